This is an optimization exercise on Yosys and OpenROAD, whose aim is small area, a short achievable clock period and few clock cycles per item, not a production implementation.
Where RTL was checked, it was by simulation tests only, not by an equivalence proof against the original.
Runs are listed by start time; runs that overlapped did not see each other's results, and the first one shown may already differ from the original design.
The series may have gaps, and a smaller design here may also do less where the tests do not look.
Only the layout flow was run in run 6; the RTL was not checked for function there.

===== flow/config.mk =====
export PLATFORM = sky130hd
export DESIGN_NAME = sorted_stream_merge_core
export DESIGN_NICKNAME = sorted_stream_merge_core
export VERILOG_FILES = /design/flow/design.v
export SDC_FILE = /design/flow/constraint.sdc
export NUM_CORES = 4
export LEC_CHECK = 0
export CAP_MARGIN = 20
export CORE_MARGIN = 2
export CORE_UTILIZATION = 40
export PLACE_DENSITY = 0.6
export SLEW_MARGIN = 20

===== flow/constraint.sdc =====
create_clock -name core_clock -period 8.0 [get_ports {clk}]
set_input_delay 1.6000 -clock core_clock [delete_from_list [all_inputs] [get_ports {clk}]]
set_output_delay 1.6000 -clock core_clock [all_outputs]
set_load 0.01 [all_outputs]

===== flow/design.v =====
package ssm_pkg;
  localparam int QUEUE_DEPTH = 16;
  localparam int PTR_W       = $clog2(QUEUE_DEPTH);
  localparam int CNT_W       = $clog2(QUEUE_DEPTH + 1);
  localparam int VALUE_W     = 32;
  localparam logic LIST_A = 1'b0;
  localparam logic LIST_B = 1'b1;
  typedef struct packed {
    logic                      list_select;
    logic signed [VALUE_W-1:0] element_value;
    logic                      list_end;
  } ssm_in_t;
  typedef struct packed {
    logic signed [VALUE_W-1:0] merged_value;
    logic                      source_list;
    logic                      merge_last;
    logic                      overflow;
  } ssm_out_t;
endpackage
module sorted_stream_merge_core (
  input  logic        clk,
  input  logic        rst,
  input  logic        push_valid,
  output logic        push_ready,
  input  logic [33:0] push_data,
  output logic        merge_valid,
  input  logic        merge_ready,
  output logic [34:0] merge_data
);
  ssm_pkg::ssm_in_t  push_req;
  ssm_pkg::ssm_out_t merge_res;
  assign push_req   = push_data;
  assign merge_data = merge_res;
  localparam logic [1:0] S_IDLE = 2'd0;
  localparam logic [1:0] S_PICK = 2'd1;
  localparam logic [1:0] S_SEND = 2'd2;
  localparam logic [ssm_pkg::CNT_W-1:0] CNT_FULL = ssm_pkg::CNT_W'(ssm_pkg::QUEUE_DEPTH);
  localparam logic [ssm_pkg::PTR_W-1:0] PTR_LAST = ssm_pkg::PTR_W'(ssm_pkg::QUEUE_DEPTH - 1);
  logic [1:0]       state, state_next;
  logic [ssm_pkg::PTR_W-1:0] head_a, head_a_next, head_b, head_b_next;
  logic [ssm_pkg::CNT_W-1:0] cnt_a, cnt_a_next, cnt_b, cnt_b_next;
  logic             ended_a, ended_a_next, ended_b, ended_b_next;
  ssm_pkg::ssm_out_t         result, result_next;
  logic signed [ssm_pkg::VALUE_W-1:0] store_a [ssm_pkg::QUEUE_DEPTH];
  logic signed [ssm_pkg::VALUE_W-1:0] store_b [ssm_pkg::QUEUE_DEPTH];
  logic             push_acc;
  logic [ssm_pkg::PTR_W-1:0] sel_head;
  logic [ssm_pkg::CNT_W-1:0] sel_cnt;
  logic [ssm_pkg::CNT_W:0]   tail_sum;
  logic [ssm_pkg::PTR_W-1:0] tail;
  logic             sel_full;
  logic             wr_a, wr_b;
  logic signed [ssm_pkg::VALUE_W-1:0] head_val_a, head_val_b;
  logic             have_a, have_b, b_less;
  logic             pop_a, pop_b;
  logic [ssm_pkg::CNT_W-1:0] cnt_a_pop, cnt_b_pop;
  logic             last_now;
  assign push_ready  = (state == S_IDLE);
  assign merge_valid = (state == S_SEND);
  assign merge_res   = result;
  assign push_acc    = push_valid && push_ready;
  assign sel_head = (push_req.list_select == ssm_pkg::LIST_B) ? head_b : head_a;
  assign sel_cnt  = (push_req.list_select == ssm_pkg::LIST_B) ? cnt_b : cnt_a;
  assign sel_full = (sel_cnt == CNT_FULL);
  assign tail_sum = {1'b0, ssm_pkg::CNT_W'(sel_head)} + {1'b0, sel_cnt};
  assign tail     = (tail_sum >= (ssm_pkg::CNT_W+1)'(ssm_pkg::QUEUE_DEPTH))
                    ? ssm_pkg::PTR_W'(tail_sum - (ssm_pkg::CNT_W+1)'(ssm_pkg::QUEUE_DEPTH))
                    : ssm_pkg::PTR_W'(tail_sum);
  assign wr_a     = push_acc && !sel_full && (push_req.list_select == ssm_pkg::LIST_A);
  assign wr_b     = push_acc && !sel_full && (push_req.list_select == ssm_pkg::LIST_B);
  assign head_val_a = store_a[head_a];
  assign head_val_b = store_b[head_b];
  assign have_a     = (cnt_a != '0);
  assign have_b     = (cnt_b != '0);
  assign b_less     = (head_val_b < head_val_a);
  always_comb begin
    pop_a = 1'b0;
    pop_b = 1'b0;
    if (have_a && have_b) begin
      pop_b = b_less;
      pop_a = !b_less;
    end else if (have_a && ended_b) begin
      pop_a = 1'b1;
    end else if (have_b && ended_a) begin
      pop_b = 1'b1;
    end
  end
  assign cnt_a_pop = pop_a ? cnt_a - ssm_pkg::CNT_W'(1) : cnt_a;
  assign cnt_b_pop = pop_b ? cnt_b - ssm_pkg::CNT_W'(1) : cnt_b;
  assign last_now  = ended_a && ended_b && (cnt_a_pop == '0) && (cnt_b_pop == '0);
  always_comb begin
    state_next   = state;
    head_a_next  = head_a;
    head_b_next  = head_b;
    cnt_a_next   = cnt_a;
    cnt_b_next   = cnt_b;
    ended_a_next = ended_a;
    ended_b_next = ended_b;
    result_next  = result;
    unique case (state)
      S_IDLE: begin
        if (push_acc) begin
          if (sel_full) begin
            result_next          = '0;
            result_next.overflow = 1'b1;
            state_next           = S_SEND;
          end else begin
            if (push_req.list_select == ssm_pkg::LIST_B) begin
              cnt_b_next   = cnt_b + ssm_pkg::CNT_W'(1);
              ended_b_next = ended_b || push_req.list_end;
            end else begin
              cnt_a_next   = cnt_a + ssm_pkg::CNT_W'(1);
              ended_a_next = ended_a || push_req.list_end;
            end
            state_next = S_PICK;
          end
        end
      end
      S_PICK: begin
        if (pop_a || pop_b) begin
          result_next.merged_value = pop_b ? head_val_b : head_val_a;
          result_next.source_list  = pop_b ? ssm_pkg::LIST_B : ssm_pkg::LIST_A;
          result_next.merge_last   = last_now;
          result_next.overflow     = 1'b0;
          cnt_a_next = cnt_a_pop;
          cnt_b_next = cnt_b_pop;
          if (pop_a) begin
            head_a_next = (head_a == PTR_LAST) ? '0 : head_a + ssm_pkg::PTR_W'(1);
          end
          if (pop_b) begin
            head_b_next = (head_b == PTR_LAST) ? '0 : head_b + ssm_pkg::PTR_W'(1);
          end
          if (last_now) begin
            ended_a_next = 1'b0;
            ended_b_next = 1'b0;
          end
          state_next = S_SEND;
        end else begin
          state_next = S_IDLE;
        end
      end
      S_SEND: begin
        if (merge_ready) begin
          state_next = S_PICK;
        end
      end
      default: begin
        state_next = S_IDLE;
      end
    endcase
  end
  always_ff @(posedge clk) begin
    if (rst) begin
      state   <= S_IDLE;
      head_a  <= '0;
      head_b  <= '0;
      cnt_a   <= '0;
      cnt_b   <= '0;
      ended_a <= 1'b0;
      ended_b <= 1'b0;
    end else begin
      state   <= state_next;
      head_a  <= head_a_next;
      head_b  <= head_b_next;
      cnt_a   <= cnt_a_next;
      cnt_b   <= cnt_b_next;
      ended_a <= ended_a_next;
      ended_b <= ended_b_next;
    end
  end
  always_ff @(posedge clk) begin
    result <= result_next;
    if (wr_a) begin
      store_a[tail] <= push_req.element_value;
    end
    if (wr_b) begin
      store_b[tail] <= push_req.element_value;
    end
  end
endmodule

===== flow/run.sh =====
#!/bin/bash
# synth_recipe.tcl (not shown) runs the flow's synth.tcl, then flattens the netlist and writes it again
# the make line also repeats each setting of config.mk as NAME=value (left out here)
make -C /OpenROAD-flow-scripts/flow DESIGN_CONFIG=/design/flow/config.mk WORK_HOME=/design/flow/orfs CLKGATE_MAP_FILE= SYNTH_SCRIPT=/design/flow/synth_recipe.tcl finish

==> report_table.html, run 1 <==
<table>
<tr><th>Metric</th><th>Value</th></tr>
<tr><th colspan="2">Setup path</th></tr>
<tr><td>Most prevalent standard cell on the critical path</td><td>sky130_fd_sc_hd__buf_4</td></tr>
<tr><td>Crit path largest cell delay</td><td>1050 ps</td></tr>
<tr><td>Data required time of the worst path</td><td>8420 ps</td></tr>
<tr><td>Crit path max-delay cell type</td><td>sky130_fd_sc_hd__dfxtp_4</td></tr>
<tr><td>Cell Chain, Critical Path</td><td>buf_4, mux4_2, mux4_2, ha_1, a2111oi_0, o21ai_0, a21oi_1, o41ai_2, buf_4, or4_4, a21oi_4, buf_4, nand2_1, a21oi_1</td></tr>
<tr><td>Endpoint type of the worst setup path</td><td>register</td></tr>
<tr><td>Critical-path maximum fanout</td><td>65</td></tr>
<tr><td>Cell depth of the worst flop-to-flop path</td><td>14</td></tr>
<tr><td>Critical path data arrival time</td><td>6450 ps</td></tr>
<tr><td>Internal reg-to-reg setup slack</td><td>1970 ps</td></tr>
<tr><td>Critical path class</td><td>register to register</td></tr>
<tr><td>Startpoint type of the worst setup path</td><td>register</td></tr>
<tr><th colspan="2">CTS</th></tr>
<tr><td>Clock Tree Root</td><td>sky130_fd_sc_hd__clkbuf_16</td></tr>
<tr><td>Maximum buffer depth of the clock tree</td><td>3</td></tr>
<tr><td>Setup repair bufs after CTS</td><td>0</td></tr>
<tr><td>Clock latency on the worst-skew pair</td><td>670 ps</td></tr>
<tr><td>Register clock-pin slew on the reported worst setup and hold paths</td><td>60 ps</td></tr>
<tr><td>Number of hold buffers added after CTS</td><td>0</td></tr>
<tr><td>Number of gates resized after cts</td><td>0</td></tr>
<tr><td>Clock sinks</td><td>1089</td></tr>
<tr><td>Cts bufs inserted</td><td>105</td></tr>
<tr><td>Clock tree from TritonCTS</td><td>built</td></tr>
<tr><td>Number of levels the H-tree was split into</td><td>3</td></tr>
<tr><th colspan="2">Min path</th></tr>
<tr><td>Type of the tightest min-delay check</td><td>register to register</td></tr>
<tr><td>Number of cells on the worst hold path</td><td>2</td></tr>
<tr><th colspan="2">STA</th></tr>
<tr><td>Tmin final</td><td>6030 ps</td></tr>
<tr><td>Final Hold Viols</td><td>0</td></tr>
<tr><td>Fmax</td><td>166 MHz</td></tr>
<tr><td>Slew HR</td><td>26.5%</td></tr>
<tr><td>PnR worst setup slack</td><td>1970 ps</td></tr>
<tr><td>Final-report max-slew violation count</td><td>0</td></tr>
<tr><td>Setup repair after global routing missed its margin</td><td>no</td></tr>
<tr><td>Share of the clock period used by the worst path</td><td>75.4%</td></tr>
<tr><td>Final-report setup violation count</td><td>0</td></tr>
<tr><td>Clk_skew</td><td>32.5 ps</td></tr>
<tr><td>Final total negative setup slack</td><td>0 ps</td></tr>
<tr><td>Worst Max-Slew Pin Slew</td><td>1100 ps</td></tr>
<tr><th colspan="2">GRT</th></tr>
<tr><td>Global-route layer with the greatest usage</td><td>met2</td></tr>
<tr><td>Global routing met3 resource utilization</td><td>3.10%</td></tr>
<tr><td>Number of antenna violations at the first check in global routing</td><td>0</td></tr>
<tr><td>Pin count of the biggest net entering global routing</td><td>66</td></tr>
<tr><td>Global-route usage over all layers</td><td>18.5%</td></tr>
<tr><td>GR Layer Usage met1</td><td>25.9%</td></tr>
<tr><td>Global-route wire length before repair</td><td>149000 microns</td></tr>
<tr><td>Grt met2 use</td><td>30.3%</td></tr>
<tr><td>Number of global-route vias before repair</td><td>21100</td></tr>
<tr><td>Global route total overflow</td><td>0</td></tr>
<tr><th colspan="2">Yosys</th></tr>
<tr><td>Simple-gate portion of the synthesized area</td><td>2.45%</td></tr>
<tr><td>Post-synthesis cell area</td><td>42900 sq um</td></tr>
<tr><td>Proportion of synthesized area in mux cells</td><td>17.2%</td></tr>
<tr><td>Post-synth EDFFs</td><td>1059</td></tr>
<tr><td>Share of synthesized cell area in full adder, half adder and majority cells</td><td>1.21%</td></tr>
<tr><td>Count of different cell masters after synthesis</td><td>64</td></tr>
<tr><td>Main combinational cell family by area after synthesis</td><td>multiplexers</td></tr>
<tr><td>Compound-gate portion of the synthesized area</td><td>2.07%</td></tr>
<tr><td>Leading register cell type out of synthesis</td><td>sky130_fd_sc_hd__edfxtp_1</td></tr>
<tr><td>Xor/xnor cell area share of the yosys netlist</td><td>0.204%</td></tr>
<tr><td>Mean instance size in the synthesized netlist</td><td>21.5 sq um</td></tr>
<tr><td>Synthesized instance count</td><td>1991</td></tr>
<tr><td>Syn_nets</td><td>2070</td></tr>
<tr><td>Count of state elements after synthesis</td><td>1089</td></tr>
<tr><td>Fraction of registers with async set/reset</td><td>0%</td></tr>
<tr><td>Seq/Total Area, Yosys</td><td>75.6%</td></tr>
<tr><td>Number of warning messages in the yosys log</td><td>1</td></tr>
<tr><th colspan="2">Routing</th></tr>
<tr><td>Avg Vias per Cell</td><td>5.68</td></tr>
<tr><td>Remaining design rule violation count</td><td>0</td></tr>
<tr><td>First-iteration detailed-routing DRC count</td><td>2103</td></tr>
<tr><td>Via count of the routed design</td><td>20600</td></tr>
<tr><td>DRT antenna net count</td><td>0</td></tr>
<tr><td>Final WL</td><td>102000 microns</td></tr>
<tr><td>Length of the first detailed-routing pass in iterations</td><td>7</td></tr>
<tr><td>Wire length per cell</td><td>28.0 microns</td></tr>
<tr><th colspan="2">Floorplanning</th></tr>
<tr><td>Placement row count</td><td>120</td></tr>
<tr><td>Effective utilization at floorplan</td><td>40.2%</td></tr>
<tr><td>Chip height</td><td>331 microns</td></tr>
<tr><td>IO Count</td><td>75</td></tr>
<tr><td>Total Die Area</td><td>110000 sq um</td></tr>
<tr><td>Die Width</td><td>331 microns</td></tr>
<tr><td>Core region area</td><td>107000 sq um</td></tr>
<tr><th colspan="2">Layout</th></tr>
<tr><td>Growth of design area from synthesis to finish</td><td>14.3%</td></tr>
<tr><td>Fin util</td><td>46.0%</td></tr>
<tr><td># nets final</td><td>2222</td></tr>
<tr><td>Fraction of final layout cells sized beyond drive strength 1</td><td>27.4%</td></tr>
<tr><td>Number of inserted filler cells in the final layout</td><td>8815</td></tr>
<tr><td>Number of diodes added for antenna fixing</td><td>0</td></tr>
<tr><th colspan="2">Job</th></tr>
<tr><td>Number of violations of the max-capacitance limit</td><td>0</td></tr>
<tr><th colspan="2">Placed design</th></tr>
<tr><td>GPL Wtd Cong</td><td>0.859</td></tr>
<tr><td>Dpl hpwl</td><td>61600 microns</td></tr>
<tr><td>Count of input and output buffers</td><td>74</td></tr>
<tr><td>Worst slack at placement</td><td>1470 ps</td></tr>
<tr><th colspan="2">Status</th></tr>
<tr><td>Run status</td><td>no timing/DRC/antenna violations</td></tr>
</table>
-- Yosys cell counts (5+ instances only) --
cell type,number,share of area [%]
sky130_fd_sc_hd__a31oi_1,6,0.088
sky130_fd_sc_hd__o21ai_0,25,0.29
sky130_fd_sc_hd__xor2_1,5,0.10
sky130_fd_sc_hd__nand4_1,6,0.088
sky130_fd_sc_hd__ha_1,40,1.2
sky130_fd_sc_hd__nor3_1,15,0.18
sky130_fd_sc_hd__mux4_2,318,17
sky130_fd_sc_hd__edfxtp_1,1059,74
sky130_fd_sc_hd__nor2_1,56,0.49
sky130_fd_sc_hd__dfxtp_1,30,1.4
sky130_fd_sc_hd__inv_1,48,0.42
sky130_fd_sc_hd__mux2_2,7,0.18
sky130_fd_sc_hd__a21o_1,5,0.088
sky130_fd_sc_hd__a21oi_1,61,0.71
sky130_fd_sc_hd__nand2_1,91,0.80
sky130_fd_sc_hd__clkbuf_1,70,0.61
sky130_fd_sc_hd__mux2i_1,11,0.26
sky130_fd_sc_hd__nand3_1,16,0.19
sky130_fd_sc_hd__xnor2_1,5,0.10
sky130_fd_sc_hd__buf_1,28,0.25
sky130_fd_sc_hd__or3_1,12,0.18
-- area by class of cell --
cell class              count  area (sq um)  area share [%]
multi-input cells         753         10200            20.7
repair buffers            146          1300            2.65
clock buffers             132          2770            5.66
inverters                  48           180           0.368
flip-flops and latches   1089         32400            66.2
clock inverters            57           419           0.855
well taps                1403          1760            3.58
-- path summary, 6_finish.rpt --
path                            startpoint    endpoint
worst max-delay path              register  result[29]
worst min-delay path             head_b[3]    register
worst max register to register    register  result[29]
worst min register to register   head_b[3]    register
-- worst max-delay path, delay by kind of cell (launching register included) --
kind,cells,cell delay [ps]
muxes,2,900
DFF,1,1050
AOI/OAI and AO/OA,6,1800
and+or+nand+nor,2,650
buffers and inverters,3,980
adders and majority gates,1,340
-- per-stage QoR --
step	cells	cell area (sq um)	hold WS, ps
floorplan	1991	42900	484
global placement	3437	45800	505
detailed placement	3439	45900	536
CTS	3628	49000	546
global route	3628	49000	590
finish	3628	49000	543
-- metal layers --
metal / vias up / wire [microns]
li1: 8649 / -
met1: 11100 / 43800
met2: 703 / 50000
met3: 150 / 5720
met4: 0 / 2210
met5: - / 0
-- sequential cells by signal, summed over array words and instances, names as in the netlist, named ones only --
signal and cells:
store_b 512, result 35, cnt_a 5, store_a 512
ended_a 1, head_b 4, state 2, head_a 4
cnt_b 5, ended_b 1
-- cells in the final DEF, fill, tap and decap left out, types with 4 or more instances in the layout --
cell type	netlist	final
sky130_fd_sc_hd__buf_4	1	64
sky130_fd_sc_hd__mux4_2	318	318
sky130_fd_sc_hd__nor2b_1	4	4
sky130_fd_sc_hd__ha_1	40	40
sky130_fd_sc_hd__buf_2	2	20
sky130_fd_sc_hd__or3_1	12	12
sky130_fd_sc_hd__nand2b_1	4	4
sky130_fd_sc_hd__clkinv_2	0	14
sky130_fd_sc_hd__o21ai_0	25	25
sky130_fd_sc_hd__clkbuf_16	0	107
sky130_fd_sc_hd__mux2_2	7	7
sky130_fd_sc_hd__nor3_1	15	11
sky130_fd_sc_hd__and2_1	4	4
sky130_fd_sc_hd__clkdlybuf4s50_1	0	54
sky130_fd_sc_hd__xor2_1	5	5
sky130_fd_sc_hd__a31oi_1	6	6
sky130_fd_sc_hd__xnor2_1	5	5
sky130_fd_sc_hd__nor2_1	56	28
sky130_fd_sc_hd__inv_1	48	47
sky130_fd_sc_hd__nand4_1	6	6
sky130_fd_sc_hd__bufinv_16	0	6
sky130_fd_sc_hd__a21o_1	5	5
sky130_fd_sc_hd__buf_12	0	6
sky130_fd_sc_hd__o21a_1	4	4
sky130_fd_sc_hd__clkinvlp_4	0	4
sky130_fd_sc_hd__nor2_4	0	28
sky130_fd_sc_hd__edfxtp_1	1059	1059
sky130_fd_sc_hd__mux2i_1	11	11
sky130_fd_sc_hd__dfxtp_4	0	6
sky130_fd_sc_hd__clkinv_1	0	30
sky130_fd_sc_hd__nand2_1	91	90
sky130_fd_sc_hd__nor3_2	0	4
sky130_fd_sc_hd__dfxtp_1	30	22
sky130_fd_sc_hd__nand3_1	16	16
sky130_fd_sc_hd__clkbuf_1	70	25
sky130_fd_sc_hd__a21oi_1	61	60
-- logic make-up after synthesis --
group | count (synthesis)
XOR/XNOR | 10
flip-flops | 1089
adder cells (fa/ha/maj) | 41
multiplexers | 336
AND/OR/NAND/NOR | 227
AO/OA/AOI/OAI | 139
buffers and inverters | 149
Testbench counts, summed over its fixed seeds: cycles 16,944, items 4,231.
Power of run 1 is not shown: the default activity estimate is doubtful for this run.
==> run 2, diff against run 1 <==
==> flow/design.v (replaced) <==
package ssm_pkg;
  localparam int QUEUE_DEPTH = 16;
  localparam int PTR_W       = $clog2(QUEUE_DEPTH);
  localparam int CNT_W       = $clog2(QUEUE_DEPTH + 1);
  localparam int VALUE_W     = 32;
  localparam logic LIST_A = 1'b0;
  localparam logic LIST_B = 1'b1;
  typedef struct packed {
    logic                      list_select;
    logic signed [VALUE_W-1:0] element_value;
    logic                      list_end;
  } ssm_in_t;
  typedef struct packed {
    logic signed [VALUE_W-1:0] merged_value;
    logic                      source_list;
    logic                      merge_last;
    logic                      overflow;
  } ssm_out_t;
endpackage
module sorted_stream_merge_core (
  input  logic        clk,
  input  logic        rst,
  input  logic        push_valid,
  output logic        push_ready,
  input  logic [33:0] push_data,
  output logic        merge_valid,
  input  logic        merge_ready,
  output logic [34:0] merge_data
);
  localparam int DEPTH = ssm_pkg::QUEUE_DEPTH;
  localparam int PTR_W = ssm_pkg::PTR_W;
  localparam int CNT_W = ssm_pkg::CNT_W;
  localparam int VW    = ssm_pkg::VALUE_W;
  logic          s_valid;
  logic [33:0]   s_data;
  logic          p_valid;
  logic          p_list;
  logic signed [VW-1:0] p_val;
  logic          p_end;
  logic          r_valid;
  logic [34:0]   r_data;
  logic signed [VW-1:0] mem [DEPTH];
  logic [PTR_W-1:0] rd, wr;
  logic [CNT_W-1:0] cnt;
  logic             own;
  logic             end_a, end_b;
  assign push_ready  = !s_valid;
  assign merge_valid = r_valid;
  assign merge_data  = r_data;
  logic          rfree;
  logic signed [VW-1:0] head;
  logic          have, full, end_own, end_oth, drain, end_p, end_np, head_wins;
  assign rfree     = !r_valid || merge_ready;
  assign head      = mem[rd];
  assign have      = (cnt != '0);
  assign full      = (cnt == CNT_W'(DEPTH));
  assign end_own   = own ? end_b : end_a;
  assign end_oth   = own ? end_a : end_b;
  assign drain     = have && end_oth;
  assign end_p     = p_list ? end_b : end_a;
  assign end_np    = p_list ? end_a : end_b;
  assign head_wins = own ? (head < p_val) : !(p_val < head);
  logic          emit, e_src, e_last, e_ovf;
  logic [VW-1:0] e_val;
  logic          pop, write, p_take, set_end, clr_end, own_set;
  always_comb begin
    emit    = 1'b0;
    e_val   = head;
    e_src   = own;
    e_last  = 1'b0;
    e_ovf   = 1'b0;
    pop     = 1'b0;
    write   = 1'b0;
    p_take  = 1'b0;
    set_end = 1'b0;
    clr_end = 1'b0;
    own_set = 1'b0;
    if (drain) begin
      if (rfree) begin
        emit    = 1'b1;
        pop     = 1'b1;
        e_last  = (cnt == CNT_W'(1)) && end_own;
        clr_end = e_last;
      end
    end else if (p_valid) begin
      if (!have) begin
        if (end_np) begin
          if (rfree) begin
            emit    = 1'b1;
            e_val   = p_val;
            e_src   = p_list;
            e_last  = end_p || p_end;
            clr_end = e_last;
            p_take  = 1'b1;
          end
        end else begin
          write   = 1'b1;
          own_set = 1'b1;
          set_end = p_end;
          p_take  = 1'b1;
        end
      end else if (own == p_list) begin
        if (full) begin
          if (rfree) begin
            emit   = 1'b1;
            e_val  = '0;
            e_src  = 1'b0;
            e_ovf  = 1'b1;
            p_take = 1'b1;
          end
        end else begin
          write   = 1'b1;
          set_end = p_end;
          p_take  = 1'b1;
        end
      end else begin
        if (rfree) begin
          emit = 1'b1;
          if (head_wins) begin
            pop = 1'b1;
            if ((cnt == CNT_W'(1)) && !end_own) begin
              write   = 1'b1;
              own_set = 1'b1;
              set_end = p_end;
              p_take  = 1'b1;
            end
          end else begin
            e_val   = p_val;
            e_src   = p_list;
            set_end = p_end;
            p_take  = 1'b1;
          end
        end
      end
    end
  end
  always_ff @(posedge clk) begin
    if (rst) begin
      s_valid <= 1'b0;
      p_valid <= 1'b0;
      r_valid <= 1'b0;
      rd      <= '0;
      wr      <= '0;
      cnt     <= '0;
      end_a   <= 1'b0;
      end_b   <= 1'b0;
    end else begin
      if (!p_valid || p_take) begin
        p_valid <= s_valid || push_valid;
        s_valid <= 1'b0;
      end else if (push_valid && !s_valid) begin
        s_valid <= 1'b1;
      end
      if (emit) begin
        r_valid <= 1'b1;
      end else if (merge_ready) begin
        r_valid <= 1'b0;
      end
      if (pop)   rd <= rd + PTR_W'(1);
      if (write) wr <= wr + PTR_W'(1);
      cnt <= cnt + CNT_W'(write) - CNT_W'(pop);
      if (clr_end) begin
        end_a <= 1'b0;
        end_b <= 1'b0;
      end else if (set_end) begin
        if (p_list) end_b <= 1'b1;
        else        end_a <= 1'b1;
      end
    end
  end
  always_ff @(posedge clk) begin
    if (!p_valid || p_take) begin
      if (s_valid) begin
        {p_list, p_val, p_end} <= s_data;
      end else begin
        {p_list, p_val, p_end} <= push_data;
      end
    end
    if (push_valid && !s_valid) begin
      s_data <= push_data;
    end
    if (emit) begin
      r_data <= {e_val, e_src, e_last, e_ovf};
    end
    if (own_set) begin
      own <= p_list;
    end
    if (write) begin
      mem[wr] <= p_val;
    end
  end
endmodule
==> report_table.html, run 2 <==
<table>
<tr><th>Metric</th><th>Value</th></tr>
<tr><th colspan="2">Setup path</th></tr>
<tr><td>Critical-path maximum fanout</td><td>56</td></tr>
<tr><td>Startpoint type of the worst setup path</td><td>register</td></tr>
<tr><td>Endpoint type of the worst setup path</td><td>register</td></tr>
<tr><td>Critical path data arrival time</td><td>6860 ps</td></tr>
<tr><td>Critical path class</td><td>register to register</td></tr>
<tr><td>Internal reg-to-reg setup slack</td><td>1580 ps</td></tr>
<tr><td>Data required time of the worst path</td><td>8450 ps</td></tr>
<tr><th colspan="2">Yosys</th></tr>
<tr><td>Share of Yosys cell area claimed by the top area cell type</td><td>71.3%</td></tr>
<tr><td>Synth top area cells</td><td>sky130_fd_sc_hd__edfxtp_1 71%, sky130_fd_sc_hd__mux4_2 14%, sky130_fd_sc_hd__ha_1 2.1%, sky130_fd_sc_hd__a21oi_1 1.8%, sky130_fd_sc_hd__dfxtp_1 1.7%</td></tr>
<tr><td>Syn_nets</td><td>1443</td></tr>
<tr><td>Post-synthesis cell area</td><td>26000 sq um</td></tr>
<tr><td>Leading cell types by count after synthesis</td><td>616 x sky130_fd_sc_hd__edfxtp_1, 160 x sky130_fd_sc_hd__mux4_2, 92 x sky130_fd_sc_hd__a21oi_1</td></tr>
<tr><td>Number of warning messages in the yosys log</td><td>1</td></tr>
<tr><td>Fraction of registers with async set/reset</td><td>0%</td></tr>
<tr><td>Mean instance size in the synthesized netlist</td><td>19.1 sq um</td></tr>
<tr><td>Most instantiated library cell after synthesis</td><td>sky130_fd_sc_hd__edfxtp_1</td></tr>
<tr><td>Count of different cell masters after synthesis</td><td>57</td></tr>
<tr><td>Leading register cell type out of synthesis</td><td>sky130_fd_sc_hd__edfxtp_1</td></tr>
<tr><td>Yosys top cell by area</td><td>sky130_fd_sc_hd__edfxtp_1</td></tr>
<tr><td>Post-synth EDFFs</td><td>616</td></tr>
<tr><td>Seq/Total Area, Yosys</td><td>73.0%</td></tr>
<tr><td>Count of state elements after synthesis</td><td>638</td></tr>
<tr><td>Synthesized instance count</td><td>1361</td></tr>
<tr><th colspan="2">STA</th></tr>
<tr><td>Final total negative setup slack</td><td>0 ps</td></tr>
<tr><td>Worst Max-Slew Pin Slew</td><td>1030 ps</td></tr>
<tr><td>Share of the clock period used by the worst path</td><td>80.2%</td></tr>
<tr><td>Tmin final</td><td>6420 ps</td></tr>
<tr><td>Setup repair after global routing missed its margin</td><td>no</td></tr>
<tr><td>Fmax</td><td>156 MHz</td></tr>
<tr><td>Clk_skew</td><td>24.5 ps</td></tr>
<tr><td>Slew HR</td><td>31.3%</td></tr>
<tr><td>Final-report max-slew violation count</td><td>0</td></tr>
<tr><td>Final-report setup violation count</td><td>0</td></tr>
<tr><td>Final Hold Viols</td><td>0</td></tr>
<tr><th colspan="2">Floorplanning</th></tr>
<tr><td>Effective utilization at floorplan</td><td>40.3%</td></tr>
<tr><td>IO Count</td><td>75</td></tr>
<tr><td>Chip height</td><td>259 microns</td></tr>
<tr><td>Die Width</td><td>259 microns</td></tr>
<tr><td>Placement row count</td><td>93</td></tr>
<tr><td>Total Die Area</td><td>66900 sq um</td></tr>
<tr><td>Core region area</td><td>64300 sq um</td></tr>
<tr><th colspan="2">CTS</th></tr>
<tr><td>Register clock-pin slew on the reported worst setup and hold paths</td><td>60 ps</td></tr>
<tr><td>Clock tree from TritonCTS</td><td>built</td></tr>
<tr><td>Number of levels the H-tree was split into</td><td>3</td></tr>
<tr><td>Number of hold buffers added after CTS</td><td>0</td></tr>
<tr><td>Maximum buffer depth of the clock tree</td><td>3</td></tr>
<tr><td>Number of gates resized after cts</td><td>0</td></tr>
<tr><td>Clock latency on the worst-skew pair</td><td>600 ps</td></tr>
<tr><td>Clock sinks</td><td>638</td></tr>
<tr><td>Cts bufs inserted</td><td>68</td></tr>
<tr><td>Setup repair bufs after CTS</td><td>0</td></tr>
<tr><td>Clock Tree Root</td><td>sky130_fd_sc_hd__clkbuf_16</td></tr>
<tr><th colspan="2">Routing</th></tr>
<tr><td>DRT antenna net count</td><td>0</td></tr>
<tr><td>Via count of the routed design</td><td>13500</td></tr>
<tr><td>Avg Vias per Cell</td><td>5.65</td></tr>
<tr><td>Remaining design rule violation count</td><td>0</td></tr>
<tr><td>Wire length per cell</td><td>25.6 microns</td></tr>
<tr><td>First-iteration detailed-routing DRC count</td><td>1319</td></tr>
<tr><td>Final WL</td><td>61000 microns</td></tr>
<tr><td>Length of the first detailed-routing pass in iterations</td><td>7</td></tr>
<tr><th colspan="2">GRT</th></tr>
<tr><td>Number of antenna violations at the first check in global routing</td><td>1</td></tr>
<tr><td>Pin count of the biggest net entering global routing</td><td>57</td></tr>
<tr><td>Global-route usage over all layers</td><td>18.5%</td></tr>
<tr><td>Global-route wire length before repair</td><td>90200 microns</td></tr>
<tr><td>Number of global-route vias before repair</td><td>13800</td></tr>
<tr><td>Global route total overflow</td><td>0</td></tr>
<tr><th colspan="2">Job</th></tr>
<tr><td>Number of violations of the max-capacitance limit</td><td>0</td></tr>
<tr><th colspan="2">Layout</th></tr>
<tr><td>Footprint of the flip-flops and latches</td><td>18900 sq um</td></tr>
<tr><td>Number of flip-flops under the largest register name</td><td>512</td></tr>
<tr><td># nets final</td><td>1562</td></tr>
<tr><td>Number of diodes added for antenna fixing</td><td>0</td></tr>
<tr><td>Growth of design area from synthesis to finish</td><td>15.7%</td></tr>
<tr><td>Number of inserted filler cells in the final layout</td><td>5327</td></tr>
<tr><td>Area occupied by multi-input gates</td><td>6610 sq um</td></tr>
<tr><td>Most used cells in the layout excluding fill and tap cells</td><td>616 x sky130_fd_sc_hd__edfxtp_1, 160 x sky130_fd_sc_hd__mux4_2, 91 x sky130_fd_sc_hd__a21oi_1, 74 x sky130_fd_sc_hd__clkdlybuf4s50_1, 71 x sky130_fd_sc_hd__clkbuf_16</td></tr>
<tr><td>Biggest registers after layout</td><td>mem x512, r_data x35, s_data x34</td></tr>
<tr><td>Register with the highest flop count</td><td>mem</td></tr>
<tr><td>Leading cell type in the layout, fill and taps excluded</td><td>sky130_fd_sc_hd__edfxtp_1</td></tr>
<tr><td>Fraction of final layout cells sized beyond drive strength 1</td><td>24.4%</td></tr>
<tr><th colspan="2">Placed design</th></tr>
<tr><td>Count of input and output buffers</td><td>74</td></tr>
<tr><td>Dpl hpwl</td><td>35700 microns</td></tr>
<tr><td>GPL Wtd Cong</td><td>0.797</td></tr>
<tr><th colspan="2">Status</th></tr>
<tr><td>Run status</td><td>no timing/DRC/antenna violations</td></tr>
<tr><th colspan="2">Min path</th></tr>
<tr><td>Critical hold path startpoint</td><td>rd[1]</td></tr>
<tr><td>Type of the tightest min-delay check</td><td>register to register</td></tr>
</table>
## run 2: cell types whose count changed in the layout (fill, tap and decap cells not counted), moves of 20 or more
cell | before | now
sky130_fd_sc_hd__edfxtp_1 | 1059 | 616
sky130_fd_sc_hd__clkinv_1 | 30 | 8
sky130_fd_sc_hd__nand3_1 | 16 | 46
sky130_fd_sc_hd__a21oi_1 | 60 | 91
sky130_fd_sc_hd__nand2_1 | 90 | 30
sky130_fd_sc_hd__clkbuf_16 | 107 | 71
sky130_fd_sc_hd__clkdlybuf4s50_1 | 54 | 74
sky130_fd_sc_hd__mux4_2 | 318 | 160
sky130_fd_sc_hd__mux2_2 | 7 | 38
sky130_fd_sc_hd__nor2_4 | 28 | 4
sky130_fd_sc_hd__nor2_1 | 28 | 57
sky130_fd_sc_hd__buf_4 | 64 | 41
sky130_fd_sc_hd__buf_2 | 20 | 0
## run 2: cells by family (layout without fill, tap and decap cells)
| logic type | count (synthesis) | after routing | share of synthesized area (%) |
|---|---|---|---|
| flops | 638 | 638 | 73.0 |
| simple gates | 191 | 191 | 3.58 |
| mux | 201 | 201 | 15.6 |
| xor+xnor | 7 | 7 | 0.236 |
| buf+inv | 119 | 284 | 1.92 |
| compound gates | 161 | 161 | 3.50 |
| fa+ha+maj | 44 | 44 | 2.15 |
## run 2: per-stage QoR
step                setup slack, ps  area (sq um)  hold slack (ps)  util, %  instances
finish                         1580         30000              529     46.7       2381
detailed placement             1570         27900              534     43.4       2265
floorplan                      1580         26000              421        -       1361
global placement               1610         27900              518     43.4       2265
global route                   1170         30000              559     46.7       2381
CTS                            1540         30000              545     46.7       2381
## run 2: final cells by class
cell class	count	share of cell area, %
flip-flops and latches	638	63.1
well taps	855	3.56
multi-input cells	604	22.0
clock buffers	86	6.10
repair buffers	118	3.69
clock inverters	30	0.950
inverters	50	0.625
## run 2: routing by layer
| metal | share of wire (%) | global-route usage, % | wire length, microns | vias up |
|---|---|---|---|---|
| met5 | 0.016 | 0 | 10 | - |
| met4 | 2.3 | 5.20 | 1390 | 2 |
| met3 | 7.3 | 4.24 | 4460 | 102 |
| met2 | 47 | 28.4 | 28400 | 528 |
| met1 | 44 | 26.5 | 26800 | 7046 |
| li1 | - | - | - | 5775 |
## run 2: final timing paths
path / end / depth (start not counted)
max: cnt[4] / 22
min: register / 2
max reg2reg: cnt[4] / 22
min reg2reg: register / 2
## run 2: worst max-delay path: stages, from the launching register on
cell,delay (ps)
sky130_fd_sc_hd__dfxtp_4,690
sky130_fd_sc_hd__buf_12,460
sky130_fd_sc_hd__mux4_2,570
sky130_fd_sc_hd__mux4_2,460
sky130_fd_sc_hd__inv_1,110
sky130_fd_sc_hd__ha_1,240
sky130_fd_sc_hd__nand2_1,180
sky130_fd_sc_hd__o21ai_0,190
sky130_fd_sc_hd__a221oi_1,600
sky130_fd_sc_hd__nor3_1,190
sky130_fd_sc_hd__o41ai_2,690
sky130_fd_sc_hd__a21oi_2,330
sky130_fd_sc_hd__inv_1,120
sky130_fd_sc_hd__ha_1,230
sky130_fd_sc_hd__inv_1,60
sky130_fd_sc_hd__ha_1,160
sky130_fd_sc_hd__inv_1,60
sky130_fd_sc_hd__fa_1,420
sky130_fd_sc_hd__inv_1,70
sky130_fd_sc_hd__a21oi_1,60
sky130_fd_sc_hd__nor2_1,110
sky130_fd_sc_hd__or3_1,110
sky130_fd_sc_hd__a21oi_1,50
Testbench counts for the RTL of run 2, summed over its fixed seeds: cycles 5,696, items 4,231.
Power of run 2 is not shown: the default activity estimate is doubtful for this run.
==> run 3, diff against run 2 <==
==> flow/design.v (replaced) <==
package ssm_pkg;
  localparam int QUEUE_DEPTH = 16;
  localparam int PTR_W       = $clog2(QUEUE_DEPTH);
  localparam int CNT_W       = $clog2(QUEUE_DEPTH + 1);
  localparam int VALUE_W     = 32;
  localparam logic LIST_A = 1'b0;
  localparam logic LIST_B = 1'b1;
  typedef struct packed {
    logic                      list_select;
    logic signed [VALUE_W-1:0] element_value;
    logic                      list_end;
  } ssm_in_t;
  typedef struct packed {
    logic signed [VALUE_W-1:0] merged_value;
    logic                      source_list;
    logic                      merge_last;
    logic                      overflow;
  } ssm_out_t;
endpackage
module sorted_stream_merge_core (
  input  logic        clk,
  input  logic        rst,
  input  logic        push_valid,
  output logic        push_ready,
  input  logic [33:0] push_data,
  output logic        merge_valid,
  input  logic        merge_ready,
  output logic [34:0] merge_data
);
  localparam int DEPTH = ssm_pkg::QUEUE_DEPTH;
  localparam int PTR_W = ssm_pkg::PTR_W;
  localparam int CNT_W = ssm_pkg::CNT_W;
  localparam int VW    = ssm_pkg::VALUE_W;
  logic          s_valid;
  logic          s_list;
  logic [VW-1:0] s_val;
  logic          s_end;
  logic          p_valid;
  logic          p_list;
  logic [VW-1:0] p_val;
  logic          p_end;
  logic          r_valid;
  logic [34:0]   r_data;
  logic [VW-1:0]    mem [DEPTH];
  logic [VW-1:0]    head;       
  logic [PTR_W-1:0] rn, wr;     
  logic [CNT_W-1:0] cnt;        
  logic [CNT_W-1:0] tot;        
  logic [CNT_W-1:0] owed;       
  logic             owed_src;
  logic             owed_last;
  logic             own;
  logic             end_a, end_b;
  assign push_ready  = !s_valid;
  assign merge_valid = r_valid;
  assign merge_data  = r_data;
  function automatic logic slt(input logic [VW-1:0] x, input logic [VW-1:0] y);
    logic [VW-1:0] lt, eq;
    logic [VW-1:0] xu, yu;
    integer l, i;
    xu = {~x[VW-1], x[VW-2:0]};
    yu = {~y[VW-1], y[VW-2:0]};
    lt = ~xu & yu;
    eq = ~(xu ^ yu);
    for (l = 0; l < 5; l = l + 1) begin
      for (i = 0; i < VW / 2; i = i + 1) begin
        if (i < ((VW / 2) >> l)) begin
          lt[i] = lt[2*i+1] | (eq[2*i+1] & lt[2*i]);
          eq[i] = eq[2*i+1] & eq[2*i];
        end
      end
    end
    slt = lt[0];
  endfunction
  logic rfree, have, full, space, busy, end_own, end_p, end_np, head_wins;
  logic p_vs;    
  assign rfree     = !r_valid || merge_ready;
  assign have      = (cnt != '0);
  assign full      = (cnt == CNT_W'(DEPTH));
  assign space     = (tot != CNT_W'(DEPTH));
  assign busy      = (owed != '0);
  assign end_own   = own ? end_b : end_a;
  assign end_p     = p_list ? end_b : end_a;
  assign end_np    = p_list ? end_a : end_b;
  assign p_vs      = p_valid && have && (own != p_list);
  assign head_wins = own ? slt(head, p_val) : !slt(p_val, head);
  logic s_cand;
  assign s_cand = s_valid && (s_list == own) && !end_own && !full && space;
  logic          emit, e_src, e_last, e_ovf, e_held;
  logic          pop, owed_pop, live_pop, write, p_take, s_take;
  logic          set_end, clr_end, own_set, to_owed;
  always_comb begin
    emit     = 1'b0;
    e_held   = 1'b0;    
    e_src    = own;
    e_last   = 1'b0;
    e_ovf    = 1'b0;
    owed_pop = 1'b0;
    live_pop = 1'b0;
    write    = 1'b0;
    p_take   = 1'b0;
    s_take   = 1'b0;
    set_end  = 1'b0;
    clr_end  = 1'b0;
    own_set  = 1'b0;
    to_owed  = 1'b0;
    if (busy && rfree) begin
      emit     = 1'b1;
      owed_pop = 1'b1;
      e_src    = owed_src;
      e_last   = (owed == CNT_W'(1)) && owed_last;
    end
    if (p_valid) begin
      if (!have) begin
        if (end_np) begin
          if (!busy && rfree) begin
            emit    = 1'b1;
            e_held  = 1'b1;
            e_src   = p_list;
            e_last  = end_p || p_end;
            clr_end = e_last;
            p_take  = 1'b1;
          end
        end else if (space) begin
          write   = 1'b1;
          own_set = 1'b1;
          set_end = p_end;
          p_take  = 1'b1;
        end
      end else if (own == p_list) begin
        if (full) begin
          if (rfree) begin
            emit   = 1'b1;
            e_src  = 1'b0;
            e_ovf  = 1'b1;
            p_take = 1'b1;
          end
        end else if (space) begin
          write   = 1'b1;
          set_end = p_end;
          p_take  = 1'b1;
        end
      end else if (!busy && rfree) begin
        emit = 1'b1;
        if (head_wins) begin
          live_pop = 1'b1;
          if (s_cand) begin
            write  = 1'b1;
            s_take = 1'b1;
          end else if ((cnt == CNT_W'(1)) && !end_own) begin
            write   = 1'b1;
            own_set = 1'b1;
            set_end = p_end;
            p_take  = 1'b1;
          end
        end else begin
          e_held = 1'b1;
          e_src  = p_list;
          p_take = 1'b1;
          if (end_p || p_end) begin
            to_owed = 1'b1;
            clr_end = end_own;
            set_end = !end_own;
          end
        end
      end else if (s_cand) begin
        write  = 1'b1;
        s_take = 1'b1;
      end
    end
  end
  assign pop = owed_pop || live_pop;
  logic          w_from_s;
  logic [VW-1:0] wdata;
  assign w_from_s = p_vs && s_cand;
  assign wdata    = w_from_s ? s_val : p_val;
  always_ff @(posedge clk) begin
    if (rst) begin
      s_valid <= 1'b0;
      p_valid <= 1'b0;
      r_valid <= 1'b0;
      rn      <= PTR_W'(1);
      wr      <= '0;
      cnt     <= '0;
      tot     <= '0;
      owed    <= '0;
      end_a   <= 1'b0;
      end_b   <= 1'b0;
    end else begin
      if (!p_valid || p_take) begin
        p_valid <= s_valid || push_valid;
        s_valid <= 1'b0;
      end else if (s_take) begin
        s_valid <= 1'b0;
      end else if (push_valid && !s_valid) begin
        s_valid <= 1'b1;
      end
      if (emit) begin
        r_valid <= 1'b1;
      end else if (merge_ready) begin
        r_valid <= 1'b0;
      end
      if (pop)   rn <= rn + PTR_W'(1);
      if (write) wr <= wr + PTR_W'(1);
      tot <= tot + CNT_W'(write) - CNT_W'(pop);
      if (to_owed) begin
        owed <= cnt;
        cnt  <= '0;
      end else begin
        owed <= owed - CNT_W'(owed_pop);
        cnt  <= cnt + CNT_W'(write) - CNT_W'(live_pop);
      end
      if (clr_end) begin
        end_a <= 1'b0;
        end_b <= 1'b0;
      end else if (set_end) begin
        if (p_list) end_b <= 1'b1;
        else        end_a <= 1'b1;
      end else if (s_take && s_end) begin
        if (s_list) end_b <= 1'b1;
        else        end_a <= 1'b1;
      end
    end
  end
  always_ff @(posedge clk) begin
    if (!p_valid || p_take) begin
      if (s_valid) begin
        {p_list, p_val, p_end} <= {s_list, s_val, s_end};
      end else begin
        {p_list, p_val, p_end} <= push_data;
      end
    end
    if (push_valid && !s_valid) begin
      {s_list, s_val, s_end} <= push_data;
    end
    if (rfree) begin
      r_data <= {e_ovf ? VW'(0) : (e_held ? p_val : head), e_src, e_last, e_ovf};
    end
    if (own_set) begin
      own <= p_list;
    end
    if (to_owed) begin
      owed_src  <= own;
      owed_last <= end_own;
    end
    if (space) begin
      mem[wr] <= wdata;
    end
    if (pop) begin
      head <= (tot == CNT_W'(1)) ? wdata : mem[rn];
    end else if (tot == '0) begin
      head <= wdata;
    end
  end
endmodule
==> report_table.html, run 3 <==
<table>
<tr><th>Metric</th><th>Value</th></tr>
<tr><th colspan="2">Setup path</th></tr>
<tr><td>Startpoint type of the worst setup path</td><td>input port</td></tr>
<tr><td>Launch point of the critical path</td><td>merge_ready</td></tr>
<tr><td>Critical path data arrival time</td><td>5350 ps</td></tr>
<tr><td>Critical path class</td><td>input port to register</td></tr>
<tr><td>Worst reg2reg path endpoint</td><td>tot[4]</td></tr>
<tr><td>End point of the critical path</td><td>tot[4]</td></tr>
<tr><td>Data required time of the worst path</td><td>8540 ps</td></tr>
<tr><td>Internal reg-to-reg setup slack</td><td>3220 ps</td></tr>
<tr><td>Cell depth of the worst flop-to-flop path</td><td>17</td></tr>
<tr><td>Critical-path maximum fanout</td><td>9</td></tr>
<tr><td>Endpoint type of the worst setup path</td><td>register</td></tr>
<tr><td>RR Startpoint</td><td>p_val[6]</td></tr>
<tr><th colspan="2">Layout</th></tr>
<tr><td>Fraction of final layout cells sized beyond drive strength 1</td><td>23.9%</td></tr>
<tr><td>Leading cell type in the layout, fill and taps excluded</td><td>sky130_fd_sc_hd__edfxtp_1</td></tr>
<tr><td>Register with the highest flop count</td><td>mem</td></tr>
<tr><td>Number of diodes added for antenna fixing</td><td>0</td></tr>
<tr><td>Filler-free cell count of the finished design</td><td>2700</td></tr>
<tr><td>Number of flip-flops under the largest register name</td><td>512</td></tr>
<tr><td># nets final</td><td>1813</td></tr>
<tr><td>Growth of design area from synthesis to finish</td><td>16.1%</td></tr>
<tr><td>Most used cells in the layout excluding fill and tap cells</td><td>650 x sky130_fd_sc_hd__edfxtp_1, 160 x sky130_fd_sc_hd__mux4_2, 91 x sky130_fd_sc_hd__inv_1, 81 x sky130_fd_sc_hd__ha_1, 74 x sky130_fd_sc_hd__clkdlybuf4s50_1</td></tr>
<tr><td>Biggest registers after layout</td><td>mem x512, r_data x35</td></tr>
<tr><th colspan="2">CTS</th></tr>
<tr><td>Clock tree from TritonCTS</td><td>built</td></tr>
<tr><td>Cts bufs inserted</td><td>71</td></tr>
<tr><td>Number of hold buffers added after CTS</td><td>0</td></tr>
<tr><td>Clock sinks</td><td>682</td></tr>
<tr><td>Number of levels the H-tree was split into</td><td>3</td></tr>
<tr><td>Number of gates resized after cts</td><td>0</td></tr>
<tr><td>Maximum buffer depth of the clock tree</td><td>3</td></tr>
<tr><td>Setup repair bufs after CTS</td><td>0</td></tr>
<tr><td>Clock latency on the worst-skew pair</td><td>620 ps</td></tr>
<tr><td>Clock Tree Root</td><td>sky130_fd_sc_hd__clkbuf_16</td></tr>
<tr><td>Register clock-pin slew on the reported worst setup and hold paths</td><td>60 ps</td></tr>
<tr><th colspan="2">Floorplanning</th></tr>
<tr><td>Effective utilization at floorplan</td><td>40.2%</td></tr>
<tr><td>Core region area</td><td>71100 sq um</td></tr>
<tr><td>Total Die Area</td><td>73700 sq um</td></tr>
<tr><td>Die Width</td><td>271 microns</td></tr>
<tr><td>IO Count</td><td>75</td></tr>
<tr><td>Chip height</td><td>271 microns</td></tr>
<tr><td>Placement row count</td><td>98</td></tr>
<tr><th colspan="2">GRT</th></tr>
<tr><td>Number of antenna violations at the first check in global routing</td><td>0</td></tr>
<tr><td>Global-route layer with the greatest usage</td><td>met2</td></tr>
<tr><td>Grt met2 use</td><td>32.0%</td></tr>
<tr><td>Pin count of the biggest net entering global routing</td><td>69</td></tr>
<tr><td>GR Layer Usage met1</td><td>24.2%</td></tr>
<tr><td>Global route total overflow</td><td>0</td></tr>
<tr><td>Number of global-route vias before repair</td><td>15400</td></tr>
<tr><td>Global-route wire length before repair</td><td>100000 microns</td></tr>
<tr><td>Global-route usage over all layers</td><td>18.6%</td></tr>
<tr><td>Global routing met3 resource utilization</td><td>2.78%</td></tr>
<tr><th colspan="2">STA</th></tr>
<tr><td>Share of the clock period used by the worst path</td><td>60.1%</td></tr>
<tr><td>Fmax</td><td>208 MHz</td></tr>
<tr><td>Clk_skew</td><td>22.5 ps</td></tr>
<tr><td>Setup repair after global routing missed its margin</td><td>no</td></tr>
<tr><td>Final total negative setup slack</td><td>0 ps</td></tr>
<tr><td>Tmin final</td><td>4810 ps</td></tr>
<tr><td>Final Hold Viols</td><td>0</td></tr>
<tr><td>Slew HR</td><td>24.1%</td></tr>
<tr><td>Worst Max-Slew Pin Slew</td><td>1140 ps</td></tr>
<tr><td>Final-report setup violation count</td><td>0</td></tr>
<tr><td>Final-report max-slew violation count</td><td>0</td></tr>
<tr><th colspan="2">Routing</th></tr>
<tr><td>Via count of the routed design</td><td>14800</td></tr>
<tr><td>Length of the first detailed-routing pass in iterations</td><td>5</td></tr>
<tr><td>First-iteration detailed-routing DRC count</td><td>1491</td></tr>
<tr><td>Wire length per cell</td><td>25.1 microns</td></tr>
<tr><td>DRT antenna net count</td><td>0</td></tr>
<tr><td>Final WL</td><td>67900 microns</td></tr>
<tr><td>Avg Vias per Cell</td><td>5.49</td></tr>
<tr><td>Remaining design rule violation count</td><td>0</td></tr>
<tr><th colspan="2">Yosys</th></tr>
<tr><td>Most instantiated library cell after synthesis</td><td>sky130_fd_sc_hd__edfxtp_1</td></tr>
<tr><td>Fraction of registers with async set/reset</td><td>0%</td></tr>
<tr><td>Share of Yosys cell area claimed by the top area cell type</td><td>68.2%</td></tr>
<tr><td>Count of different cell masters after synthesis</td><td>62</td></tr>
<tr><td>Mean instance size in the synthesized netlist</td><td>18.5 sq um</td></tr>
<tr><td>Synthesized instance count</td><td>1543</td></tr>
<tr><td>Leading register cell type out of synthesis</td><td>sky130_fd_sc_hd__edfxtp_1</td></tr>
<tr><td>Syn_nets</td><td>1664</td></tr>
<tr><td>Leading cell types by count after synthesis</td><td>650 x sky130_fd_sc_hd__edfxtp_1, 160 x sky130_fd_sc_hd__mux4_2, 92 x sky130_fd_sc_hd__inv_1</td></tr>
<tr><td>Yosys top cell by area</td><td>sky130_fd_sc_hd__edfxtp_1</td></tr>
<tr><td>Count of state elements after synthesis</td><td>682</td></tr>
<tr><td>Synth top area cells</td><td>sky130_fd_sc_hd__edfxtp_1 68%, sky130_fd_sc_hd__mux4_2 13%, sky130_fd_sc_hd__ha_1 3.5%, sky130_fd_sc_hd__dfxtp_1 2.2%, sky130_fd_sc_hd__mux2_2 1.9%</td></tr>
<tr><td>Seq/Total Area, Yosys</td><td>70.4%</td></tr>
<tr><td>Post-synth EDFFs</td><td>650</td></tr>
<tr><td>Post-synthesis cell area</td><td>28600 sq um</td></tr>
<tr><td>Number of warning messages in the yosys log</td><td>1</td></tr>
<tr><th colspan="2">Placed design</th></tr>
<tr><td>Dpl hpwl</td><td>36800 microns</td></tr>
<tr><td>GPL Wtd Cong</td><td>0.838</td></tr>
<tr><td>Count of placed standard cells including taps</td><td>2569</td></tr>
<tr><td>Count of input and output buffers</td><td>74</td></tr>
<tr><th colspan="2">Min path</th></tr>
<tr><td>Type of the tightest min-delay check</td><td>register to register</td></tr>
<tr><td>Number of cells on the worst hold path</td><td>2</td></tr>
<tr><th colspan="2">Status</th></tr>
<tr><td>Run status</td><td>no timing/DRC/antenna violations</td></tr>
<tr><th colspan="2">Job</th></tr>
<tr><td>Number of violations of the max-capacitance limit</td><td>0</td></tr>
</table>
## run 3: changes by cell type in the layout (fill, tap and decap cells not counted), sizes merged, moves of 21 or more
cell,before,now
buf,44,67
mux2,38,69
inv,52,95
ha,43,81
a21oi,93,31
edfxtp,616,650
mux2i,3,36
nand3,46,10
nand2,30,51
## run 3: cell type report
cell class / count / area, sq um
clock buffers: 86 / 1880
clock inverters: 45 / 449
fillers: 5957 / 37900
inverters: 92 / 345
multi-input cells: 704 / 7970
flip-flops and latches: 682 / 20200
well taps: 950 / 1190
repair buffers: 141 / 1250
## run 3: critical path: stages
cell	delay (ps)
sky130_fd_sc_hd__clkdlybuf4s50_1	450
sky130_fd_sc_hd__nor2b_1	90
sky130_fd_sc_hd__nor3_2	540
sky130_fd_sc_hd__and4_1	340
sky130_fd_sc_hd__o21ai_0	110
sky130_fd_sc_hd__a32oi_1	180
sky130_fd_sc_hd__nand3_1	280
sky130_fd_sc_hd__ha_1	390
sky130_fd_sc_hd__inv_1	40
sky130_fd_sc_hd__ha_1	210
sky130_fd_sc_hd__fa_1	430
sky130_fd_sc_hd__a21oi_1	160
sky130_fd_sc_hd__nor2_1	70
sky130_fd_sc_hd__or3_1	340
sky130_fd_sc_hd__a21oi_1	130
## run 3: logic make-up after synthesis
family,synth area share [%]
compound gates,3.25
mux,16.6
xor+xnor,0.459
simple gates,3.44
fa+ha+maj,3.68
buf+inv,2.17
flops,70.4
## run 3: worst min path at each step
stage	from	end
after floorplan	rn[3]	register
after global placement	rn[3]	register
after detailed placement	rn[3]	register
after CTS	rn[3]	register
after global routing	rn[2]	register
final	rn[3]	register
## run 3: stage by stage
step                util (%)  instance area [sq um]  worst slack [ps]  hold WS [ps]
floorplan                  -                  28600              3230           459
global placement        43.5                  30900              2700           466
detailed placement      43.5                  30900              2600           486
CTS                     46.7                  33200              3190           493
global route            46.7                  33200              2880           542
finish                  46.7                  33200              3190           490
## run 3: metal layers
metal / wire length (microns) / share of wire [%]
met1: 28000 / 41
met4: 1750 / 2.6
met2: 34500 / 51
met3: 3570 / 5.3
met5: 0 / 0
Testbench counts for the RTL of run 3, summed over its fixed seeds: cycles 5,444, items 4,231.
Power of run 3 is not shown: the default activity estimate is doubtful for this run.
==> run 4, diff against run 3 <==
==> flow/design.v (replaced) <==
package ssm_pkg;
  localparam int QUEUE_DEPTH = 16;
  localparam int PTR_W       = $clog2(QUEUE_DEPTH);
  localparam int CNT_W       = $clog2(QUEUE_DEPTH + 1);
  localparam int VALUE_W     = 32;
  localparam logic LIST_A = 1'b0;
  localparam logic LIST_B = 1'b1;
  typedef struct packed {
    logic                      list_select;
    logic signed [VALUE_W-1:0] element_value;
    logic                      list_end;
  } ssm_in_t;
  typedef struct packed {
    logic signed [VALUE_W-1:0] merged_value;
    logic                      source_list;
    logic                      merge_last;
    logic                      overflow;
  } ssm_out_t;
endpackage
module sorted_stream_merge_core (
  input  logic        clk,
  input  logic        rst,
  input  logic        push_valid,
  output logic        push_ready,
  input  logic [33:0] push_data,
  output logic        merge_valid,
  input  logic        merge_ready,
  output logic [34:0] merge_data
);
  localparam int DEPTH = ssm_pkg::QUEUE_DEPTH;
  localparam int PTR_W = ssm_pkg::PTR_W;
  localparam int CNT_W = ssm_pkg::CNT_W;
  localparam int VW    = ssm_pkg::VALUE_W;
  localparam int NIN   = 3;    
  logic          q_v    [NIN];
  logic          q_list [NIN];
  logic [VW-1:0] q_val  [NIN];
  logic          q_end  [NIN];
  logic          p_valid, p_list, p_end;
  logic [VW-1:0] p_val;
  logic          s_valid, s_list, s_end;
  logic [VW-1:0] s_val;
  assign {p_valid, p_list, p_val, p_end} = {q_v[0], q_list[0], q_val[0], q_end[0]};
  assign {s_valid, s_list, s_val, s_end} = {q_v[1], q_list[1], q_val[1], q_end[1]};
  logic          r_valid;
  logic [34:0]   r_data;
  logic [VW-1:0]    mem [DEPTH];
  logic [VW-1:0]    head;       
  logic [PTR_W-1:0] rn, wr;     
  logic [CNT_W-1:0] cnt;        
  logic [CNT_W-1:0] tot;        
  logic [CNT_W-1:0] owed;       
  logic             owed_src;
  logic             owed_last;
  logic             own;
  logic             end_a, end_b;
  assign push_ready  = !q_v[NIN-1];
  assign merge_valid = r_valid;
  assign merge_data  = r_data;
  function automatic logic slt(input logic [VW-1:0] x, input logic [VW-1:0] y);
    logic [VW-1:0] lt, gt;
    integer l, i;
    lt = ~x & y;
    gt = x & ~y;
    lt[VW-1] = x[VW-1] & ~y[VW-1];
    gt[VW-1] = ~x[VW-1] & y[VW-1];
    for (l = 0; l < 5; l = l + 1) begin
      for (i = 0; i < VW / 2; i = i + 1) begin
        if (i < ((VW / 2) >> l)) begin
          lt[i] = lt[2*i+1] | (~gt[2*i+1] & lt[2*i]);
          gt[i] = gt[2*i+1] | (~lt[2*i+1] & gt[2*i]);
        end
      end
    end
    slt = lt[0];
  endfunction
  logic rfree, have, full, space, busy, end_own, end_p, end_np, head_wins;
  logic p_vs;    
  assign rfree     = !r_valid || merge_ready;
  assign have      = (cnt != '0);
  assign full      = (cnt == CNT_W'(DEPTH));
  assign space     = (tot != CNT_W'(DEPTH));
  assign busy      = (owed != '0);
  assign end_own   = own ? end_b : end_a;
  assign end_p     = p_list ? end_b : end_a;
  assign end_np    = p_list ? end_a : end_b;
  assign p_vs      = p_valid && have && (own != p_list);
  assign head_wins = own ? slt(head, p_val) : !slt(p_val, head);
  logic          emit, e_src, e_last, e_ovf, e_held;
  logic          pop, owed_pop, live_pop, write, p_take, s_take;
  logic          set_end, clr_end, own_set, s_own, to_owed;
  logic [14:0] step [4];
  for (genvar g = 0; g < 4; g++) begin : g_step
    ssm_step u_step (
      .rfree     (g >= 2),
      .head_wins (g % 2 == 1),
      .p_valid   (p_valid),
      .p_list    (p_list),
      .p_end     (p_end),
      .s_valid   (s_valid),
      .s_list    (s_list),
      .s_end     (s_end),
      .have      (have),
      .full      (full),
      .space     (space),
      .busy      (busy),
      .one_live  (cnt == CNT_W'(1)),
      .one_owed  (owed == CNT_W'(1)),
      .owed_src  (owed_src),
      .owed_last (owed_last),
      .own       (own),
      .end_a     (end_a),
      .end_b     (end_b),
      .ctl       (step[g])
    );
  end
  assign {emit, e_held, e_src, e_last, e_ovf, owed_pop, live_pop, write, p_take, s_take,
          set_end, clr_end, own_set, s_own, to_owed} = step[{rfree, head_wins}];
  assign pop = owed_pop || live_pop;
  logic [PTR_W-1:0] rn_inc, wr_inc;
  logic [CNT_W-1:0] tot_inc, tot_dec, cnt_inc, cnt_dec, owed_dec;
  assign rn_inc   = rn + PTR_W'(1);
  assign wr_inc   = wr + PTR_W'(1);
  assign tot_inc  = tot + CNT_W'(1);
  assign tot_dec  = tot - CNT_W'(1);
  assign cnt_inc  = cnt + CNT_W'(1);
  assign cnt_dec  = cnt - CNT_W'(1);
  assign owed_dec = owed - CNT_W'(1);
  logic          w_from_s;
  logic [VW-1:0] wdata;
  assign w_from_s = s_valid && ((p_vs && (s_list == own)) || (p_valid && !have && end_np));
  assign wdata    = w_from_s ? s_val : p_val;
  logic          keep  [NIN];
  logic          n_v    [NIN];
  logic          n_list [NIN];
  logic [VW-1:0] n_val  [NIN];
  logic          n_end  [NIN];
  always_comb begin
    int j;
    for (int k = 0; k < NIN; k++) begin
      keep[k]   = q_v[k];
      n_v[k]    = 1'b0;
      n_list[k] = q_list[k];
      n_val[k]  = q_val[k];
      n_end[k]  = q_end[k];
    end
    keep[0] = q_v[0] && !p_take;
    keep[1] = q_v[1] && !s_take;
    j = 0;
    for (int k = 0; k < NIN; k++) begin
      if (keep[k]) begin
        n_v[j]    = 1'b1;
        n_list[j] = q_list[k];
        n_val[j]  = q_val[k];
        n_end[j]  = q_end[k];
        j = j + 1;
      end
    end
    if (push_valid && push_ready) begin
      for (int k = 0; k < NIN; k++) begin
        if (k == j) begin
          n_v[k] = 1'b1;
          {n_list[k], n_val[k], n_end[k]} = push_data;
        end
      end
    end
  end
  always_ff @(posedge clk) begin
    if (rst) begin
      for (int k = 0; k < NIN; k++) q_v[k] <= 1'b0;
      r_valid <= 1'b0;
      rn      <= PTR_W'(1);
      wr      <= '0;
      cnt     <= '0;
      tot     <= '0;
      owed    <= '0;
      end_a   <= 1'b0;
      end_b   <= 1'b0;
    end else begin
      for (int k = 0; k < NIN; k++) q_v[k] <= n_v[k];
      if (emit) begin
        r_valid <= 1'b1;
      end else if (merge_ready) begin
        r_valid <= 1'b0;
      end
      if (pop)   rn <= rn_inc;
      if (write) wr <= wr_inc;
      if (write && !pop)      tot <= tot_inc;
      else if (pop && !write) tot <= tot_dec;
      if (to_owed) begin
        owed <= cnt;
        cnt  <= write ? CNT_W'(1) : '0;
      end else begin
        if (owed_pop) owed <= owed_dec;
        if (write && !live_pop)      cnt <= cnt_inc;
        else if (live_pop && !write) cnt <= cnt_dec;
      end
      if (clr_end) begin
        end_a <= 1'b0;
        end_b <= 1'b0;
      end else if (set_end) begin
        if (p_list) end_b <= 1'b1;
        else        end_a <= 1'b1;
      end
      if (s_take && s_end) begin
        if (s_list) end_b <= 1'b1;
        else        end_a <= 1'b1;
      end
    end
  end
  always_ff @(posedge clk) begin
    for (int k = 0; k < NIN; k++) begin
      q_list[k] <= n_list[k];
      q_val[k]  <= n_val[k];
      q_end[k]  <= n_end[k];
    end
    if (rfree) begin
      r_data <= {e_ovf ? VW'(0) : (e_held ? p_val : head), e_src, e_last, e_ovf};
    end
    if (own_set) begin
      own <= p_list;
    end else if (s_own) begin
      own <= s_list;
    end
    if (to_owed) begin
      owed_src  <= own;
      owed_last <= end_own;
    end
    if (space) begin
      mem[wr] <= wdata;
    end
    if (pop) begin
      head <= (tot == CNT_W'(1)) ? wdata : mem[rn];
    end else if (tot == '0) begin
      head <= wdata;
    end
  end
endmodule
module ssm_step (
  input  logic        rfree,
  input  logic        head_wins,
  input  logic        p_valid,
  input  logic        p_list,
  input  logic        p_end,
  input  logic        s_valid,
  input  logic        s_list,
  input  logic        s_end,
  input  logic        have,
  input  logic        full,
  input  logic        space,
  input  logic        busy,
  input  logic        one_live,
  input  logic        one_owed,
  input  logic        owed_src,
  input  logic        owed_last,
  input  logic        own,
  input  logic        end_a,
  input  logic        end_b,
  output logic [14:0] ctl
);
  logic end_own, end_p, end_np, s_cand;
  assign end_own = own ? end_b : end_a;
  assign end_p   = p_list ? end_b : end_a;
  assign end_np  = p_list ? end_a : end_b;
  assign s_cand  = s_valid && (s_list == own) && !end_own && !full && space;
  logic emit, e_src, e_last, e_ovf, e_held;
  logic owed_pop, live_pop, write, p_take, s_take;
  logic set_end, clr_end, own_set, s_own, to_owed;
  always_comb begin
    emit     = 1'b0;
    e_held   = 1'b0;    
    e_src    = own;
    e_last   = 1'b0;
    e_ovf    = 1'b0;
    owed_pop = 1'b0;
    live_pop = 1'b0;
    write    = 1'b0;
    p_take   = 1'b0;
    s_take   = 1'b0;
    set_end  = 1'b0;
    clr_end  = 1'b0;
    own_set  = 1'b0;
    s_own    = 1'b0;
    to_owed  = 1'b0;
    if (busy && rfree) begin
      emit     = 1'b1;
      owed_pop = 1'b1;
      e_src    = owed_src;
      e_last   = one_owed && owed_last;
    end
    if (p_valid) begin
      if (!have) begin
        if (end_np) begin
          if (!busy && rfree) begin
            emit    = 1'b1;
            e_held  = 1'b1;
            e_src   = p_list;
            e_last  = end_p || p_end;
            clr_end = e_last;
            p_take  = 1'b1;
            if (s_valid && (e_last || (s_list != p_list))) begin
              write   = 1'b1;
              s_take  = 1'b1;
              s_own   = 1'b1;
            end
          end
        end else if (space) begin
          write   = 1'b1;
          own_set = 1'b1;
          set_end = p_end;
          p_take  = 1'b1;
        end
      end else if (own == p_list) begin
        if (full) begin
          if (rfree) begin
            emit   = 1'b1;
            e_src  = 1'b0;
            e_ovf  = 1'b1;
            p_take = 1'b1;
          end
        end else if (space) begin
          write   = 1'b1;
          set_end = p_end;
          p_take  = 1'b1;
        end
      end else if (!busy && rfree) begin
        emit = 1'b1;
        if (head_wins) begin
          live_pop = 1'b1;
          if (s_cand) begin
            write  = 1'b1;
            s_take = 1'b1;
          end else if ((one_live) && !end_own) begin
            write   = 1'b1;
            own_set = 1'b1;
            set_end = p_end;
            p_take  = 1'b1;
          end
        end else begin
          e_held = 1'b1;
          e_src  = p_list;
          p_take = 1'b1;
          if (end_p || p_end) begin
            to_owed = 1'b1;
            clr_end = end_own;
            set_end = !end_own;
          end else if (s_valid && (s_list == own) && !full && space) begin
            write  = 1'b1;
            s_take = 1'b1;
          end
        end
      end else if (s_cand) begin
        write  = 1'b1;
        s_take = 1'b1;
      end
    end
  end
  assign ctl = {emit, e_held, e_src, e_last, e_ovf, owed_pop, live_pop, write, p_take, s_take,
                set_end, clr_end, own_set, s_own, to_owed};
endmodule
==> report_table.html, run 4 <==
<table>
<tr><th>Metric</th><th>Value</th></tr>
<tr><th colspan="2">Yosys</th></tr>
<tr><td>Fraction of registers with async set/reset</td><td>0%</td></tr>
<tr><td>Seq/Total Area, Yosys</td><td>67.8%</td></tr>
<tr><td>Leading register cell type out of synthesis</td><td>sky130_fd_sc_hd__edfxtp_1</td></tr>
<tr><td>Number of warning messages in the yosys log</td><td>21</td></tr>
<tr><td>Count of different cell masters after synthesis</td><td>76</td></tr>
<tr><td>Count of state elements after synthesis</td><td>717</td></tr>
<tr><td>Yosys top cell by area</td><td>sky130_fd_sc_hd__edfxtp_1</td></tr>
<tr><td>Syn_nets</td><td>1824</td></tr>
<tr><td>Leading cell types by count after synthesis</td><td>616 x sky130_fd_sc_hd__edfxtp_1, 160 x sky130_fd_sc_hd__mux4_2, 105 x sky130_fd_sc_hd__nand2_1</td></tr>
<tr><td>Share of Yosys cell area claimed by the top area cell type</td><td>61.1%</td></tr>
<tr><td>Synthesized instance count</td><td>1766</td></tr>
<tr><td>Post-synth EDFFs</td><td>616</td></tr>
<tr><td>Synth top area cells</td><td>sky130_fd_sc_hd__edfxtp_1 61%, sky130_fd_sc_hd__mux4_2 12%, sky130_fd_sc_hd__dfxtp_1 6.7%, sky130_fd_sc_hd__mux2i_1 2.0%, sky130_fd_sc_hd__a221oi_2 1.5%</td></tr>
<tr><td>Most instantiated library cell after synthesis</td><td>sky130_fd_sc_hd__edfxtp_1</td></tr>
<tr><td>Mean instance size in the synthesized netlist</td><td>17.1 sq um</td></tr>
<tr><td>Post-synthesis cell area</td><td>30300 sq um</td></tr>
<tr><th colspan="2">STA</th></tr>
<tr><td>Final Hold Viols</td><td>0</td></tr>
<tr><td>Final-report max-slew violation count</td><td>0</td></tr>
<tr><td>Slew HR</td><td>28.3%</td></tr>
<tr><td>Fmax</td><td>194 MHz</td></tr>
<tr><td>Setup repair after global routing missed its margin</td><td>no</td></tr>
<tr><td>Worst Max-Slew Pin Slew</td><td>1080 ps</td></tr>
<tr><td>Clk_skew</td><td>26.0 ps</td></tr>
<tr><td>Final total negative setup slack</td><td>0 ps</td></tr>
<tr><td>Tmin final</td><td>5150 ps</td></tr>
<tr><td>Worst-case hold slack</td><td>479 ps</td></tr>
<tr><td>Share of the clock period used by the worst path</td><td>64.3%</td></tr>
<tr><td>Final-report setup violation count</td><td>0</td></tr>
<tr><th colspan="2">GRT</th></tr>
<tr><td>Global route total overflow</td><td>0</td></tr>
<tr><td>Global-route wire length before repair</td><td>108000 microns</td></tr>
<tr><td>Number of global-route vias before repair</td><td>16800</td></tr>
<tr><td>Global-route usage over all layers</td><td>18.6%</td></tr>
<tr><td>Pin count of the biggest net entering global routing</td><td>94</td></tr>
<tr><td>Number of antenna violations at the first check in global routing</td><td>0</td></tr>
<tr><th colspan="2">Layout</th></tr>
<tr><td>Growth of design area from synthesis to finish</td><td>14.0%</td></tr>
<tr><td>Area occupied by multi-input gates</td><td>9270 sq um</td></tr>
<tr><td>Fin util</td><td>46.2%</td></tr>
<tr><td>Footprint of the flip-flops and latches</td><td>20500 sq um</td></tr>
<tr><td>Fraction of final layout cells sized beyond drive strength 1</td><td>25.0%</td></tr>
<tr><td>Number of inserted filler cells in the final layout</td><td>6221</td></tr>
<tr><td>Number of diodes added for antenna fixing</td><td>0</td></tr>
<tr><td># nets final</td><td>1912</td></tr>
<tr><td>Most used cells in the layout excluding fill and tap cells</td><td>616 x sky130_fd_sc_hd__edfxtp_1, 160 x sky130_fd_sc_hd__mux4_2, 103 x sky130_fd_sc_hd__nand2_1, 97 x sky130_fd_sc_hd__dfxtp_1, 92 x sky130_fd_sc_hd__nor2_1</td></tr>
<tr><td>Register with the highest flop count</td><td>mem</td></tr>
<tr><td>Leading cell type in the layout, fill and taps excluded</td><td>sky130_fd_sc_hd__edfxtp_1</td></tr>
<tr><td>Number of flip-flops under the largest register name</td><td>512</td></tr>
<tr><td>Biggest registers after layout</td><td>mem x512, q_val x96, r_data x35</td></tr>
<tr><th colspan="2">CTS</th></tr>
<tr><td>Clock tree from TritonCTS</td><td>built</td></tr>
<tr><td>Clock sinks</td><td>717</td></tr>
<tr><td>Number of levels the H-tree was split into</td><td>3</td></tr>
<tr><td>Clock latency on the worst-skew pair</td><td>610 ps</td></tr>
<tr><td>Number of hold buffers added after CTS</td><td>0</td></tr>
<tr><td>Register clock-pin slew on the reported worst setup and hold paths</td><td>60 ps</td></tr>
<tr><td>Setup repair bufs after CTS</td><td>0</td></tr>
<tr><td>Number of gates resized after cts</td><td>0</td></tr>
<tr><td>Clock Tree Root</td><td>sky130_fd_sc_hd__clkbuf_16</td></tr>
<tr><td>Cts bufs inserted</td><td>74</td></tr>
<tr><td>Maximum buffer depth of the clock tree</td><td>3</td></tr>
<tr><th colspan="2">Job</th></tr>
<tr><td>Number of violations of the max-capacitance limit</td><td>0</td></tr>
<tr><th colspan="2">Routing</th></tr>
<tr><td>Remaining design rule violation count</td><td>0</td></tr>
<tr><td>First-iteration detailed-routing DRC count</td><td>1482</td></tr>
<tr><td>Length of the first detailed-routing pass in iterations</td><td>5</td></tr>
<tr><td>Wire length per cell</td><td>25.2 microns</td></tr>
<tr><td>Final WL</td><td>72400 microns</td></tr>
<tr><td>Avg Vias per Cell</td><td>5.67</td></tr>
<tr><td>Via count of the routed design</td><td>16300</td></tr>
<tr><td>DRT antenna net count</td><td>0</td></tr>
<tr><th colspan="2">Floorplanning</th></tr>
<tr><td>Total Die Area</td><td>77900 sq um</td></tr>
<tr><td>Chip height</td><td>279 microns</td></tr>
<tr><td>Die Width</td><td>279 microns</td></tr>
<tr><td>Effective utilization at floorplan</td><td>40.5%</td></tr>
<tr><td>Placement row count</td><td>100</td></tr>
<tr><td>IO Count</td><td>75</td></tr>
<tr><td>Core region area</td><td>74700 sq um</td></tr>
<tr><th colspan="2">Setup path</th></tr>
<tr><td>Startpoint type of the worst setup path</td><td>register</td></tr>
<tr><td>Critical path data arrival time</td><td>5670 ps</td></tr>
<tr><td>Endpoint type of the worst setup path</td><td>register</td></tr>
<tr><td>Critical-path maximum fanout</td><td>34</td></tr>
<tr><td>Critical path class</td><td>register to register</td></tr>
<tr><td>Data required time of the worst path</td><td>8520 ps</td></tr>
<tr><th colspan="2">Placed design</th></tr>
<tr><td>Dpl hpwl</td><td>40200 microns</td></tr>
<tr><td>GPL Wtd Cong</td><td>0.844</td></tr>
<tr><td>Count of input and output buffers</td><td>74</td></tr>
<tr><th colspan="2">Status</th></tr>
<tr><td>Run status</td><td>no timing/DRC/antenna violations</td></tr>
<tr><th colspan="2">Min path</th></tr>
<tr><td>Type of the tightest min-delay check</td><td>register to register</td></tr>
</table>
[run 4: metal layers]
layer | routed length [microns] | global-route usage, % | vias to the layer above
li1 | - | - | 7187
met1 | 31500 | 25.5 | 8569
met2 | 35900 | 31.5 | 481
met3 | 3860 | 2.45 | 87
met4 | 1220 | 5.00 | 0
met5 | 0 | 0 | -
[run 4: worst max-delay path, stage by stage, from the launching register on]
cell	delay [ps]
sky130_fd_sc_hd__dfxtp_1	340
sky130_fd_sc_hd__nand2b_1	160
sky130_fd_sc_hd__maj3_2	330
sky130_fd_sc_hd__a21oi_1	240
sky130_fd_sc_hd__o21ai_1	110
sky130_fd_sc_hd__a221oi_1	670
sky130_fd_sc_hd__o211ai_2	190
sky130_fd_sc_hd__a22oi_2	550
sky130_fd_sc_hd__a41oi_1	120
sky130_fd_sc_hd__o21a_1	220
sky130_fd_sc_hd__o21ai_2	240
sky130_fd_sc_hd__inv_2	140
sky130_fd_sc_hd__fa_1	530
sky130_fd_sc_hd__nor3_2	200
sky130_fd_sc_hd__buf_4	610
sky130_fd_sc_hd__a221oi_1	210
sky130_fd_sc_hd__a21oi_1	190
[run 4: through the flow]
stage,worst slack (ps),cell area (sq um),cells
after global placement,2670,32200,2746
after CTS,2820,34500,2880
after detailed placement,2560,32200,2747
after floorplan,1600,30300,1766
final,2850,34500,2880
after global routing,2450,34500,2880
[run 4: path summary, 6_finish.rpt]
path / startpoint / to / slack, ps / cells after the start
setup / recovery: q_val[0][6] / q_list[0] / 2850 / 16
hold / removal: q_val[0][21] / q_val[0][21] / 480 / 2
setup reg to reg: q_val[0][6] / q_list[0] / 2850 / 16
hold reg to reg: q_val[0][21] / q_val[0][21] / 480 / 2
[run 4: cells by family after synthesis]
kind of cell	synth area share, %
AOI/OAI and AO/OA	6.50
muxes	16.7
and+or+nand+nor	4.84
buffers and inverters	2.16
xor gates and xnor gates	0.434
DFF	67.8
adders and majority gates	1.61
[run 4: final cells by class]
cell class	count	share of cell area, %
Clock buffer	96	5.81
Clock inverter	37	0.928
Inverter	34	0.377
Multi-Input combinational cell	916	26.8
Sequential cell	717	59.5
Tap cell	969	3.51
Timing Repair Buffer	111	3.04
Testbench counts for the RTL of run 4, summed over its fixed seeds: cycles 5,095, items 4,231.
Power of run 4 is not shown: the default activity estimate is doubtful for this run.
==> run 5, diff against run 4 <==
--- a/flow/config.mk
+++ b/flow/config.mk
@@ -8,5 +8,6 @@
 export CAP_MARGIN = 20
 export CORE_MARGIN = 2
-export CORE_UTILIZATION = 40
-export PLACE_DENSITY = 0.6
+export CORE_UTILIZATION = 60
+export PLACE_DENSITY = 0.7
+export SETUP_SLACK_MARGIN = 3.0
 export SLEW_MARGIN = 20
==> report_table.html, run 5 <==
<table>
<tr><th>Metric</th><th>Value</th></tr>
<tr><th colspan="2">STA</th></tr>
<tr><td>Final-report max-slew violation count</td><td>0</td></tr>
<tr><td>Setup repair after global routing missed its margin</td><td>yes</td></tr>
<tr><td>Worst Max-Slew Pin Slew</td><td>1030 ps</td></tr>
<tr><td>Final-report setup violation count</td><td>0</td></tr>
<tr><td>Tmin final</td><td>4760 ps</td></tr>
<tr><td>Final Hold Viols</td><td>0</td></tr>
<tr><td>Clk_skew</td><td>30.4 ps</td></tr>
<tr><td>Fmax</td><td>210 MHz</td></tr>
<tr><td>Slew HR</td><td>30.9%</td></tr>
<tr><td>Final total negative setup slack</td><td>0 ps</td></tr>
<tr><td>Share of the clock period used by the worst path</td><td>59.5%</td></tr>
<tr><th colspan="2">Placed design</th></tr>
<tr><td>GPL Wtd Cong</td><td>0.876</td></tr>
<tr><td>Count of input and output buffers</td><td>74</td></tr>
<tr><td>Dpl hpwl</td><td>38400 microns</td></tr>
<tr><th colspan="2">Routing</th></tr>
<tr><td>Wire length per cell</td><td>26.8 microns</td></tr>
<tr><td>Avg Vias per Cell</td><td>6.39</td></tr>
<tr><td>Final WL</td><td>69100 microns</td></tr>
<tr><td>Wire length on met2</td><td>33500 microns</td></tr>
<tr><td>DRT antenna net count</td><td>0</td></tr>
<tr><td>Detailed-routing wirelength on met1</td><td>28900 microns</td></tr>
<tr><td>Via count of the routed design</td><td>16500</td></tr>
<tr><td>Length of the first detailed-routing pass in iterations</td><td>5</td></tr>
<tr><td>Length of routed met3 wiring</td><td>5050 microns</td></tr>
<tr><td>First-iteration detailed-routing DRC count</td><td>1774</td></tr>
<tr><td>Highest metal layer with signal wires</td><td>met4</td></tr>
<tr><td>Remaining design rule violation count</td><td>0</td></tr>
<tr><th colspan="2">CTS</th></tr>
<tr><td>Cts bufs inserted</td><td>74</td></tr>
<tr><td>Clock Tree Root</td><td>sky130_fd_sc_hd__clkbuf_16</td></tr>
<tr><td>Register clock-pin slew on the reported worst setup and hold paths</td><td>60 ps</td></tr>
<tr><td>Number of hold buffers added after CTS</td><td>0</td></tr>
<tr><td>Number of levels the H-tree was split into</td><td>3</td></tr>
<tr><td>Clock latency on the worst-skew pair</td><td>610 ps</td></tr>
<tr><td>Maximum buffer depth of the clock tree</td><td>3</td></tr>
<tr><td>Clock tree from TritonCTS</td><td>built</td></tr>
<tr><td>Clock sinks</td><td>717</td></tr>
<tr><th colspan="2">Yosys</th></tr>
<tr><td>Leading cell types by count after synthesis</td><td>616 x sky130_fd_sc_hd__edfxtp_1, 160 x sky130_fd_sc_hd__mux4_2, 105 x sky130_fd_sc_hd__nand2_1</td></tr>
<tr><td>Share of Yosys cell area claimed by the top area cell type</td><td>61.1%</td></tr>
<tr><td>Mean instance size in the synthesized netlist</td><td>17.1 sq um</td></tr>
<tr><td>Yosys top cell by area</td><td>sky130_fd_sc_hd__edfxtp_1</td></tr>
<tr><td>Count of different cell masters after synthesis</td><td>76</td></tr>
<tr><td>Count of state elements after synthesis</td><td>717</td></tr>
<tr><td>Leading register cell type out of synthesis</td><td>sky130_fd_sc_hd__edfxtp_1</td></tr>
<tr><td>Seq/Total Area, Yosys</td><td>67.8%</td></tr>
<tr><td>Number of warning messages in the yosys log</td><td>21</td></tr>
<tr><td>Post-synth EDFFs</td><td>616</td></tr>
<tr><td>Fraction of registers with async set/reset</td><td>0%</td></tr>
<tr><td>Most instantiated library cell after synthesis</td><td>sky130_fd_sc_hd__edfxtp_1</td></tr>
<tr><td>Syn_nets</td><td>1824</td></tr>
<tr><td>Synth top area cells</td><td>sky130_fd_sc_hd__edfxtp_1 61%, sky130_fd_sc_hd__mux4_2 12%, sky130_fd_sc_hd__dfxtp_1 6.7%, sky130_fd_sc_hd__mux2i_1 2.0%, sky130_fd_sc_hd__a221oi_2 1.5%</td></tr>
<tr><td>Post-synthesis cell area</td><td>30300 sq um</td></tr>
<tr><td>Synthesized instance count</td><td>1766</td></tr>
<tr><th colspan="2">Floorplanning</th></tr>
<tr><td>Core region area</td><td>50000 sq um</td></tr>
<tr><td>Effective utilization at floorplan</td><td>60.6%</td></tr>
<tr><td>Die Width</td><td>229 microns</td></tr>
<tr><td>Placement row count</td><td>82</td></tr>
<tr><td>Chip height</td><td>229 microns</td></tr>
<tr><td>IO Count</td><td>75</td></tr>
<tr><td>Total Die Area</td><td>52300 sq um</td></tr>
<tr><th colspan="2">Setup path</th></tr>
<tr><td>Critical-path maximum fanout</td><td>34</td></tr>
<tr><td>Endpoint type of the worst setup path</td><td>register</td></tr>
<tr><td>Launch point of the critical path</td><td>head[12]</td></tr>
<tr><td>RR Startpoint</td><td>head[12]</td></tr>
<tr><td>Critical path class</td><td>register to register</td></tr>
<tr><td>Startpoint type of the worst setup path</td><td>register</td></tr>
<tr><td>Critical path data arrival time</td><td>5280 ps</td></tr>
<tr><td>Data required time of the worst path</td><td>8520 ps</td></tr>
<tr><th colspan="2">Layout</th></tr>
<tr><td>Fin util</td><td>68.2%</td></tr>
<tr><td>Leading cell type in the layout, fill and taps excluded</td><td>sky130_fd_sc_hd__edfxtp_1</td></tr>
<tr><td>Area occupied by multi-input gates</td><td>9280 sq um</td></tr>
<tr><td>Most used cells in the layout excluding fill and tap cells</td><td>616 x sky130_fd_sc_hd__edfxtp_1, 160 x sky130_fd_sc_hd__mux4_2, 102 x sky130_fd_sc_hd__nand2_1, 97 x sky130_fd_sc_hd__dfxtp_1, 92 x sky130_fd_sc_hd__nor2_1</td></tr>
<tr><td>Number of flip-flops under the largest register name</td><td>512</td></tr>
<tr><td>Number of inserted filler cells in the final layout</td><td>3274</td></tr>
<tr><td>Number of diodes added for antenna fixing</td><td>0</td></tr>
<tr><td>Fraction of final layout cells sized beyond drive strength 1</td><td>24.7%</td></tr>
<tr><td>Footprint of the flip-flops and latches</td><td>20500 sq um</td></tr>
<tr><td>Biggest registers after layout</td><td>mem x512, q_val x96, r_data x35</td></tr>
<tr><td>Register with the highest flop count</td><td>mem</td></tr>
<tr><td>Growth of design area from synthesis to finish</td><td>12.6%</td></tr>
<tr><td># nets final</td><td>1910</td></tr>
<tr><th colspan="2">GRT</th></tr>
<tr><td>Global-route wire length before repair</td><td>104000 microns</td></tr>
<tr><td>Number of antenna violations at the first check in global routing</td><td>0</td></tr>
<tr><td>Global-route usage over all layers</td><td>27.0%</td></tr>
<tr><td>Pin count of the biggest net entering global routing</td><td>70</td></tr>
<tr><td>Global route total overflow</td><td>0</td></tr>
<tr><td>Number of global-route vias before repair</td><td>16500</td></tr>
<tr><th colspan="2">Min path</th></tr>
<tr><td>Type of the tightest min-delay check</td><td>register to register</td></tr>
<tr><td>Critical hold path startpoint</td><td>q_val[0][25]</td></tr>
<tr><th colspan="2">Status</th></tr>
<tr><td>Run status</td><td>no timing/DRC/antenna violations</td></tr>
<tr><th colspan="2">Job</th></tr>
<tr><td>Number of violations of the max-capacitance limit</td><td>0</td></tr>
</table>
run 5: cell counts after synthesis:
No cell type changed its count.
run 5: layout make-up:
type	instances	share of cell area (%)
timing repair buffer	109	3.04
clock inverter	28	0.708
inverter	34	0.389
multi-input combinational	916	27.2
tap	672	2.47
sequential	717	60.2
clock buffer	102	5.95
run 5: cell families (layout without fill, tap and decap cells):
logic type / Yosys count / count (layout) / share of synthesized area [%]
xor+xnor: 15 / 15 / 0.434
simple gates: 315 / 315 / 4.84
mux: 286 / 286 / 16.7
fa+ha+maj: 42 / 42 / 1.61
compound gates: 258 / 258 / 6.50
flops: 717 / 717 / 67.8
buf+inv: 133 / 273 / 2.16
run 5: critical path, stage by stage (launching register included):
cell	delay (ps)
sky130_fd_sc_hd__edfxtp_1	350
sky130_fd_sc_hd__nor2b_1	240
sky130_fd_sc_hd__o211ai_1	110
sky130_fd_sc_hd__a41oi_1	330
sky130_fd_sc_hd__nor4_1	100
sky130_fd_sc_hd__a221oi_1	660
sky130_fd_sc_hd__o211ai_2	220
sky130_fd_sc_hd__a22oi_2	390
sky130_fd_sc_hd__a21oi_2	100
sky130_fd_sc_hd__o311ai_2	340
sky130_fd_sc_hd__and2_4	250
sky130_fd_sc_hd__fa_1	500
sky130_fd_sc_hd__nor3_2	230
sky130_fd_sc_hd__buf_6	440
sky130_fd_sc_hd__a221oi_1	190
sky130_fd_sc_hd__a21oi_1	190
run 5: path summary, 6_finish.rpt:
check | cells after the start | to | slack, ps
setup reg to reg | 15 | q_val[0][31] | 3240
setup / recovery | 15 | q_val[0][31] | 3240
hold / removal | 2 | q_val[0][25] | 480
hold reg to reg | 2 | q_val[0][25] | 480
run 5: repair_timing:
action | in CTS | in global routing
setup buffers | 0 | 2
pin swaps | 0 | 1
setup endpoints to repair | 41 | 103
endpoints found under the hold margin | 0 | 0
resized for setup | 3 | 3
run 5: per-layer routing:
metal	global-route usage, %	up-vias
met1	38.7	8495
met4	7.33	0
li1	-	7203
met2	43.4	665
met3	4.80	116
met5	0	-
run 5: stage by stage:
step,area (sq um),std cells,hold slack [ps],worst slack [ps]
6_report,34100,2578,480,3240
5_1_grt,34100,2578,491,2950
4_1_cts,34000,2575,478,3010
3_5_place_dp,31800,2445,467,2250
3_3_place_gp,31800,2445,463,2380
2_1_floorplan,30300,1766,450,3250
Power of run 5 is not shown: the default activity estimate is doubtful for this run.
==> run 6, diff against run 5 <==
--- a/flow/design.v
+++ b/flow/design.v
@@ -131,36 +131,30 @@
   assign w_from_s = s_valid && ((p_vs && (s_list == own)) || (p_valid && !have && end_np));
   assign wdata    = w_from_s ? s_val : p_val;
-  logic          keep  [NIN];
   logic          n_v    [NIN];
   logic          n_list [NIN];
   logic [VW-1:0] n_val  [NIN];
   logic          n_end  [NIN];
+  logic          acc;
+  assign acc = push_valid && push_ready;
   always_comb begin
-    int j;
-    for (int k = 0; k < NIN; k++) begin
-      keep[k]   = q_v[k];
-      n_v[k]    = 1'b0;
-      n_list[k] = q_list[k];
-      n_val[k]  = q_val[k];
-      n_end[k]  = q_end[k];
-    end
-    keep[0] = q_v[0] && !p_take;
-    keep[1] = q_v[1] && !s_take;
-    j = 0;
-    for (int k = 0; k < NIN; k++) begin
-      if (keep[k]) begin
-        n_v[j]    = 1'b1;
-        n_list[j] = q_list[k];
-        n_val[j]  = q_val[k];
-        n_end[j]  = q_end[k];
-        j = j + 1;
+    logic [33:0] pick [NIN+2];
+    logic        pv   [NIN+2];
+    for (int k = 0; k < NIN + 2; k++) begin
+      if (k < NIN) begin
+        pick[k] = q_v[k] ? {q_list[k], q_val[k], q_end[k]} : push_data;
+        pv[k]   = q_v[k] || (acc && ((k == 0) || q_v[(k == 0) ? 0 : k-1]));
+      end else begin
+        pick[k] = push_data;
+        pv[k]   = 1'b0;    
       end
     end
-    if (push_valid && push_ready) begin
-      for (int k = 0; k < NIN; k++) begin
-        if (k == j) begin
-          n_v[k] = 1'b1;
-          {n_list[k], n_val[k], n_end[k]} = push_data;
-        end
+    for (int k = 0; k < NIN; k++) begin
+      if (k == 0) begin
+        {n_list[k], n_val[k], n_end[k]} = p_take ? (s_take ? pick[k+2] : pick[k+1]) : pick[k];
+        n_v[k] = p_take ? (s_take ? pv[k+2] : pv[k+1]) : pv[k];
+      end else begin
+        {n_list[k], n_val[k], n_end[k]} = (p_take && s_take) ? pick[k+2] :
+                                          (p_take || s_take) ? pick[k+1] : pick[k];
+        n_v[k] = (p_take && s_take) ? pv[k+2] : (p_take || s_take) ? pv[k+1] : pv[k];
       end
     end
--- a/flow/config.mk
+++ b/flow/config.mk
@@ -8,6 +8,6 @@
 export CAP_MARGIN = 20
 export CORE_MARGIN = 2
-export CORE_UTILIZATION = 60
-export PLACE_DENSITY = 0.7
-export SETUP_SLACK_MARGIN = 3.0
+export CORE_UTILIZATION = 40
+export PLACE_DENSITY = 0.6
+export SETUP_SLACK_MARGIN = 5.0
 export SLEW_MARGIN = 20
==> report_table.html, run 6 <==
<table>
<tr><th>Metric</th><th>Value</th></tr>
<tr><th colspan="2">Layout</th></tr>
<tr><td>Number of diodes added for antenna fixing</td><td>0</td></tr>
<tr><td># nets final</td><td>2027</td></tr>
<tr><td>Biggest registers after layout</td><td>mem x512, q_val x96, r_data x35</td></tr>
<tr><td>Register with the highest flop count</td><td>mem</td></tr>
<tr><td>Growth of design area from synthesis to finish</td><td>25.4%</td></tr>
<tr><td>Leading cell type in the layout, fill and taps excluded</td><td>sky130_fd_sc_hd__edfxtp_1</td></tr>
<tr><td>Fraction of final layout cells sized beyond drive strength 1</td><td>38.4%</td></tr>
<tr><td>Most used cells in the layout excluding fill and tap cells</td><td>616 x sky130_fd_sc_hd__edfxtp_1, 160 x sky130_fd_sc_hd__mux4_2, 93 x sky130_fd_sc_hd__dfxtp_1, 90 x sky130_fd_sc_hd__mux2_4, 79 x sky130_fd_sc_hd__clkbuf_16</td></tr>
<tr><td>Number of flip-flops under the largest register name</td><td>512</td></tr>
<tr><th colspan="2">Yosys</th></tr>
<tr><td>Syn_nets</td><td>1822</td></tr>
<tr><td>Count of state elements after synthesis</td><td>717</td></tr>
<tr><td>Seq/Total Area, Yosys</td><td>68.1%</td></tr>
<tr><td>Leading cell types by count after synthesis</td><td>616 x sky130_fd_sc_hd__edfxtp_1, 160 x sky130_fd_sc_hd__mux4_2, 124 x sky130_fd_sc_hd__mux2_2</td></tr>
<tr><td>Leading register cell type out of synthesis</td><td>sky130_fd_sc_hd__edfxtp_1</td></tr>
<tr><td>Number of warning messages in the yosys log</td><td>23</td></tr>
<tr><td>Mean instance size in the synthesized netlist</td><td>17.0 sq um</td></tr>
<tr><td>Synthesized instance count</td><td>1770</td></tr>
<tr><td>Share of Yosys cell area claimed by the top area cell type</td><td>61.4%</td></tr>
<tr><td>Post-synth EDFFs</td><td>616</td></tr>
<tr><td>Fraction of registers with async set/reset</td><td>0%</td></tr>
<tr><td>Post-synthesis cell area</td><td>30100 sq um</td></tr>
<tr><td>Count of different cell masters after synthesis</td><td>65</td></tr>
<tr><td>Synth top area cells</td><td>sky130_fd_sc_hd__edfxtp_1 61%, sky130_fd_sc_hd__mux4_2 12%, sky130_fd_sc_hd__dfxtp_1 6.7%, sky130_fd_sc_hd__mux2_2 4.6%, sky130_fd_sc_hd__nand2_1 1.3%</td></tr>
<tr><td>Most instantiated library cell after synthesis</td><td>sky130_fd_sc_hd__edfxtp_1</td></tr>
<tr><td>Yosys top cell by area</td><td>sky130_fd_sc_hd__edfxtp_1</td></tr>
<tr><th colspan="2">Status</th></tr>
<tr><td>Run status</td><td>no timing/DRC/antenna violations</td></tr>
<tr><th colspan="2">STA</th></tr>
<tr><td>Final-report setup violation count</td><td>0</td></tr>
<tr><td>Final Hold Viols</td><td>0</td></tr>
<tr><td>Clk_skew</td><td>18.8 ps</td></tr>
<tr><td>Fmax</td><td>264 MHz</td></tr>
<tr><td>PnR worst setup slack</td><td>4220 ps</td></tr>
<tr><td>Tmin final</td><td>3780 ps</td></tr>
<tr><td>Final total negative setup slack</td><td>0 ps</td></tr>
<tr><td>Share of the clock period used by the worst path</td><td>47.3%</td></tr>
<tr><td>Final-report max-slew violation count</td><td>0</td></tr>
<tr><td>Setup repair after global routing missed its margin</td><td>yes</td></tr>
<tr><td>Worst Max-Slew Pin Slew</td><td>989 ps</td></tr>
<tr><td>Slew HR</td><td>34.0%</td></tr>
<tr><th colspan="2">Routing</th></tr>
<tr><td>Via count of the routed design</td><td>17900</td></tr>
<tr><td>Length of the first detailed-routing pass in iterations</td><td>5</td></tr>
<tr><td>First-iteration detailed-routing DRC count</td><td>1786</td></tr>
<tr><td>Wire length per cell</td><td>27.6 microns</td></tr>
<tr><td>DRT antenna net count</td><td>0</td></tr>
<tr><td>Final WL</td><td>83000 microns</td></tr>
<tr><td>Avg Vias per Cell</td><td>5.95</td></tr>
<tr><td>Remaining design rule violation count</td><td>0</td></tr>
<tr><th colspan="2">Placed design</th></tr>
<tr><td>GPL Wtd Cong</td><td>0.870</td></tr>
<tr><td>Worst slack at placement</td><td>2580 ps</td></tr>
<tr><td>Dpl hpwl</td><td>40400 microns</td></tr>
<tr><td>Count of input and output buffers</td><td>74</td></tr>
<tr><th colspan="2">Setup path</th></tr>
<tr><td>Critical-path maximum fanout</td><td>8</td></tr>
<tr><td>Crit path max-delay cell type</td><td>sky130_fd_sc_hd__edfxtp_1</td></tr>
<tr><td>Critical path class</td><td>register to register</td></tr>
<tr><td>Startpoint type of the worst setup path</td><td>register</td></tr>
<tr><td>Endpoint type of the worst setup path</td><td>register</td></tr>
<tr><td>Critical path buffers and inverters</td><td>3</td></tr>
<tr><td>Gate family responsible for the most delay along the worst path</td><td>compound AO/OA/AOI/OAI gates</td></tr>
<tr><td>Data required time of the worst path</td><td>8490 ps</td></tr>
<tr><td>Cell Chain, Critical Path</td><td>nor2b_4, maj3_2, maj3_2, o21ai_4, o311ai_4, a221o_1, a21oi_4, mux2i_4, buf_4, a21o_1, buf_12, o21ai_4, buf_12, a221o_1</td></tr>
<tr><td>Crit path largest cell delay</td><td>440 ps</td></tr>
<tr><td>Critical path data arrival time</td><td>4280 ps</td></tr>
<tr><th colspan="2">Floorplanning</th></tr>
<tr><td>Total Die Area</td><td>77500 sq um</td></tr>
<tr><td>Chip height</td><td>278 microns</td></tr>
<tr><td>Placement row count</td><td>100</td></tr>
<tr><td>Effective utilization at floorplan</td><td>40.5%</td></tr>
<tr><td>Core region area</td><td>74400 sq um</td></tr>
<tr><td>Die Width</td><td>278 microns</td></tr>
<tr><td>IO Count</td><td>75</td></tr>
<tr><th colspan="2">CTS</th></tr>
<tr><td>Number of hold buffers added after CTS</td><td>0</td></tr>
<tr><td>Clock Tree Root</td><td>sky130_fd_sc_hd__clkbuf_16</td></tr>
<tr><td>Register clock-pin slew on the reported worst setup and hold paths</td><td>60 ps</td></tr>
<tr><td>Cts bufs inserted</td><td>74</td></tr>
<tr><td>Clock latency on the worst-skew pair</td><td>620 ps</td></tr>
<tr><td>Maximum buffer depth of the clock tree</td><td>3</td></tr>
<tr><td>Number of levels the H-tree was split into</td><td>3</td></tr>
<tr><td>Clock sinks</td><td>717</td></tr>
<tr><td>Clock tree from TritonCTS</td><td>built</td></tr>
<tr><th colspan="2">GRT</th></tr>
<tr><td>Global-route usage over all layers</td><td>21.0%</td></tr>
<tr><td>Number of global-route vias before repair</td><td>18000</td></tr>
<tr><td>Pin count of the biggest net entering global routing</td><td>70</td></tr>
<tr><td>Global route total overflow</td><td>0</td></tr>
<tr><td>Global-route wire length before repair</td><td>120000 microns</td></tr>
<tr><td>Number of antenna violations at the first check in global routing</td><td>0</td></tr>
<tr><th colspan="2">Job</th></tr>
<tr><td>Number of violations of the max-capacitance limit</td><td>0</td></tr>
<tr><th colspan="2">Min path</th></tr>
<tr><td>Type of the tightest min-delay check</td><td>register to register</td></tr>
</table>
run 6: worst paths after layout:
check / startpoint / end / slack (ps) / cells after the start
max: q_val[0][8] / q_val[1][31] / 4220 / 14
min: tot[1] / tot[1] / 520 / 2
max reg2reg: q_val[0][8] / q_val[1][31] / 4220 / 14
min reg2reg: tot[1] / tot[1] / 520 / 2
run 6: layout make-up:
class                           count  area (sq um)
Tap cell                          969          1210
Multi-Input combinational cell    914         10700
Timing Repair Buffer              230          2860
Timing Repair inverter              2          17.5
Inverter                           36           161
Fill cell                        5873         36700
Clock inverter                     38           280
Clock buffer                       99          2000
Sequential cell                   717         20500
run 6: repair_timing:
action	CTS	global route
setup buffers	61	31
pin swaps	67	86
gates cloned	25	3
hold endpoints to repair	0	0
gates resized for setup	334	180
endpoints found under the setup margin	819	328
run 6: worst reg2reg max path, cell delays in order, from the launching register on:
cell	delay (ps)
sky130_fd_sc_hd__edfxtp_1	440
sky130_fd_sc_hd__nor2b_4	160
sky130_fd_sc_hd__maj3_2	300
sky130_fd_sc_hd__maj3_2	330
sky130_fd_sc_hd__o21ai_4	200
sky130_fd_sc_hd__o311ai_4	170
sky130_fd_sc_hd__a221o_1	400
sky130_fd_sc_hd__a21oi_4	220
sky130_fd_sc_hd__mux2i_4	270
sky130_fd_sc_hd__buf_4	150
sky130_fd_sc_hd__a21o_1	190
sky130_fd_sc_hd__buf_12	130
sky130_fd_sc_hd__o21ai_4	140
sky130_fd_sc_hd__buf_12	200
sky130_fd_sc_hd__a221o_1	360
run 6: cell families after synthesis:
family	Yosys count	share of synthesized area [%]
flops	717	68.1
simple gates	306	5.08
mux	297	17.1
compound gates	254	5.97
buf+inv	139	1.83
fa+ha+maj	42	1.52
xor+xnor	15	0.436
run 6: per-layer routing:
| metal | global-route usage, % | vias to the layer above | share of wire, % |
|---|---|---|---|
| met5 | 0 | - | 0 |
| met4 | 9.42 | 0 | 4.5 |
| met3 | 2.80 | 204 | 6.1 |
| met2 | 35.4 | 754 | 50 |
| met1 | 27.2 | 9371 | 40 |
| li1 | - | 7554 | - |
run 6: through the flow:
stage               utilization (%)  hold WS, ps  cell area, sq um  instances
floorplan                         -          424             30300       1770
CTS                            49.3          543             36700       2971
detailed placement             43.2          540             32200       2748
global placement               43.2          521             32200       2748
global route                   50.7          537             37800       3005
finish                         50.7          523             37800       3005
Power of run 6 is not shown: the default activity estimate is doubtful for this run.
==> run 7, diff against run 6 <==
--- a/flow/design.v
+++ b/flow/design.v
@@ -45,7 +45,8 @@
   logic          r_valid;
   logic [34:0]   r_data;
-  logic [VW-1:0]    mem [DEPTH];
+  localparam int NSLOT = DEPTH - 1;
+  logic [VW-1:0]    mem [NSLOT];
   logic [VW-1:0]    head;       
-  logic [PTR_W-1:0] rn, wr;     
+  logic [NSLOT-1:0] rn, wr;     
   logic [CNT_W-1:0] cnt;        
   logic [CNT_W-1:0] tot;        
@@ -88,7 +89,7 @@
   assign head_wins = own ? slt(head, p_val) : !slt(p_val, head);
   logic          emit, e_src, e_last, e_ovf, e_held;
-  logic          pop, owed_pop, live_pop, write, p_take, s_take;
+  logic          pop, owed_pop, live_pop, write, dbl, p_take, s_take;
   logic          set_end, clr_end, own_set, s_own, to_owed;
-  logic [14:0] step [4];
+  logic [15:0] step [4];
   for (genvar g = 0; g < 4; g++) begin : g_step
     ssm_step u_step (
@@ -106,4 +107,6 @@
       .busy      (busy),
       .one_live  (cnt == CNT_W'(1)),
+      .tot_zero  (tot == '0),
+      .tot_one   (tot == CNT_W'(1)),
       .one_owed  (owed == CNT_W'(1)),
       .owed_src  (owed_src),
@@ -115,20 +118,33 @@
     );
   end
-  assign {emit, e_held, e_src, e_last, e_ovf, owed_pop, live_pop, write, p_take, s_take,
+  assign {emit, e_held, e_src, e_last, e_ovf, owed_pop, live_pop, write, dbl, p_take, s_take,
           set_end, clr_end, own_set, s_own, to_owed} = step[{rfree, head_wins}];
   assign pop = owed_pop || live_pop;
-  logic [PTR_W-1:0] rn_inc, wr_inc;
-  logic [CNT_W-1:0] tot_inc, tot_dec, cnt_inc, cnt_dec, owed_dec;
-  assign rn_inc   = rn + PTR_W'(1);
-  assign wr_inc   = wr + PTR_W'(1);
+  logic [CNT_W-1:0] tot_inc, tot_inc2, tot_dec, cnt_inc, cnt_inc2, cnt_dec, owed_dec;
   assign tot_inc  = tot + CNT_W'(1);
+  assign tot_inc2 = tot + CNT_W'(2);
   assign tot_dec  = tot - CNT_W'(1);
   assign cnt_inc  = cnt + CNT_W'(1);
+  assign cnt_inc2 = cnt + CNT_W'(2);
   assign cnt_dec  = cnt - CNT_W'(1);
   assign owed_dec = owed - CNT_W'(1);
-  logic          w_from_s;
-  logic [VW-1:0] wdata;
-  assign w_from_s = s_valid && ((p_vs && (s_list == own)) || (p_valid && !have && end_np));
-  assign wdata    = w_from_s ? s_val : p_val;
+  logic h_empty;
+  assign h_empty = (tot == '0) || ((tot == CNT_W'(1)) && pop);
+  logic          in0_from_s, slot_from_s;
+  logic [VW-1:0] in0, wdata;
+  assign in0_from_s  = s_valid && ((p_vs && (s_list == own) && !end_own && !full && space) ||
+                                   (p_valid && !have && end_np));
+  assign slot_from_s = p_vs || h_empty;
+  assign in0         = in0_from_s ? s_val : p_val;
+  assign wdata       = slot_from_s ? s_val : p_val;
+  logic [VW-1:0] slot_rd;
+  always_comb begin
+    slot_rd = '0;
+    for (int i = 0; i < NSLOT; i++) begin
+      slot_rd = slot_rd | (mem[i] & {VW{rn[i]}});
+    end
+  end
+  logic slot_app;    
+  assign slot_app = h_empty ? dbl : write;
   logic          n_v    [NIN];
   logic          n_list [NIN];
@@ -164,6 +180,6 @@
       for (int k = 0; k < NIN; k++) q_v[k] <= 1'b0;
       r_valid <= 1'b0;
-      rn      <= PTR_W'(1);
-      wr      <= '0;
+      rn      <= NSLOT'(1);
+      wr      <= NSLOT'(1);
       cnt     <= '0;
       tot     <= '0;
@@ -178,15 +194,17 @@
         r_valid <= 1'b0;
       end
-      if (pop)   rn <= rn_inc;
-      if (write) wr <= wr_inc;
-      if (write && !pop)      tot <= tot_inc;
+      if (pop && (tot != CNT_W'(1))) rn <= {rn[NSLOT-2:0], rn[NSLOT-1]};
+      if (slot_app)                  wr <= {wr[NSLOT-2:0], wr[NSLOT-1]};
+      if (dbl)                tot <= pop ? tot_inc : tot_inc2;
+      else if (write && !pop) tot <= tot_inc;
       else if (pop && !write) tot <= tot_dec;
       if (to_owed) begin
         owed <= cnt;
-        cnt  <= write ? CNT_W'(1) : '0;
+        cnt  <= '0;
       end else begin
         if (owed_pop) owed <= owed_dec;
-        if (write && !live_pop)      cnt <= cnt_inc;
-        else if (live_pop && !write) cnt <= cnt_dec;
+        if (dbl)                          cnt <= live_pop ? cnt_inc : cnt_inc2;
+        else if (write && !live_pop)      cnt <= cnt_inc;
+        else if (live_pop && !write)      cnt <= cnt_dec;
       end
       if (clr_end) begin
@@ -221,11 +239,11 @@
       owed_last <= end_own;
     end
-    if (space) begin
-      mem[wr] <= wdata;
+    for (int i = 0; i < NSLOT; i++) begin
+      if (space && wr[i]) mem[i] <= wdata;
     end
-    if (pop) begin
-      head <= (tot == CNT_W'(1)) ? wdata : mem[rn];
-    end else if (tot == '0) begin
-      head <= wdata;
+    if (pop && (tot != CNT_W'(1))) begin
+      head <= slot_rd;
+    end else if (h_empty) begin
+      head <= in0;
     end
   end
@@ -245,4 +263,6 @@
   input  logic        busy,
   input  logic        one_live,
+  input  logic        tot_zero,
+  input  logic        tot_one,
   input  logic        one_owed,
   input  logic        owed_src,
@@ -251,5 +271,5 @@
   input  logic        end_a,
   input  logic        end_b,
-  output logic [14:0] ctl
+  output logic [15:0] ctl
 );
   logic end_own, end_p, end_np, s_cand;
@@ -259,5 +279,5 @@
   assign s_cand  = s_valid && (s_list == own) && !end_own && !full && space;
   logic emit, e_src, e_last, e_ovf, e_held;
-  logic owed_pop, live_pop, write, p_take, s_take;
+  logic owed_pop, live_pop, write, dbl, p_take, s_take;
   logic set_end, clr_end, own_set, s_own, to_owed;
   always_comb begin
@@ -270,4 +290,5 @@
     live_pop = 1'b0;
     write    = 1'b0;
+    dbl      = 1'b0;
     p_take   = 1'b0;
     s_take   = 1'b0;
@@ -304,4 +325,8 @@
           set_end = p_end;
           p_take  = 1'b1;
+          if (s_valid && (s_list == p_list) && (tot_zero || (tot_one && owed_pop))) begin
+            dbl    = 1'b1;
+            s_take = 1'b1;
+          end
         end
       end else if (own == p_list) begin
@@ -330,4 +355,8 @@
             set_end = p_end;
             p_take  = 1'b1;
+            if (s_valid && (s_list == p_list)) begin
+              dbl    = 1'b1;
+              s_take = 1'b1;
+            end
           end
         end else begin
@@ -350,5 +379,5 @@
     end
   end
-  assign ctl = {emit, e_held, e_src, e_last, e_ovf, owed_pop, live_pop, write, p_take, s_take,
+  assign ctl = {emit, e_held, e_src, e_last, e_ovf, owed_pop, live_pop, write, dbl, p_take, s_take,
                 set_end, clr_end, own_set, s_own, to_owed};
 endmodule
--- a/flow/config.mk
+++ b/flow/config.mk
@@ -9,4 +9,6 @@
 export CORE_MARGIN = 2
 export CORE_UTILIZATION = 40
+export CTS_CLUSTER_DIAMETER = 80
+export CTS_CLUSTER_SIZE = 30
 export PLACE_DENSITY = 0.6
 export SETUP_SLACK_MARGIN = 5.0
==> report_table.html, run 7 <==
<table>
<tr><th>Metric</th><th>Value</th></tr>
<tr><th colspan="2">CTS</th></tr>
<tr><td>Clock sinks</td><td>703</td></tr>
<tr><td>Clock Tree Root</td><td>sky130_fd_sc_hd__clkbuf_16</td></tr>
<tr><td>Maximum buffer depth of the clock tree</td><td>3</td></tr>
<tr><td>Register clock-pin slew on the reported worst setup and hold paths</td><td>110 ps</td></tr>
<tr><td>Cts bufs inserted</td><td>31</td></tr>
<tr><td>Number of hold buffers added after CTS</td><td>0</td></tr>
<tr><td>Clock latency on the worst-skew pair</td><td>670 ps</td></tr>
<tr><td>Number of levels the H-tree was split into</td><td>1</td></tr>
<tr><td>Clock tree from TritonCTS</td><td>built</td></tr>
<tr><th colspan="2">Layout</th></tr>
<tr><td>Number of flip-flops under the largest register name</td><td>480</td></tr>
<tr><td>Number of diodes added for antenna fixing</td><td>0</td></tr>
<tr><td>Fin util</td><td>52.8%</td></tr>
<tr><td># nets final</td><td>2571</td></tr>
<tr><td>Register with the highest flop count</td><td>mem</td></tr>
<tr><td>Number of inserted filler cells in the final layout</td><td>5822</td></tr>
<tr><td>Biggest registers after layout</td><td>mem x480, q_val x96, r_data x35</td></tr>
<tr><td>Leading cell type in the layout, fill and taps excluded</td><td>sky130_fd_sc_hd__edfxtp_1</td></tr>
<tr><td>Most used cells in the layout excluding fill and tap cells</td><td>584 x sky130_fd_sc_hd__edfxtp_1, 182 x sky130_fd_sc_hd__nand2_1, 130 x sky130_fd_sc_hd__a22oi_1, 118 x sky130_fd_sc_hd__dfxtp_1, 84 x sky130_fd_sc_hd__buf_4</td></tr>
<tr><td>Growth of design area from synthesis to finish</td><td>31.0%</td></tr>
<tr><td>Fraction of final layout cells sized beyond drive strength 1</td><td>30.7%</td></tr>
<tr><th colspan="2">Yosys</th></tr>
<tr><td>Most instantiated library cell after synthesis</td><td>sky130_fd_sc_hd__edfxtp_1</td></tr>
<tr><td>Simple-gate portion of the synthesized area</td><td>9.32%</td></tr>
<tr><td>Share of Yosys cell area claimed by the top area cell type</td><td>59.6%</td></tr>
<tr><td>Post-synthesis cell area</td><td>29400 sq um</td></tr>
<tr><td>Yosys top cell by area</td><td>sky130_fd_sc_hd__edfxtp_1</td></tr>
<tr><td>Fraction of registers with async set/reset</td><td>0%</td></tr>
<tr><td>Count of different cell masters after synthesis</td><td>75</td></tr>
<tr><td>Xor/xnor cell area share of the yosys netlist</td><td>0.476%</td></tr>
<tr><td>Compound-gate portion of the synthesized area</td><td>15.2%</td></tr>
<tr><td>Seq/Total Area, Yosys</td><td>67.7%</td></tr>
<tr><td>Post-synth EDFFs</td><td>584</td></tr>
<tr><td>Leading cell types by count after synthesis</td><td>584 x sky130_fd_sc_hd__edfxtp_1, 237 x sky130_fd_sc_hd__nand2_1, 143 x sky130_fd_sc_hd__a21oi_1</td></tr>
<tr><td>Proportion of synthesized area in mux cells</td><td>2.31%</td></tr>
<tr><td>Synthesized instance count</td><td>2294</td></tr>
<tr><td>Leading register cell type out of synthesis</td><td>sky130_fd_sc_hd__edfxtp_1</td></tr>
<tr><td>Number of warning messages in the yosys log</td><td>25</td></tr>
<tr><td>Synth top area cells</td><td>sky130_fd_sc_hd__edfxtp_1 60%, sky130_fd_sc_hd__dfxtp_1 8.1%, sky130_fd_sc_hd__a22oi_1 3.3%, sky130_fd_sc_hd__nand2_1 3.0%, sky130_fd_sc_hd__a21oi_1 2.4%</td></tr>
<tr><td>Share of synthesized cell area in full adder, half adder and majority cells</td><td>1.87%</td></tr>
<tr><td>Main combinational cell family by area after synthesis</td><td>compound AO/OA/AOI/OAI gates</td></tr>
<tr><td>Syn_nets</td><td>2349</td></tr>
<tr><td>Mean instance size in the synthesized netlist</td><td>12.8 sq um</td></tr>
<tr><td>Count of state elements after synthesis</td><td>703</td></tr>
<tr><th colspan="2">Routing</th></tr>
<tr><td>Length of the first detailed-routing pass in iterations</td><td>7</td></tr>
<tr><td>Avg Vias per Cell</td><td>6.58</td></tr>
<tr><td>Remaining design rule violation count</td><td>0</td></tr>
<tr><td>DRT antenna net count</td><td>0</td></tr>
<tr><td>Wire length per cell</td><td>31.4 microns</td></tr>
<tr><td>First-iteration detailed-routing DRC count</td><td>2922</td></tr>
<tr><td>Via count of the routed design</td><td>23000</td></tr>
<tr><td>Final WL</td><td>110000 microns</td></tr>
<tr><th colspan="2">Floorplanning</th></tr>
<tr><td>Core region area</td><td>73000 sq um</td></tr>
<tr><td>Effective utilization at floorplan</td><td>40.4%</td></tr>
<tr><td>IO Count</td><td>75</td></tr>
<tr><td>Total Die Area</td><td>75800 sq um</td></tr>
<tr><td>Placement row count</td><td>99</td></tr>
<tr><td>Chip height</td><td>275 microns</td></tr>
<tr><td>Die Width</td><td>275 microns</td></tr>
<tr><th colspan="2">Setup path</th></tr>
<tr><td>Critical path data arrival time</td><td>4570 ps</td></tr>
<tr><td>RR Startpoint</td><td>q_val[0][12]</td></tr>
<tr><td>Internal reg-to-reg setup slack</td><td>3830 ps</td></tr>
<tr><td>Launch point of the critical path</td><td>q_val[0][12]</td></tr>
<tr><td>Critical-path maximum fanout</td><td>7</td></tr>
<tr><td>Cell depth of the worst flop-to-flop path</td><td>14</td></tr>
<tr><td>Worst reg2reg path endpoint</td><td>mem[14][2]</td></tr>
<tr><td>End point of the critical path</td><td>mem[14][2]</td></tr>
<tr><td>Data required time of the worst path</td><td>8400 ps</td></tr>
<tr><td>Critical path class</td><td>register to register</td></tr>
<tr><td>Startpoint type of the worst setup path</td><td>register</td></tr>
<tr><td>Endpoint type of the worst setup path</td><td>register</td></tr>
<tr><th colspan="2">STA</th></tr>
<tr><td>Setup repair after global routing missed its margin</td><td>yes</td></tr>
<tr><td>Final Hold Viols</td><td>0</td></tr>
<tr><td>Slew HR</td><td>8.27%</td></tr>
<tr><td>Worst Max-Slew Pin Slew</td><td>1360 ps</td></tr>
<tr><td>Final-report setup violation count</td><td>0</td></tr>
<tr><td>Share of the clock period used by the worst path</td><td>52.2%</td></tr>
<tr><td>Final-report max-slew violation count</td><td>0</td></tr>
<tr><td>Tmin final</td><td>4170 ps</td></tr>
<tr><td>Clk_skew</td><td>46.9 ps</td></tr>
<tr><td>Final total negative setup slack</td><td>0 ps</td></tr>
<tr><td>Fmax</td><td>240 MHz</td></tr>
<tr><th colspan="2">Placed design</th></tr>
<tr><td>Dpl hpwl</td><td>46400 microns</td></tr>
<tr><td>Count of input and output buffers</td><td>74</td></tr>
<tr><td>GPL Wtd Cong</td><td>0.865</td></tr>
<tr><th colspan="2">Min path</th></tr>
<tr><td>Type of the tightest min-delay check</td><td>register to register</td></tr>
<tr><td>Critical hold path startpoint</td><td>wr[0]</td></tr>
<tr><th colspan="2">GRT</th></tr>
<tr><td>Number of global-route vias before repair</td><td>21500</td></tr>
<tr><td>Global route total overflow</td><td>0</td></tr>
<tr><td>Number of antenna violations at the first check in global routing</td><td>0</td></tr>
<tr><td>Global-route usage over all layers</td><td>27.4%</td></tr>
<tr><td>Global-route wire length before repair</td><td>151000 microns</td></tr>
<tr><td>Pin count of the biggest net entering global routing</td><td>49</td></tr>
<tr><th colspan="2">Status</th></tr>
<tr><td>Run status</td><td>no timing/DRC/antenna violations</td></tr>
<tr><th colspan="2">Job</th></tr>
<tr><td>Number of violations of the max-capacitance limit</td><td>0</td></tr>
</table>
-- run 7: changes by cell type in the layout (fill, tap and decap cells not counted), sizes merged, moves of 60 or more --
| cell | before | now |
|---|---|---|
| nor2 | 54 | 127 |
| a221oi | 4 | 66 |
| a21oi | 57 | 143 |
| mux2 | 130 | 70 |
| clkbuf | 102 | 42 |
| nor3 | 11 | 78 |
| mux4 | 160 | 0 |
| nand2 | 103 | 269 |
| nand3 | 15 | 82 |
| a22oi | 4 | 130 |
-- run 7: timing repair --
item                                    in CTS  in global routing
endpoints found under the setup margin     805                775
setup buffers                              109                 27
gates cloned                                90                  9
pin swaps                                   96                106
resized for setup                          409                276
-- run 7: through the flow --
| step | hold WS [ps] | instance area, sq um | setup WS [ps] | std cells |
|---|---|---|---|---|
| after floorplan | 424 | 30400 | 4420 | 2294 |
| after global placement | 476 | 31700 | 1820 | 3207 |
| after detailed placement | 488 | 31700 | 1660 | 3207 |
| after CTS | 514 | 36700 | 3950 | 3457 |
| after global routing | 544 | 38600 | 3780 | 3493 |
| final | 514 | 38600 | 3830 | 3493 |
-- run 7: kinds of logic after synthesis --
| kind of cell | Yosys count |
|---|---|
| buf+inv | 228 |
| flops | 703 |
| mux | 60 |
| compound gates | 627 |
| xor+xnor | 16 |
| fa+ha+maj | 50 |
| simple gates | 610 |
-- run 7: per-layer routing --
metal | GRT usage [%] | up-vias | wire length (microns)
met5 | 0 | - | 0
met4 | 10.2 | 0 | 5490
met3 | 5.61 | 366 | 13600
met2 | 42.7 | 1740 | 49200
met1 | 37.8 | 11500 | 41500
li1 | - | 9385 | -
-- run 7: cell type report --
class                           count  area [sq um]  area share, %
Timing Repair Buffer              284          3670           9.51
Multi-Input combinational cell   1430         12500           32.5
Clock inverter                     15           180          0.467
Sequential cell                   703         19900           51.7
Clock buffer                       36           805           2.09
Tap cell                          959          1200           3.11
Inverter                           66           258          0.669
-- run 7: worst min-delay path by stage --
stage / to / slack (ps) / depth (start not counted)
4_1_cts: wr[0] / 510 / 1
3_3_place_gp: wr[0] / 480 / 1
5_1_grt: wr[0] / 540 / 1
3_5_place_dp: wr[0] / 490 / 1
6_report: wr[0] / 510 / 1
2_1_floorplan: owed_src / 420 / 0
-- run 7: worst max-delay path: stages (launching register included) --
cell                        delay (ps)
sky130_fd_sc_hd__edfxtp_1          430
sky130_fd_sc_hd__nand2b_1          170
sky130_fd_sc_hd__maj3_1            380
sky130_fd_sc_hd__maj3_1            370
sky130_fd_sc_hd__o21ai_0           330
sky130_fd_sc_hd__a311o_1           230
sky130_fd_sc_hd__a31o_1            160
sky130_fd_sc_hd__a221o_2           250
sky130_fd_sc_hd__buf_8             160
sky130_fd_sc_hd__nor2_4             50
sky130_fd_sc_hd__o31ai_4           270
sky130_fd_sc_hd__buf_6             180
sky130_fd_sc_hd__o21a_4            280
sky130_fd_sc_hd__clkbuf_16         240
sky130_fd_sc_hd__mux2_2            400
Testbench counts for the RTL of run 7, summed over its fixed seeds: cycles 5,055, items 4,231.
Power of run 7 is not shown: the default activity estimate is doubtful for this run.
==> run 8, diff against run 7 <==
--- a/flow/config.mk
+++ b/flow/config.mk
@@ -8,8 +8,8 @@
 export CAP_MARGIN = 20
 export CORE_MARGIN = 2
-export CORE_UTILIZATION = 40
+export CORE_UTILIZATION = 60
 export CTS_CLUSTER_DIAMETER = 80
 export CTS_CLUSTER_SIZE = 30
-export PLACE_DENSITY = 0.6
+export PLACE_DENSITY = 0.7
 export SETUP_SLACK_MARGIN = 5.0
 export SLEW_MARGIN = 20
==> report_table.html, run 8 <==
<table>
<tr><th>Metric</th><th>Value</th></tr>
<tr><th colspan="2">Setup path</th></tr>
<tr><td>Critical path class</td><td>register to register</td></tr>
<tr><td>Startpoint type of the worst setup path</td><td>register</td></tr>
<tr><td>Critical path data arrival time</td><td>4620 ps</td></tr>
<tr><td>Endpoint type of the worst setup path</td><td>register</td></tr>
<tr><td>Crit path largest cell delay</td><td>460 ps</td></tr>
<tr><td>Critical-path maximum fanout</td><td>7</td></tr>
<tr><td>Data required time of the worst path</td><td>8430 ps</td></tr>
<tr><td>Critical path buffers and inverters</td><td>3</td></tr>
<tr><td>Most prevalent standard cell on the critical path</td><td>sky130_fd_sc_hd__maj3_2</td></tr>
<tr><td>Cell Chain, Critical Path</td><td>nor2b_1, maj3_2, maj3_2, maj3_2, a311o_1, a31o_4, a221o_4, mux2i_4, or2_4, buf_6, buf_6, nor2_4, buf_12, nor2_4, a21oi_1</td></tr>
<tr><td>Gate family responsible for the most delay along the worst path</td><td>compound AO/OA/AOI/OAI gates</td></tr>
<tr><td>Crit path max-delay cell type</td><td>sky130_fd_sc_hd__a221o_4</td></tr>
<tr><th colspan="2">Floorplanning</th></tr>
<tr><td>Core region area</td><td>48600 sq um</td></tr>
<tr><td>Effective utilization at floorplan</td><td>60.5%</td></tr>
<tr><td>Chip height</td><td>226 microns</td></tr>
<tr><td>Placement row count</td><td>81</td></tr>
<tr><td>Die Width</td><td>226 microns</td></tr>
<tr><td>Total Die Area</td><td>50900 sq um</td></tr>
<tr><td>IO Count</td><td>75</td></tr>
<tr><th colspan="2">Routing</th></tr>
<tr><td>DRT antenna net count</td><td>0</td></tr>
<tr><td>Via count of the routed design</td><td>23700</td></tr>
<tr><td>Final WL</td><td>108000 microns</td></tr>
<tr><td>First-iteration detailed-routing DRC count</td><td>4212</td></tr>
<tr><td>Length of the first detailed-routing pass in iterations</td><td>12</td></tr>
<tr><td>Wire length per cell</td><td>34.3 microns</td></tr>
<tr><td>Avg Vias per Cell</td><td>7.52</td></tr>
<tr><td>Remaining design rule violation count</td><td>0</td></tr>
<tr><th colspan="2">CTS</th></tr>
<tr><td>Cts bufs inserted</td><td>36</td></tr>
<tr><td>Clock tree from TritonCTS</td><td>built</td></tr>
<tr><td>Clock latency on the worst-skew pair</td><td>630 ps</td></tr>
<tr><td>Number of hold buffers added after CTS</td><td>0</td></tr>
<tr><td>Number of levels the H-tree was split into</td><td>2</td></tr>
<tr><td>Register clock-pin slew on the reported worst setup and hold paths</td><td>110 ps</td></tr>
<tr><td>Clock Tree Root</td><td>sky130_fd_sc_hd__clkbuf_16</td></tr>
<tr><td>Clock sinks</td><td>703</td></tr>
<tr><td>Maximum buffer depth of the clock tree</td><td>3</td></tr>
<tr><th colspan="2">Placed design</th></tr>
<tr><td>Count of input and output buffers</td><td>74</td></tr>
<tr><td>Dpl hpwl</td><td>44700 microns</td></tr>
<tr><td>Area post-placement</td><td>31300 sq um</td></tr>
<tr><td>Worst slack at placement</td><td>1750 ps</td></tr>
<tr><td>GPL Wtd Cong</td><td>0.922</td></tr>
<tr><th colspan="2">GRT</th></tr>
<tr><td>Global-route wire length before repair</td><td>150000 microns</td></tr>
<tr><td>Pin count of the biggest net entering global routing</td><td>49</td></tr>
<tr><td>Global route total overflow</td><td>0</td></tr>
<tr><td>Number of antenna violations at the first check in global routing</td><td>4</td></tr>
<tr><td>Global-route usage over all layers</td><td>41.3%</td></tr>
<tr><td>Number of global-route vias before repair</td><td>22500</td></tr>
<tr><th colspan="2">STA</th></tr>
<tr><td>Worst-case hold slack</td><td>516 ps</td></tr>
<tr><td>Final Hold Viols</td><td>0</td></tr>
<tr><td>Worst Max-Slew Pin Slew</td><td>938 ps</td></tr>
<tr><td>Tmin final</td><td>4190 ps</td></tr>
<tr><td>Slew HR</td><td>36.8%</td></tr>
<tr><td>Final-report max-slew violation count</td><td>0</td></tr>
<tr><td>Final total negative setup slack</td><td>0 ps</td></tr>
<tr><td>PnR worst setup slack</td><td>3810 ps</td></tr>
<tr><td>Fmax</td><td>239 MHz</td></tr>
<tr><td>Share of the clock period used by the worst path</td><td>52.3%</td></tr>
<tr><td>Final-report setup violation count</td><td>0</td></tr>
<tr><td>Setup repair after global routing missed its margin</td><td>yes</td></tr>
<tr><td>Clk_skew</td><td>43.1 ps</td></tr>
<tr><th colspan="2">Yosys</th></tr>
<tr><td>Count of different cell masters after synthesis</td><td>75</td></tr>
<tr><td>Mean instance size in the synthesized netlist</td><td>12.8 sq um</td></tr>
<tr><td>Share of Yosys cell area claimed by the top area cell type</td><td>59.6%</td></tr>
<tr><td>Syn_nets</td><td>2349</td></tr>
<tr><td>Synthesized instance count</td><td>2294</td></tr>
<tr><td>Seq/Total Area, Yosys</td><td>67.7%</td></tr>
<tr><td>Synth top area cells</td><td>sky130_fd_sc_hd__edfxtp_1 60%, sky130_fd_sc_hd__dfxtp_1 8.1%, sky130_fd_sc_hd__a22oi_1 3.3%, sky130_fd_sc_hd__nand2_1 3.0%, sky130_fd_sc_hd__a21oi_1 2.4%</td></tr>
<tr><td>Leading register cell type out of synthesis</td><td>sky130_fd_sc_hd__edfxtp_1</td></tr>
<tr><td>Post-synth EDFFs</td><td>584</td></tr>
<tr><td>Number of warning messages in the yosys log</td><td>25</td></tr>
<tr><td>Leading cell types by count after synthesis</td><td>584 x sky130_fd_sc_hd__edfxtp_1, 237 x sky130_fd_sc_hd__nand2_1, 143 x sky130_fd_sc_hd__a21oi_1</td></tr>
<tr><td>Post-synthesis cell area</td><td>29400 sq um</td></tr>
<tr><td>Yosys top cell by area</td><td>sky130_fd_sc_hd__edfxtp_1</td></tr>
<tr><td>Most instantiated library cell after synthesis</td><td>sky130_fd_sc_hd__edfxtp_1</td></tr>
<tr><td>Count of state elements after synthesis</td><td>703</td></tr>
<tr><td>Fraction of registers with async set/reset</td><td>0%</td></tr>
<tr><th colspan="2">Layout</th></tr>
<tr><td>Most used cells in the layout excluding fill and tap cells</td><td>584 x sky130_fd_sc_hd__edfxtp_1, 176 x sky130_fd_sc_hd__nand2_1, 130 x sky130_fd_sc_hd__a22oi_1, 118 x sky130_fd_sc_hd__dfxtp_1, 94 x sky130_fd_sc_hd__buf_4</td></tr>
<tr><td>Growth of design area from synthesis to finish</td><td>26.5%</td></tr>
<tr><td>Number of flip-flops under the largest register name</td><td>480</td></tr>
<tr><td># nets final</td><td>2562</td></tr>
<tr><td>Register with the highest flop count</td><td>mem</td></tr>
<tr><td>Leading cell type in the layout, fill and taps excluded</td><td>sky130_fd_sc_hd__edfxtp_1</td></tr>
<tr><td>Cell area after layout</td><td>37200 sq um</td></tr>
<tr><td>Biggest registers after layout</td><td>mem x480, q_val x96, r_data x35</td></tr>
<tr><td>Fraction of final layout cells sized beyond drive strength 1</td><td>27.6%</td></tr>
<tr><th colspan="2">Job</th></tr>
<tr><td>Number of violations of the max-capacitance limit</td><td>0</td></tr>
<tr><th colspan="2">Min path</th></tr>
<tr><td>Type of the tightest min-delay check</td><td>register to register</td></tr>
<tr><th colspan="2">Status</th></tr>
<tr><td>Run status</td><td>no timing/DRC/antenna violations</td></tr>
</table>
run 8: cell counts after synthesis:
Identical to the previous run, type by type.
run 8: logic make-up (layout without fill, tap and decap cells):
group | count (synthesis) | count (layout) | share of synthesized area (%)
compound gates | 627 | 630 | 15.2
fa+ha+maj | 50 | 50 | 1.87
other cells | 0 | 1 | 0
simple gates | 610 | 638 | 9.32
mux | 60 | 92 | 2.31
buf+inv | 228 | 402 | 3.13
xor+xnor | 16 | 16 | 0.476
flops | 703 | 703 | 67.7
run 8: what timing repair did:
| action | 4_1_cts | 5_1_grt |
|---|---|---|
| resized for setup | 402 | 128 |
| setup endpoints to repair | 805 | 769 |
| pin swaps | 95 | 64 |
| cloned | 83 | 2 |
| setup buffers | 120 | 17 |
run 8: metal layers:
metal  vias up  part of all wire, %  wire length, microns  GRT usage, %
li1       9361                    -                     -             -
met1     11500                   34                 36600          55.6
met2      2234                   44                 48100          63.1
met3       618                   14                 15200          9.02
met4         8                  7.6                  8180          23.1
met5         -                0.078                    84             0
run 8: worst reg2reg max path, cell delays in order (launching register included):
cell                       delay (ps)
sky130_fd_sc_hd__edfxtp_1         440
sky130_fd_sc_hd__nor2b_1          170
sky130_fd_sc_hd__maj3_2           320
sky130_fd_sc_hd__maj3_2           350
sky130_fd_sc_hd__maj3_2           330
sky130_fd_sc_hd__a311o_1          310
sky130_fd_sc_hd__a31o_4           250
sky130_fd_sc_hd__a221o_4          460
sky130_fd_sc_hd__mux2i_4          250
sky130_fd_sc_hd__or2_4            260
sky130_fd_sc_hd__buf_6            140
sky130_fd_sc_hd__buf_6            120
sky130_fd_sc_hd__nor2_4           140
sky130_fd_sc_hd__buf_12           190
sky130_fd_sc_hd__nor2_4            40
sky130_fd_sc_hd__a21oi_1          230
run 8: final timing paths:
kind,startpoint,to,slack [ps],cells after the start
hold reg to reg,wr[0],wr[0],520,1
hold / removal,wr[0],wr[0],520,1
setup reg to reg,head[8],q_val[0][13],3810,15
setup / recovery,head[8],q_val[0][13],3810,15
run 8: final cells by class:
type | instances | area [sq um]
inverters | 66 | 259
well taps | 622 | 778
flip-flops and latches | 703 | 19900
repair buffers | 274 | 3370
clock buffers | 44 | 962
fillers | 2787 | 11400
multi-input cells | 1426 | 11700
clock inverters | 18 | 204
diodes | 1 | 2.50
run 8: stage by stage:
step | utilization (%) | instances
after floorplan | - | 2294
after global placement | 64.3 | 2869
after detailed placement | 64.3 | 2869
after CTS | 75.0 | 3134
after global routing | 76.5 | 3154
final | 76.5 | 3154
Power of run 8 is not shown: the default activity estimate is doubtful for this run.
==> run 9, diff against run 8 <==
--- a/flow/design.v
+++ b/flow/design.v
@@ -59,5 +59,5 @@
   assign merge_valid = r_valid;
   assign merge_data  = r_data;
-  function automatic logic slt(input logic [VW-1:0] x, input logic [VW-1:0] y);
+  function automatic logic [1:0] cmp2(input logic [VW-1:0] x, input logic [VW-1:0] y);
     logic [VW-1:0] lt, gt;
     integer l, i;
@@ -74,5 +74,5 @@
       end
     end
-    slt = lt[0];
+    cmp2 = {lt[0], ~lt[0] & ~gt[0]};
   endfunction
   logic rfree, have, full, space, busy, end_own, end_p, end_np, head_wins;
@@ -87,5 +87,6 @@
   assign end_np    = p_list ? end_a : end_b;
   assign p_vs      = p_valid && have && (own != p_list);
-  assign head_wins = own ? slt(head, p_val) : !slt(p_val, head);
+  logic cr_lt, cr_eq, cr_ok;
+  assign head_wins = cr_lt || (cr_eq && !own);
   logic          emit, e_src, e_last, e_ovf, e_held;
   logic          pop, owed_pop, live_pop, write, dbl, p_take, s_take;
@@ -106,4 +107,5 @@
       .space     (space),
       .busy      (busy),
+      .cmp_ok    (cr_ok),
       .one_live  (cnt == CNT_W'(1)),
       .tot_zero  (tot == '0),
@@ -135,5 +137,5 @@
   assign in0_from_s  = s_valid && ((p_vs && (s_list == own) && !end_own && !full && space) ||
                                    (p_valid && !have && end_np));
-  assign slot_from_s = p_vs || h_empty;
+  assign slot_from_s = p_vs || (tot == '0) || ((tot == CNT_W'(1)) && busy && rfree);
   assign in0         = in0_from_s ? s_val : p_val;
   assign wdata       = slot_from_s ? s_val : p_val;
@@ -151,32 +153,90 @@
   logic [VW-1:0] n_val  [NIN];
   logic          n_end  [NIN];
-  logic          acc;
-  assign acc = push_valid && push_ready;
+  logic          acc, p_rm, s_rm;
+  assign acc  = push_valid && push_ready;
+  assign p_rm = !p_valid || p_take;
+  assign s_rm = s_take;
   always_comb begin
-    logic [33:0] pick [NIN+2];
-    logic        pv   [NIN+2];
+    logic [33:0] e   [NIN+2];
+    logic        ev  [NIN+2];
+    logic [33:0] sh  [NIN];
+    logic        shv [NIN];
     for (int k = 0; k < NIN + 2; k++) begin
       if (k < NIN) begin
-        pick[k] = q_v[k] ? {q_list[k], q_val[k], q_end[k]} : push_data;
-        pv[k]   = q_v[k] || (acc && ((k == 0) || q_v[(k == 0) ? 0 : k-1]));
+        e[k]  = {q_list[k], q_val[k], q_end[k]};
+        ev[k] = q_v[k];
       end else begin
-        pick[k] = push_data;
-        pv[k]   = 1'b0;    
+        e[k]  = push_data;
+        ev[k] = 1'b0;
       end
     end
     for (int k = 0; k < NIN; k++) begin
       if (k == 0) begin
-        {n_list[k], n_val[k], n_end[k]} = p_take ? (s_take ? pick[k+2] : pick[k+1]) : pick[k];
-        n_v[k] = p_take ? (s_take ? pv[k+2] : pv[k+1]) : pv[k];
+        sh[k]  = p_rm ? (s_rm ? e[k+2] : e[k+1]) : e[k];
+        shv[k] = p_rm ? (s_rm ? ev[k+2] : ev[k+1]) : ev[k];
       end else begin
-        {n_list[k], n_val[k], n_end[k]} = (p_take && s_take) ? pick[k+2] :
-                                          (p_take || s_take) ? pick[k+1] : pick[k];
-        n_v[k] = (p_take && s_take) ? pv[k+2] : (p_take || s_take) ? pv[k+1] : pv[k];
+        sh[k]  = (p_rm && s_rm) ? e[k+2] : (p_rm || s_rm) ? e[k+1] : e[k];
+        shv[k] = (p_rm && s_rm) ? ev[k+2] : (p_rm || s_rm) ? ev[k+1] : ev[k];
       end
     end
+    for (int k = 0; k < NIN; k++) begin
+      if (k == 0) begin
+        {n_list[k], n_val[k], n_end[k]} = shv[k] ? sh[k] : push_data;
+        n_v[k] = shv[k] || acc;
+      end else begin
+        {n_list[k], n_val[k], n_end[k]} = shv[k] ? sh[k] : push_data;
+        n_v[k] = shv[k] || (acc && shv[(k == 0) ? 0 : k-1]);
+      end
+    end
+  end
+  logic [1:0] k_hp, k_rp, k_hs, k_ps, k_sp, k_hd;
+  assign k_hp = cmp2(head, p_val);       
+  assign k_rp = cmp2(slot_rd, p_val);    
+  assign k_hs = cmp2(head, s_val);       
+  assign k_ps = cmp2(p_val, s_val);      
+  assign k_sp = {!k_ps[1] && !k_ps[0], k_ps[0]};    
+  assign k_hd = cmp2(head, push_data[32:1]);   
+  logic h_slot, h_in0, n_hold, n_from_s, n_from_push;
+  assign h_slot   = pop && (tot != CNT_W'(1));
+  assign h_in0    = !h_slot && h_empty;
+  assign n_hold   = !p_rm;
+  assign n_from_s = p_rm && !s_rm && s_valid;
+  assign n_from_push = p_rm && !(s_valid && !s_rm) && !(q_v[2] && (s_rm || !s_valid));
+  logic [1:0] k_next;
+  logic       k_ok;
+  always_comb begin
+    k_next = k_hp;
+    k_ok   = 1'b0;
+    if (n_hold) begin
+      if (h_slot) begin
+        k_next = k_rp;
+        k_ok   = 1'b1;
+      end else if (h_in0) begin
+        k_next = k_sp;
+        k_ok   = in0_from_s;
+      end else begin
+        k_next = k_hp;
+        k_ok   = 1'b1;
+      end
+    end else if (n_from_s) begin
+      if (h_slot) begin
+        k_next = k_hs;
+        k_ok   = 1'b0;
+      end else if (h_in0) begin
+        k_next = k_ps;
+        k_ok   = !in0_from_s;
+      end else begin
+        k_next = k_hs;
+        k_ok   = 1'b1;
+      end
+    end else if (n_from_push) begin
+      k_next = k_hd;
+      k_ok   = !h_slot && !h_in0;
+    end
   end
   always_ff @(posedge clk) begin
     if (rst) begin
       for (int k = 0; k < NIN; k++) q_v[k] <= 1'b0;
+      cr_ok   <= 1'b0;
       r_valid <= 1'b0;
       rn      <= NSLOT'(1);
@@ -189,4 +249,5 @@
     end else begin
       for (int k = 0; k < NIN; k++) q_v[k] <= n_v[k];
+      cr_ok <= k_ok;
       if (emit) begin
         r_valid <= 1'b1;
@@ -227,4 +288,5 @@
       q_end[k]  <= n_end[k];
     end
+    {cr_lt, cr_eq} <= k_next;
     if (rfree) begin
       r_data <= {e_ovf ? VW'(0) : (e_held ? p_val : head), e_src, e_last, e_ovf};
@@ -262,4 +324,5 @@
   input  logic        space,
   input  logic        busy,
+  input  logic        cmp_ok,
   input  logic        one_live,
   input  logic        tot_zero,
@@ -343,5 +406,5 @@
           p_take  = 1'b1;
         end
-      end else if (!busy && rfree) begin
+      end else if (!busy && rfree && cmp_ok) begin
         emit = 1'b1;
         if (head_wins) begin
--- a/flow/config.mk
+++ b/flow/config.mk
@@ -8,8 +8,8 @@
 export CAP_MARGIN = 20
 export CORE_MARGIN = 2
-export CORE_UTILIZATION = 60
-export CTS_CLUSTER_DIAMETER = 80
-export CTS_CLUSTER_SIZE = 30
-export PLACE_DENSITY = 0.7
+export CORE_UTILIZATION = 40
+export CTS_CLUSTER_DIAMETER = 60
+export CTS_CLUSTER_SIZE = 20
+export PLACE_DENSITY = 0.6
 export SETUP_SLACK_MARGIN = 5.0
 export SLEW_MARGIN = 20
==> report_table.html, run 9 <==
<table>
<tr><th>Metric</th><th>Value</th></tr>
<tr><th colspan="2">Yosys</th></tr>
<tr><td>Most instantiated library cell after synthesis</td><td>sky130_fd_sc_hd__edfxtp_1</td></tr>
<tr><td>Share of Yosys cell area claimed by the top area cell type</td><td>60.7%</td></tr>
<tr><td>Syn_nets</td><td>2592</td></tr>
<tr><td>Synth top area cells</td><td>sky130_fd_sc_hd__edfxtp_1 61%, sky130_fd_sc_hd__maj3_1 4.9%, sky130_fd_sc_hd__a22oi_1 4.5%, sky130_fd_sc_hd__dfxtp_1 3.3%, sky130_fd_sc_hd__o21ai_0 2.6%</td></tr>
<tr><td>Leading cell types by count after synthesis</td><td>652 x sky130_fd_sc_hd__edfxtp_1, 217 x sky130_fd_sc_hd__nand2_1, 195 x sky130_fd_sc_hd__a22oi_1</td></tr>
<tr><td>Post-synth EDFFs</td><td>652</td></tr>
<tr><td>Fraction of registers with async set/reset</td><td>0%</td></tr>
<tr><td>Synthesized instance count</td><td>2540</td></tr>
<tr><td>Yosys top cell by area</td><td>sky130_fd_sc_hd__edfxtp_1</td></tr>
<tr><td>Count of state elements after synthesis</td><td>706</td></tr>
<tr><td>Count of different cell masters after synthesis</td><td>90</td></tr>
<tr><td>Seq/Total Area, Yosys</td><td>64.0%</td></tr>
<tr><td>Post-synthesis cell area</td><td>32300 sq um</td></tr>
<tr><td>Leading register cell type out of synthesis</td><td>sky130_fd_sc_hd__edfxtp_1</td></tr>
<tr><td>Number of warning messages in the yosys log</td><td>29</td></tr>
<tr><td>Mean instance size in the synthesized netlist</td><td>12.7 sq um</td></tr>
<tr><th colspan="2">CTS</th></tr>
<tr><td>Number of hold buffers added after CTS</td><td>0</td></tr>
<tr><td>Maximum buffer depth of the clock tree</td><td>3</td></tr>
<tr><td>Number of levels the H-tree was split into</td><td>2</td></tr>
<tr><td>Register clock-pin slew on the reported worst setup and hold paths</td><td>80 ps</td></tr>
<tr><td>Clock latency on the worst-skew pair</td><td>660 ps</td></tr>
<tr><td>Clock Tree Root</td><td>sky130_fd_sc_hd__clkbuf_16</td></tr>
<tr><td>Clock sinks</td><td>706</td></tr>
<tr><td>Clock tree from TritonCTS</td><td>built</td></tr>
<tr><td>Cts bufs inserted</td><td>52</td></tr>
<tr><th colspan="2">Floorplanning</th></tr>
<tr><td>Chip height</td><td>288 microns</td></tr>
<tr><td>Die Width</td><td>288 microns</td></tr>
<tr><td>Placement row count</td><td>104</td></tr>
<tr><td>Effective utilization at floorplan</td><td>40.3%</td></tr>
<tr><td>Core region area</td><td>80200 sq um</td></tr>
<tr><td>IO Count</td><td>75</td></tr>
<tr><td>Total Die Area</td><td>83000 sq um</td></tr>
<tr><th colspan="2">Routing</th></tr>
<tr><td>Wire length per cell</td><td>28.5 microns</td></tr>
<tr><td>Length of the first detailed-routing pass in iterations</td><td>6</td></tr>
<tr><td>Avg Vias per Cell</td><td>6.11</td></tr>
<tr><td>DRT antenna net count</td><td>0</td></tr>
<tr><td>First-iteration detailed-routing DRC count</td><td>2795</td></tr>
<tr><td>Final WL</td><td>110000 microns</td></tr>
<tr><td>Remaining design rule violation count</td><td>0</td></tr>
<tr><td>Via count of the routed design</td><td>23500</td></tr>
<tr><th colspan="2">GRT</th></tr>
<tr><td>Global-route wire length before repair</td><td>154000 microns</td></tr>
<tr><td>Global-route usage over all layers</td><td>25.4%</td></tr>
<tr><td>Number of antenna violations at the first check in global routing</td><td>3</td></tr>
<tr><td>Number of global-route vias before repair</td><td>22500</td></tr>
<tr><td>Pin count of the biggest net entering global routing</td><td>53</td></tr>
<tr><td>Global route total overflow</td><td>0</td></tr>
<tr><th colspan="2">Setup path</th></tr>
<tr><td>Data required time of the worst path</td><td>8400 ps</td></tr>
<tr><td>Endpoint type of the worst setup path</td><td>register</td></tr>
<tr><td>Most prevalent standard cell on the critical path</td><td>sky130_fd_sc_hd__buf_6</td></tr>
<tr><td>Cell Chain, Critical Path</td><td>buf_6, nor2b_4, clkinvlp_4, buf_6, o21ai_4, nor3b_4, a211oi_4, buf_6, nor2_4, buf_6, o31a_4, buf_12, mux2_4</td></tr>
<tr><td>Critical path class</td><td>input port to register</td></tr>
<tr><td>Crit path max-delay cell type</td><td>sky130_fd_sc_hd__o31a_4</td></tr>
<tr><td>Critical path data arrival time</td><td>3840 ps</td></tr>
<tr><td>Startpoint type of the worst setup path</td><td>input port</td></tr>
<tr><td>Crit path largest cell delay</td><td>430 ps</td></tr>
<tr><td>Critical-path maximum fanout</td><td>5</td></tr>
<tr><th colspan="2">Layout</th></tr>
<tr><td>Most used cells in the layout excluding fill and tap cells</td><td>652 x sky130_fd_sc_hd__edfxtp_1, 195 x sky130_fd_sc_hd__a22oi_1, 171 x sky130_fd_sc_hd__nand2_1, 152 x sky130_fd_sc_hd__nor2_1, 139 x sky130_fd_sc_hd__maj3_1</td></tr>
<tr><td># nets final</td><td>2800</td></tr>
<tr><td>Leading cell type in the layout, fill and taps excluded</td><td>sky130_fd_sc_hd__edfxtp_1</td></tr>
<tr><td>Area occupied by multi-input gates</td><td>12600 sq um</td></tr>
<tr><td>Number of flip-flops under the largest register name</td><td>480</td></tr>
<tr><td>Fin util</td><td>50.4%</td></tr>
<tr><td>Register with the highest flop count</td><td>mem</td></tr>
<tr><td>Growth of design area from synthesis to finish</td><td>25.3%</td></tr>
<tr><td>Biggest registers after layout</td><td>mem x480, q_val x96, r_data x35</td></tr>
<tr><td>Footprint of the flip-flops and latches</td><td>20700 sq um</td></tr>
<tr><td>Fraction of final layout cells sized beyond drive strength 1</td><td>25.2%</td></tr>
<tr><td>Number of inserted filler cells in the final layout</td><td>6751</td></tr>
<tr><th colspan="2">STA</th></tr>
<tr><td>Final-report max-slew violation count</td><td>0</td></tr>
<tr><td>Final-report setup violation count</td><td>0</td></tr>
<tr><td>Worst-case hold slack</td><td>502 ps</td></tr>
<tr><td>Tmin final</td><td>3440 ps</td></tr>
<tr><td>Clk_skew</td><td>35.1 ps</td></tr>
<tr><td>Share of the clock period used by the worst path</td><td>43.0%</td></tr>
<tr><td>Final Hold Viols</td><td>0</td></tr>
<tr><td>Final total negative setup slack</td><td>0 ps</td></tr>
<tr><td>Worst Max-Slew Pin Slew</td><td>1110 ps</td></tr>
<tr><td>Setup repair after global routing missed its margin</td><td>yes</td></tr>
<tr><td>Fmax</td><td>291 MHz</td></tr>
<tr><td>Slew HR</td><td>24.9%</td></tr>
<tr><th colspan="2">Min path</th></tr>
<tr><td>Type of the tightest min-delay check</td><td>register to register</td></tr>
<tr><th colspan="2">Placed design</th></tr>
<tr><td>Dpl hpwl</td><td>57100 microns</td></tr>
<tr><td>GPL Wtd Cong</td><td>0.903</td></tr>
<tr><td>Count of input and output buffers</td><td>74</td></tr>
<tr><th colspan="2">Job</th></tr>
<tr><td>Number of violations of the max-capacitance limit</td><td>0</td></tr>
<tr><th colspan="2">Status</th></tr>
<tr><td>Run status</td><td>no timing/DRC/antenna violations</td></tr>
</table>
==> run 9: changes by cell type after synthesis, sizes merged, moves of 36 or more <==
cell / delta
edfxtp: +68
maj3: +125
a221oi: -58
a22oi: +65
o21ai: +116
nand3: -36
o22ai: -58
dfxtp: -65
clkbuf: -39
nor3: -47
nor2: +36
==> run 9: final cells by class <==
cell class / instances / area share [%]
diodes: 1 / 0.00619
clock buffers: 71 / 3.42
clock inverters: 26 / 0.863
inverters: 90 / 0.876
multi-input cells: 1603 / 31.1
flip-flops and latches: 706 / 51.2
well taps: 1060 / 3.28
repair buffers: 294 / 9.25
repair inverters: 1 / 0.0186
==> run 9: logic make-up after synthesis <==
family                   synth area share [%]
flip-flops                               64.0
AO/OA/AOI/OAI                            13.7
AND/OR/NAND/NOR                          9.67
buffers and inverters                    3.21
adder cells (fa/ha/maj)                  5.45
multiplexers                             3.56
XOR/XNOR                                0.457
==> run 9: stage by stage <==
| step | worst slack [ps] | instance area (sq um) | cells |
|---|---|---|---|
| 2_1_floorplan | 3590 | 33200 | 2540 |
| 3_5_place_dp | 1740 | 34700 | 3562 |
| 5_1_grt | 4550 | 40400 | 3852 |
| 3_3_place_gp | 1870 | 34700 | 3562 |
| 6_report | 4560 | 40400 | 3852 |
| 4_1_cts | 4630 | 38900 | 3778 |
==> run 9: metal layers <==
layer	global-route usage [%]	share of wire (%)	vias to the layer above
met2	41.4	47	1296
met1	34.1	40	11800
met3	3.74	8.7	230
li1	-	-	10200
met5	0	0	-
met4	10.4	4.3	0
==> run 9: timing repair <==
action	in CTS	in global routing
setup buffers	89	66
gates resized for setup	377	156
endpoints found under the setup margin	839	621
pin swaps	46	69
hold endpoints to repair	0	0
cloned	30	7
==> run 9: path summary, 6_finish.rpt <==
kind	from	endpoint	slack [ps]	cells past startpoint
setup / recovery	merge_ready	q_val[1][15]	4560	13
hold / removal	wr[7]	wr[8]	500	2
setup reg to reg	q_list[1]	q_val[1][15]	4570	11
hold reg to reg	wr[7]	wr[8]	500	2
==> run 9: critical path, delay by kind of cell <==
kind / cells / cell delay (ps)
AO/OA/AOI/OAI: 3 / 810
AND/OR/NAND/NOR: 3 / 290
multiplexers: 1 / 290
buffers and inverters: 6 / 840
Testbench counts for the RTL of run 9, summed over its fixed seeds: cycles 5,128, items 4,231.
Power of run 9 is not shown: the default activity estimate is doubtful for this run.
==> run 10, diff against run 9 <==
--- a/flow/config.mk
+++ b/flow/config.mk
@@ -14,2 +14,3 @@
 export SETUP_SLACK_MARGIN = 5.0
 export SLEW_MARGIN = 20
+export TNS_END_PERCENT = 10
==> report_table.html, run 10 <==
<table>
<tr><th>Metric</th><th>Value</th></tr>
<tr><th colspan="2">Status</th></tr>
<tr><td>Run status</td><td>no timing/DRC/antenna violations</td></tr>
<tr><th colspan="2">Layout</th></tr>
<tr><td>Leading cell type in the layout, fill and taps excluded</td><td>sky130_fd_sc_hd__edfxtp_1</td></tr>
<tr><td>Register with the highest flop count</td><td>mem</td></tr>
<tr><td>Number of inserted filler cells in the final layout</td><td>6990</td></tr>
<tr><td>Fraction of final layout cells sized beyond drive strength 1</td><td>18.4%</td></tr>
<tr><td>Number of flip-flops under the largest register name</td><td>480</td></tr>
<tr><td>Growth of design area from synthesis to finish</td><td>18.5%</td></tr>
<tr><td>Most used cells in the layout excluding fill and tap cells</td><td>652 x sky130_fd_sc_hd__edfxtp_1, 211 x sky130_fd_sc_hd__nand2_1, 195 x sky130_fd_sc_hd__a22oi_1, 154 x sky130_fd_sc_hd__nor2_1, 144 x sky130_fd_sc_hd__maj3_1</td></tr>
<tr><td>Biggest registers after layout</td><td>mem x480, q_val x96, r_data x35</td></tr>
<tr><td># nets final</td><td>2753</td></tr>
<tr><td>Fin util</td><td>47.7%</td></tr>
<tr><td>Filler-free cell count of the finished design</td><td>3806</td></tr>
<tr><th colspan="2">Yosys</th></tr>
<tr><td>Leading register cell type out of synthesis</td><td>sky130_fd_sc_hd__edfxtp_1</td></tr>
<tr><td>Number of warning messages in the yosys log</td><td>29</td></tr>
<tr><td>Post-synth EDFFs</td><td>652</td></tr>
<tr><td>Synth top area cells</td><td>sky130_fd_sc_hd__edfxtp_1 61%, sky130_fd_sc_hd__maj3_1 4.9%, sky130_fd_sc_hd__a22oi_1 4.5%, sky130_fd_sc_hd__dfxtp_1 3.3%, sky130_fd_sc_hd__o21ai_0 2.6%</td></tr>
<tr><td>Count of different cell masters after synthesis</td><td>90</td></tr>
<tr><td>Fraction of registers with async set/reset</td><td>0%</td></tr>
<tr><td>Mean instance size in the synthesized netlist</td><td>12.7 sq um</td></tr>
<tr><td>Syn_nets</td><td>2592</td></tr>
<tr><td>Post-synthesis cell area</td><td>32300 sq um</td></tr>
<tr><td>Most instantiated library cell after synthesis</td><td>sky130_fd_sc_hd__edfxtp_1</td></tr>
<tr><td>Yosys top cell by area</td><td>sky130_fd_sc_hd__edfxtp_1</td></tr>
<tr><td>Synthesized instance count</td><td>2540</td></tr>
<tr><td>Leading cell types by count after synthesis</td><td>652 x sky130_fd_sc_hd__edfxtp_1, 217 x sky130_fd_sc_hd__nand2_1, 195 x sky130_fd_sc_hd__a22oi_1</td></tr>
<tr><td>Count of state elements after synthesis</td><td>706</td></tr>
<tr><td>Seq/Total Area, Yosys</td><td>64.0%</td></tr>
<tr><td>Share of Yosys cell area claimed by the top area cell type</td><td>60.7%</td></tr>
<tr><th colspan="2">GRT</th></tr>
<tr><td>Global-route usage over all layers</td><td>23.7%</td></tr>
<tr><td>Pin count of the biggest net entering global routing</td><td>72</td></tr>
<tr><td>Number of global-route vias before repair</td><td>21800</td></tr>
<tr><td>Global-route wire length before repair</td><td>145000 microns</td></tr>
<tr><td>Number of antenna violations at the first check in global routing</td><td>4</td></tr>
<tr><td>Global route total overflow</td><td>0</td></tr>
<tr><th colspan="2">CTS</th></tr>
<tr><td>Clock sinks</td><td>706</td></tr>
<tr><td>Clock latency on the worst-skew pair</td><td>660 ps</td></tr>
<tr><td>Clock tree from TritonCTS</td><td>built</td></tr>
<tr><td>Cts bufs inserted</td><td>50</td></tr>
<tr><td>Maximum buffer depth of the clock tree</td><td>3</td></tr>
<tr><td>Register clock-pin slew on the reported worst setup and hold paths</td><td>80 ps</td></tr>
<tr><td>Number of levels the H-tree was split into</td><td>2</td></tr>
<tr><td>Clock Tree Root</td><td>sky130_fd_sc_hd__clkbuf_16</td></tr>
<tr><th colspan="2">Placed design</th></tr>
<tr><td>GPL Wtd Cong</td><td>0.887</td></tr>
<tr><td>Count of placed standard cells including taps</td><td>3584</td></tr>
<tr><td>Dpl hpwl</td><td>56400 microns</td></tr>
<tr><td>Count of input and output buffers</td><td>74</td></tr>
<tr><th colspan="2">Setup path</th></tr>
<tr><td>Critical path buffers and inverters</td><td>1</td></tr>
<tr><td>Internal reg-to-reg setup slack</td><td>4640 ps</td></tr>
<tr><td>Crit path max-delay cell type</td><td>sky130_fd_sc_hd__a311oi_1</td></tr>
<tr><td>Critical path data arrival time</td><td>3910 ps</td></tr>
<tr><td>Cell depth of the worst flop-to-flop path</td><td>10</td></tr>
<tr><td>Startpoint type of the worst setup path</td><td>register</td></tr>
<tr><td>Cell Chain, Critical Path</td><td>inv_1, a21oi_1, o22a_1, maj3_1, a311oi_1, o311ai_0, a2111oi_4, a211oi_2, o31ai_2, and3_1</td></tr>
<tr><td>RR Startpoint</td><td>q_val[0][20]</td></tr>
<tr><td>Data required time of the worst path</td><td>8550 ps</td></tr>
<tr><td>Gate family responsible for the most delay along the worst path</td><td>compound AO/OA/AOI/OAI gates</td></tr>
<tr><td>Critical path class</td><td>register to register</td></tr>
<tr><td>Worst reg2reg path endpoint</td><td>cr_eq</td></tr>
<tr><td>Endpoint type of the worst setup path</td><td>register</td></tr>
<tr><td>Critical-path maximum fanout</td><td>6</td></tr>
<tr><td>Launch point of the critical path</td><td>q_val[0][20]</td></tr>
<tr><td>Crit path largest cell delay</td><td>540 ps</td></tr>
<tr><th colspan="2">Routing</th></tr>
<tr><td>Final WL</td><td>100000 microns</td></tr>
<tr><td>Via count of the routed design</td><td>22700</td></tr>
<tr><td>First-iteration detailed-routing DRC count</td><td>2751</td></tr>
<tr><td>Wire length per cell</td><td>26.4 microns</td></tr>
<tr><td>Length of the first detailed-routing pass in iterations</td><td>6</td></tr>
<tr><td>Avg Vias per Cell</td><td>5.98</td></tr>
<tr><td>DRT antenna net count</td><td>0</td></tr>
<tr><td>Remaining design rule violation count</td><td>0</td></tr>
<tr><th colspan="2">Min path</th></tr>
<tr><td>Critical hold path startpoint</td><td>wr[0]</td></tr>
<tr><td>Type of the tightest min-delay check</td><td>register to register</td></tr>
<tr><td>Number of cells on the worst hold path</td><td>1</td></tr>
<tr><td>Sink of the worst hold path</td><td>wr[0]</td></tr>
<tr><th colspan="2">Floorplanning</th></tr>
<tr><td>Effective utilization at floorplan</td><td>40.3%</td></tr>
<tr><td>Die Width</td><td>288 microns</td></tr>
<tr><td>Placement row count</td><td>104</td></tr>
<tr><td>Total Die Area</td><td>83000 sq um</td></tr>
<tr><td>IO Count</td><td>75</td></tr>
<tr><td>Chip height</td><td>288 microns</td></tr>
<tr><td>Core region area</td><td>80200 sq um</td></tr>
<tr><th colspan="2">STA</th></tr>
<tr><td>Final total negative setup slack</td><td>0 ps</td></tr>
<tr><td>Final-report setup violation count</td><td>0</td></tr>
<tr><td>Final-report max-slew violation count</td><td>0</td></tr>
<tr><td>Share of the clock period used by the worst path</td><td>42.0%</td></tr>
<tr><td>Worst Max-Slew Pin Slew</td><td>998 ps</td></tr>
<tr><td>Setup repair after global routing missed its margin</td><td>yes</td></tr>
<tr><td>Slew HR</td><td>33.3%</td></tr>
<tr><td>Fmax</td><td>298 MHz</td></tr>
<tr><td>Worst-case hold slack</td><td>495 ps</td></tr>
<tr><td>Tmin final</td><td>3360 ps</td></tr>
<tr><td>Final Hold Viols</td><td>0</td></tr>
<tr><td>Clk_skew</td><td>56.6 ps</td></tr>
<tr><th colspan="2">Job</th></tr>
<tr><td>Number of violations of the max-capacitance limit</td><td>0</td></tr>
</table>
[run 10: cell counts after synthesis]
Identical to the previous run, type by type.
[run 10: worst register-to-register path: stages (launching register included)]
cell and delay, ps:
sky130_fd_sc_hd__edfxtp_1 500, sky130_fd_sc_hd__inv_1 300, sky130_fd_sc_hd__a21oi_1 110, sky130_fd_sc_hd__o22a_1 210, sky130_fd_sc_hd__maj3_1 390, sky130_fd_sc_hd__a311oi_1 540, sky130_fd_sc_hd__o311ai_0 330, sky130_fd_sc_hd__a2111oi_4 500
sky130_fd_sc_hd__a211oi_2 90, sky130_fd_sc_hd__o31ai_2 130, sky130_fd_sc_hd__and3_1 210
[run 10: layout make-up]
class	count	area [sq um]	share of cell area, %
Sequential cell	706	20700	54.2
Multi-Input combinational cell	1593	11400	29.8
Inverter	90	357	0.932
Clock buffer	71	1340	3.50
Timing Repair Buffer	259	2800	7.33
Tap cell	1060	1330	3.47
Timing Repair inverter	1	7.51	0.0196
Clock inverter	23	307	0.802
Antenna cell	3	7.51	0.0196
[run 10: logic make-up (layout without fill, tap and decap cells)]
family	count (synthesis)	in the layout	share of synthesized area, %
DFF	706	706	64.0
AOI/OAI and AO/OA	659	661	13.7
and+or+nand+nor	646	647	9.67
buffers and inverters	244	444	3.21
adders and majority gates	172	172	5.45
muxes	97	97	3.56
xor gates and xnor gates	16	16	0.457
other	0	3	0
[run 10: worst max path at each step]
| stage | slack [ps] | depth (start not counted) | end |
|---|---|---|---|
| after global routing | 4640 | 14 | q_val[0][5] |
| final | 4640 | 10 | cr_eq |
| after floorplan | 3590 | 10 | cr_eq |
| after detailed placement | 1710 | 11 | q_val[1][20] |
| after CTS | 4670 | 12 | q_val[1][10] |
| after global placement | 1820 | 11 | q_val[1][16] |
[run 10: per-stage QoR]
step / area, sq um / setup slack (ps)
after floorplan: 32400 / 3590
after global placement: 34300 / 1820
after detailed placement: 34300 / 1710
after CTS: 37700 / 4670
after global routing: 38200 / 4640
final: 38200 / 4640
[run 10: per-layer routing]
layer  up-vias  part of all wire (%)  global-route usage [%]
li1      10000                     -                       -
met1     11400                    41                    32.4
met2      1155                    47                    39.0
met3       179                   8.2                    3.27
met4         0                   3.4                    7.71
met5         -                     0                       0
[run 10: timing repair]
action	4_1_cts	5_1_grt
setup endpoints to repair	836	438
pin swaps	50	23
setup buffers	71	36
gates cloned	16	2
gates resized for setup	279	69
hold buffers	0	0
Power of run 10 is not shown: the default activity estimate is doubtful for this run.
==> run 11, diff against run 10 <==
--- a/flow/config.mk
+++ b/flow/config.mk
@@ -12,5 +12,5 @@
 export CTS_CLUSTER_SIZE = 20
 export PLACE_DENSITY = 0.6
-export SETUP_SLACK_MARGIN = 5.0
+export SETUP_SLACK_MARGIN = 4.5
 export SLEW_MARGIN = 20
 export TNS_END_PERCENT = 10
==> report_table.html, run 11 <==
<table>
<tr><th>Metric</th><th>Value</th></tr>
<tr><th colspan="2">Status</th></tr>
<tr><td>Run status</td><td>no timing/DRC/antenna violations</td></tr>
<tr><th colspan="2">Routing</th></tr>
<tr><td>Wire length on met2</td><td>45900 microns</td></tr>
<tr><td>Via count of the routed design</td><td>22100</td></tr>
<tr><td>Avg Vias per Cell</td><td>5.95</td></tr>
<tr><td>DRT antenna net count</td><td>0</td></tr>
<tr><td>Highest metal layer with signal wires</td><td>met4</td></tr>
<tr><td>Remaining design rule violation count</td><td>0</td></tr>
<tr><td>Wire length per cell</td><td>26.1 microns</td></tr>
<tr><td>Detailed-routing wirelength on met1</td><td>41200 microns</td></tr>
<tr><td>First-iteration detailed-routing DRC count</td><td>2650</td></tr>
<tr><td>Length of routed met3 wiring</td><td>7390 microns</td></tr>
<tr><td>Final WL</td><td>97100 microns</td></tr>
<tr><td>Length of the first detailed-routing pass in iterations</td><td>6</td></tr>
<tr><th colspan="2">Layout</th></tr>
<tr><td>Register with the highest flop count</td><td>mem</td></tr>
<tr><td>Number of flip-flops under the largest register name</td><td>480</td></tr>
<tr><td>Fraction of final layout cells sized beyond drive strength 1</td><td>12.5%</td></tr>
<tr><td>Biggest registers after layout</td><td>mem x480, q_val x96, r_data x35</td></tr>
<tr><td>Most used cells in the layout excluding fill and tap cells</td><td>652 x sky130_fd_sc_hd__edfxtp_1, 212 x sky130_fd_sc_hd__nand2_1, 195 x sky130_fd_sc_hd__a22oi_1, 160 x sky130_fd_sc_hd__o21ai_0, 157 x sky130_fd_sc_hd__nor2_1</td></tr>
<tr><td>Leading cell type in the layout, fill and taps excluded</td><td>sky130_fd_sc_hd__edfxtp_1</td></tr>
<tr><td># nets final</td><td>2666</td></tr>
<tr><td>Growth of design area from synthesis to finish</td><td>13.8%</td></tr>
<tr><th colspan="2">CTS</th></tr>
<tr><td>Number of hold buffers added after CTS</td><td>0</td></tr>
<tr><td>Clock Tree Root</td><td>sky130_fd_sc_hd__clkbuf_16</td></tr>
<tr><td>Cts bufs inserted</td><td>50</td></tr>
<tr><td>Clock tree from TritonCTS</td><td>built</td></tr>
<tr><td>Register clock-pin slew on the reported worst setup and hold paths</td><td>80 ps</td></tr>
<tr><td>Number of levels the H-tree was split into</td><td>2</td></tr>
<tr><td>Clock latency on the worst-skew pair</td><td>650 ps</td></tr>
<tr><td>Maximum buffer depth of the clock tree</td><td>3</td></tr>
<tr><td>Clock sinks</td><td>706</td></tr>
<tr><th colspan="2">Yosys</th></tr>
<tr><td>Yosys top cell by area</td><td>sky130_fd_sc_hd__edfxtp_1</td></tr>
<tr><td>Count of state elements after synthesis</td><td>706</td></tr>
<tr><td>Mean instance size in the synthesized netlist</td><td>12.7 sq um</td></tr>
<tr><td>Fraction of registers with async set/reset</td><td>0%</td></tr>
<tr><td>Synthesized instance count</td><td>2540</td></tr>
<tr><td>Post-synthesis cell area</td><td>32300 sq um</td></tr>
<tr><td>Number of warning messages in the yosys log</td><td>29</td></tr>
<tr><td>Leading register cell type out of synthesis</td><td>sky130_fd_sc_hd__edfxtp_1</td></tr>
<tr><td>Post-synth EDFFs</td><td>652</td></tr>
<tr><td>Seq/Total Area, Yosys</td><td>64.0%</td></tr>
<tr><td>Syn_nets</td><td>2592</td></tr>
<tr><td>Most instantiated library cell after synthesis</td><td>sky130_fd_sc_hd__edfxtp_1</td></tr>
<tr><td>Synth top area cells</td><td>sky130_fd_sc_hd__edfxtp_1 61%, sky130_fd_sc_hd__maj3_1 4.9%, sky130_fd_sc_hd__a22oi_1 4.5%, sky130_fd_sc_hd__dfxtp_1 3.3%, sky130_fd_sc_hd__o21ai_0 2.6%</td></tr>
<tr><td>Share of Yosys cell area claimed by the top area cell type</td><td>60.7%</td></tr>
<tr><td>Count of different cell masters after synthesis</td><td>90</td></tr>
<tr><td>Leading cell types by count after synthesis</td><td>652 x sky130_fd_sc_hd__edfxtp_1, 217 x sky130_fd_sc_hd__nand2_1, 195 x sky130_fd_sc_hd__a22oi_1</td></tr>
<tr><th colspan="2">Placed design</th></tr>
<tr><td>Dpl hpwl</td><td>56400 microns</td></tr>
<tr><td>GPL Wtd Cong</td><td>0.887</td></tr>
<tr><td>Count of input and output buffers</td><td>74</td></tr>
<tr><th colspan="2">GRT</th></tr>
<tr><td>Global-route usage over all layers</td><td>23.2%</td></tr>
<tr><td>Number of global-route vias before repair</td><td>21300</td></tr>
<tr><td>Global-route wire length before repair</td><td>142000 microns</td></tr>
<tr><td>Number of antenna violations at the first check in global routing</td><td>4</td></tr>
<tr><td>Pin count of the biggest net entering global routing</td><td>72</td></tr>
<tr><td>Global route total overflow</td><td>0</td></tr>
<tr><th colspan="2">Floorplanning</th></tr>
<tr><td>Die Width</td><td>288 microns</td></tr>
<tr><td>Chip height</td><td>288 microns</td></tr>
<tr><td>Total Die Area</td><td>83000 sq um</td></tr>
<tr><td>Effective utilization at floorplan</td><td>40.3%</td></tr>
<tr><td>Core region area</td><td>80200 sq um</td></tr>
<tr><td>Placement row count</td><td>104</td></tr>
<tr><td>IO Count</td><td>75</td></tr>
<tr><th colspan="2">STA</th></tr>
<tr><td>Tmin final</td><td>3600 ps</td></tr>
<tr><td>Worst-case hold slack</td><td>498 ps</td></tr>
<tr><td>Share of the clock period used by the worst path</td><td>45.1%</td></tr>
<tr><td>Fmax</td><td>277 MHz</td></tr>
<tr><td>Setup repair after global routing missed its margin</td><td>yes</td></tr>
<tr><td>Worst Max-Slew Pin Slew</td><td>974 ps</td></tr>
<tr><td>Final-report setup violation count</td><td>0</td></tr>
<tr><td>Final-report max-slew violation count</td><td>0</td></tr>
<tr><td>Final total negative setup slack</td><td>0 ps</td></tr>
<tr><td>Final Hold Viols</td><td>0</td></tr>
<tr><td>Clk_skew</td><td>55.2 ps</td></tr>
<tr><td>Slew HR</td><td>34.6%</td></tr>
<tr><th colspan="2">Setup path</th></tr>
<tr><td>Startpoint type of the worst setup path</td><td>register</td></tr>
<tr><td>Critical path data arrival time</td><td>4110 ps</td></tr>
<tr><td>Critical path class</td><td>register to register</td></tr>
<tr><td>Critical-path maximum fanout</td><td>26</td></tr>
<tr><td>Endpoint type of the worst setup path</td><td>register</td></tr>
<tr><td>Data required time of the worst path</td><td>8500 ps</td></tr>
<tr><th colspan="2">Job</th></tr>
<tr><td>Number of violations of the max-capacitance limit</td><td>0</td></tr>
<tr><th colspan="2">Min path</th></tr>
<tr><td>Type of the tightest min-delay check</td><td>register to register</td></tr>
</table>
==> run 11: cell types whose count changed in the layout (fill, tap and decap cells not counted), moves of 12 or more <==
cell	change
sky130_fd_sc_hd__maj3_2	-12
sky130_fd_sc_hd__o21ai_2	-22
sky130_fd_sc_hd__o21ai_0	+26
sky130_fd_sc_hd__maj3_1	+12
sky130_fd_sc_hd__buf_4	-58
sky130_fd_sc_hd__clkdlybuf4s50_1	+15
sky130_fd_sc_hd__buf_12	-19
==> run 11: cell families (layout without fill, tap and decap cells) <==
group,Yosys count,in the layout,share of synthesized area (%)
xor+xnor,16,16,0.457
flops,706,706,64.0
fa+ha+maj,172,172,5.45
simple gates,646,647,9.67
other cells,0,5,0
mux,97,97,3.56
buf+inv,244,357,3.21
compound gates,659,661,13.7
==> run 11: repair_timing <==
action,CTS,global route
cloned,9,0
endpoints found under the setup margin,787,170
pin swaps,16,1
setup buffers,27,2
gates resized for setup,108,11
==> run 11: per-stage QoR <==
step	instance area [sq um]	setup slack [ps]	cells	util [%]
after floorplan	32400	3590	2540	-
after global placement	34300	1820	3582	42.8
after detailed placement	34300	1710	3584	42.8
after CTS	36600	4310	3714	45.7
after global routing	36700	4360	3719	45.8
final	36700	4400	3721	45.8
==> run 11: worst paths after layout <==
check / startpoint / end / slack [ps] / cells past startpoint
worst max-delay path: rn[7] / cr_eq / 4400 / 11
worst min-delay path: wr[0] / wr[0] / 500 / 1
worst max register to register: rn[7] / cr_eq / 4400 / 11
worst min register to register: wr[0] / wr[0] / 500 / 1
==> run 11: critical path, cell delays in order (launching register included) <==
cell,delay [ps]
sky130_fd_sc_hd__dfxtp_2,420
sky130_fd_sc_hd__buf_12,220
sky130_fd_sc_hd__a222oi_1,390
sky130_fd_sc_hd__nand3_1,120
sky130_fd_sc_hd__nor3_1,760
sky130_fd_sc_hd__a22oi_1,150
sky130_fd_sc_hd__o31ai_1,450
sky130_fd_sc_hd__o2111ai_1,190
sky130_fd_sc_hd__a31oi_1,280
sky130_fd_sc_hd__nand4b_1,160
sky130_fd_sc_hd__o31ai_2,90
sky130_fd_sc_hd__and3_1,180
==> run 11: final cells by class <==
class / instances / area (sq um)
diodes: 5 / 12.5
flip-flops and latches: 706 / 20700
well taps: 1060 / 1330
fillers: 7138 / 43400
repair buffers: 172 / 1710
inverters: 90 / 349
multi-input cells: 1593 / 11000
clock buffers: 71 / 1340
clock inverters: 23 / 307
repair inverters: 1 / 7.51
==> run 11: metal layers <==
metal | vias up | GRT usage, %
met5 | - | 0
met4 | 0 | 6.72
met3 | 146 | 2.92
met2 | 1001 | 38.2
met1 | 11100 | 32.1
li1 | 9859 | -
Power of run 11 is not shown: the default activity estimate is doubtful for this run.
==> run 12, diff against run 11 <==
--- a/flow/config.mk
+++ b/flow/config.mk
@@ -12,5 +12,5 @@
 export CTS_CLUSTER_SIZE = 20
 export PLACE_DENSITY = 0.6
-export SETUP_SLACK_MARGIN = 4.5
+export SETUP_SLACK_MARGIN = 5.0
 export SLEW_MARGIN = 20
-export TNS_END_PERCENT = 10
+export TNS_END_PERCENT = 2
==> report_table.html, run 12 <==
<table>
<tr><th>Metric</th><th>Value</th></tr>
<tr><th colspan="2">Yosys</th></tr>
<tr><td>Main combinational cell family by area after synthesis</td><td>compound AO/OA/AOI/OAI gates</td></tr>
<tr><td>Leading register cell type out of synthesis</td><td>sky130_fd_sc_hd__edfxtp_1</td></tr>
<tr><td>Compound-gate portion of the synthesized area</td><td>13.7%</td></tr>
<tr><td>Synth top area cells</td><td>sky130_fd_sc_hd__edfxtp_1 61%, sky130_fd_sc_hd__maj3_1 4.9%, sky130_fd_sc_hd__a22oi_1 4.5%, sky130_fd_sc_hd__dfxtp_1 3.3%, sky130_fd_sc_hd__o21ai_0 2.6%</td></tr>
<tr><td>Xor/xnor cell area share of the yosys netlist</td><td>0.457%</td></tr>
<tr><td>Synthesized instance count</td><td>2540</td></tr>
<tr><td>Most instantiated library cell after synthesis</td><td>sky130_fd_sc_hd__edfxtp_1</td></tr>
<tr><td>Leading cell types by count after synthesis</td><td>652 x sky130_fd_sc_hd__edfxtp_1, 217 x sky130_fd_sc_hd__nand2_1, 195 x sky130_fd_sc_hd__a22oi_1</td></tr>
<tr><td>Count of state elements after synthesis</td><td>706</td></tr>
<tr><td>Share of Yosys cell area claimed by the top area cell type</td><td>60.7%</td></tr>
<tr><td>Post-synthesis cell area</td><td>32300 sq um</td></tr>
<tr><td>Syn_nets</td><td>2592</td></tr>
<tr><td>Seq/Total Area, Yosys</td><td>64.0%</td></tr>
<tr><td>Post-synth EDFFs</td><td>652</td></tr>
<tr><td>Number of warning messages in the yosys log</td><td>29</td></tr>
<tr><td>Share of synthesized cell area in full adder, half adder and majority cells</td><td>5.45%</td></tr>
<tr><td>Proportion of synthesized area in mux cells</td><td>3.56%</td></tr>
<tr><td>Mean instance size in the synthesized netlist</td><td>12.7 sq um</td></tr>
<tr><td>Yosys top cell by area</td><td>sky130_fd_sc_hd__edfxtp_1</td></tr>
<tr><td>Simple-gate portion of the synthesized area</td><td>9.67%</td></tr>
<tr><td>Fraction of registers with async set/reset</td><td>0%</td></tr>
<tr><td>Count of different cell masters after synthesis</td><td>90</td></tr>
<tr><th colspan="2">STA</th></tr>
<tr><td>Tmin final</td><td>3380 ps</td></tr>
<tr><td>Final-report setup violation count</td><td>0</td></tr>
<tr><td>Final total negative setup slack</td><td>0 ps</td></tr>
<tr><td>Setup repair after global routing missed its margin</td><td>yes</td></tr>
<tr><td>Slew HR</td><td>36.1%</td></tr>
<tr><td>Final-report max-slew violation count</td><td>0</td></tr>
<tr><td>Final Hold Viols</td><td>0</td></tr>
<tr><td>Fmax</td><td>296 MHz</td></tr>
<tr><td>Clk_skew</td><td>23.8 ps</td></tr>
<tr><td>Worst Max-Slew Pin Slew</td><td>956 ps</td></tr>
<tr><td>Share of the clock period used by the worst path</td><td>42.2%</td></tr>
<tr><th colspan="2">Setup path</th></tr>
<tr><td>Cell depth of the worst flop-to-flop path</td><td>13</td></tr>
<tr><td>RR Startpoint</td><td>cnt[1]</td></tr>
<tr><td>Critical path class</td><td>input port to register</td></tr>
<tr><td>Critical-path maximum fanout</td><td>5</td></tr>
<tr><td>Data required time of the worst path</td><td>8390 ps</td></tr>
<tr><td>Startpoint type of the worst setup path</td><td>input port</td></tr>
<tr><td>Critical path data arrival time</td><td>3770 ps</td></tr>
<tr><td>Launch point of the critical path</td><td>merge_ready</td></tr>
<tr><td>Endpoint type of the worst setup path</td><td>register</td></tr>
<tr><th colspan="2">Layout</th></tr>
<tr><td>Number of flip-flops under the largest register name</td><td>480</td></tr>
<tr><td>Fin util</td><td>47.7%</td></tr>
<tr><td># nets final</td><td>2735</td></tr>
<tr><td>Growth of design area from synthesis to finish</td><td>18.5%</td></tr>
<tr><td>Most used cells in the layout excluding fill and tap cells</td><td>652 x sky130_fd_sc_hd__edfxtp_1, 208 x sky130_fd_sc_hd__nand2_1, 195 x sky130_fd_sc_hd__a22oi_1, 154 x sky130_fd_sc_hd__nor2_1, 151 x sky130_fd_sc_hd__o21ai_0</td></tr>
<tr><td>Register with the highest flop count</td><td>mem</td></tr>
<tr><td>Fraction of final layout cells sized beyond drive strength 1</td><td>17.7%</td></tr>
<tr><td>Leading cell type in the layout, fill and taps excluded</td><td>sky130_fd_sc_hd__edfxtp_1</td></tr>
<tr><td>Biggest registers after layout</td><td>mem x480, q_val x96, r_data x35</td></tr>
<tr><th colspan="2">Routing</th></tr>
<tr><td>Via count of the routed design</td><td>22900</td></tr>
<tr><td>Remaining design rule violation count</td><td>0</td></tr>
<tr><td>First-iteration detailed-routing DRC count</td><td>2861</td></tr>
<tr><td>Avg Vias per Cell</td><td>6.04</td></tr>
<tr><td>Wire length per cell</td><td>26.7 microns</td></tr>
<tr><td>Length of the first detailed-routing pass in iterations</td><td>6</td></tr>
<tr><td>DRT antenna net count</td><td>0</td></tr>
<tr><td>Final WL</td><td>101000 microns</td></tr>
<tr><th colspan="2">Floorplanning</th></tr>
<tr><td>Placement row count</td><td>104</td></tr>
<tr><td>IO Count</td><td>75</td></tr>
<tr><td>Total Die Area</td><td>83000 sq um</td></tr>
<tr><td>Effective utilization at floorplan</td><td>40.3%</td></tr>
<tr><td>Die Width</td><td>288 microns</td></tr>
<tr><td>Core region area</td><td>80200 sq um</td></tr>
<tr><td>Chip height</td><td>288 microns</td></tr>
<tr><th colspan="2">GRT</th></tr>
<tr><td>Global-route wire length before repair</td><td>146000 microns</td></tr>
<tr><td>Global route total overflow</td><td>0</td></tr>
<tr><td>Pin count of the biggest net entering global routing</td><td>59</td></tr>
<tr><td>Number of antenna violations at the first check in global routing</td><td>2</td></tr>
<tr><td>Global-route usage over all layers</td><td>23.8%</td></tr>
<tr><td>Number of global-route vias before repair</td><td>21800</td></tr>
<tr><th colspan="2">CTS</th></tr>
<tr><td>Maximum buffer depth of the clock tree</td><td>3</td></tr>
<tr><td>Number of levels the H-tree was split into</td><td>2</td></tr>
<tr><td>Clock sinks</td><td>706</td></tr>
<tr><td>Cts bufs inserted</td><td>51</td></tr>
<tr><td>Clock tree from TritonCTS</td><td>built</td></tr>
<tr><td>Register clock-pin slew on the reported worst setup and hold paths</td><td>80 ps</td></tr>
<tr><td>Number of hold buffers added after CTS</td><td>0</td></tr>
<tr><td>Clock latency on the worst-skew pair</td><td>640 ps</td></tr>
<tr><td>Clock Tree Root</td><td>sky130_fd_sc_hd__clkbuf_16</td></tr>
<tr><th colspan="2">Placed design</th></tr>
<tr><td>Dpl hpwl</td><td>57300 microns</td></tr>
<tr><td>Count of input and output buffers</td><td>74</td></tr>
<tr><td>GPL Wtd Cong</td><td>0.912</td></tr>
<tr><th colspan="2">Min path</th></tr>
<tr><td>Critical hold path startpoint</td><td>wr[0]</td></tr>
<tr><td>Type of the tightest min-delay check</td><td>register to register</td></tr>
<tr><td>Number of cells on the worst hold path</td><td>1</td></tr>
<tr><th colspan="2">Status</th></tr>
<tr><td>Run status</td><td>no timing/DRC/antenna violations</td></tr>
<tr><th colspan="2">Job</th></tr>
<tr><td>Number of violations of the max-capacitance limit</td><td>0</td></tr>
</table>
-- run 12: worst max-delay path, cell delays in order --
cell and delay, ps:
sky130_fd_sc_hd__buf_6 90, sky130_fd_sc_hd__nor2b_4 140, sky130_fd_sc_hd__clkinvlp_4 150, sky130_fd_sc_hd__buf_12 150, sky130_fd_sc_hd__o21ai_4 160, sky130_fd_sc_hd__a211oi_4 80, sky130_fd_sc_hd__buf_6 140, sky130_fd_sc_hd__buf_16 130
sky130_fd_sc_hd__and2_4 150, sky130_fd_sc_hd__o31a_4 350, sky130_fd_sc_hd__buf_12 160, sky130_fd_sc_hd__buf_16 150, sky130_fd_sc_hd__mux2_4 290
-- run 12: metrics by stage --
stage          worst slack [ps]  cells  cell area (sq um)  hold slack, ps
2_1_floorplan              3590   2540              32300             421
3_3_place_gp               1900   3584              34300             473
3_5_place_dp               1810   3586              34300             488
4_1_cts                    4660   3762              37600             505
5_1_grt                    4590   3788              38200             529
6_report                   4620   3788              38200             499
-- run 12: final timing paths --
path | end | slack (ps)
max | q_val[1][4] | 4620
min | wr[0] | 500
min reg2reg | wr[0] | 500
max reg2reg | q_val[1][4] | 4650
-- run 12: what timing repair did --
action / CTS / global route
pin swaps: 22 / 36
setup buffers: 60 / 22
gates cloned: 20 / 2
resized for setup: 201 / 116
setup endpoints to repair: 838 / 694
-- run 12: metal layers --
metal	GRT usage [%]	share of wire (%)	routed length [microns]	up-vias
li1	-	-	-	10000
met1	32.7	41	41400	11400
met2	38.6	47	47200	1181
met3	3.11	8.1	8170	239
met4	8.50	4.2	4250	0
met5	0	0	0	-
-- run 12: final cells by class --
type,instances,area [sq um]
clock inverter,26,337
tap,1060,1330
timing repair inverter,1,7.51
multi-input combinational,1592,11400
antenna,2,5.00
fill,7023,41900
sequential,706,20700
inverter,90,354
timing repair buffer,241,2770
clock buffer,70,1360
-- run 12: cell families (layout without fill, tap and decap cells) --
family                     count (synthesis)  in the layout
DFF                                      706            706
AOI/OAI and AO/OA                        659            660
and+or+nand+nor                          646            647
buffers and inverters                    244            428
adders and majority gates                172            172
muxes                                     97             97
xor gates and xnor gates                  16             16
other                                      0              2
Power of run 12 is not shown: the default activity estimate is doubtful for this run.
==> run 13, diff against run 12 <==
--- a/flow/config.mk
+++ b/flow/config.mk
@@ -9,4 +9,5 @@
 export CORE_MARGIN = 2
 export CORE_UTILIZATION = 40
+export CTS_BUF_LIST = sky130_fd_sc_hd__clkbuf_8
 export CTS_CLUSTER_DIAMETER = 60
 export CTS_CLUSTER_SIZE = 20
@@ -14,3 +15,3 @@
 export SETUP_SLACK_MARGIN = 5.0
 export SLEW_MARGIN = 20
-export TNS_END_PERCENT = 2
+export TNS_END_PERCENT = 10
==> report_table.html, run 13 <==
<table>
<tr><th>Metric</th><th>Value</th></tr>
<tr><th colspan="2">Setup path</th></tr>
<tr><td>Endpoint type of the worst setup path</td><td>register</td></tr>
<tr><td>Cell depth of the worst flop-to-flop path</td><td>14</td></tr>
<tr><td>Cell Chain, Critical Path</td><td>inv_4, ha_4, or4b_4, o31ai_4, nand3_1, o311ai_2, a21oi_4, a211oi_4, buf_6, nor2_4, buf_6, o31a_4, buf_12, mux2_4</td></tr>
<tr><td>Most prevalent standard cell on the critical path</td><td>sky130_fd_sc_hd__buf_6</td></tr>
<tr><td>Critical path class</td><td>register to register</td></tr>
<tr><td>Critical path buffers and inverters</td><td>4</td></tr>
<tr><td>Gate family responsible for the most delay along the worst path</td><td>compound AO/OA/AOI/OAI gates</td></tr>
<tr><td>Data required time of the worst path</td><td>8440 ps</td></tr>
<tr><td>Crit path max-delay cell type</td><td>sky130_fd_sc_hd__or4b_4</td></tr>
<tr><td>Crit path largest cell delay</td><td>480 ps</td></tr>
<tr><td>Startpoint type of the worst setup path</td><td>register</td></tr>
<tr><td>Critical path data arrival time</td><td>3760 ps</td></tr>
<tr><td>WP depth</td><td>14</td></tr>
<tr><td>Critical-path maximum fanout</td><td>6</td></tr>
<tr><th colspan="2">Yosys</th></tr>
<tr><td>Syn_nets</td><td>2592</td></tr>
<tr><td>Count of different cell masters after synthesis</td><td>90</td></tr>
<tr><td>Post-synth EDFFs</td><td>652</td></tr>
<tr><td>Mean instance size in the synthesized netlist</td><td>12.7 sq um</td></tr>
<tr><td>Synthesized instance count</td><td>2540</td></tr>
<tr><td>Post-synthesis cell area</td><td>32300 sq um</td></tr>
<tr><td>Most instantiated library cell after synthesis</td><td>sky130_fd_sc_hd__edfxtp_1</td></tr>
<tr><td>Seq/Total Area, Yosys</td><td>64.0%</td></tr>
<tr><td>Fraction of registers with async set/reset</td><td>0%</td></tr>
<tr><td>Leading cell types by count after synthesis</td><td>652 x sky130_fd_sc_hd__edfxtp_1, 217 x sky130_fd_sc_hd__nand2_1, 195 x sky130_fd_sc_hd__a22oi_1</td></tr>
<tr><td>Number of warning messages in the yosys log</td><td>29</td></tr>
<tr><td>Yosys top cell by area</td><td>sky130_fd_sc_hd__edfxtp_1</td></tr>
<tr><td>Synth top area cells</td><td>sky130_fd_sc_hd__edfxtp_1 61%, sky130_fd_sc_hd__maj3_1 4.9%, sky130_fd_sc_hd__a22oi_1 4.5%, sky130_fd_sc_hd__dfxtp_1 3.3%, sky130_fd_sc_hd__o21ai_0 2.6%</td></tr>
<tr><td>Leading register cell type out of synthesis</td><td>sky130_fd_sc_hd__edfxtp_1</td></tr>
<tr><td>Count of state elements after synthesis</td><td>706</td></tr>
<tr><td>Share of Yosys cell area claimed by the top area cell type</td><td>60.7%</td></tr>
<tr><th colspan="2">Routing</th></tr>
<tr><td>Avg Vias per Cell</td><td>6.03</td></tr>
<tr><td>Wire length per cell</td><td>27.1 microns</td></tr>
<tr><td>First-iteration detailed-routing DRC count</td><td>2924</td></tr>
<tr><td>DRT antenna net count</td><td>0</td></tr>
<tr><td>Length of the first detailed-routing pass in iterations</td><td>8</td></tr>
<tr><td>Remaining design rule violation count</td><td>0</td></tr>
<tr><td>Final WL</td><td>103000 microns</td></tr>
<tr><td>Via count of the routed design</td><td>23000</td></tr>
<tr><th colspan="2">Floorplanning</th></tr>
<tr><td>Effective utilization at floorplan</td><td>40.3%</td></tr>
<tr><td>Chip height</td><td>288 microns</td></tr>
<tr><td>Core region area</td><td>80200 sq um</td></tr>
<tr><td>Placement row count</td><td>104</td></tr>
<tr><td>Total Die Area</td><td>83000 sq um</td></tr>
<tr><td>IO Count</td><td>75</td></tr>
<tr><td>Die Width</td><td>288 microns</td></tr>
<tr><th colspan="2">STA</th></tr>
<tr><td>Final-report max-slew violation count</td><td>0</td></tr>
<tr><td>Final total negative setup slack</td><td>0 ps</td></tr>
<tr><td>Share of the clock period used by the worst path</td><td>41.5%</td></tr>
<tr><td>Final Hold Viols</td><td>0</td></tr>
<tr><td>Slew HR</td><td>33.8%</td></tr>
<tr><td>Fmax</td><td>301 MHz</td></tr>
<tr><td>Setup repair after global routing missed its margin</td><td>yes</td></tr>
<tr><td>Final-report setup violation count</td><td>0</td></tr>
<tr><td>Worst-case hold slack</td><td>506 ps</td></tr>
<tr><td>Tmin final</td><td>3320 ps</td></tr>
<tr><td>Clk_skew</td><td>64.3 ps</td></tr>
<tr><td>Worst Max-Slew Pin Slew</td><td>991 ps</td></tr>
<tr><th colspan="2">Layout</th></tr>
<tr><td>Register with the highest flop count</td><td>mem</td></tr>
<tr><td># nets final</td><td>2762</td></tr>
<tr><td>Growth of design area from synthesis to finish</td><td>18.0%</td></tr>
<tr><td>Fin util</td><td>47.5%</td></tr>
<tr><td>Area occupied by multi-input gates</td><td>11500 sq um</td></tr>
<tr><td>Footprint of the flip-flops and latches</td><td>20700 sq um</td></tr>
<tr><td>Number of inserted filler cells in the final layout</td><td>7045</td></tr>
<tr><td>Fraction of final layout cells sized beyond drive strength 1</td><td>18.7%</td></tr>
<tr><td>Biggest registers after layout</td><td>mem x480, q_val x96, r_data x35</td></tr>
<tr><td>Most used cells in the layout excluding fill and tap cells</td><td>652 x sky130_fd_sc_hd__edfxtp_1, 210 x sky130_fd_sc_hd__nand2_1, 195 x sky130_fd_sc_hd__a22oi_1, 153 x sky130_fd_sc_hd__nor2_1, 144 x sky130_fd_sc_hd__maj3_1</td></tr>
<tr><td>Leading cell type in the layout, fill and taps excluded</td><td>sky130_fd_sc_hd__edfxtp_1</td></tr>
<tr><td>Number of flip-flops under the largest register name</td><td>480</td></tr>
<tr><td>Cell area after layout</td><td>38100 sq um</td></tr>
<tr><th colspan="2">CTS</th></tr>
<tr><td>Clock tree from TritonCTS</td><td>built</td></tr>
<tr><td>Clock latency on the worst-skew pair</td><td>730 ps</td></tr>
<tr><td>Maximum buffer depth of the clock tree</td><td>3</td></tr>
<tr><td>Number of levels the H-tree was split into</td><td>2</td></tr>
<tr><td>Clock sinks</td><td>706</td></tr>
<tr><td>Cts bufs inserted</td><td>50</td></tr>
<tr><td>Clock Tree Root</td><td>sky130_fd_sc_hd__clkbuf_8</td></tr>
<tr><td>Register clock-pin slew on the reported worst setup and hold paths</td><td>110 ps</td></tr>
<tr><td>Number of hold buffers added after CTS</td><td>0</td></tr>
<tr><th colspan="2">Placed design</th></tr>
<tr><td>Area post-placement</td><td>34300 sq um</td></tr>
<tr><td>GPL Wtd Cong</td><td>0.887</td></tr>
<tr><td>Count of input and output buffers</td><td>74</td></tr>
<tr><td>Dpl hpwl</td><td>56400 microns</td></tr>
<tr><th colspan="2">Job</th></tr>
<tr><td>Number of violations of the max-capacitance limit</td><td>0</td></tr>
<tr><th colspan="2">Min path</th></tr>
<tr><td>Number of cells on the worst hold path</td><td>1</td></tr>
<tr><td>Type of the tightest min-delay check</td><td>register to register</td></tr>
<tr><th colspan="2">GRT</th></tr>
<tr><td>Global route total overflow</td><td>0</td></tr>
<tr><td>Global-route usage over all layers</td><td>24.5%</td></tr>
<tr><td>Pin count of the biggest net entering global routing</td><td>72</td></tr>
<tr><td>Number of antenna violations at the first check in global routing</td><td>5</td></tr>
<tr><td>Global-route wire length before repair</td><td>149000 microns</td></tr>
<tr><td>Number of global-route vias before repair</td><td>22200</td></tr>
<tr><th colspan="2">Status</th></tr>
<tr><td>Run status</td><td>no timing/DRC/antenna violations</td></tr>
</table>
run 13: changes by cell type in the layout (fill, tap and decap cells not counted), moves of 9 or more:
cell	change
sky130_fd_sc_hd__buf_12	+10
sky130_fd_sc_hd__o21ai_0	-24
sky130_fd_sc_hd__inv_1	+21
sky130_fd_sc_hd__clkbuf_1	-18
sky130_fd_sc_hd__buf_4	+12
sky130_fd_sc_hd__o21ai_2	+10
sky130_fd_sc_hd__o21ai_1	+15
sky130_fd_sc_hd__clkbuf_16	-51
sky130_fd_sc_hd__dlygate4sd2_1	+9
sky130_fd_sc_hd__clkbuf_8	+50
run 13: repair_timing:
item,4_1_cts,5_1_grt
setup endpoints to repair,836,347
endpoints found under the hold margin,0,0
cloned,25,1
pin swaps,62,10
resized for setup,342,34
setup buffers,87,21
run 13: worst register-to-register path: stages, from the launching register on:
cell and delay, ps:
sky130_fd_sc_hd__dfxtp_4 370, sky130_fd_sc_hd__inv_4 80, sky130_fd_sc_hd__ha_4 120, sky130_fd_sc_hd__or4b_4 480, sky130_fd_sc_hd__o31ai_4 260, sky130_fd_sc_hd__nand3_1 130
sky130_fd_sc_hd__o311ai_2 150, sky130_fd_sc_hd__a21oi_4 110, sky130_fd_sc_hd__a211oi_4 200, sky130_fd_sc_hd__buf_6 140, sky130_fd_sc_hd__nor2_4 50, sky130_fd_sc_hd__buf_6 120
sky130_fd_sc_hd__o31a_4 410, sky130_fd_sc_hd__buf_12 180, sky130_fd_sc_hd__mux2_4 300
run 13: final cells by class:
type	count	area share, %
inverter	90	0.923
tap	1060	3.48
clock buffer	51	1.84
timing repair buffer	268	8.33
antenna	5	0.0328
multi-input combinational	1593	30.1
sequential	706	54.4
clock inverter	43	0.939
timing repair inverter	1	0.0197
run 13: cells by family (layout without fill, tap and decap cells):
family | count (synthesis) | in the layout | share of synthesized area [%]
and+or+nand+nor | 646 | 647 | 9.67
other | 0 | 5 | 0
AOI/OAI and AO/OA | 659 | 661 | 13.7
adders and majority gates | 172 | 172 | 5.45
muxes | 97 | 97 | 3.56
xor gates and xnor gates | 16 | 16 | 0.457
DFF | 706 | 706 | 64.0
buffers and inverters | 244 | 453 | 3.21
run 13: worst paths after layout:
check | slack (ps) | start | to
max | 4680 | tot[1] | q_val[1][10]
min | 510 | wr[0] | wr[0]
max reg2reg | 4680 | tot[1] | q_val[1][10]
min reg2reg | 510 | wr[0] | wr[0]
run 13: metrics by stage:
stage | setup slack, ps | instances
after floorplan | 3590 | 2540
after global placement | 1820 | 3582
after detailed placement | 1710 | 3584
after CTS | 4660 | 3790
after global routing | 4620 | 3817
final | 4680 | 3817
run 13: per-layer routing:
layer | track usage (%) | share of wire, %
met4 | 9.51 | 3.9
met1 | 33.0 | 41
met2 | 40.0 | 47
met5 | 0 | 0
met3 | 3.68 | 8.4
Power of run 13 is not shown: the default activity estimate is doubtful for this run.
==> run 14, diff against run 13 <==
--- a/flow/design.v
+++ b/flow/design.v
@@ -74,5 +74,5 @@
       end
     end
-    cmp2 = {lt[0], ~lt[0] & ~gt[0]};
+    cmp2 = {lt[0], gt[0]};
   endfunction
   logic rfree, have, full, space, busy, end_own, end_p, end_np, head_wins;
@@ -87,6 +87,6 @@
   assign end_np    = p_list ? end_a : end_b;
   assign p_vs      = p_valid && have && (own != p_list);
-  logic cr_lt, cr_eq, cr_ok;
-  assign head_wins = cr_lt || (cr_eq && !own);
+  logic cr_lt, cr_gt, cr_ok;
+  assign head_wins = own ? cr_lt : !cr_gt;
   logic          emit, e_src, e_last, e_ovf, e_held;
   logic          pop, owed_pop, live_pop, write, dbl, p_take, s_take;
@@ -195,5 +195,5 @@
   assign k_hs = cmp2(head, s_val);       
   assign k_ps = cmp2(p_val, s_val);      
-  assign k_sp = {!k_ps[1] && !k_ps[0], k_ps[0]};    
+  assign k_sp = {k_ps[0], k_ps[1]};     
   assign k_hd = cmp2(head, push_data[32:1]);   
   logic h_slot, h_in0, n_hold, n_from_s, n_from_push;
@@ -288,5 +288,5 @@
       q_end[k]  <= n_end[k];
     end
-    {cr_lt, cr_eq} <= k_next;
+    {cr_lt, cr_gt} <= k_next;
     if (rfree) begin
       r_data <= {e_ovf ? VW'(0) : (e_held ? p_val : head), e_src, e_last, e_ovf};
--- a/flow/config.mk
+++ b/flow/config.mk
@@ -9,5 +9,4 @@
 export CORE_MARGIN = 2
 export CORE_UTILIZATION = 40
-export CTS_BUF_LIST = sky130_fd_sc_hd__clkbuf_8
 export CTS_CLUSTER_DIAMETER = 60
 export CTS_CLUSTER_SIZE = 20
@@ -15,3 +14,3 @@
 export SETUP_SLACK_MARGIN = 5.0
 export SLEW_MARGIN = 20
-export TNS_END_PERCENT = 10
+export TNS_END_PERCENT = 2
==> report_table.html, run 14 <==
<table>
<tr><th>Metric</th><th>Value</th></tr>
<tr><th colspan="2">Placed design</th></tr>
<tr><td>Area post-placement</td><td>34100 sq um</td></tr>
<tr><td>Dpl hpwl</td><td>55600 microns</td></tr>
<tr><td>GPL Wtd Cong</td><td>0.903</td></tr>
<tr><td>Count of input and output buffers</td><td>74</td></tr>
<tr><th colspan="2">CTS</th></tr>
<tr><td>Maximum buffer depth of the clock tree</td><td>3</td></tr>
<tr><td>Cts bufs inserted</td><td>51</td></tr>
<tr><td>Clock latency on the worst-skew pair</td><td>650 ps</td></tr>
<tr><td>Clock tree from TritonCTS</td><td>built</td></tr>
<tr><td>Register clock-pin slew on the reported worst setup and hold paths</td><td>80 ps</td></tr>
<tr><td>Clock Tree Root</td><td>sky130_fd_sc_hd__clkbuf_16</td></tr>
<tr><td>Number of levels the H-tree was split into</td><td>2</td></tr>
<tr><td>Clock sinks</td><td>706</td></tr>
<tr><td>Number of hold buffers added after CTS</td><td>0</td></tr>
<tr><th colspan="2">Yosys</th></tr>
<tr><td>Share of Yosys cell area claimed by the top area cell type</td><td>61.3%</td></tr>
<tr><td>Count of different cell masters after synthesis</td><td>84</td></tr>
<tr><td>Number of warning messages in the yosys log</td><td>29</td></tr>
<tr><td>Leading cell types by count after synthesis</td><td>652 x sky130_fd_sc_hd__edfxtp_1, 215 x sky130_fd_sc_hd__nand2_1, 195 x sky130_fd_sc_hd__a21oi_1</td></tr>
<tr><td>Syn_nets</td><td>2556</td></tr>
<tr><td>Yosys top cell by area</td><td>sky130_fd_sc_hd__edfxtp_1</td></tr>
<tr><td>Synth top area cells</td><td>sky130_fd_sc_hd__edfxtp_1 61%, sky130_fd_sc_hd__maj3_1 4.9%, sky130_fd_sc_hd__a22oi_1 3.8%, sky130_fd_sc_hd__dfxtp_1 3.4%, sky130_fd_sc_hd__a21oi_1 3.1%</td></tr>
<tr><td>Most instantiated library cell after synthesis</td><td>sky130_fd_sc_hd__edfxtp_1</td></tr>
<tr><td>Seq/Total Area, Yosys</td><td>64.7%</td></tr>
<tr><td>Fraction of registers with async set/reset</td><td>0%</td></tr>
<tr><td>Post-synth EDFFs</td><td>652</td></tr>
<tr><td>Mean instance size in the synthesized netlist</td><td>12.8 sq um</td></tr>
<tr><td>Count of state elements after synthesis</td><td>706</td></tr>
<tr><td>Post-synthesis cell area</td><td>31900 sq um</td></tr>
<tr><td>Synthesized instance count</td><td>2504</td></tr>
<tr><td>Leading register cell type out of synthesis</td><td>sky130_fd_sc_hd__edfxtp_1</td></tr>
<tr><th colspan="2">Setup path</th></tr>
<tr><td>Internal reg-to-reg setup slack</td><td>4590 ps</td></tr>
<tr><td>Endpoint type of the worst setup path</td><td>register</td></tr>
<tr><td>Critical path class</td><td>input port to register</td></tr>
<tr><td>Cell Chain, Critical Path</td><td>dlygate4sd2_1, nor2b_1, maj3_1, maj3_1, a21oi_2, a21oi_2, a211o_1, a311o_1, a31oi_1, a32oi_1</td></tr>
<tr><td>Data required time of the worst path</td><td>8500 ps</td></tr>
<tr><td>Launch point of the critical path</td><td>push_data[13]</td></tr>
<tr><td>Crit path max-delay cell type</td><td>sky130_fd_sc_hd__maj3_1</td></tr>
<tr><td>Critical path data arrival time</td><td>4010 ps</td></tr>
<tr><td>Crit path largest cell delay</td><td>390 ps</td></tr>
<tr><td>RR Startpoint</td><td>rn[1]</td></tr>
<tr><td>Critical-path maximum fanout</td><td>5</td></tr>
<tr><td>Startpoint type of the worst setup path</td><td>input port</td></tr>
<tr><th colspan="2">GRT</th></tr>
<tr><td>Number of antenna violations at the first check in global routing</td><td>0</td></tr>
<tr><td>Pin count of the biggest net entering global routing</td><td>65</td></tr>
<tr><td>Number of global-route vias before repair</td><td>21900</td></tr>
<tr><td>Global-route usage over all layers</td><td>23.7%</td></tr>
<tr><td>Global-route wire length before repair</td><td>146000 microns</td></tr>
<tr><td>Global route total overflow</td><td>0</td></tr>
<tr><th colspan="2">STA</th></tr>
<tr><td>Worst-case hold slack</td><td>520 ps</td></tr>
<tr><td>Final Hold Viols</td><td>0</td></tr>
<tr><td>Fmax</td><td>285 MHz</td></tr>
<tr><td>Clk_skew</td><td>34.5 ps</td></tr>
<tr><td>Worst Max-Slew Pin Slew</td><td>956 ps</td></tr>
<tr><td>Slew HR</td><td>35.8%</td></tr>
<tr><td>Tmin final</td><td>3510 ps</td></tr>
<tr><td>Setup repair after global routing missed its margin</td><td>yes</td></tr>
<tr><td>Final-report max-slew violation count</td><td>0</td></tr>
<tr><td>Share of the clock period used by the worst path</td><td>43.8%</td></tr>
<tr><td>Final total negative setup slack</td><td>0 ps</td></tr>
<tr><td>Final-report setup violation count</td><td>0</td></tr>
<tr><th colspan="2">Layout</th></tr>
<tr><td>Register with the highest flop count</td><td>mem</td></tr>
<tr><td>Cell area after layout</td><td>37700 sq um</td></tr>
<tr><td>Growth of design area from synthesis to finish</td><td>18.1%</td></tr>
<tr><td>Most used cells in the layout excluding fill and tap cells</td><td>652 x sky130_fd_sc_hd__edfxtp_1, 208 x sky130_fd_sc_hd__nand2_1, 186 x sky130_fd_sc_hd__a21oi_1, 163 x sky130_fd_sc_hd__a22oi_1, 153 x sky130_fd_sc_hd__maj3_1</td></tr>
<tr><td># nets final</td><td>2723</td></tr>
<tr><td>Biggest registers after layout</td><td>mem x480, q_val x96, r_data x35</td></tr>
<tr><td>Number of flip-flops under the largest register name</td><td>480</td></tr>
<tr><td>Fraction of final layout cells sized beyond drive strength 1</td><td>16.5%</td></tr>
<tr><td>Leading cell type in the layout, fill and taps excluded</td><td>sky130_fd_sc_hd__edfxtp_1</td></tr>
<tr><th colspan="2">Floorplanning</th></tr>
<tr><td>Die Width</td><td>287 microns</td></tr>
<tr><td>Core region area</td><td>79000 sq um</td></tr>
<tr><td>Placement row count</td><td>103</td></tr>
<tr><td>Total Die Area</td><td>82100 sq um</td></tr>
<tr><td>Effective utilization at floorplan</td><td>40.4%</td></tr>
<tr><td>IO Count</td><td>75</td></tr>
<tr><td>Chip height</td><td>287 microns</td></tr>
<tr><th colspan="2">Routing</th></tr>
<tr><td>Length of the first detailed-routing pass in iterations</td><td>7</td></tr>
<tr><td>Remaining design rule violation count</td><td>0</td></tr>
<tr><td>Final WL</td><td>99200 microns</td></tr>
<tr><td>Via count of the routed design</td><td>22700</td></tr>
<tr><td>Avg Vias per Cell</td><td>6.03</td></tr>
<tr><td>DRT antenna net count</td><td>0</td></tr>
<tr><td>First-iteration detailed-routing DRC count</td><td>2933</td></tr>
<tr><td>Wire length per cell</td><td>26.4 microns</td></tr>
<tr><th colspan="2">Status</th></tr>
<tr><td>Run status</td><td>no timing/DRC/antenna violations</td></tr>
<tr><th colspan="2">Min path</th></tr>
<tr><td>Type of the tightest min-delay check</td><td>register to register</td></tr>
<tr><td>Critical hold path startpoint</td><td>wr[0]</td></tr>
<tr><th colspan="2">Job</th></tr>
<tr><td>Number of violations of the max-capacitance limit</td><td>0</td></tr>
</table>
-- run 14: cells by family (layout without fill, tap and decap cells) --
| kind of cell | Yosys count | in the layout | synth area share, % |
|---|---|---|---|
| buf+inv | 224 | 421 | 3.05 |
| xor+xnor | 14 | 14 | 0.384 |
| fa+ha+maj | 185 | 185 | 5.96 |
| other cells | 0 | 1 | 0 |
| simple gates | 646 | 650 | 9.84 |
| flops | 706 | 706 | 64.7 |
| compound gates | 656 | 663 | 13.6 |
| mux | 73 | 73 | 2.43 |
-- run 14: stage by stage --
step | setup WS [ps] | cells | utilization (%)
floorplan | 4280 | 2504 | -
CTS | 4620 | 3748 | 47.4
finish | 4490 | 3763 | 47.7
global route | 4400 | 3762 | 47.7
detailed placement | 2460 | 3557 | 43.1
global placement | 2570 | 3557 | 43.1
-- run 14: final cells by class --
| type | instances | area [sq um] |
|---|---|---|
| Clock inverter | 24 | 344 |
| Fill cell | 6888 | 41300 |
| Tap cell | 1050 | 1310 |
| Multi-Input combinational cell | 1585 | 11200 |
| Antenna cell | 1 | 2.50 |
| Clock buffer | 70 | 1370 |
| Inverter | 84 | 340 |
| Timing Repair inverter | 4 | 30.0 |
| Sequential cell | 706 | 20700 |
| Timing Repair Buffer | 239 | 2410 |
-- run 14: routing by layer --
layer / GRT usage (%) / wire [microns]
met5: 0 / 0
met4: 6.39 / 2900
met3: 3.08 / 7930
met2: 39.4 / 46700
met1: 32.9 / 41600
-- run 14: timing repair --
item / CTS / global route
setup endpoints to repair: 840 / 805
resized for setup: 219 / 35
pin swaps: 51 / 14
cloned: 18 / 1
setup buffers: 79 / 13
-- run 14: critical path: cells and delay by family --
kind | cells | cell delay, ps
fa+ha+maj | 2 | 750
buf+inv | 1 | 300
simple gates | 1 | 160
compound gates | 6 | 1190
-- run 14: final timing paths --
path	end	cells after the start
worst min-delay path	wr[0]	1
worst max register to register	cr_lt	13
worst min register to register	wr[0]	1
worst max-delay path	cr_lt	10
Testbench counts for the RTL of run 14, summed over its fixed seeds: cycles 5,128, items 4,231.
Power of run 14 is not shown: the default activity estimate is doubtful for this run.
==> run 15, diff against run 14 <==
--- a/flow/design.v
+++ b/flow/design.v
@@ -43,6 +43,6 @@
   assign {p_valid, p_list, p_val, p_end} = {q_v[0], q_list[0], q_val[0], q_end[0]};
   assign {s_valid, s_list, s_val, s_end} = {q_v[1], q_list[1], q_val[1], q_end[1]};
-  logic          r_valid;
-  logic [34:0]   r_data;
+  logic          r_valid, r2_valid;
+  logic [34:0]   r_data, r2_data;
   localparam int NSLOT = DEPTH - 1;
   logic [VW-1:0]    mem [NSLOT];
@@ -78,5 +78,5 @@
   logic rfree, have, full, space, busy, end_own, end_p, end_np, head_wins;
   logic p_vs;    
-  assign rfree     = !r_valid || merge_ready;
+  assign rfree     = !r2_valid;
   assign have      = (cnt != '0);
   assign full      = (cnt == CNT_W'(DEPTH));
@@ -123,4 +123,6 @@
           set_end, clr_end, own_set, s_own, to_owed} = step[{rfree, head_wins}];
   assign pop = owed_pop || live_pop;
+  logic [34:0] e_data;
+  assign e_data = {e_ovf ? VW'(0) : (e_held ? p_val : head), e_src, e_last, e_ovf};
   logic [CNT_W-1:0] tot_inc, tot_inc2, tot_dec, cnt_inc, cnt_inc2, cnt_dec, owed_dec;
   assign tot_inc  = tot + CNT_W'(1);
@@ -240,4 +242,5 @@
       cr_ok   <= 1'b0;
       r_valid <= 1'b0;
+      r2_valid <= 1'b0;
       rn      <= NSLOT'(1);
       wr      <= NSLOT'(1);
@@ -250,8 +253,9 @@
       for (int k = 0; k < NIN; k++) q_v[k] <= n_v[k];
       cr_ok <= k_ok;
-      if (emit) begin
-        r_valid <= 1'b1;
-      end else if (merge_ready) begin
-        r_valid <= 1'b0;
+      if (!r_valid || merge_ready) begin
+        r_valid  <= r2_valid || emit;
+        r2_valid <= 1'b0;
+      end else if (emit) begin
+        r2_valid <= 1'b1;
       end
       if (pop && (tot != CNT_W'(1))) rn <= {rn[NSLOT-2:0], rn[NSLOT-1]};
@@ -289,6 +293,9 @@
     end
     {cr_lt, cr_gt} <= k_next;
-    if (rfree) begin
-      r_data <= {e_ovf ? VW'(0) : (e_held ? p_val : head), e_src, e_last, e_ovf};
+    if (!r_valid || merge_ready) begin
+      r_data <= r2_valid ? r2_data : e_data;
+    end
+    if (!r2_valid) begin
+      r2_data <= e_data;
     end
     if (own_set) begin
==> report_table.html, run 15 <==
<table>
<tr><th>Metric</th><th>Value</th></tr>
<tr><th colspan="2">Status</th></tr>
<tr><td>Run status</td><td>no timing/DRC/antenna violations</td></tr>
<tr><th colspan="2">GRT</th></tr>
<tr><td>Global-route wire length before repair</td><td>147000 microns</td></tr>
<tr><td>Pin count of the biggest net entering global routing</td><td>61</td></tr>
<tr><td>Global route total overflow</td><td>0</td></tr>
<tr><td>Global-route usage over all layers</td><td>23.0%</td></tr>
<tr><td>Number of antenna violations at the first check in global routing</td><td>2</td></tr>
<tr><td>Number of global-route vias before repair</td><td>22300</td></tr>
<tr><th colspan="2">Layout</th></tr>
<tr><td>Growth of design area from synthesis to finish</td><td>18.1%</td></tr>
<tr><td># nets final</td><td>2816</td></tr>
<tr><td>Biggest registers after layout</td><td>mem x480, q_val x96</td></tr>
<tr><td>Number of flip-flops under the largest register name</td><td>480</td></tr>
<tr><td>Fraction of final layout cells sized beyond drive strength 1</td><td>20.6%</td></tr>
<tr><td>Most used cells in the layout excluding fill and tap cells</td><td>652 x sky130_fd_sc_hd__edfxtp_1, 210 x sky130_fd_sc_hd__nand2_1, 200 x sky130_fd_sc_hd__o21ai_0, 159 x sky130_fd_sc_hd__a22oi_1, 135 x sky130_fd_sc_hd__a21oi_1</td></tr>
<tr><td>Register with the highest flop count</td><td>mem</td></tr>
<tr><td>Leading cell type in the layout, fill and taps excluded</td><td>sky130_fd_sc_hd__edfxtp_1</td></tr>
<tr><th colspan="2">Routing</th></tr>
<tr><td>Final WL</td><td>99600 microns</td></tr>
<tr><td>Wire length on met2</td><td>47400 microns</td></tr>
<tr><td>Length of the first detailed-routing pass in iterations</td><td>6</td></tr>
<tr><td>Remaining design rule violation count</td><td>0</td></tr>
<tr><td>DRT antenna net count</td><td>0</td></tr>
<tr><td>Avg Vias per Cell</td><td>5.98</td></tr>
<tr><td>Highest metal layer with signal wires</td><td>met5</td></tr>
<tr><td>Length of routed met3 wiring</td><td>7450 microns</td></tr>
<tr><td>Detailed-routing wirelength on met1</td><td>41400 microns</td></tr>
<tr><td>Wire length per cell</td><td>25.7 microns</td></tr>
<tr><td>First-iteration detailed-routing DRC count</td><td>2753</td></tr>
<tr><td>Via count of the routed design</td><td>23200</td></tr>
<tr><th colspan="2">Yosys</th></tr>
<tr><td>Post-synth EDFFs</td><td>652</td></tr>
<tr><td>Leading cell types by count after synthesis</td><td>652 x sky130_fd_sc_hd__edfxtp_1, 221 x sky130_fd_sc_hd__o21ai_0, 216 x sky130_fd_sc_hd__nand2_1</td></tr>
<tr><td>Mean instance size in the synthesized netlist</td><td>12.7 sq um</td></tr>
<tr><td>Fraction of registers with async set/reset</td><td>0%</td></tr>
<tr><td>Post-synthesis cell area</td><td>33200 sq um</td></tr>
<tr><td>Most instantiated library cell after synthesis</td><td>sky130_fd_sc_hd__edfxtp_1</td></tr>
<tr><td>Count of state elements after synthesis</td><td>742</td></tr>
<tr><td>Yosys top cell by area</td><td>sky130_fd_sc_hd__edfxtp_1</td></tr>
<tr><td>Number of warning messages in the yosys log</td><td>29</td></tr>
<tr><td>Syn_nets</td><td>2661</td></tr>
<tr><td>Synth top area cells</td><td>sky130_fd_sc_hd__edfxtp_1 59%, sky130_fd_sc_hd__dfxtp_1 5.4%, sky130_fd_sc_hd__a22oi_1 3.6%, sky130_fd_sc_hd__maj3_1 3.6%, sky130_fd_sc_hd__o21ai_0 3.3%</td></tr>
<tr><td>Seq/Total Area, Yosys</td><td>64.4%</td></tr>
<tr><td>Synthesized instance count</td><td>2609</td></tr>
<tr><td>Count of different cell masters after synthesis</td><td>91</td></tr>
<tr><td>Leading register cell type out of synthesis</td><td>sky130_fd_sc_hd__edfxtp_1</td></tr>
<tr><td>Share of Yosys cell area claimed by the top area cell type</td><td>59.0%</td></tr>
<tr><th colspan="2">Min path</th></tr>
<tr><td>Sink of the worst hold path</td><td>r2_data[9]</td></tr>
<tr><td>Critical hold path startpoint</td><td>r2_data[9]</td></tr>
<tr><td>Type of the tightest min-delay check</td><td>register to register</td></tr>
<tr><td>Number of cells on the worst hold path</td><td>2</td></tr>
<tr><th colspan="2">Placed design</th></tr>
<tr><td>Count of input and output buffers</td><td>74</td></tr>
<tr><td>Dpl hpwl</td><td>55800 microns</td></tr>
<tr><td>GPL Wtd Cong</td><td>0.880</td></tr>
<tr><th colspan="2">STA</th></tr>
<tr><td>Share of the clock period used by the worst path</td><td>39.7%</td></tr>
<tr><td>Worst Max-Slew Pin Slew</td><td>988 ps</td></tr>
<tr><td>Setup repair after global routing missed its margin</td><td>yes</td></tr>
<tr><td>Final-report max-slew violation count</td><td>0</td></tr>
<tr><td>Final Hold Viols</td><td>0</td></tr>
<tr><td>Slew HR</td><td>34.0%</td></tr>
<tr><td>Final-report setup violation count</td><td>0</td></tr>
<tr><td>Fmax</td><td>315 MHz</td></tr>
<tr><td>Tmin final</td><td>3180 ps</td></tr>
<tr><td>Clk_skew</td><td>51.9 ps</td></tr>
<tr><td>Final total negative setup slack</td><td>0 ps</td></tr>
<tr><th colspan="2">Setup path</th></tr>
<tr><td>Internal reg-to-reg setup slack</td><td>4820 ps</td></tr>
<tr><td>Endpoint type of the worst setup path</td><td>register</td></tr>
<tr><td>Critical-path maximum fanout</td><td>9</td></tr>
<tr><td>Cell depth of the worst flop-to-flop path</td><td>13</td></tr>
<tr><td>Data required time of the worst path</td><td>8560 ps</td></tr>
<tr><td>Gate family responsible for the most delay along the worst path</td><td>compound AO/OA/AOI/OAI gates</td></tr>
<tr><td>Crit path largest cell delay</td><td>370 ps</td></tr>
<tr><td>Critical path buffers and inverters</td><td>2</td></tr>
<tr><td>Most prevalent standard cell on the critical path</td><td>sky130_fd_sc_hd__maj3_2</td></tr>
<tr><td>RR Startpoint</td><td>rn[1]</td></tr>
<tr><td>Critical path data arrival time</td><td>3740 ps</td></tr>
<tr><td>Worst reg2reg path endpoint</td><td>cr_lt</td></tr>
<tr><td>Crit path max-delay cell type</td><td>sky130_fd_sc_hd__dfxtp_4</td></tr>
<tr><td>Critical path class</td><td>register to register</td></tr>
<tr><td>Startpoint type of the worst setup path</td><td>register</td></tr>
<tr><td>Cell Chain, Critical Path</td><td>buf_12, a222oi_1, and3_1, nand4_1, buf_4, maj3_2, o21a_1, a21oi_2, maj3_2, nand3b_1, a21oi_4, o21ai_2, a22oi_2</td></tr>
<tr><th colspan="2">Floorplanning</th></tr>
<tr><td>Die Width</td><td>292 microns</td></tr>
<tr><td>IO Count</td><td>75</td></tr>
<tr><td>Effective utilization at floorplan</td><td>40.4%</td></tr>
<tr><td>Placement row count</td><td>105</td></tr>
<tr><td>Total Die Area</td><td>85300 sq um</td></tr>
<tr><td>Core region area</td><td>82100 sq um</td></tr>
<tr><td>Chip height</td><td>292 microns</td></tr>
<tr><th colspan="2">Job</th></tr>
<tr><td>Number of violations of the max-capacitance limit</td><td>0</td></tr>
<tr><th colspan="2">CTS</th></tr>
<tr><td>Clock Tree Root</td><td>sky130_fd_sc_hd__clkbuf_16</td></tr>
<tr><td>Register clock-pin slew on the reported worst setup and hold paths</td><td>80 ps</td></tr>
<tr><td>Maximum buffer depth of the clock tree</td><td>3</td></tr>
<tr><td>Clock latency on the worst-skew pair</td><td>670 ps</td></tr>
<tr><td>Number of levels the H-tree was split into</td><td>2</td></tr>
<tr><td>Clock tree from TritonCTS</td><td>built</td></tr>
<tr><td>Clock sinks</td><td>742</td></tr>
<tr><td>Cts bufs inserted</td><td>52</td></tr>
</table>
run 15: changes by cell type after synthesis, sizes merged, moves of 10 or more:
cell | before | now
mux2i | 36 | 52
a21oi | 195 | 172
nor2b | 67 | 46
o211ai | 16 | 5
o21ai | 111 | 232
maj3 | 171 | 125
nor2 | 155 | 131
clkbuf | 73 | 91
dfxtp | 54 | 90
a21boi | 13 | 3
mux2 | 37 | 63
and2 | 5 | 20
run 15: worst max-delay path by stage:
stage	from	to	cells after the start
4_1_cts	rn[0]	cr_lt	12
2_1_floorplan	push_data[25]	cr_gt	10
3_3_place_gp	q_list[0]	q_val[1][0]	10
5_1_grt	rn[1]	cr_lt	13
3_5_place_dp	cnt[1]	q_end[1]	13
6_report	rn[1]	cr_lt	13
run 15: worst register-to-register path, delay by kind of cell (launching register included):
kind	cells	cell delay [ps]
compound gates	6	1100
fa+ha+maj	2	580
buf+inv	2	400
flops	1	370
simple gates	3	630
run 15: cells by family (layout without fill, tap and decap cells):
| group | after synthesis | after routing | share of synthesized area, % |
|---|---|---|---|
| flops | 742 | 742 | 64.4 |
| compound gates | 735 | 735 | 14.3 |
| simple gates | 622 | 623 | 9.32 |
| buf+inv | 241 | 438 | 3.13 |
| fa+ha+maj | 139 | 139 | 4.32 |
| mux | 115 | 115 | 4.08 |
| xor+xnor | 15 | 15 | 0.418 |
| other cells | 0 | 3 | 0 |
run 15: area by class of cell:
| cell class | instances | area [sq um] |
|---|---|---|
| repair buffers | 255 | 2660 |
| multi-input cells | 1627 | 11600 |
| fillers | 7037 | 42900 |
| flip-flops and latches | 742 | 21400 |
| clock inverters | 23 | 318 |
| repair inverters | 2 | 17.5 |
| diodes | 3 | 7.51 |
| clock buffers | 74 | 1430 |
| inverters | 84 | 348 |
| well taps | 1070 | 1340 |
run 15: stage by stage:
stage / cells / area (sq um) / setup WS (ps) / util, % / hold WS (ps)
floorplan: 2609 / 33300 / 4640 / - / 422
detailed placement: 3658 / 35200 / 2890 / 42.8 / 456
finish: 3880 / 39200 / 4820 / 47.7 / 468
global route: 3878 / 39200 / 4730 / 47.7 / 488
CTS: 3852 / 38600 / 4810 / 47.0 / 475
global placement: 3657 / 35200 / 2950 / 42.8 / 449
run 15: metal layers:
metal / vias to the layer above / global-route usage, %
met5: - / 0
met3: 195 / 3.17
met1: 11700 / 31.2
met2: 1066 / 38.2
met4: 2 / 7.47
li1: 10300 / -
run 15: what timing repair did:
action | 4_1_cts | 5_1_grt
pin swaps | 63 | 74
hold buffers | 0 | 0
setup endpoints to repair | 835 | 629
setup buffers | 82 | 25
resized for setup | 221 | 121
cloned | 15 | 0
hold endpoints to repair | 0 | 0
Testbench counts for the RTL of run 15, summed over its fixed seeds: cycles 5,128, items 4,231.
Power of run 15 is not shown: the default activity estimate is doubtful for this run.
==> run 16, diff against run 15 <==
--- a/flow/config.mk
+++ b/flow/config.mk
@@ -12,5 +12,5 @@
 export CTS_CLUSTER_SIZE = 20
 export PLACE_DENSITY = 0.6
-export SETUP_SLACK_MARGIN = 5.0
+export SETUP_SLACK_MARGIN = 4.85
 export SLEW_MARGIN = 20
 export TNS_END_PERCENT = 2
==> report_table.html, run 16 <==
<table>
<tr><th>Metric</th><th>Value</th></tr>
<tr><th colspan="2">Yosys</th></tr>
<tr><td>Post-synth EDFFs</td><td>652</td></tr>
<tr><td>Number of warning messages in the yosys log</td><td>29</td></tr>
<tr><td>Post-synthesis cell area</td><td>33200 sq um</td></tr>
<tr><td>Count of different cell masters after synthesis</td><td>91</td></tr>
<tr><td>Synthesized instance count</td><td>2609</td></tr>
<tr><td>Share of Yosys cell area claimed by the top area cell type</td><td>59.0%</td></tr>
<tr><td>Leading register cell type out of synthesis</td><td>sky130_fd_sc_hd__edfxtp_1</td></tr>
<tr><td>Count of state elements after synthesis</td><td>742</td></tr>
<tr><td>Most instantiated library cell after synthesis</td><td>sky130_fd_sc_hd__edfxtp_1</td></tr>
<tr><td>Seq/Total Area, Yosys</td><td>64.4%</td></tr>
<tr><td>Fraction of registers with async set/reset</td><td>0%</td></tr>
<tr><td>Mean instance size in the synthesized netlist</td><td>12.7 sq um</td></tr>
<tr><td>Synth top area cells</td><td>sky130_fd_sc_hd__edfxtp_1 59%, sky130_fd_sc_hd__dfxtp_1 5.4%, sky130_fd_sc_hd__a22oi_1 3.6%, sky130_fd_sc_hd__maj3_1 3.6%, sky130_fd_sc_hd__o21ai_0 3.3%</td></tr>
<tr><td>Syn_nets</td><td>2661</td></tr>
<tr><td>Leading cell types by count after synthesis</td><td>652 x sky130_fd_sc_hd__edfxtp_1, 221 x sky130_fd_sc_hd__o21ai_0, 216 x sky130_fd_sc_hd__nand2_1</td></tr>
<tr><td>Yosys top cell by area</td><td>sky130_fd_sc_hd__edfxtp_1</td></tr>
<tr><th colspan="2">Routing</th></tr>
<tr><td>DRT antenna net count</td><td>0</td></tr>
<tr><td>Remaining design rule violation count</td><td>0</td></tr>
<tr><td>Length of the first detailed-routing pass in iterations</td><td>6</td></tr>
<tr><td>Avg Vias per Cell</td><td>5.97</td></tr>
<tr><td>Wire length per cell</td><td>25.7 microns</td></tr>
<tr><td>Final WL</td><td>98800 microns</td></tr>
<tr><td>First-iteration detailed-routing DRC count</td><td>2923</td></tr>
<tr><td>Via count of the routed design</td><td>23000</td></tr>
<tr><th colspan="2">Layout</th></tr>
<tr><td>Growth of design area from synthesis to finish</td><td>16.1%</td></tr>
<tr><td>Fraction of final layout cells sized beyond drive strength 1</td><td>17.6%</td></tr>
<tr><td>Biggest registers after layout</td><td>mem x480, q_val x96</td></tr>
<tr><td>Leading cell type in the layout, fill and taps excluded</td><td>sky130_fd_sc_hd__edfxtp_1</td></tr>
<tr><td># nets final</td><td>2783</td></tr>
<tr><td>Most used cells in the layout excluding fill and tap cells</td><td>652 x sky130_fd_sc_hd__edfxtp_1, 213 x sky130_fd_sc_hd__nand2_1, 201 x sky130_fd_sc_hd__o21ai_0, 159 x sky130_fd_sc_hd__a22oi_1, 141 x sky130_fd_sc_hd__a21oi_1</td></tr>
<tr><td>Number of flip-flops under the largest register name</td><td>480</td></tr>
<tr><td>Register with the highest flop count</td><td>mem</td></tr>
<tr><th colspan="2">Setup path</th></tr>
<tr><td>Endpoint type of the worst setup path</td><td>register</td></tr>
<tr><td>Cell Chain, Critical Path</td><td>inv_2, ha_4, or4b_4, nor2_2, o211a_1, o21ai_2, a32oi_4, buf_12, nor2_4, buf_4, nand2_8, o31a_4, buf_12, mux2_2</td></tr>
<tr><td>RR Startpoint</td><td>owed[1]</td></tr>
<tr><td>Gate family responsible for the most delay along the worst path</td><td>compound AO/OA/AOI/OAI gates</td></tr>
<tr><td>Critical path buffers and inverters</td><td>4</td></tr>
<tr><td>Most prevalent standard cell on the critical path</td><td>sky130_fd_sc_hd__buf_12</td></tr>
<tr><td>Crit path max-delay cell type</td><td>sky130_fd_sc_hd__or4b_4</td></tr>
<tr><td>Critical path data arrival time</td><td>3640 ps</td></tr>
<tr><td>Critical-path maximum fanout</td><td>8</td></tr>
<tr><td>Crit path largest cell delay</td><td>530 ps</td></tr>
<tr><td>Startpoint type of the worst setup path</td><td>register</td></tr>
<tr><td>Critical path class</td><td>register to register</td></tr>
<tr><td>Data required time of the worst path</td><td>8380 ps</td></tr>
<tr><td>Launch point of the critical path</td><td>owed[1]</td></tr>
<tr><th colspan="2">GRT</th></tr>
<tr><td>Global route total overflow</td><td>0</td></tr>
<tr><td>Global-route wire length before repair</td><td>141000 microns</td></tr>
<tr><td>Pin count of the biggest net entering global routing</td><td>61</td></tr>
<tr><td>Global-route usage over all layers</td><td>22.1%</td></tr>
<tr><td>Number of global-route vias before repair</td><td>21800</td></tr>
<tr><td>Number of antenna violations at the first check in global routing</td><td>1</td></tr>
<tr><th colspan="2">Min path</th></tr>
<tr><td>Critical hold path startpoint</td><td>r2_data[0]</td></tr>
<tr><td>Type of the tightest min-delay check</td><td>register to register</td></tr>
<tr><th colspan="2">STA</th></tr>
<tr><td>Final Hold Viols</td><td>0</td></tr>
<tr><td>Setup repair after global routing missed its margin</td><td>yes</td></tr>
<tr><td>Final-report setup violation count</td><td>0</td></tr>
<tr><td>Slew HR</td><td>30.3%</td></tr>
<tr><td>Tmin final</td><td>3260 ps</td></tr>
<tr><td>Clk_skew</td><td>41.2 ps</td></tr>
<tr><td>Share of the clock period used by the worst path</td><td>40.8%</td></tr>
<tr><td>Final total negative setup slack</td><td>0 ps</td></tr>
<tr><td>Final-report max-slew violation count</td><td>0</td></tr>
<tr><td>Worst Max-Slew Pin Slew</td><td>1040 ps</td></tr>
<tr><td>Fmax</td><td>307 MHz</td></tr>
<tr><th colspan="2">Floorplanning</th></tr>
<tr><td>Total Die Area</td><td>85300 sq um</td></tr>
<tr><td>Effective utilization at floorplan</td><td>40.4%</td></tr>
<tr><td>Core region area</td><td>82100 sq um</td></tr>
<tr><td>Die Width</td><td>292 microns</td></tr>
<tr><td>Chip height</td><td>292 microns</td></tr>
<tr><td>IO Count</td><td>75</td></tr>
<tr><td>Placement row count</td><td>105</td></tr>
<tr><th colspan="2">CTS</th></tr>
<tr><td>Cts bufs inserted</td><td>52</td></tr>
<tr><td>Clock sinks</td><td>742</td></tr>
<tr><td>Clock tree from TritonCTS</td><td>built</td></tr>
<tr><td>Number of levels the H-tree was split into</td><td>2</td></tr>
<tr><td>Clock latency on the worst-skew pair</td><td>660 ps</td></tr>
<tr><td>Maximum buffer depth of the clock tree</td><td>3</td></tr>
<tr><td>Clock Tree Root</td><td>sky130_fd_sc_hd__clkbuf_16</td></tr>
<tr><td>Register clock-pin slew on the reported worst setup and hold paths</td><td>80 ps</td></tr>
<tr><th colspan="2">Status</th></tr>
<tr><td>Run status</td><td>no timing/DRC/antenna violations</td></tr>
<tr><th colspan="2">Placed design</th></tr>
<tr><td>GPL Wtd Cong</td><td>0.895</td></tr>
<tr><td>Dpl hpwl</td><td>55600 microns</td></tr>
<tr><td>Count of input and output buffers</td><td>74</td></tr>
<tr><th colspan="2">Job</th></tr>
<tr><td>Number of violations of the max-capacitance limit</td><td>0</td></tr>
</table>
[run 16: cell counts after synthesis]
No cell type changed its count.
[run 16: what timing repair did]
item                                    4_1_cts  5_1_grt
gates cloned                                  6       10
pin swaps                                    12       45
hold endpoints to repair                      0        0
endpoints found under the setup margin      652      241
gates resized for setup                      85      153
hold buffers                                  0        0
setup buffers                                38       41
[run 16: final timing paths]
kind | to | slack, ps | cells after the start
max | q_end[1] | 4740 | 14
min | r2_data[0] | 460 | 1
max reg2reg | q_end[1] | 4740 | 14
min reg2reg | r2_data[0] | 460 | 1
[run 16: cell type report]
type | instances | area, sq um
Antenna cell | 2 | 5.00
Sequential cell | 742 | 21400
Clock buffer | 67 | 1380
Inverter | 84 | 338
Timing Repair Buffer | 220 | 2300
Clock inverter | 27 | 388
Fill cell | 7152 | 43600
Multi-Input combinational cell | 1629 | 11300
Timing Repair inverter | 2 | 17.5
Tap cell | 1070 | 1340
[run 16: per-layer routing]
| layer | up-vias | part of all wire, % | GRT usage [%] |
|---|---|---|---|
| met1 | 11500 | 41 | 29.8 |
| met2 | 1031 | 47 | 37.2 |
| li1 | 10300 | - | - |
| met5 | - | 0 | 0 |
| met4 | 0 | 3.2 | 6.46 |
| met3 | 176 | 8.0 | 2.93 |
[run 16: cell families after synthesis]
logic type	share of synthesized area, %
mux	4.08
xor+xnor	0.418
flops	64.4
compound gates	14.3
simple gates	9.32
buf+inv	3.13
fa+ha+maj	4.32
[run 16: through the flow]
| step | instances | area (sq um) | setup slack [ps] | hold slack, ps | util [%] |
|---|---|---|---|---|---|
| floorplan | 2609 | 33300 | 4640 | 422 | - |
| detailed placement | 3652 | 35100 | 2870 | 450 | 42.7 |
| global route | 3842 | 38500 | 4660 | 499 | 46.9 |
| CTS | 3790 | 37500 | 4500 | 469 | 45.7 |
| global placement | 3652 | 35100 | 3000 | 432 | 42.7 |
| finish | 3843 | 38500 | 4740 | 465 | 46.9 |
Power of run 16 is not shown: the default activity estimate is doubtful for this run.
==> run 17, diff against run 16 <==
--- a/flow/config.mk
+++ b/flow/config.mk
@@ -9,6 +9,7 @@
 export CORE_MARGIN = 2
 export CORE_UTILIZATION = 40
-export CTS_CLUSTER_DIAMETER = 60
-export CTS_CLUSTER_SIZE = 20
+export CTS_BUF_LIST = sky130_fd_sc_hd__clkbuf_8
+export CTS_CLUSTER_DIAMETER = 50
+export CTS_CLUSTER_SIZE = 12
 export PLACE_DENSITY = 0.6
 export SETUP_SLACK_MARGIN = 4.85
==> report_table.html, run 17 <==
<table>
<tr><th>Metric</th><th>Value</th></tr>
<tr><th colspan="2">Yosys</th></tr>
<tr><td>Count of different cell masters after synthesis</td><td>91</td></tr>
<tr><td>Post-synthesis cell area</td><td>33200 sq um</td></tr>
<tr><td>Post-synth EDFFs</td><td>652</td></tr>
<tr><td>Most instantiated library cell after synthesis</td><td>sky130_fd_sc_hd__edfxtp_1</td></tr>
<tr><td>Synth top area cells</td><td>sky130_fd_sc_hd__edfxtp_1 59%, sky130_fd_sc_hd__dfxtp_1 5.4%, sky130_fd_sc_hd__a22oi_1 3.6%, sky130_fd_sc_hd__maj3_1 3.6%, sky130_fd_sc_hd__o21ai_0 3.3%</td></tr>
<tr><td>Leading cell types by count after synthesis</td><td>652 x sky130_fd_sc_hd__edfxtp_1, 221 x sky130_fd_sc_hd__o21ai_0, 216 x sky130_fd_sc_hd__nand2_1</td></tr>
<tr><td>Mean instance size in the synthesized netlist</td><td>12.7 sq um</td></tr>
<tr><td>Syn_nets</td><td>2661</td></tr>
<tr><td>Synthesized instance count</td><td>2609</td></tr>
<tr><td>Leading register cell type out of synthesis</td><td>sky130_fd_sc_hd__edfxtp_1</td></tr>
<tr><td>Count of state elements after synthesis</td><td>742</td></tr>
<tr><td>Number of warning messages in the yosys log</td><td>29</td></tr>
<tr><td>Seq/Total Area, Yosys</td><td>64.4%</td></tr>
<tr><td>Share of Yosys cell area claimed by the top area cell type</td><td>59.0%</td></tr>
<tr><td>Fraction of registers with async set/reset</td><td>0%</td></tr>
<tr><td>Yosys top cell by area</td><td>sky130_fd_sc_hd__edfxtp_1</td></tr>
<tr><th colspan="2">GRT</th></tr>
<tr><td>Global-route usage over all layers</td><td>22.0%</td></tr>
<tr><td>Number of antenna violations at the first check in global routing</td><td>1</td></tr>
<tr><td>Global route total overflow</td><td>0</td></tr>
<tr><td>Number of global-route vias before repair</td><td>21900</td></tr>
<tr><td>Global-route wire length before repair</td><td>141000 microns</td></tr>
<tr><td>Pin count of the biggest net entering global routing</td><td>61</td></tr>
<tr><th colspan="2">Setup path</th></tr>
<tr><td>Cell Chain, Critical Path</td><td>inv_2, clkdlybuf4s50_1</td></tr>
<tr><td>Critical path class</td><td>register to primary output</td></tr>
<tr><td>RR Startpoint</td><td>own</td></tr>
<tr><td>Startpoint type of the worst setup path</td><td>register</td></tr>
<tr><td>Critical path buffers and inverters</td><td>2</td></tr>
<tr><td>Crit path largest cell delay</td><td>540 ps</td></tr>
<tr><td>Cell depth of the worst flop-to-flop path</td><td>11</td></tr>
<tr><td>Internal reg-to-reg setup slack</td><td>4650 ps</td></tr>
<tr><td>Worst reg2reg path endpoint</td><td>q_val[1][27]</td></tr>
<tr><td>Crit path max-delay cell type</td><td>sky130_fd_sc_hd__clkdlybuf4s50_1</td></tr>
<tr><td>Critical-path maximum fanout</td><td>10</td></tr>
<tr><td>Critical path data arrival time</td><td>1770 ps</td></tr>
<tr><td>Endpoint type of the worst setup path</td><td>primary output</td></tr>
<tr><td>Gate family responsible for the most delay along the worst path</td><td>buffers and inverters</td></tr>
<tr><td>Data required time of the worst path</td><td>6400 ps</td></tr>
<tr><th colspan="2">Routing</th></tr>
<tr><td>DRT antenna net count</td><td>0</td></tr>
<tr><td>First-iteration detailed-routing DRC count</td><td>2684</td></tr>
<tr><td>Via count of the routed design</td><td>23100</td></tr>
<tr><td>Remaining design rule violation count</td><td>0</td></tr>
<tr><td>Wire length per cell</td><td>25.4 microns</td></tr>
<tr><td>Avg Vias per Cell</td><td>5.94</td></tr>
<tr><td>Final WL</td><td>98800 microns</td></tr>
<tr><td>Length of the first detailed-routing pass in iterations</td><td>6</td></tr>
<tr><th colspan="2">Placed design</th></tr>
<tr><td>Dpl hpwl</td><td>55600 microns</td></tr>
<tr><td>GPL Wtd Cong</td><td>0.895</td></tr>
<tr><td>Count of placed standard cells including taps</td><td>3652</td></tr>
<tr><td>Count of input and output buffers</td><td>74</td></tr>
<tr><th colspan="2">STA</th></tr>
<tr><td>Slew HR</td><td>37.3%</td></tr>
<tr><td>Final-report max-slew violation count</td><td>0</td></tr>
<tr><td>Clk_skew</td><td>49.9 ps</td></tr>
<tr><td>Setup repair after global routing missed its margin</td><td>yes</td></tr>
<tr><td>Tmin final</td><td>3370 ps</td></tr>
<tr><td>Final total negative setup slack</td><td>0 ps</td></tr>
<tr><td>Share of the clock period used by the worst path</td><td>42.1%</td></tr>
<tr><td>Final-report setup violation count</td><td>0</td></tr>
<tr><td>Worst Max-Slew Pin Slew</td><td>938 ps</td></tr>
<tr><td>Fmax</td><td>297 MHz</td></tr>
<tr><td>Final Hold Viols</td><td>0</td></tr>
<tr><th colspan="2">CTS</th></tr>
<tr><td>Clock latency on the worst-skew pair</td><td>720 ps</td></tr>
<tr><td>Number of levels the H-tree was split into</td><td>3</td></tr>
<tr><td>Clock tree from TritonCTS</td><td>built</td></tr>
<tr><td>Number of hold buffers added after CTS</td><td>0</td></tr>
<tr><td>Cts bufs inserted</td><td>79</td></tr>
<tr><td>Maximum buffer depth of the clock tree</td><td>3</td></tr>
<tr><td>Clock sinks</td><td>742</td></tr>
<tr><td>Clock Tree Root</td><td>sky130_fd_sc_hd__clkbuf_8</td></tr>
<tr><td>Register clock-pin slew on the reported worst setup and hold paths</td><td>100 ps</td></tr>
<tr><th colspan="2">Layout</th></tr>
<tr><td>Leading cell type in the layout, fill and taps excluded</td><td>sky130_fd_sc_hd__edfxtp_1</td></tr>
<tr><td># nets final</td><td>2817</td></tr>
<tr><td>Fraction of final layout cells sized beyond drive strength 1</td><td>18.8%</td></tr>
<tr><td>Area occupied by multi-input gates</td><td>11400 sq um</td></tr>
<tr><td>Biggest registers after layout</td><td>mem x480, q_val x96</td></tr>
<tr><td>Growth of design area from synthesis to finish</td><td>15.5%</td></tr>
<tr><td>Register with the highest flop count</td><td>mem</td></tr>
<tr><td>Filler-free cell count of the finished design</td><td>3894</td></tr>
<tr><td>Footprint of the flip-flops and latches</td><td>21400 sq um</td></tr>
<tr><td>Number of flip-flops under the largest register name</td><td>480</td></tr>
<tr><td>Most used cells in the layout excluding fill and tap cells</td><td>652 x sky130_fd_sc_hd__edfxtp_1, 212 x sky130_fd_sc_hd__nand2_1, 200 x sky130_fd_sc_hd__o21ai_0, 159 x sky130_fd_sc_hd__a22oi_1, 139 x sky130_fd_sc_hd__a21oi_1</td></tr>
<tr><td>Number of inserted filler cells in the final layout</td><td>7177</td></tr>
<tr><th colspan="2">Min path</th></tr>
<tr><td>Number of cells on the worst hold path</td><td>1</td></tr>
<tr><td>Sink of the worst hold path</td><td>r2_data[0]</td></tr>
<tr><td>Type of the tightest min-delay check</td><td>register to register</td></tr>
<tr><td>Critical hold path startpoint</td><td>r2_data[0]</td></tr>
<tr><th colspan="2">Floorplanning</th></tr>
<tr><td>Effective utilization at floorplan</td><td>40.4%</td></tr>
<tr><td>Placement row count</td><td>105</td></tr>
<tr><td>IO Count</td><td>75</td></tr>
<tr><td>Die Width</td><td>292 microns</td></tr>
<tr><td>Total Die Area</td><td>85300 sq um</td></tr>
<tr><td>Chip height</td><td>292 microns</td></tr>
<tr><td>Core region area</td><td>82100 sq um</td></tr>
<tr><th colspan="2">Job</th></tr>
<tr><td>Number of violations of the max-capacitance limit</td><td>0</td></tr>
<tr><th colspan="2">Status</th></tr>
<tr><td>Run status</td><td>no timing/DRC/antenna violations</td></tr>
</table>
[run 17: cell types whose count changed in the layout (fill, tap and decap cells not counted), sizes merged]
cell and change:
buf +11, clkbuf +9, clkdlybuf4s50 +1, clkinv +1, clkinvlp +4, dlymetal6s2s +2, inv +23
[run 17: repair_timing]
action,4_1_cts,5_1_grt
cloned,4,7
setup endpoints to repair,688,402
pin swaps,10,45
setup buffers,26,65
gates resized for setup,58,184
[run 17: logic make-up (layout without fill, tap and decap cells)]
logic type | count (synthesis) | in the layout | share of synthesized area (%)
compound gates | 735 | 736 | 14.3
xor+xnor | 15 | 15 | 0.418
fa+ha+maj | 139 | 139 | 4.32
buf+inv | 241 | 451 | 3.13
flops | 742 | 742 | 64.4
mux | 115 | 115 | 4.08
other cells | 0 | 2 | 0
simple gates | 622 | 624 | 9.32
[run 17: area by class of cell]
type,count,share of cell area (%)
diodes,2,0.0131
clock buffers,83,2.98
clock inverters,55,0.993
inverters,84,0.901
multi-input cells,1629,29.8
flip-flops and latches,742,55.9
well taps,1070,3.49
repair buffers,227,5.93
repair inverters,2,0.0457
[run 17: through the flow]
| step | cell area [sq um] | utilization, % | hold WS (ps) | worst slack (ps) |
|---|---|---|---|---|
| after floorplan | 33300 | - | 422 | 4640 |
| after global placement | 35100 | 42.7 | 432 | 3000 |
| after detailed placement | 35100 | 42.7 | 450 | 2870 |
| after CTS | 37100 | 45.2 | 468 | 4510 |
| after global routing | 38300 | 46.7 | 498 | 4560 |
| final | 38300 | 46.7 | 462 | 4630 |
[run 17: worst register-to-register path: stages, from the launching register on]
cell	delay (ps)
sky130_fd_sc_hd__edfxtp_1	510
sky130_fd_sc_hd__buf_4	200
sky130_fd_sc_hd__buf_4	130
sky130_fd_sc_hd__xor2_1	200
sky130_fd_sc_hd__nor3_1	130
sky130_fd_sc_hd__a221o_1	350
sky130_fd_sc_hd__a21oi_4	260
sky130_fd_sc_hd__bufinv_16	240
sky130_fd_sc_hd__and2_1	160
sky130_fd_sc_hd__o31a_4	410
sky130_fd_sc_hd__clkbuf_16	220
sky130_fd_sc_hd__mux2_4	310
[run 17: worst max-delay path by stage]
stage	start	endpoint	slack (ps)	depth (start not counted)
floorplan	push_data[25]	cr_gt	4640	10
global placement	tot[1]	q_val[1][1]	3000	13
detailed placement	tot[1]	q_val[1][0]	2870	13
CTS	push_data[9]	cr_gt	4510	11
global route	rn[0]	cr_lt	4560	13
finish	q_v[2]	push_ready	4630	2
[run 17: routing by layer]
| layer | GRT usage (%) | wire length (microns) | part of all wire, % |
|---|---|---|---|
| met5 | 0 | 0 | 0 |
| met4 | 6.66 | 2860 | 2.9 |
| met2 | 37.1 | 47300 | 48 |
| met3 | 2.99 | 7570 | 7.7 |
| met1 | 29.5 | 41100 | 42 |
Power of run 17 is not shown: the default activity estimate is doubtful for this run.
==> run 18, diff against run 17 <==
==> flow/config.mk (replaced) <==
export PLATFORM = sky130hd
export DESIGN_NAME = sorted_stream_merge_core
export DESIGN_NICKNAME = sorted_stream_merge_core
export VERILOG_FILES = /design/flow/design.v
export SDC_FILE = /design/flow/constraint.sdc
export NUM_CORES = 4
export LEC_CHECK = 0
export CAP_MARGIN = 20
export CORE_MARGIN = 2
export CORE_UTILIZATION = 55
export CTS_CLUSTER_DIAMETER = 60
export CTS_CLUSTER_SIZE = 20
export PLACE_DENSITY = 0.7
export SETUP_SLACK_MARGIN = 5.0
export SLEW_MARGIN = 20
export TNS_END_PERCENT = 2
==> report_table.html, run 18 <==
<table>
<tr><th>Metric</th><th>Value</th></tr>
<tr><th colspan="2">Job</th></tr>
<tr><td>Number of violations of the max-capacitance limit</td><td>0</td></tr>
<tr><th colspan="2">Routing</th></tr>
<tr><td>Remaining design rule violation count</td><td>0</td></tr>
<tr><td>Final WL</td><td>96700 microns</td></tr>
<tr><td>DRT antenna net count</td><td>0</td></tr>
<tr><td>Length of the first detailed-routing pass in iterations</td><td>8</td></tr>
<tr><td>First-iteration detailed-routing DRC count</td><td>2892</td></tr>
<tr><td>Via count of the routed design</td><td>23400</td></tr>
<tr><td>Wire length per cell</td><td>27.1 microns</td></tr>
<tr><td>Avg Vias per Cell</td><td>6.56</td></tr>
<tr><th colspan="2">CTS</th></tr>
<tr><td>Clock Tree Root</td><td>sky130_fd_sc_hd__clkbuf_16</td></tr>
<tr><td>Cts bufs inserted</td><td>51</td></tr>
<tr><td>Number of levels the H-tree was split into</td><td>2</td></tr>
<tr><td>Clock latency on the worst-skew pair</td><td>640 ps</td></tr>
<tr><td>Register clock-pin slew on the reported worst setup and hold paths</td><td>80 ps</td></tr>
<tr><td>Maximum buffer depth of the clock tree</td><td>3</td></tr>
<tr><td>Clock sinks</td><td>742</td></tr>
<tr><td>Clock tree from TritonCTS</td><td>built</td></tr>
<tr><th colspan="2">Placed design</th></tr>
<tr><td>Dpl hpwl</td><td>54500 microns</td></tr>
<tr><td>GPL Wtd Cong</td><td>0.885</td></tr>
<tr><td>Count of input and output buffers</td><td>74</td></tr>
<tr><td>Worst slack at placement</td><td>2940 ps</td></tr>
<tr><th colspan="2">Yosys</th></tr>
<tr><td>Leading register cell type out of synthesis</td><td>sky130_fd_sc_hd__edfxtp_1</td></tr>
<tr><td>Yosys top cell by area</td><td>sky130_fd_sc_hd__edfxtp_1</td></tr>
<tr><td>Number of warning messages in the yosys log</td><td>29</td></tr>
<tr><td>Leading cell types by count after synthesis</td><td>652 x sky130_fd_sc_hd__edfxtp_1, 221 x sky130_fd_sc_hd__o21ai_0, 216 x sky130_fd_sc_hd__nand2_1</td></tr>
<tr><td>Count of state elements after synthesis</td><td>742</td></tr>
<tr><td>Fraction of registers with async set/reset</td><td>0%</td></tr>
<tr><td>Count of different cell masters after synthesis</td><td>91</td></tr>
<tr><td>Post-synthesis cell area</td><td>33200 sq um</td></tr>
<tr><td>Most instantiated library cell after synthesis</td><td>sky130_fd_sc_hd__edfxtp_1</td></tr>
<tr><td>Synth top area cells</td><td>sky130_fd_sc_hd__edfxtp_1 59%, sky130_fd_sc_hd__dfxtp_1 5.4%, sky130_fd_sc_hd__a22oi_1 3.6%, sky130_fd_sc_hd__maj3_1 3.6%, sky130_fd_sc_hd__o21ai_0 3.3%</td></tr>
<tr><td>Synthesized instance count</td><td>2609</td></tr>
<tr><td>Syn_nets</td><td>2661</td></tr>
<tr><td>Post-synth EDFFs</td><td>652</td></tr>
<tr><td>Share of Yosys cell area claimed by the top area cell type</td><td>59.0%</td></tr>
<tr><td>Mean instance size in the synthesized netlist</td><td>12.7 sq um</td></tr>
<tr><td>Seq/Total Area, Yosys</td><td>64.4%</td></tr>
<tr><th colspan="2">STA</th></tr>
<tr><td>Share of the clock period used by the worst path</td><td>40.9%</td></tr>
<tr><td>Final-report setup violation count</td><td>0</td></tr>
<tr><td>Final total negative setup slack</td><td>0 ps</td></tr>
<tr><td>Setup repair after global routing missed its margin</td><td>yes</td></tr>
<tr><td>Slew HR</td><td>25.6%</td></tr>
<tr><td>Fmax</td><td>306 MHz</td></tr>
<tr><td>Worst Max-Slew Pin Slew</td><td>1120 ps</td></tr>
<tr><td>PnR worst setup slack</td><td>4730 ps</td></tr>
<tr><td>Final Hold Viols</td><td>0</td></tr>
<tr><td>Tmin final</td><td>3270 ps</td></tr>
<tr><td>Final-report max-slew violation count</td><td>0</td></tr>
<tr><td>Clk_skew</td><td>29.7 ps</td></tr>
<tr><th colspan="2">Setup path</th></tr>
<tr><td>Critical-path maximum fanout</td><td>7</td></tr>
<tr><td>Startpoint type of the worst setup path</td><td>register</td></tr>
<tr><td>Data required time of the worst path</td><td>8390 ps</td></tr>
<tr><td>Critical path class</td><td>register to register</td></tr>
<tr><td>Endpoint type of the worst setup path</td><td>register</td></tr>
<tr><td>Internal reg-to-reg setup slack</td><td>4730 ps</td></tr>
<tr><td>Critical path data arrival time</td><td>3670 ps</td></tr>
<tr><th colspan="2">GRT</th></tr>
<tr><td>Global-route usage over all layers</td><td>29.5%</td></tr>
<tr><td>Global-route wire length before repair</td><td>138000 microns</td></tr>
<tr><td>Number of antenna violations at the first check in global routing</td><td>0</td></tr>
<tr><td>Number of global-route vias before repair</td><td>21900</td></tr>
<tr><td>Pin count of the biggest net entering global routing</td><td>61</td></tr>
<tr><td>Global route total overflow</td><td>0</td></tr>
<tr><th colspan="2">Layout</th></tr>
<tr><td>Number of flip-flops under the largest register name</td><td>480</td></tr>
<tr><td>Register with the highest flop count</td><td>mem</td></tr>
<tr><td>Number of diodes added for antenna fixing</td><td>0</td></tr>
<tr><td>Biggest registers after layout</td><td>mem x480, q_val x96</td></tr>
<tr><td>Fraction of final layout cells sized beyond drive strength 1</td><td>19.2%</td></tr>
<tr><td>Most used cells in the layout excluding fill and tap cells</td><td>652 x sky130_fd_sc_hd__edfxtp_1, 209 x sky130_fd_sc_hd__nand2_1, 195 x sky130_fd_sc_hd__o21ai_0, 160 x sky130_fd_sc_hd__a22oi_1, 143 x sky130_fd_sc_hd__a21oi_1</td></tr>
<tr><td># nets final</td><td>2803</td></tr>
<tr><td>Growth of design area from synthesis to finish</td><td>15.8%</td></tr>
<tr><td>Leading cell type in the layout, fill and taps excluded</td><td>sky130_fd_sc_hd__edfxtp_1</td></tr>
<tr><th colspan="2">Floorplanning</th></tr>
<tr><td>Total Die Area</td><td>62300 sq um</td></tr>
<tr><td>Core region area</td><td>60000 sq um</td></tr>
<tr><td>Chip height</td><td>250 microns</td></tr>
<tr><td>Effective utilization at floorplan</td><td>55.3%</td></tr>
<tr><td>IO Count</td><td>75</td></tr>
<tr><td>Die Width</td><td>250 microns</td></tr>
<tr><td>Placement row count</td><td>90</td></tr>
<tr><th colspan="2">Min path</th></tr>
<tr><td>Type of the tightest min-delay check</td><td>register to register</td></tr>
<tr><th colspan="2">Status</th></tr>
<tr><td>Run status</td><td>no timing/DRC/antenna violations</td></tr>
</table>
[run 18: layer usage]
metal,up-vias,share of wire [%],track usage (%),routed length [microns]
li1,10200,-,-,-
met1,11500,39,41.3,37900
met2,1386,47,47.7,45600
met3,218,10,4.32,9800
met4,0,3.5,9.78,3350
met5,-,0,0,0
[run 18: metrics by stage]
step           area [sq um]  util, %  cells  hold WS [ps]
6_report              38400     64.0   3567           458
5_1_grt               38400     64.0   3567           494
4_1_cts               37300     62.2   3505           466
3_5_place_dp          34700     57.8   3359           445
3_3_place_gp          34700     57.8   3359           437
2_1_floorplan         33300        -   2609           422
[run 18: kinds of logic (layout without fill, tap and decap cells)]
kind of cell / count (synthesis) / after routing / share of synthesized area, %
xor+xnor: 15 / 15 / 0.418
fa+ha+maj: 139 / 139 / 4.32
mux: 115 / 115 / 4.08
simple gates: 622 / 624 / 9.32
flops: 742 / 742 / 64.4
compound gates: 735 / 735 / 14.3
buf+inv: 241 / 415 / 3.13
[run 18: path summary, 6_finish.rpt]
check | from | endpoint | depth (start not counted)
setup / recovery | cnt[1] | q_val[1][30] | 13
hold / removal | r2_data[0] | r2_data[0] | 1
setup reg to reg | cnt[1] | q_val[1][30] | 13
hold reg to reg | r2_data[0] | r2_data[0] | 1
[run 18: cell type report]
cell class              instances  area, sq um
clock buffers                  61         1310
clock inverters                26          334
fillers                      4384        21600
inverters                      84          350
multi-input cells            1628        11400
flip-flops and latches        742        21400
well taps                     782          978
repair buffers                242         2540
repair inverters                2         17.5
[run 18: repair_timing]
action / in CTS / in global routing
gates resized for setup: 108 / 165
pin swaps: 21 / 57
hold buffers: 0 / 0
setup buffers: 50 / 54
endpoints found under the setup margin: 829 / 408
gates cloned: 9 / 8
[run 18: worst max-delay path, stage by stage, from the launching register on]
cell and delay (ps):
sky130_fd_sc_hd__dfxtp_4 390, sky130_fd_sc_hd__inv_4 60, sky130_fd_sc_hd__ha_2 190, sky130_fd_sc_hd__nor4b_4 150
sky130_fd_sc_hd__buf_4 160, sky130_fd_sc_hd__buf_4 150, sky130_fd_sc_hd__a221o_1 390, sky130_fd_sc_hd__a21oi_4 190
sky130_fd_sc_hd__bufinv_16 210, sky130_fd_sc_hd__and2_4 130, sky130_fd_sc_hd__o31a_4 450, sky130_fd_sc_hd__buf_6 160
sky130_fd_sc_hd__buf_16 130, sky130_fd_sc_hd__mux2_4 290
Power of run 18 is not shown: the default activity estimate is doubtful for this run.
==> run 19, diff against run 18 <==
--- a/flow/config.mk
+++ b/flow/config.mk
@@ -8,9 +8,9 @@
 export CAP_MARGIN = 20
 export CORE_MARGIN = 2
-export CORE_UTILIZATION = 55
+export CORE_UTILIZATION = 40
 export CTS_CLUSTER_DIAMETER = 60
 export CTS_CLUSTER_SIZE = 20
-export PLACE_DENSITY = 0.7
+export PLACE_DENSITY = 0.6
 export SETUP_SLACK_MARGIN = 5.0
 export SLEW_MARGIN = 20
-export TNS_END_PERCENT = 2
+export TNS_END_PERCENT = 0
==> report_table.html, run 19 <==
<table>
<tr><th>Metric</th><th>Value</th></tr>
<tr><th colspan="2">Routing</th></tr>
<tr><td>Final WL</td><td>99200 microns</td></tr>
<tr><td>Via count of the routed design</td><td>23000</td></tr>
<tr><td>Wire length per cell</td><td>25.8 microns</td></tr>
<tr><td>Remaining design rule violation count</td><td>0</td></tr>
<tr><td>DRT antenna net count</td><td>0</td></tr>
<tr><td>Length of the first detailed-routing pass in iterations</td><td>6</td></tr>
<tr><td>First-iteration detailed-routing DRC count</td><td>2685</td></tr>
<tr><td>Avg Vias per Cell</td><td>5.98</td></tr>
<tr><th colspan="2">CTS</th></tr>
<tr><td>Number of levels the H-tree was split into</td><td>2</td></tr>
<tr><td>Clock sinks</td><td>742</td></tr>
<tr><td>Clock latency on the worst-skew pair</td><td>660 ps</td></tr>
<tr><td>Clock tree from TritonCTS</td><td>built</td></tr>
<tr><td>Clock Tree Root</td><td>sky130_fd_sc_hd__clkbuf_16</td></tr>
<tr><td>Maximum buffer depth of the clock tree</td><td>3</td></tr>
<tr><td>Register clock-pin slew on the reported worst setup and hold paths</td><td>80 ps</td></tr>
<tr><td>Cts bufs inserted</td><td>51</td></tr>
<tr><th colspan="2">Setup path</th></tr>
<tr><td>Gate family responsible for the most delay along the worst path</td><td>compound AO/OA/AOI/OAI gates</td></tr>
<tr><td>Internal reg-to-reg setup slack</td><td>4750 ps</td></tr>
<tr><td>Data required time of the worst path</td><td>8390 ps</td></tr>
<tr><td>Startpoint type of the worst setup path</td><td>register</td></tr>
<tr><td>Crit path largest cell delay</td><td>460 ps</td></tr>
<tr><td>Cell depth of the worst flop-to-flop path</td><td>12</td></tr>
<tr><td>Most prevalent standard cell on the critical path</td><td>sky130_fd_sc_hd__buf_4</td></tr>
<tr><td>Critical path data arrival time</td><td>3630 ps</td></tr>
<tr><td>Cell Chain, Critical Path</td><td>buf_4, buf_4, xor2_4, nor3_2, a221o_1, a21oi_4, buf_12, clkinv_16, and2_1, o31a_4, clkbuf_16, mux2_4</td></tr>
<tr><td>RR Startpoint</td><td>q_list[0]</td></tr>
<tr><td>Critical-path maximum fanout</td><td>22</td></tr>
<tr><td>Worst reg2reg path endpoint</td><td>q_val[1][27]</td></tr>
<tr><td>Endpoint type of the worst setup path</td><td>register</td></tr>
<tr><td>Critical path buffers and inverters</td><td>5</td></tr>
<tr><td>Crit path max-delay cell type</td><td>sky130_fd_sc_hd__edfxtp_1</td></tr>
<tr><td>Critical path class</td><td>register to register</td></tr>
<tr><th colspan="2">Status</th></tr>
<tr><td>Run status</td><td>no timing/DRC/antenna violations</td></tr>
<tr><th colspan="2">Layout</th></tr>
<tr><td># nets final</td><td>2795</td></tr>
<tr><td>Register with the highest flop count</td><td>mem</td></tr>
<tr><td>Growth of design area from synthesis to finish</td><td>16.5%</td></tr>
<tr><td>Most used cells in the layout excluding fill and tap cells</td><td>652 x sky130_fd_sc_hd__edfxtp_1, 210 x sky130_fd_sc_hd__nand2_1, 200 x sky130_fd_sc_hd__o21ai_0, 160 x sky130_fd_sc_hd__a22oi_1, 145 x sky130_fd_sc_hd__a21oi_1</td></tr>
<tr><td>Cell area after layout</td><td>38700 sq um</td></tr>
<tr><td>Leading cell type in the layout, fill and taps excluded</td><td>sky130_fd_sc_hd__edfxtp_1</td></tr>
<tr><td>Fraction of final layout cells sized beyond drive strength 1</td><td>18.5%</td></tr>
<tr><td>Biggest registers after layout</td><td>mem x480, q_val x96</td></tr>
<tr><td>Number of flip-flops under the largest register name</td><td>480</td></tr>
<tr><th colspan="2">STA</th></tr>
<tr><td>Final total negative setup slack</td><td>0 ps</td></tr>
<tr><td>Share of the clock period used by the worst path</td><td>40.6%</td></tr>
<tr><td>Fmax</td><td>308 MHz</td></tr>
<tr><td>Clk_skew</td><td>37.9 ps</td></tr>
<tr><td>Worst Max-Slew Pin Slew</td><td>1150 ps</td></tr>
<tr><td>Final-report setup violation count</td><td>0</td></tr>
<tr><td>Final-report max-slew violation count</td><td>0</td></tr>
<tr><td>Final Hold Viols</td><td>0</td></tr>
<tr><td>Slew HR</td><td>23.3%</td></tr>
<tr><td>Setup repair after global routing missed its margin</td><td>yes</td></tr>
<tr><td>Tmin final</td><td>3250 ps</td></tr>
<tr><th colspan="2">Floorplanning</th></tr>
<tr><td>Total Die Area</td><td>85300 sq um</td></tr>
<tr><td>IO Count</td><td>75</td></tr>
<tr><td>Die Width</td><td>292 microns</td></tr>
<tr><td>Core region area</td><td>82100 sq um</td></tr>
<tr><td>Effective utilization at floorplan</td><td>40.4%</td></tr>
<tr><td>Placement row count</td><td>105</td></tr>
<tr><td>Chip height</td><td>292 microns</td></tr>
<tr><th colspan="2">GRT</th></tr>
<tr><td>Global-route wire length before repair</td><td>141000 microns</td></tr>
<tr><td>Global-route usage over all layers</td><td>22.0%</td></tr>
<tr><td>Number of global-route vias before repair</td><td>21900</td></tr>
<tr><td>Global route total overflow</td><td>0</td></tr>
<tr><td>Pin count of the biggest net entering global routing</td><td>61</td></tr>
<tr><td>Number of antenna violations at the first check in global routing</td><td>1</td></tr>
<tr><th colspan="2">Yosys</th></tr>
<tr><td>Synth top area cells</td><td>sky130_fd_sc_hd__edfxtp_1 59%, sky130_fd_sc_hd__dfxtp_1 5.4%, sky130_fd_sc_hd__a22oi_1 3.6%, sky130_fd_sc_hd__maj3_1 3.6%, sky130_fd_sc_hd__o21ai_0 3.3%</td></tr>
<tr><td>Count of state elements after synthesis</td><td>742</td></tr>
<tr><td>Yosys top cell by area</td><td>sky130_fd_sc_hd__edfxtp_1</td></tr>
<tr><td>Share of Yosys cell area claimed by the top area cell type</td><td>59.0%</td></tr>
<tr><td>Post-synthesis cell area</td><td>33200 sq um</td></tr>
<tr><td>Post-synth EDFFs</td><td>652</td></tr>
<tr><td>Share of synthesized cell area in full adder, half adder and majority cells</td><td>4.32%</td></tr>
<tr><td>Leading register cell type out of synthesis</td><td>sky130_fd_sc_hd__edfxtp_1</td></tr>
<tr><td>Fraction of registers with async set/reset</td><td>0%</td></tr>
<tr><td>Leading cell types by count after synthesis</td><td>652 x sky130_fd_sc_hd__edfxtp_1, 221 x sky130_fd_sc_hd__o21ai_0, 216 x sky130_fd_sc_hd__nand2_1</td></tr>
<tr><td>Most instantiated library cell after synthesis</td><td>sky130_fd_sc_hd__edfxtp_1</td></tr>
<tr><td>Seq/Total Area, Yosys</td><td>64.4%</td></tr>
<tr><td>Mean instance size in the synthesized netlist</td><td>12.7 sq um</td></tr>
<tr><td>Xor/xnor cell area share of the yosys netlist</td><td>0.419%</td></tr>
<tr><td>Simple-gate portion of the synthesized area</td><td>9.32%</td></tr>
<tr><td>Synthesized instance count</td><td>2609</td></tr>
<tr><td>Compound-gate portion of the synthesized area</td><td>14.3%</td></tr>
<tr><td>Syn_nets</td><td>2661</td></tr>
<tr><td>Proportion of synthesized area in mux cells</td><td>4.08%</td></tr>
<tr><td>Number of warning messages in the yosys log</td><td>29</td></tr>
<tr><td>Count of different cell masters after synthesis</td><td>91</td></tr>
<tr><td>Main combinational cell family by area after synthesis</td><td>compound AO/OA/AOI/OAI gates</td></tr>
<tr><th colspan="2">Min path</th></tr>
<tr><td>Number of cells on the worst hold path</td><td>2</td></tr>
<tr><td>Type of the tightest min-delay check</td><td>register to register</td></tr>
<tr><td>Critical hold path startpoint</td><td>r2_data[9]</td></tr>
<tr><td>Sink of the worst hold path</td><td>r2_data[9]</td></tr>
<tr><th colspan="2">Job</th></tr>
<tr><td>Number of violations of the max-capacitance limit</td><td>0</td></tr>
<tr><th colspan="2">Placed design</th></tr>
<tr><td>Count of input and output buffers</td><td>74</td></tr>
<tr><td>Area post-placement</td><td>35000 sq um</td></tr>
<tr><td>Dpl hpwl</td><td>56000 microns</td></tr>
<tr><td>GPL Wtd Cong</td><td>0.843</td></tr>
</table>
==> run 19: cell counts after synthesis <==
No cell type changed its count.
==> run 19: worst max path at each step <==
| stage | from | endpoint | slack (ps) | cells past startpoint |
|---|---|---|---|---|
| after floorplan | push_data[25] | cr_gt | 4640 | 10 |
| after global placement | tot[1] | q_val[1][1] | 2810 | 13 |
| after detailed placement | tot[1] | q_val[1][0] | 2620 | 13 |
| after CTS | rn[0] | cr_lt | 4650 | 13 |
| after global routing | cnt[1] | q_val[1][26] | 4660 | 13 |
| final | q_list[0] | q_val[1][27] | 4750 | 12 |
==> run 19: kinds of logic after synthesis <==
| logic type | after synthesis |
|---|---|
| flops | 742 |
| compound gates | 735 |
| simple gates | 622 |
| buf+inv | 241 |
| fa+ha+maj | 139 |
| mux | 115 |
| xor+xnor | 15 |
==> run 19: layout make-up <==
class / instances / area [sq um]
Fill cell: 7088 / 43400
Clock inverter: 24 / 329
Timing Repair inverter: 1 / 11.3
Clock buffer: 61 / 1380
Multi-Input combinational cell: 1631 / 11400
Tap cell: 1070 / 1340
Antenna cell: 1 / 2.50
Inverter: 84 / 348
Timing Repair Buffer: 232 / 2400
Sequential cell: 742 / 21400
==> run 19: per-stage QoR <==
stage / hold slack, ps / worst slack, ps / utilization [%] / cells
after floorplan: 422 / 4640 / - / 2609
after global placement: 436 / 2810 / 42.7 / 3647
after detailed placement: 452 / 2620 / 42.7 / 3647
after CTS: 473 / 4650 / 45.6 / 3774
after global routing: 497 / 4660 / 47.1 / 3846
final: 468 / 4750 / 47.1 / 3846
==> run 19: timing repair <==
item                                    in CTS  in global routing
gates resized for setup                    113                164
gates cloned                                 7                 12
pin swaps                                   15                 49
setup buffers                               35                 59
endpoints found under the setup margin     865                698
hold buffers                                 0                  0
==> run 19: per-layer routing <==
layer,track usage [%],routed length [microns],vias to the layer above
met4,5.81,2760,0
li1,-,-,10200
met2,37.0,47500,990
met5,0,0,-
met3,2.53,6950,161
met1,30.2,41900,11600
==> run 19: worst reg2reg max path, cell delays in order (launching register included) <==
cell and delay (ps):
sky130_fd_sc_hd__edfxtp_1 460, sky130_fd_sc_hd__buf_4 200, sky130_fd_sc_hd__buf_4 170, sky130_fd_sc_hd__xor2_4 210, sky130_fd_sc_hd__nor3_2 100, sky130_fd_sc_hd__a221o_1 340, sky130_fd_sc_hd__a21oi_4 140, sky130_fd_sc_hd__buf_12 150
sky130_fd_sc_hd__clkinv_16 100, sky130_fd_sc_hd__and2_1 190, sky130_fd_sc_hd__o31a_4 440, sky130_fd_sc_hd__clkbuf_16 210, sky130_fd_sc_hd__mux2_4 300
Power of run 19 is not shown: the default activity estimate is doubtful for this run.

[port drivers added, routing unchanged]
How much do the figures lean on ideal ports? The routed layouts below were timed once more, with nothing changed but the port constraints.
Step 1: set_driving_cell puts a clkbuf_16 on clk and a buf_2 on each other input, an assumption about the parent block.
Step 2, shift: input delay + t, output delay - t, t = (earliest + latest rising clock arrival at the registers) / 2. This alone moves slack from input paths to output paths.
Slacks: no drivers / after step 1 / after step 2; pairs: no drivers / after step 1.
run	t (ns)	slack for setup (ns)	cell pins on the clock port's net
run 1	0.724	1.970 / 1.970 / 1.468	1
run 2	0.655	1.583 / 1.583 / 1.583	1
run 3	0.673	3.189 / 3.221 / 2.556	1
run 4	0.656	2.855 / 2.855 / 2.515	1
run 5	0.657	3.238 / 3.238 / 2.653	1
run 6	0.673	4.216 / 4.216 / 3.654	1
run 7	0.716	3.828 / 3.828 / 3.349	1
run 8	0.671	3.813 / 3.813 / 3.411	1
run 9	0.710	4.559 / 4.575 / 3.882	1
run 10	0.696	4.643 / 4.643 / 4.002	1
run 11	0.689	4.396 / 4.396 / 3.825	1
run 12	0.692	4.625 / 4.651 / 3.965	1
run 13	0.756	4.680 / 4.646 / 3.957	1
run 14	0.697	4.495 / 4.534 / 3.837	1
run 15	0.707	4.825 / 4.793 / 4.114	1
run 16	0.700	4.740 / 4.740 / 4.098	1
run 17	0.760	4.635 / 4.573 / 4.178	1
run 18	0.684	4.730 / 4.730 / 4.156	1
run 19	0.704	4.753 / 4.753 / 4.109	1
After both steps setup and hold are still met in every run listed. The setup slack of run 13, which loses most, moves by -0.034 ns with the drivers and by -0.723 ns with both steps.
